Source: an optimization exercise on an open RTL-to-GDS flow (aim: small area, a short achievable clock period and few clock cycles). Production flows keep margins and buffers that such runs may drop.
At most, simulation tests tie the RTL to the original design; equivalence was not proved.
Order is by start time. A run may have started before the one above it ended, and the first run may already hold edits.
The series may have gaps, and a smaller design here may also do less where the tests do not look.
Function not checked in runs 2 to 5: the RTL went through the layout flow alone.
Power figures rest on the tool's default switching activity, not on a simulated workload.

`run.sh`:
```
#!/bin/bash
# synth_recipe.tcl (not shown) runs the flow's synth.tcl, then flattens the netlist and writes it again
# the make line also repeats each setting of config.mk as NAME=value (left out here)
make -C /OpenROAD-flow-scripts/flow DESIGN_CONFIG=/design/flow/config.mk WORK_HOME=/design/flow/orfs CLKGATE_MAP_FILE= SYNTH_SCRIPT=/design/flow/synth_recipe.tcl finish
```
`config.mk`:
```
export PLATFORM = sky130hd
export DESIGN_NAME = rv32imc_instruction_execute
export DESIGN_NICKNAME = rv32imc_instruction_execute
export VERILOG_FILES = /design/flow/design.v
export SDC_FILE = /design/flow/constraint.sdc
export NUM_CORES = 4
export LEC_CHECK = 0
export CAP_MARGIN = 20
export CORE_MARGIN = 2
export CORE_UTILIZATION = 30
export PLACE_DENSITY = 0.45
export SLEW_MARGIN = 20
```
`constraint.sdc`:
```
create_clock -name core_clock -period 13.0 [get_ports {clk_i}]
set_input_delay 2.6000 -clock core_clock [delete_from_list [all_inputs] [get_ports {clk_i}]]
set_output_delay 2.6000 -clock core_clock [all_outputs]
set_load 0.01 [all_outputs]
```
`design.v`:
```
`default_nettype none
package rv32_pkg;
  localparam int unsigned RegCount = 32;
  typedef enum logic [2:0] {
    ST_DONE    = 3'd0,
    ST_READ    = 3'd1,
    ST_WRITE   = 3'd2,
    ST_ECALL   = 3'd3,
    ST_ILLEGAL = 3'd4,
    ST_FAULT   = 3'd5,
    ST_STRAY   = 3'd6
  } status_e;
  typedef enum logic [2:0] {
    PK_LB  = 3'd0,
    PK_LH  = 3'd1,
    PK_LW  = 3'd2,
    PK_LBU = 3'd3,
    PK_LHU = 3'd4,
    PK_ST  = 3'd5
  } pkind_e;
  localparam logic [0:0] CMD_EXEC = 1'b0;
  localparam logic [6:0] OP_LUI    = 7'h37;
  localparam logic [6:0] OP_AUIPC  = 7'h17;
  localparam logic [6:0] OP_JAL    = 7'h6f;
  localparam logic [6:0] OP_JALR   = 7'h67;
  localparam logic [6:0] OP_BRANCH = 7'h63;
  localparam logic [6:0] OP_LOAD   = 7'h03;
  localparam logic [6:0] OP_STORE  = 7'h23;
  localparam logic [6:0] OP_IMM    = 7'h13;
  localparam logic [6:0] OP_REG    = 7'h33;
  localparam logic [6:0] OP_SYSTEM = 7'h73;
  localparam logic [31:0] INSN_ECALL = 32'h0000_0073;
  typedef enum logic [3:0] {
    AOP_ADD, AOP_SUB, AOP_SLL, AOP_SLT, AOP_SLTU, AOP_XOR,
    AOP_SRL, AOP_SRA, AOP_OR, AOP_AND, AOP_PASSB, AOP_MUL
  } aop_e;
  typedef enum logic [2:0] {
    BR_NONE, BR_EQ, BR_NE, BR_LT, BR_GE, BR_LTU, BR_GEU, BR_ALWAYS
  } br_e;
  typedef struct packed {
    logic [4:0]  rs1;
    logic [4:0]  rs2;
    logic [4:0]  rd;
    logic        wr_en;
    logic        b_imm;       
    logic        a_pc;        
    logic [31:0] imm;
    aop_e        aop;
    logic [2:0]  mfunc;       
    logic        is_div;
    br_e         br;
    logic        jalr;        
    logic        link;        
    logic        load;
    logic        store;
    pkind_e      lkind;
    logic [2:0]  size;
    status_e     st;
    logic        comp;
  } dec_t;
  typedef enum logic [2:0] {
    S_IDLE, S_EXEC, S_MUL, S_DIV, S_DIVFIX, S_OUT
  } state_e;
  typedef struct packed {
    logic take_in;
    logic exec;
    logic mul_go;
    logic div_start;
    logic div_step;
    logic finish;
  } cmd_t;
  typedef struct packed {
    logic is_resp;
    logic is_mul;
    logic is_div;
    logic div_last;
  } sts_t;
  function automatic logic [31:0] sx12(input logic [11:0] v);
    sx12 = {{20{v[11]}}, v};
  endfunction
endpackage
`default_nettype wire
`default_nettype none
import rv32_pkg::*;
module rv32_decode (
  input  logic [31:0]       insn_i,
  output rv32_pkg::dec_t    dec_o
);
  logic [6:0]  op;
  logic [2:0]  f3, cf3;
  logic [6:0]  f7;
  logic [4:0]  crd, rs2c, p1, p2;
  logic [31:0] ci, jo, bo, wo, i4, i16, ilui, lwsp, swsp;
  always_comb begin
    op = insn_i[6:0];
    f3 = insn_i[14:12];
    f7 = insn_i[31:25];
    cf3 = insn_i[15:13];
    crd = insn_i[11:7];
    rs2c = insn_i[6:2];
    p1 = {2'b01, insn_i[9:7]};
    p2 = {2'b01, insn_i[4:2]};
    ci = {{26{insn_i[12]}}, insn_i[12], insn_i[6:2]};
    jo = {{21{insn_i[12]}}, insn_i[8], insn_i[10:9], insn_i[6], insn_i[7], insn_i[2],
          insn_i[11], insn_i[5:3], 1'b0};
    bo = {{24{insn_i[12]}}, insn_i[6:5], insn_i[2], insn_i[11:10], insn_i[4:3], 1'b0};
    wo = {25'd0, insn_i[5], insn_i[12:10], insn_i[6], 2'b00};
    i4 = {22'd0, insn_i[10:7], insn_i[12:11], insn_i[5], insn_i[6], 2'b00};
    i16 = {{23{insn_i[12]}}, insn_i[4:3], insn_i[5], insn_i[2], insn_i[6], 4'd0};
    ilui = {{15{insn_i[12]}}, insn_i[6:2], 12'd0};
    lwsp = {24'd0, insn_i[3:2], insn_i[12], insn_i[6:4], 2'b00};
    swsp = {24'd0, insn_i[8:7], insn_i[12:9], 2'b00};
    dec_o = '0;
    dec_o.aop = AOP_ADD;
    dec_o.br = BR_NONE;
    dec_o.lkind = PK_LB;
    dec_o.st = ST_DONE;
    if (insn_i[1:0] == 2'b11) begin
      dec_o.rs1 = insn_i[19:15];
      dec_o.rs2 = insn_i[24:20];
      dec_o.rd = insn_i[11:7];
      dec_o.imm = {{20{insn_i[31]}}, insn_i[31:20]};
      case (op)
        OP_LUI: begin
          dec_o.wr_en = 1'b1; dec_o.b_imm = 1'b1; dec_o.aop = AOP_PASSB;
          dec_o.imm = {insn_i[31:12], 12'd0};
        end
        OP_AUIPC: begin
          dec_o.wr_en = 1'b1; dec_o.b_imm = 1'b1; dec_o.a_pc = 1'b1;
          dec_o.imm = {insn_i[31:12], 12'd0};
        end
        OP_JAL: begin
          dec_o.link = 1'b1; dec_o.br = BR_ALWAYS;
          dec_o.imm = {{12{insn_i[31]}}, insn_i[19:12], insn_i[20], insn_i[30:21], 1'b0};
        end
        OP_JALR: begin
          if (f3 != 3'd0) dec_o.st = ST_ILLEGAL;
          else begin
            dec_o.link = 1'b1; dec_o.jalr = 1'b1;
          end
        end
        OP_BRANCH: begin
          dec_o.imm = {{20{insn_i[31]}}, insn_i[7], insn_i[30:25], insn_i[11:8], 1'b0};
          case (f3)
            3'd0: dec_o.br = BR_EQ;
            3'd1: dec_o.br = BR_NE;
            3'd4: dec_o.br = BR_LT;
            3'd5: dec_o.br = BR_GE;
            3'd6: dec_o.br = BR_LTU;
            3'd7: dec_o.br = BR_GEU;
            default: dec_o.st = ST_ILLEGAL;
          endcase
        end
        OP_LOAD: begin
          case (f3)
            3'd0: begin dec_o.lkind = PK_LB; dec_o.size = 3'd1; end
            3'd1: begin dec_o.lkind = PK_LH; dec_o.size = 3'd2; end
            3'd2: begin dec_o.lkind = PK_LW; dec_o.size = 3'd4; end
            3'd4: begin dec_o.lkind = PK_LBU; dec_o.size = 3'd1; end
            3'd5: begin dec_o.lkind = PK_LHU; dec_o.size = 3'd2; end
            default: dec_o.st = ST_ILLEGAL;
          endcase
          dec_o.load = (dec_o.st == ST_DONE);
          dec_o.b_imm = 1'b1;
        end
        OP_STORE: begin
          dec_o.imm = {{20{insn_i[31]}}, insn_i[31:25], insn_i[11:7]};
          dec_o.b_imm = 1'b1;
          case (f3)
            3'd0: dec_o.size = 3'd1;
            3'd1: dec_o.size = 3'd2;
            3'd2: dec_o.size = 3'd4;
            default: dec_o.st = ST_ILLEGAL;
          endcase
          dec_o.store = (dec_o.st == ST_DONE);
        end
        OP_IMM: begin
          dec_o.b_imm = 1'b1;
          if ((f3 == 3'd1 && f7 != 7'd0) ||
              (f3 == 3'd5 && f7 != 7'd0 && f7 != 7'h20)) dec_o.st = ST_ILLEGAL;
          else begin
            dec_o.wr_en = 1'b1;
            case (f3)
              3'd0: dec_o.aop = AOP_ADD;
              3'd1: dec_o.aop = AOP_SLL;
              3'd2: dec_o.aop = AOP_SLT;
              3'd3: dec_o.aop = AOP_SLTU;
              3'd4: dec_o.aop = AOP_XOR;
              3'd5: dec_o.aop = f7[5] ? AOP_SRA : AOP_SRL;
              3'd6: dec_o.aop = AOP_OR;
              default: dec_o.aop = AOP_AND;
            endcase
          end
        end
        OP_REG: begin
          dec_o.mfunc = f3;
          if (f7 == 7'h01) begin
            dec_o.wr_en = 1'b1;
            dec_o.aop = AOP_MUL;
            dec_o.is_div = f3[2];
          end else if (f7 == 7'd0 || (f7 == 7'h20 && (f3 == 3'd0 || f3 == 3'd5))) begin
            dec_o.wr_en = 1'b1;
            case (f3)
              3'd0: dec_o.aop = f7[5] ? AOP_SUB : AOP_ADD;
              3'd1: dec_o.aop = AOP_SLL;
              3'd2: dec_o.aop = AOP_SLT;
              3'd3: dec_o.aop = AOP_SLTU;
              3'd4: dec_o.aop = AOP_XOR;
              3'd5: dec_o.aop = f7[5] ? AOP_SRA : AOP_SRL;
              3'd6: dec_o.aop = AOP_OR;
              default: dec_o.aop = AOP_AND;
            endcase
          end else dec_o.st = ST_ILLEGAL;
        end
        OP_SYSTEM: dec_o.st = (insn_i == INSN_ECALL) ? ST_ECALL : ST_ILLEGAL;
        default: dec_o.st = ST_ILLEGAL;
      endcase
    end else begin
      dec_o.comp = 1'b1;
      case (insn_i[1:0])
        2'b00: begin
          case (cf3)
            3'd0: begin
              dec_o.rs1 = 5'd2; dec_o.rd = p2; dec_o.imm = i4; dec_o.b_imm = 1'b1;
              if (i4 == 32'd0) dec_o.st = ST_ILLEGAL; else dec_o.wr_en = 1'b1;
            end
            3'd2: begin
              dec_o.rs1 = p1; dec_o.rd = p2; dec_o.imm = wo; dec_o.b_imm = 1'b1;
              dec_o.load = 1'b1; dec_o.lkind = PK_LW; dec_o.size = 3'd4;
            end
            3'd6: begin
              dec_o.rs1 = p1; dec_o.rs2 = p2; dec_o.imm = wo; dec_o.b_imm = 1'b1;
              dec_o.store = 1'b1; dec_o.size = 3'd4;
            end
            default: dec_o.st = ST_ILLEGAL;
          endcase
        end
        2'b01: begin
          case (cf3)
            3'd0: begin
              dec_o.rs1 = crd; dec_o.rd = crd; dec_o.imm = ci; dec_o.b_imm = 1'b1;
              dec_o.wr_en = 1'b1;
            end
            3'd1: begin
              dec_o.rd = 5'd1; dec_o.link = 1'b1; dec_o.br = BR_ALWAYS; dec_o.imm = jo;
            end
            3'd2: begin
              dec_o.rd = crd; dec_o.imm = ci; dec_o.b_imm = 1'b1; dec_o.aop = AOP_PASSB;
              dec_o.wr_en = 1'b1;
            end
            3'd3: begin
              if (crd == 5'd2) begin
                dec_o.rs1 = 5'd2; dec_o.rd = 5'd2; dec_o.imm = i16; dec_o.b_imm = 1'b1;
                if (i16 == 32'd0) dec_o.st = ST_ILLEGAL; else dec_o.wr_en = 1'b1;
              end else begin
                dec_o.rd = crd; dec_o.imm = ilui; dec_o.b_imm = 1'b1;
                dec_o.aop = AOP_PASSB;
                if (ilui == 32'd0) dec_o.st = ST_ILLEGAL; else dec_o.wr_en = 1'b1;
              end
            end
            3'd4: begin
              dec_o.rs1 = p1; dec_o.rd = p1; dec_o.rs2 = p2;
              case (insn_i[11:10])
                2'd0, 2'd1: begin
                  dec_o.imm = {27'd0, rs2c}; dec_o.b_imm = 1'b1;
                  dec_o.aop = insn_i[10] ? AOP_SRA : AOP_SRL;
                  if (insn_i[12]) dec_o.st = ST_ILLEGAL; else dec_o.wr_en = 1'b1;
                end
                2'd2: begin
                  dec_o.imm = ci; dec_o.b_imm = 1'b1; dec_o.aop = AOP_AND;
                  dec_o.wr_en = 1'b1;
                end
                default: begin
                  case (insn_i[6:5])
                    2'd0: dec_o.aop = AOP_SUB;
                    2'd1: dec_o.aop = AOP_XOR;
                    2'd2: dec_o.aop = AOP_OR;
                    default: dec_o.aop = AOP_AND;
                  endcase
                  if (insn_i[12]) dec_o.st = ST_ILLEGAL; else dec_o.wr_en = 1'b1;
                end
              endcase
            end
            3'd5: begin dec_o.br = BR_ALWAYS; dec_o.imm = jo; end
            3'd6: begin dec_o.rs1 = p1; dec_o.br = BR_EQ; dec_o.imm = bo; end
            default: begin dec_o.rs1 = p1; dec_o.br = BR_NE; dec_o.imm = bo; end
          endcase
        end
        default: begin
          case (cf3)
            3'd0: begin
              dec_o.rs1 = crd; dec_o.rd = crd; dec_o.imm = {27'd0, rs2c};
              dec_o.b_imm = 1'b1; dec_o.aop = AOP_SLL;
              if (crd == 5'd0 || insn_i[12]) dec_o.st = ST_ILLEGAL;
              else dec_o.wr_en = 1'b1;
            end
            3'd2: begin
              dec_o.rs1 = 5'd2; dec_o.rd = crd; dec_o.imm = lwsp; dec_o.b_imm = 1'b1;
              dec_o.lkind = PK_LW; dec_o.size = 3'd4;
              if (crd == 5'd0) dec_o.st = ST_ILLEGAL; else dec_o.load = 1'b1;
            end
            3'd4: begin
              dec_o.rs1 = crd; dec_o.rs2 = rs2c;
              if (rs2c != 5'd0) begin
                dec_o.rd = crd; dec_o.wr_en = 1'b1;
                if (!insn_i[12]) begin
                  dec_o.rs1 = 5'd0;   
                end
              end else if (crd == 5'd0) dec_o.st = ST_ILLEGAL;
              else begin
                dec_o.jalr = 1'b1;
                if (insn_i[12]) begin
                  dec_o.link = 1'b1; dec_o.rd = 5'd1;
                end
              end
            end
            3'd6: begin
              dec_o.rs1 = 5'd2; dec_o.rs2 = rs2c; dec_o.imm = swsp; dec_o.b_imm = 1'b1;
              dec_o.store = 1'b1; dec_o.size = 3'd4;
            end
            default: dec_o.st = ST_ILLEGAL;
          endcase
        end
      endcase
    end
  end
endmodule
`default_nettype wire
`default_nettype none
import rv32_pkg::*;
module rv32_datapath (
  input  logic        clk_i,
  input  logic        rst_ni,
  input  logic        i_valid_i,
  input  logic        i_cmd_i,
  input  logic [31:0] i_data_i,
  input  logic        i_ok_i,
  output logic        i_adv_o,
  output logic        out_valid_o,
  input  logic        out_ready_i,
  output logic [2:0]  status_o,
  output logic [31:0] access_address_o,
  output logic [2:0]  access_size_o,
  output logic [31:0] write_data_o,
  output logic [31:0] next_pc_o
);
  logic [31:0] rf_q [1:31];
  logic [31:0] rfv_q;
  logic        ex_we;           
  logic [4:0]  ex_wa;
  logic [31:0] ex_wd;
  logic        go;              
  rv32_pkg::dec_t dec;
  rv32_decode u_dec (.insn_i(i_data_i), .dec_o(dec));
  logic [31:0] sel1, sel2;
  logic [31:0] r1, r2, v1, v2;
  always_comb begin
    for (int r = 0; r < 32; r++) begin
      sel1[r] = (dec.rs1 == 5'(r)) && rfv_q[r];
      sel2[r] = (dec.rs2 == 5'(r)) && rfv_q[r];
    end
    r1 = '0;
    r2 = '0;
    for (int r = 1; r < 32; r++) begin
      r1 = r1 | ({32{sel1[r]}} & rf_q[r]);
      r2 = r2 | ({32{sel2[r]}} & rf_q[r]);
    end
    v1 = (ex_we && ex_wa == dec.rs1) ? ex_wd : r1;
    v2 = (ex_we && ex_wa == dec.rs2) ? ex_wd : r2;
  end
  logic        vd_q;
  logic        d_resp, d_ok;
  logic [31:0] d_a, d_b, d_x;
  logic [4:0]  d_rd;
  logic        d_wr;            
  logic        d_md, d_div;     
  logic [2:0]  d_mf;
  logic        d_sub;
  logic [3:0]  d_aop;
  logic [2:0]  d_br;
  logic        d_jalr, d_link, d_apc, d_comp;
  logic        d_mem, d_store, d_load;
  rv32_pkg::pkind_e d_lkind;
  logic [2:0]  d_size;
  logic [2:0]  d_st;
  logic [31:0] sdata;
  always_comb begin
    case (dec.size)
      3'd1:    sdata = {24'd0, v2[7:0]};
      3'd2:    sdata = {16'd0, v2[15:0]};
      default: sdata = v2;
    endcase
  end
  assign i_adv_o = !vd_q || go;
  always_ff @(posedge clk_i or negedge rst_ni) begin
    if (!rst_ni) vd_q <= 1'b0;
    else if (i_adv_o) vd_q <= i_valid_i;
  end
  always_ff @(posedge clk_i) begin
    if (i_adv_o) begin
      d_resp  <= i_cmd_i;
      d_ok    <= i_ok_i;
      d_a     <= v1;
      d_b     <= (dec.b_imm || dec.jalr) ? dec.imm : v2;
      d_x     <= i_cmd_i ? i_data_i : (dec.store ? sdata : dec.imm);
      d_rd    <= dec.rd;
      d_wr    <= !i_cmd_i && (dec.link || (dec.wr_en && dec.aop != AOP_MUL)) && dec.rd != 5'd0;
      d_md    <= !i_cmd_i && dec.wr_en && dec.aop == AOP_MUL;
      d_div   <= dec.is_div;
      d_mf    <= dec.mfunc;
      d_sub   <= dec.aop == AOP_SUB || dec.aop == AOP_SLT || dec.aop == AOP_SLTU ||
                 (dec.br != BR_NONE && dec.br != BR_ALWAYS);
      d_aop   <= dec.aop;
      d_br    <= dec.br;
      d_jalr  <= dec.jalr;
      d_link  <= dec.link;
      d_apc   <= dec.a_pc;
      d_comp  <= dec.comp;
      d_mem   <= dec.st == ST_DONE && (dec.load || dec.store);
      d_store <= dec.store;
      d_load  <= dec.load;
      d_lkind <= dec.lkind;
      d_size  <= dec.size;
      d_st    <= dec.st != ST_DONE ? dec.st : dec.load ? ST_READ : dec.store ? ST_WRITE : ST_DONE;
    end
  end
  logic [31:0] pc_q;
  logic        pend_q;
  logic [4:0]  pdest_q;
  rv32_pkg::pkind_e pkind_q;
  logic [32:0] addr_sum;
  logic [31:0] sum;
  logic        ltu, lt, eq;
  assign addr_sum = {1'b0, d_a} + {1'b0, d_b ^ {32{d_sub}}} + {32'd0, d_sub};
  assign sum = addr_sum[31:0];
  assign ltu = !addr_sum[32];
  assign lt = (d_a[31] != d_b[31]) ? d_a[31] : sum[31];
  assign eq = d_a == d_b;
  logic        shl;
  logic [31:0] sh_in, sh_r, sh_out;
  logic [32:0] sh_ext;
  always_comb begin
    shl = d_aop == AOP_SLL;
    for (int i = 0; i < 32; i++) sh_in[i] = shl ? d_a[31 - i] : d_a[i];
    sh_ext = {d_aop == AOP_SRA && d_a[31], sh_in};
    sh_r = 32'($signed(sh_ext) >>> d_b[4:0]);
    for (int i = 0; i < 32; i++) sh_out[i] = shl ? sh_r[31 - i] : sh_r[i];
  end
  logic [31:0] alu_r;
  always_comb begin
    case (d_aop)
      AOP_SLL, AOP_SRL, AOP_SRA: alu_r = sh_out;
      AOP_SLT:   alu_r = {31'd0, lt};
      AOP_SLTU:  alu_r = {31'd0, ltu};
      AOP_XOR:   alu_r = d_a ^ d_b;
      AOP_OR:    alu_r = d_a | d_b;
      AOP_AND:   alu_r = d_a & d_b;
      AOP_PASSB: alu_r = d_b;
      default:   alu_r = sum;
    endcase
  end
  logic [31:0] tgt, pc_inc, pc_nx;
  logic        take;
  assign tgt = pc_q + d_x;
  assign pc_inc = pc_q + (d_comp ? 32'd2 : 32'd4);
  always_comb begin
    case (d_br)
      BR_EQ:     take = eq;
      BR_NE:     take = !eq;
      BR_LT:     take = lt;
      BR_GE:     take = !lt;
      BR_LTU:    take = ltu;
      BR_GEU:    take = !ltu;
      BR_ALWAYS: take = 1'b1;
      default:   take = 1'b0;
    endcase
    if (d_resp) pc_nx = pc_q;
    else if (d_jalr) pc_nx = {sum[31:1], 1'b0};
    else if (take) pc_nx = tgt;
    else pc_nx = pc_inc;
  end
  logic [31:0] ldv;
  always_comb begin
    case (pkind_q)
      PK_LB:   ldv = {{24{d_x[7]}}, d_x[7:0]};
      PK_LH:   ldv = {{16{d_x[15]}}, d_x[15:0]};
      PK_LBU:  ldv = {24'd0, d_x[7:0]};
      PK_LHU:  ldv = {16'd0, d_x[15:0]};
      default: ldv = d_x;
    endcase
  end
  localparam logic [2:0] M_START = 3'd0, M_MUL = 3'd1, M_NORM = 3'd2, M_DIV = 3'd3,
                         M_FINAL = 3'd4;
  logic [2:0]  ms_q;
  logic [1:0]  mc_q;           
  logic [4:0]  dc_q;           
  logic [32:0] p_hi;
  logic [31:0] p_lo;
  logic [31:0] dv_q;
  logic        qneg_q, rneg_q, bz_q;
  logic [31:0] md_res;
  logic [1:0]  mstep;
  logic [7:0]  chunk;
  logic        csign;
  logic [32:0] mcand;
  logic [41:0] pp, macc;
  always_comb begin
    mstep = (ms_q == M_START) ? 2'd0 : mc_q;
    case (mstep)
      2'd0: chunk = d_b[7:0];
      2'd1: chunk = d_b[15:8];
      2'd2: chunk = d_b[23:16];
      default: chunk = d_b[31:24];
    endcase
    csign = mstep == 2'd3 && d_mf == 3'd1 && d_b[31];
    mcand = {(d_mf == 3'd1 || d_mf == 3'd2) && d_a[31], d_a};
    pp = $signed(mcand) * $signed({csign, chunk});
    macc = pp + ((ms_q == M_START) ? 42'd0 : {{9{p_hi[32]}}, p_hi});
  end
  logic [5:0]  lzr, lzd;
  logic signed [6:0] kdiff;
  logic [32:0] dtrial;
  logic [31:0] amag, bmag;
  always_comb begin
    lzr = 6'd32;
    for (int i = 0; i < 32; i++) if (p_hi[i]) lzr = 6'(31 - i);
    lzd = 6'd32;
    for (int i = 0; i < 32; i++) if (dv_q[i]) lzd = 6'(31 - i);
    kdiff = $signed({1'b0, lzd}) - $signed({1'b0, lzr});
    dtrial = {1'b0, p_hi[31:0]} - {1'b0, dv_q};
    amag = (!d_mf[0] && d_a[31]) ? -d_a : d_a;
    bmag = (!d_mf[0] && d_b[31]) ? -d_b : d_b;
  end
  always_ff @(posedge clk_i or negedge rst_ni) begin
    if (!rst_ni) begin
      ms_q <= M_START;
    end else if (vd_q && d_md) begin
      case (ms_q)
        M_START: ms_q <= d_div ? M_NORM : M_MUL;
        M_MUL:   if (mc_q == 2'd3) ms_q <= M_FINAL;
        M_NORM:  ms_q <= (bz_q || kdiff[6]) ? M_FINAL : M_DIV;
        M_DIV:   if (dc_q == 5'd0) ms_q <= M_FINAL;
        M_FINAL: if (go) ms_q <= M_START;
        default: ms_q <= M_START;
      endcase
    end
  end
  always_ff @(posedge clk_i) begin
    case (ms_q)
      M_START: begin
        mc_q <= 2'd1;
        if (d_div) begin
          p_hi <= {1'b0, amag};
          p_lo <= '0;
          dv_q <= bmag;
          bz_q <= d_b == 32'd0;
          qneg_q <= !d_mf[0] && (d_a[31] ^ d_b[31]);
          rneg_q <= !d_mf[0] && d_a[31];
        end else begin
          p_hi <= macc[40:8];
          p_lo <= {macc[7:0], p_lo[31:8]};
        end
      end
      M_MUL: begin
        mc_q <= mc_q + 2'd1;
        p_hi <= macc[40:8];
        p_lo <= {macc[7:0], p_lo[31:8]};
      end
      M_NORM: begin
        dv_q <= dv_q << kdiff[4:0];
        dc_q <= kdiff[4:0];
      end
      M_DIV: begin
        dc_q <= dc_q - 5'd1;
        if (!dtrial[32]) p_hi <= {1'b0, dtrial[31:0]};
        p_lo <= {p_lo[30:0], !dtrial[32]};
        dv_q <= {1'b0, dv_q[31:1]};
      end
      default: ;
    endcase
  end
  always_comb begin
    if (!d_div) md_res = (d_mf == 3'd0) ? p_lo : p_hi[31:0];
    else if (d_mf[1]) md_res = rneg_q ? -p_hi[31:0] : p_hi[31:0];
    else if (bz_q) md_res = 32'hffff_ffff;
    else md_res = qneg_q ? -p_lo : p_lo;
  end
  logic vo_q;
  logic resp_wr;
  assign resp_wr = pend_q && d_ok && pkind_q != PK_ST && pdest_q != 5'd0;
  assign go = vd_q && (!d_md || ms_q == M_FINAL) && (!vo_q || out_ready_i);
  always_comb begin
    if (d_resp) begin
      ex_we = resp_wr;
      ex_wa = pdest_q;
      ex_wd = ldv;
    end else begin
      ex_we = d_wr || (d_md && d_rd != 5'd0);
      ex_wa = d_rd;
      if (d_md) ex_wd = md_res;
      else if (d_link) ex_wd = pc_inc;
      else if (d_apc) ex_wd = tgt;
      else ex_wd = alu_r;
    end
    ex_we = ex_we && vd_q;
  end
  always_ff @(posedge clk_i) begin
    for (int r = 1; r < 32; r++)
      if (go && ex_we && ex_wa == 5'(r)) rf_q[r] <= ex_wd;
  end
  always_ff @(posedge clk_i or negedge rst_ni) begin
    if (!rst_ni) begin
      rfv_q <= '0;
      pc_q <= '0;
      pend_q <= 1'b0;
      pdest_q <= '0;
      pkind_q <= PK_LB;
      vo_q <= 1'b0;
    end else begin
      for (int r = 1; r < 32; r++)
        if (go && ex_we && ex_wa == 5'(r)) rfv_q[r] <= 1'b1;
      if (go) begin
        pc_q <= pc_nx;
        if (d_resp) pend_q <= 1'b0;
        else begin
          pend_q <= d_mem;
          pdest_q <= d_load ? d_rd : 5'd0;
          pkind_q <= d_load ? d_lkind : PK_ST;
        end
      end
      if (go) vo_q <= 1'b1;
      else if (out_ready_i) vo_q <= 1'b0;
    end
  end
  logic [2:0]  o_st, o_sz;
  logic [31:0] o_ad, o_wd, o_pc;
  always_ff @(posedge clk_i) begin
    if (go) begin
      if (d_resp) begin
        o_st <= !pend_q ? ST_STRAY : (!d_ok ? ST_FAULT : ST_DONE);
        o_ad <= '0; o_sz <= '0; o_wd <= '0;
      end else begin
        o_st <= d_st;
        o_ad <= d_mem ? sum : 32'd0;
        o_sz <= d_mem ? d_size : 3'd0;
        o_wd <= (d_mem && d_store) ? d_x : 32'd0;
      end
      o_pc <= pc_nx;
    end
  end
  assign out_valid_o = vo_q;
  assign status_o = o_st;
  assign access_address_o = o_ad;
  assign access_size_o = o_sz;
  assign write_data_o = o_wd;
  assign next_pc_o = o_pc;
endmodule
`default_nettype wire
`default_nettype none
module rv32_ctrl (
  input  logic        clk_i,
  input  logic        rst_ni,
  input  logic        in_valid_i,
  output logic        in_ready_o,
  input  logic        cmd_i,
  input  logic [31:0] instruction_i,
  input  logic [31:0] read_data_i,
  input  logic        access_ok_i,
  output logic        i_valid_o,
  output logic        i_cmd_o,
  output logic [31:0] i_data_o,
  output logic        i_ok_o,
  input  logic        i_adv_i      
);
  logic        vi_q, vs_q;
  logic        ic_q, sc_q, io_q, so_q;
  logic [31:0] id_q, sd_q;
  logic        accept, take;
  logic [31:0] nd;
  assign in_ready_o = !vs_q;
  assign accept = in_valid_i && !vs_q;
  assign nd = cmd_i ? read_data_i : instruction_i;
  assign take = !vi_q || i_adv_i;
  always_ff @(posedge clk_i or negedge rst_ni) begin
    if (!rst_ni) begin
      vi_q <= 1'b0;
      vs_q <= 1'b0;
    end else begin
      if (take) begin
        vi_q <= vs_q || accept;
        vs_q <= 1'b0;
      end else if (accept) begin
        vs_q <= 1'b1;
      end
    end
  end
  always_ff @(posedge clk_i) begin
    if (take) begin
      if (vs_q) begin
        ic_q <= sc_q; id_q <= sd_q; io_q <= so_q;
      end else begin
        ic_q <= cmd_i; id_q <= nd; io_q <= access_ok_i;
      end
    end
    if (!vs_q) begin
      sc_q <= cmd_i; sd_q <= nd; so_q <= access_ok_i;
    end
  end
  assign i_valid_o = vi_q;
  assign i_cmd_o = ic_q;
  assign i_data_o = id_q;
  assign i_ok_o = io_q;
endmodule
`default_nettype wire
`default_nettype none
import rv32_pkg::*;
module rv32imc_instruction_execute (
  input  logic        clk_i,
  input  logic        rst_ni,
  input  logic        in_valid_i,
  output logic        in_ready_o,
  input  logic        cmd_i,
  input  logic [31:0] instruction_i,
  input  logic [31:0] read_data_i,
  input  logic        access_ok_i,
  output logic        out_valid_o,
  input  logic        out_ready_i,
  output logic [2:0]  status_o,
  output logic [31:0] access_address_o,
  output logic [2:0]  access_size_o,
  output logic [31:0] write_data_o,
  output logic [31:0] next_pc_o
);
  logic        i_valid, i_cmd, i_ok, i_adv;
  logic [31:0] i_data;
  rv32_ctrl u_ctrl (
    .clk_i, .rst_ni, .in_valid_i, .in_ready_o, .cmd_i, .instruction_i,
    .read_data_i, .access_ok_i, .i_valid_o(i_valid), .i_cmd_o(i_cmd),
    .i_data_o(i_data), .i_ok_o(i_ok), .i_adv_i(i_adv)
  );
  rv32_datapath u_dp (
    .clk_i, .rst_ni, .i_valid_i(i_valid), .i_cmd_i(i_cmd), .i_data_i(i_data),
    .i_ok_i(i_ok), .i_adv_o(i_adv), .out_valid_o, .out_ready_i, .status_o,
    .access_address_o, .access_size_o, .write_data_o, .next_pc_o
  );
endmodule
`default_nettype wire
```
==> notes.md, run 1 <==
status: no timing/DRC/antenna violations
crit share post-route: 68.7%
TritonCTS sink count: 1,481
CTS Buffer Depth: 4
initial core utilization: 30.2%
largest net degree at the start of global routing: 70
WL per Instance: 40.9 um
DR vias: 84,800
Filler cells: 30,800
slowest stage cell, crit path: o221a_2
vias per cell: 6.55
CTS buffer count: 177
Setup Skew: 0.101 ns
max-cap check violation count: 0
Total Routing Usage GR: 32.4%
DR pass1 iterations: 9
Netlist cell types: 97
RSZ-0062 raised after global routing: false
quantity of gates resized following cts: 0
Syn Nets: 9,191
Fin. Hold Viols: 0
layout net count: 9,279
mapped cell area: 0.0932 sq mm
most frequent cells in the layout: edfxtp_1 (1,368), nand2_1 (738), a22oi_1 (497)
Core Area: 0.309 sq mm
critical path arrival: 9.48 ns
row count: 204
sequential area share after synthesis: 46.9%
antenna-violating nets left: 0
critical path required time: 13.55 ns
CTS clk-pin slew, worst paths: 0.06 ns
first-pass GRT wire length: 705,000 um
CP endpoint kind: register
Root Buffer: clkbuf_16
DRC viols: 0
H-tree depth: 4
Syn Area/Cell: 10.9 sq um
worst-skew pair later-pin latency: 0.91 ns
Least-Margin Pin Slew: 1.25 ns
vias in the first global route: 81,000
type of the worst setup path: register to register
drt initial violations: 15,100
Main synth FF type: edfxtp_1
synthesized flop and latch total: 1,481
cell family with most CP delay: compound AO/OA/AOI/OAI gates
highest clock rate: 0.112 GHz
chip width: 561 um
hold crit path type: register to register
final setup vio count: 0
post-synth top area share: 44.1%
Ports: 174
setup tns final: 0 ns
Post-Route WL: 530,000 um
fin crit period: 8.93 ns
Worst Path Buf+Inv: 4
Post-synth EDFFs: 1,368
Setup crit start kind: register
initial antenna violation count: 36
buffers added on ports: 173
Layout Area Growth over Synthesis: 15.2%
Cells after Synth: 8,572
die height: 561 um
fraction of layout cells with a size suffix above 1: 11.1%
Slew Limit Fails: 0
FFs w/ async S/R, synth: 5.33%
Worst slew margin: 16.4%
CTS tree: done
Crit path largest cell delay: 0.75 ns
leading area contributor after synthesis: edfxtp_1
Hold Buf Count CTS: 0
die area: 0.315 sq mm
dpl hpwl: 361,000 um
RD Place Congestion: 0.998
most used cell, CP: fa_1
synth top area cells: edfxtp_1 (44%), fa_1 (5.9%), a22oi_1 (4.0%), ha_1 (3.7%), nand2_1 (3.0%)
gr ovfl total: 0
Syn. warnings: 4
Max FO, Critical Path: 40
commonest non-fill, non-tap cell in the layout: edfxtp_1
post-CTS setup buffers: 0
[worst reg2reg max path, delay by kind of cell (launching register included)]
kind,cells,cell delay [ns]
flops,1,0.54
compound gates,11,3.54
simple gates,4,1.14
xor+xnor,1,0.12
buf+inv,4,0.48
fa+ha+maj,6,2.80
[layout make-up]
| class | instances | area, sq um | area share [%] |
|---|---|---|---|
| Antenna cell | 23 | 57.6 | 0.0536 |
| Clock buffer | 205 | 4600 | 4.28 |
| Clock inverter | 119 | 1250 | 1.16 |
| Inverter | 450 | 1690 | 1.58 |
| Multi-Input combinational cell | 6019 | 46400 | 43.2 |
| Sequential cell | 1481 | 43700 | 40.7 |
| Tap cell | 4120 | 5150 | 4.80 |
| Timing Repair Buffer | 531 | 4470 | 4.17 |
[metal layers]
metal	GRT usage (%)	routed length, um
met1	38.9	191000
met2	50.0	233000
met3	9.03	60200
met4	22.9	45300
met5	0	183
[metrics by stage]
| step | utilization [%] | area (sq um) | hold WS, ns | cells | worst slack (ns) |
|---|---|---|---|---|---|
| 2_1_floorplan | - | 93200 | 0.400 | 8572 | 5.28 |
| 3_3_place_gp | 32.8 | 101000 | 0.418 | 12600 | 4.25 |
| 3_5_place_dp | 32.8 | 101000 | 0.417 | 12600 | 4.29 |
| 4_1_cts | 34.7 | 107000 | 0.430 | 12900 | 4.21 |
| 5_1_grt | 34.7 | 107000 | 0.436 | 12900 | 3.70 |
| 6_report | 34.7 | 107000 | 0.422 | 12900 | 4.07 |
[cells in the mapped netlist, types with 185 or more instances]
master and count:
inv_1 440, fa_1 276, clkbuf_1 513, nand2_1 740, nand4_1 218, nor2_1 429
a22oi_1 498, edfxtp_1 1368, a21oi_1 369, a22o_1 185, o21ai_0 418, ha_1 273
a221oi_1 261
[sequential cells by signal (all words and copies together) (netlist names), 31 cells and up]
name and flops:
u_ctrl.sd_q 32, u_dp.d_a 32, u_dp.rfv_q 31, u_dp.pc_q 32, u_dp.p_lo 32, u_dp.d_b 32, u_dp.o_pc 32, u_dp.rf_q 992
u_dp.dv_q 32, u_dp.o_wd 32, u_dp.d_x 32, u_dp.o_ad 32, u_dp.p_hi 33, u_ctrl.id_q 32
[final timing paths]
check,from,end,slack [ns],cells past startpoint
setup / recovery,u_dp.ms_q[1],u_dp.p_hi[27],4.07,26
hold / removal,u_ctrl.io_q,u_dp.d_ok,0.42,0
setup reg to reg,u_dp.ms_q[1],u_dp.p_hi[27],4.07,26
hold reg to reg,u_ctrl.io_q,u_dp.d_ok,0.42,0
max in group asynchronous,rst_ni,u_ctrl.vs_q,9.69,2
min in group asynchronous,rst_ni,u_dp.rfv_q[20],1.77,1
[logic make-up (layout without fill, tap and decap cells)]
| kind of cell | count (synthesis) | count (layout) | share of synthesized area [%] |
|---|---|---|---|
| compound gates | 2584 | 2584 | 20.0 |
| xor+xnor | 312 | 312 | 2.93 |
| buf+inv | 1072 | 1305 | 4.40 |
| fa+ha+maj | 549 | 549 | 9.59 |
| mux | 271 | 271 | 4.04 |
| other cells | 0 | 23 | 0 |
| simple gates | 2303 | 2303 | 12.1 |
| flops | 1481 | 1481 | 46.9 |
Testbench counts, summed over its fixed seeds: cycles 33,150.
Power of run 1 is not shown: default switching activity piles up to over one toggle a cycle in this logic, so the estimate is an artifact.
==> inputs of run 2 (changes only) <==
--- a/design.v
+++ b/design.v
@@ -335,6 +335,8 @@
   input  logic        i_cmd_i,
   input  logic [31:0] i_data_i,
   input  logic        i_ok_i,
+  input  logic [4:0]  i_rs1_i,
+  input  logic [4:0]  i_rs2_i,
   output logic        i_adv_o,
   output logic        out_valid_o,
   input  logic        out_ready_i,
@@ -356,8 +358,8 @@
   logic [31:0] r1, r2, v1, v2;
   always_comb begin
     for (int r = 0; r < 32; r++) begin
-      sel1[r] = (dec.rs1 == 5'(r)) && rfv_q[r];
-      sel2[r] = (dec.rs2 == 5'(r)) && rfv_q[r];
+      sel1[r] = (i_rs1_i == 5'(r)) && rfv_q[r];
+      sel2[r] = (i_rs2_i == 5'(r)) && rfv_q[r];
     end
     r1 = '0;
     r2 = '0;
@@ -365,8 +367,8 @@
       r1 = r1 | ({32{sel1[r]}} & rf_q[r]);
       r2 = r2 | ({32{sel2[r]}} & rf_q[r]);
     end
-    v1 = (ex_we && ex_wa == dec.rs1) ? ex_wd : r1;
-    v2 = (ex_we && ex_wa == dec.rs2) ? ex_wd : r2;
+    v1 = (ex_we && ex_wa == dec.rs1) ? ex_wd : (md_wr && mrd_q == dec.rs1) ? md_res : r1;
+    v2 = (ex_we && ex_wa == dec.rs2) ? ex_wd : (md_wr && mrd_q == dec.rs2) ? md_res : r2;
   end
   logic        vd_q;
   logic        d_resp, d_ok;
@@ -391,13 +393,24 @@
       default: sdata = v2;
     endcase
   end
-  assign i_adv_o = !vd_q || go;
+  logic d_en, hold, md_pend, d_mdp;
+  function automatic logic hits(input logic [4:0] r, input rv32_pkg::dec_t d);
+    hits = r != 5'd0 && (d.rs1 == r || d.rs2 == r || d.rd == r);
+  endfunction
+  always_comb begin
+    md_pend = ms_q != M_IDLE && !(ms_q == M_FIN && (md_wr || mrd_q == 5'd0));
+    d_mdp = vd_q && d_md;
+    hold = !i_cmd_i && (((md_pend || d_mdp) && dec.wr_en && dec.aop == AOP_MUL) ||
+                        (md_pend && hits(mrd_q, dec)) || (d_mdp && hits(d_rd, dec)));
+  end
+  assign d_en = !vd_q || go;
+  assign i_adv_o = d_en && !hold;
   always_ff @(posedge clk_i or negedge rst_ni) begin
     if (!rst_ni) vd_q <= 1'b0;
-    else if (i_adv_o) vd_q <= i_valid_i;
+    else if (d_en) vd_q <= i_valid_i && !hold;
   end
   always_ff @(posedge clk_i) begin
-    if (i_adv_o) begin
+    if (d_en) begin
       d_resp  <= i_cmd_i;
       d_ok    <= i_ok_i;
       d_a     <= v1;
@@ -489,33 +502,51 @@
       default: ldv = d_x;
     endcase
   end
-  localparam logic [2:0] M_START = 3'd0, M_MUL = 3'd1, M_NORM = 3'd2, M_DIV = 3'd3,
-                         M_FINAL = 3'd4;
+  localparam int MW = 8;
+  localparam int MS = 32 / MW;
+  localparam logic [2:0] M_IDLE = 3'd0, M_MUL = 3'd1, M_NORM = 3'd2, M_DIV = 3'd3,
+                         M_FIN = 3'd4, M_NEG = 3'd5, M_CLZ = 3'd6;
   logic [2:0]  ms_q;
-  logic [1:0]  mc_q;           
-  logic [4:0]  dc_q;           
+  logic [4:0]  mc_q;           
   logic [32:0] p_hi;
   logic [31:0] p_lo;
-  logic [31:0] dv_q;
-  logic        qneg_q, rneg_q, bz_q;
+  logic [32:0] dv_q;           
+  logic        qneg_q, rneg_q, bz_q, mdiv_q;
+  logic [2:0]  mmf_q;
+  logic [4:0]  mrd_q;
   logic [31:0] md_res;
-  logic [1:0]  mstep;
-  logic [7:0]  chunk;
-  logic        csign;
-  logic [32:0] mcand;
-  logic [41:0] pp, macc;
-  always_comb begin
-    mstep = (ms_q == M_START) ? 2'd0 : mc_q;
-    case (mstep)
-      2'd0: chunk = d_b[7:0];
-      2'd1: chunk = d_b[15:8];
-      2'd2: chunk = d_b[23:16];
-      default: chunk = d_b[31:24];
-    endcase
-    csign = mstep == 2'd3 && d_mf == 3'd1 && d_b[31];
-    mcand = {(d_mf == 3'd1 || d_mf == 3'd2) && d_a[31], d_a};
-    pp = $signed(mcand) * $signed({csign, chunk});
-    macc = pp + ((ms_q == M_START) ? 42'd0 : {{9{p_hi[32]}}, p_hi});
+  logic        md_wr, md_start;
+  logic        bprev_q;        
+  logic [MW:0] cb;
+  logic [41:0] mx, mx2, macc, nbits, xrow;
+  logic [41:0] rows [MW/2];
+  logic [41:0] t1s, t1c, t2s, t2c, t3s, t3c, t4s, t4c, t5s, t5c;
+  function automatic logic [83:0] csa(input logic [41:0] x, input logic [41:0] y,
+                                      input logic [41:0] z);
+    csa = {x ^ y ^ z, ((x & y) | (x & z) | (y & z)) << 1};
+  endfunction
+  always_comb begin
+    cb = {p_lo[MW-1:0], bprev_q};
+    mx = {{9{dv_q[32]}}, dv_q};
+    mx2 = {mx[40:0], 1'b0};
+    nbits = '0;
+    for (int k = 0; k < MW / 2; k++) begin
+      case (cb[2*k +: 3])
+        3'b001, 3'b010: rows[k] = mx << (2 * k);
+        3'b011:         rows[k] = mx2 << (2 * k);
+        3'b100:         rows[k] = ~(mx2 << (2 * k));
+        3'b101, 3'b110: rows[k] = ~(mx << (2 * k));
+        default:        rows[k] = '0;
+      endcase
+      nbits = nbits + 42'(cb[2 * k + 2] && !(cb[2 * k +: 3] == 3'b111));
+    end
+    xrow = (mc_q == 5'(MS - 1) && mmf_q != 3'd1 && p_lo[MW-1]) ? (mx << MW) : '0;
+    {t1s, t1c} = csa(rows[0], rows[1], rows[2]);
+    {t2s, t2c} = csa(rows[3], xrow, nbits);
+    {t3s, t3c} = csa(t1s, t1c, t2s);
+    {t4s, t4c} = csa(t3s, t3c, t2c);
+    {t5s, t5c} = csa(t4s, t4c, {{9{p_hi[32]}}, p_hi});
+    macc = t5s + t5c;
   end
   logic [5:0]  lzr, lzd;
   logic signed [6:0] kdiff;
@@ -527,86 +558,95 @@
     lzd = 6'd32;
     for (int i = 0; i < 32; i++) if (dv_q[i]) lzd = 6'(31 - i);
     kdiff = $signed({1'b0, lzd}) - $signed({1'b0, lzr});
-    dtrial = {1'b0, p_hi[31:0]} - {1'b0, dv_q};
-    amag = (!d_mf[0] && d_a[31]) ? -d_a : d_a;
-    bmag = (!d_mf[0] && d_b[31]) ? -d_b : d_b;
+    dtrial = {1'b0, p_hi[31:0]} - {1'b0, dv_q[31:0]};
+    amag = (!mmf_q[0] && p_hi[31]) ? -p_hi[31:0] : p_hi[31:0];
+    bmag = (!mmf_q[0] && dv_q[31]) ? -dv_q[31:0] : dv_q[31:0];
   end
+  assign md_start = d_en && i_valid_i && !hold && !i_cmd_i && dec.wr_en && dec.aop == AOP_MUL;
   always_ff @(posedge clk_i or negedge rst_ni) begin
     if (!rst_ni) begin
-      ms_q <= M_START;
-    end else if (vd_q && d_md) begin
+      ms_q <= M_IDLE;
+    end else begin
       case (ms_q)
-        M_START: ms_q <= d_div ? M_NORM : M_MUL;
-        M_MUL:   if (mc_q == 2'd3) ms_q <= M_FINAL;
-        M_NORM:  ms_q <= (bz_q || kdiff[6]) ? M_FINAL : M_DIV;
-        M_DIV:   if (dc_q == 5'd0) ms_q <= M_FINAL;
-        M_FINAL: if (go) ms_q <= M_START;
-        default: ms_q <= M_START;
+        M_IDLE:  if (md_start) ms_q <= dec.is_div ? M_NEG : M_MUL;
+        M_NEG:   ms_q <= M_CLZ;
+        M_CLZ:   ms_q <= (bz_q || kdiff[6]) ? M_FIN : M_NORM;
+        M_MUL:   if (mc_q == 5'(MS - 1)) ms_q <= M_FIN;
+        M_NORM:  ms_q <= M_DIV;
+        M_DIV:   if (mc_q == 5'd0) ms_q <= M_FIN;
+        M_FIN:   if (md_start) ms_q <= dec.is_div ? M_NEG : M_MUL;
+                 else if (md_wr || mrd_q == 5'd0) ms_q <= M_IDLE;
+        default: ms_q <= M_IDLE;
       endcase
     end
   end
   always_ff @(posedge clk_i) begin
-    case (ms_q)
-      M_START: begin
-        mc_q <= 2'd1;
-        if (d_div) begin
-          p_hi <= {1'b0, amag};
-          p_lo <= '0;
-          dv_q <= bmag;
-          bz_q <= d_b == 32'd0;
-          qneg_q <= !d_mf[0] && (d_a[31] ^ d_b[31]);
-          rneg_q <= !d_mf[0] && d_a[31];
-        end else begin
-          p_hi <= macc[40:8];
-          p_lo <= {macc[7:0], p_lo[31:8]};
-        end
+    if (md_start) begin
+      mc_q <= '0;
+      bprev_q <= 1'b0;
+      mdiv_q <= dec.is_div;
+      mmf_q <= dec.mfunc;
+      mrd_q <= dec.rd;
+      p_hi <= {1'b0, dec.is_div ? v1 : 32'd0};
+      p_lo <= v2;
+      dv_q <= {!dec.is_div && (dec.mfunc == 3'd1 || dec.mfunc == 3'd2) && v1[31],
+               dec.is_div ? v2 : v1};
+    end else case (ms_q)
+      M_NEG: begin
+        p_hi <= {1'b0, amag};
+        p_lo <= '0;
+        dv_q <= {1'b0, bmag};
+        bz_q <= dv_q[31:0] == 32'd0;
+        qneg_q <= !mmf_q[0] && (p_hi[31] ^ dv_q[31]);
+        rneg_q <= !mmf_q[0] && p_hi[31];
       end
       M_MUL: begin
-        mc_q <= mc_q + 2'd1;
-        p_hi <= macc[40:8];
-        p_lo <= {macc[7:0], p_lo[31:8]};
-      end
-      M_NORM: begin
-        dv_q <= dv_q << kdiff[4:0];
-        dc_q <= kdiff[4:0];
+        mc_q <= mc_q + 5'd1;
+        bprev_q <= p_lo[MW-1];
+        p_hi <= macc[MW+32:MW];
+        p_lo <= {macc[MW-1:0], p_lo[31:MW]};
       end
+      M_CLZ: mc_q <= kdiff[4:0];
+      M_NORM: dv_q <= {1'b0, dv_q[31:0] << mc_q};
       M_DIV: begin
-        dc_q <= dc_q - 5'd1;
+        mc_q <= mc_q - 5'd1;
         if (!dtrial[32]) p_hi <= {1'b0, dtrial[31:0]};
         p_lo <= {p_lo[30:0], !dtrial[32]};
-        dv_q <= {1'b0, dv_q[31:1]};
+        dv_q <= {2'b0, dv_q[31:1]};
       end
       default: ;
     endcase
   end
   always_comb begin
-    if (!d_div) md_res = (d_mf == 3'd0) ? p_lo : p_hi[31:0];
-    else if (d_mf[1]) md_res = rneg_q ? -p_hi[31:0] : p_hi[31:0];
+    if (!mdiv_q) md_res = (mmf_q == 3'd0) ? p_lo : p_hi[31:0];
+    else if (mmf_q[1]) md_res = rneg_q ? -p_hi[31:0] : p_hi[31:0];
     else if (bz_q) md_res = 32'hffff_ffff;
     else md_res = qneg_q ? -p_lo : p_lo;
   end
   logic vo_q;
   logic resp_wr;
   assign resp_wr = pend_q && d_ok && pkind_q != PK_ST && pdest_q != 5'd0;
-  assign go = vd_q && (!d_md || ms_q == M_FINAL) && (!vo_q || out_ready_i);
+  assign go = vd_q && (!vo_q || out_ready_i);
+  assign md_wr = ms_q == M_FIN && mrd_q != 5'd0 && !ex_we;
   always_comb begin
     if (d_resp) begin
       ex_we = resp_wr;
       ex_wa = pdest_q;
       ex_wd = ldv;
     end else begin
-      ex_we = d_wr || (d_md && d_rd != 5'd0);
+      ex_we = d_wr;
       ex_wa = d_rd;
-      if (d_md) ex_wd = md_res;
-      else if (d_link) ex_wd = pc_inc;
+      if (d_link) ex_wd = pc_inc;
       else if (d_apc) ex_wd = tgt;
       else ex_wd = alu_r;
     end
     ex_we = ex_we && vd_q;
   end
+  logic [31:0] rf_wd;
+  assign rf_wd = md_wr ? md_res : ex_wd;
   always_ff @(posedge clk_i) begin
     for (int r = 1; r < 32; r++)
-      if (go && ex_we && ex_wa == 5'(r)) rf_q[r] <= ex_wd;
+      if ((go && ex_we && ex_wa == 5'(r)) || (md_wr && mrd_q == 5'(r))) rf_q[r] <= rf_wd;
   end
   always_ff @(posedge clk_i or negedge rst_ni) begin
     if (!rst_ni) begin
@@ -618,7 +658,7 @@
       vo_q <= 1'b0;
     end else begin
       for (int r = 1; r < 32; r++)
-        if (go && ex_we && ex_wa == 5'(r)) rfv_q[r] <= 1'b1;
+        if ((go && ex_we && ex_wa == 5'(r)) || (md_wr && mrd_q == 5'(r))) rfv_q[r] <= 1'b1;
       if (go) begin
         pc_q <= pc_nx;
         if (d_resp) pend_q <= 1'b0;
@@ -657,6 +697,7 @@
 endmodule
 `default_nettype wire
 `default_nettype none
+import rv32_pkg::*;
 module rv32_ctrl (
   input  logic        clk_i,
   input  logic        rst_ni,
@@ -670,13 +711,19 @@
   output logic        i_cmd_o,
   output logic [31:0] i_data_o,
   output logic        i_ok_o,
+  output logic [4:0]  i_rs1_o,     
+  output logic [4:0]  i_rs2_o,
   input  logic        i_adv_i      
 );
   logic        vi_q, vs_q;
   logic        ic_q, sc_q, io_q, so_q;
   logic [31:0] id_q, sd_q;
   logic        accept, take;
-  logic [31:0] nd;
+  logic [31:0] nd, hd;
+  logic [4:0]  r1_q, r2_q;
+  rv32_pkg::dec_t hdec;
+  assign hd = vs_q ? sd_q : nd;
+  rv32_decode u_pdec (.insn_i(hd), .dec_o(hdec));
   assign in_ready_o = !vs_q;
   assign accept = in_valid_i && !vs_q;
   assign nd = cmd_i ? read_data_i : instruction_i;
@@ -696,6 +743,8 @@
   end
   always_ff @(posedge clk_i) begin
     if (take) begin
+      r1_q <= hdec.rs1;
+      r2_q <= hdec.rs2;
       if (vs_q) begin
         ic_q <= sc_q; id_q <= sd_q; io_q <= so_q;
       end else begin
@@ -710,6 +759,8 @@
   assign i_cmd_o = ic_q;
   assign i_data_o = id_q;
   assign i_ok_o = io_q;
+  assign i_rs1_o = r1_q;
+  assign i_rs2_o = r2_q;
 endmodule
 `default_nettype wire
 `default_nettype none
@@ -733,14 +784,16 @@
 );
   logic        i_valid, i_cmd, i_ok, i_adv;
   logic [31:0] i_data;
+  logic [4:0]  i_rs1, i_rs2;
   rv32_ctrl u_ctrl (
     .clk_i, .rst_ni, .in_valid_i, .in_ready_o, .cmd_i, .instruction_i,
     .read_data_i, .access_ok_i, .i_valid_o(i_valid), .i_cmd_o(i_cmd),
-    .i_data_o(i_data), .i_ok_o(i_ok), .i_adv_i(i_adv)
+    .i_data_o(i_data), .i_ok_o(i_ok), .i_rs1_o(i_rs1), .i_rs2_o(i_rs2),
+    .i_adv_i(i_adv)
   );
   rv32_datapath u_dp (
     .clk_i, .rst_ni, .i_valid_i(i_valid), .i_cmd_i(i_cmd), .i_data_i(i_data),
-    .i_ok_i(i_ok), .i_adv_o(i_adv), .out_valid_o, .out_ready_i, .status_o,
+    .i_ok_i(i_ok), .i_rs1_i(i_rs1), .i_rs2_i(i_rs2), .i_adv_o(i_adv), .out_valid_o, .out_ready_i, .status_o,
     .access_address_o, .access_size_o, .write_data_o, .next_pc_o
   );
 endmodule
--- a/config.mk
+++ b/config.mk
@@ -5,8 +5,11 @@
 export SDC_FILE = /design/flow/constraint.sdc
 export NUM_CORES = 4
 export LEC_CHECK = 0
+export ABC_CLOCK_PERIOD_IN_PS = 4000
 export CAP_MARGIN = 20
 export CORE_MARGIN = 2
-export CORE_UTILIZATION = 30
-export PLACE_DENSITY = 0.45
+export CORE_UTILIZATION = 45
+export PLACE_DENSITY = 0.6
+export SETUP_SLACK_MARGIN = 5
 export SLEW_MARGIN = 20
+export TNS_END_PERCENT = 100
==> notes.md, run 2 <==
layout net count: 9,577
chip width: 466 um
Cells after Synth: 9,148
gr ovfl total: 0
Levels on crit path: 25
CTS buffer count: 164
worst reg2reg path endpoint: u_dp.p_hi[31]
Syn. warnings: 5
count leader, synth: edfxtp_1
Root Buffer: clkbuf_16
leading area contributor after synthesis: edfxtp_1
critical path arrival: 8.27 ns
Slew Limit Fails: 0
peak supply drop: 0.163 mV
Setup Skew: 0.0942 ns
Layout Area Growth over Synthesis: 12.1%
most frequent cells in the layout: edfxtp_1 (1,376), nand2_1 (582), o21ai_0 (474)
WL per Instance: 41.5 um
commonest non-fill, non-tap cell in the layout: edfxtp_1
row count: 169
top flop regs: u_dp.rf_q x992, u_dp.dv_q x33, u_dp.p_hi x33
DR vias: 90,800
Core Area: 0.212 sq mm
Syn Nets: 9,642
Main synth FF type: edfxtp_1
Crit path largest cell delay: 0.71 ns
quantity of gates resized following cts: 0
critical path required time: 13.74 ns
final setup vio count: 0
worst reg2reg startpoint: u_dp.p_lo[7]
antenna-violating nets left: 0
Worst slew margin: 10.1%
Fin. Hold Viols: 0
DRC viols: 0
Syn Area/Cell: 10.5 sq um
placed insts: 11,700
fin crit period: 7.53 ns
filler-free cell count of the finished design: 12,100
fraction of layout cells with a size suffix above 1: 11.0%
FFs w/ async S/R, synth: 5.28%
Netlist cell types: 112
leakage power: 0.0389 uW
synthesized flop and latch total: 1,496
die area: 0.217 sq mm
post-CTS setup buffers: 0
type of the worst setup path: register to register
drt initial violations: 17,000
Worst Path Buf+Inv: 5
DR pass1 iterations: 8
commonest cells in the netlist: edfxtp_1 (1,376), clkbuf_1 (631), nand2_1 (585)
cell family with most CP delay: adder cells
crit share post-route: 57.9%
max reg flops: 992
Worst R2R Setup Slack: 5.47 ns
CP endpoint kind: register
first-pass GRT wire length: 685,000 um
slowest stage cell, crit path: edfxtp_1
CTS clk-pin slew, worst paths: 0.07 ns
initial antenna violation count: 25
dpl hpwl: 334,000 um
status: no timing/DRC/antenna violations
Ports: 174
Largest Register: u_dp.rf_q
Critical path origin: u_dp.p_lo[7]
Filler cells: 18,900
TritonCTS sink count: 1,496
sequential area share after synthesis: 45.9%
Total Routing Usage GR: 44.7%
initial core utilization: 45.3%
buffers added on ports: 173
hold crit path type: register to register
Max FO, Critical Path: 40
Post-Route WL: 500,000 um
largest net degree at the start of global routing: 76
Least-Margin Pin Slew: 1.34 ns
setup tns final: 0 ns
vias in the first global route: 84,700
Setup crit start kind: register
H-tree depth: 4
CTS tree: done
die height: 466 um
crit path capture: u_dp.p_hi[31]
highest clock rate: 0.133 GHz
worst-skew pair later-pin latency: 0.90 ns
PD cells: 237 mW/mm^2
synth top area cells: edfxtp_1 (43%), a221oi_1 (3.8%), ha_1 (3.5%), a22o_1 (3.5%), fa_1 (3.3%)
max-cap check violation count: 0
mapped cell area: 0.0961 sq mm
Post-synth EDFFs: 1,376
RSZ-0062 raised after global routing: false
CTS Buffer Depth: 3
Hold Buf Count CTS: 0
RD Place Congestion: 1.05
hold path startpoint: u_ctrl.io_q
post-synth top area share: 43.0%
FF-to-FF path depth: 25
vias per cell: 7.52
run 2: layer usage:
metal	track usage [%]	up-vias	wire length (um)
met3	15.1	2415	71200
met2	64.3	8317	207000
met4	30.8	18	44600
met5	0.725	-	262
li1	-	35600	-
met1	56.6	44400	177000
run 2: layout make-up:
type | instances | area [sq um] | share of cell area, %
antenna | 24 | 60.1 | 0.0558
clock inverter | 101 | 1220 | 1.13
inverter | 435 | 1640 | 1.52
timing repair buffer | 547 | 4580 | 4.26
sequential | 1496 | 44100 | 41.0
clock buffer | 204 | 4260 | 3.96
tap | 2821 | 3530 | 3.28
multi-input combinational | 6439 | 48300 | 44.8
run 2: worst min-delay path by stage:
| stage | end | slack, ns | cells past startpoint |
|---|---|---|---|
| 3_3_place_gp | u_dp.d_ok | 0.41 | 0 |
| 3_5_place_dp | u_dp.d_ok | 0.41 | 0 |
| 5_1_grt | u_dp.d_ok | 0.44 | 0 |
| 4_1_cts | u_dp.d_ok | 0.42 | 0 |
| 6_report | u_dp.d_ok | 0.42 | 0 |
| 2_1_floorplan | u_dp.d_ok | 0.40 | 0 |
run 2: cells by family after synthesis:
| group | count (synthesis) | synth area share (%) |
|---|---|---|
| XOR/XNOR | 431 | 3.93 |
| AO/OA/AOI/OAI | 3147 | 23.7 |
| flip-flops | 1496 | 45.9 |
| AND/OR/NAND/NOR | 2190 | 11.3 |
| adder cells (fa/ha/maj) | 424 | 6.75 |
| buffers and inverters | 1213 | 4.84 |
| multiplexers | 247 | 3.55 |
run 2: metrics by stage:
step                      utilization [%]  hold WS, ns  area, sq um  power (uW)  worst slack, ns
after floorplan                         -        0.400        96100       13700             5.10
after global placement               48.1        0.411       102000       19900             5.14
after detailed placement             48.1        0.405       102000       20000             5.02
after CTS                            50.7        0.419       107000       24800             5.00
after global routing                 50.7        0.439       108000       26000             5.01
final                                50.8        0.420       108000       25500             5.47
run 2: power breakdown:
| group | total (uW) | switching, uW | internal (uW) |
|---|---|---|---|
| combinational | 13100 | 9420 | 3710 |
| clock | 4840 | 2150 | 2690 |
| sequential | 7560 | 775 | 6780 |
| total | 25500 | 12300 | 13200 |
==> inputs of run 3 (changes only) <==
==> flow/run.sh (new file) <==
#!/bin/bash
set -euo pipefail
bash standard.sh SETUP_SLACK_MARGIN=8 finish > std_flow.log 2>&1
==> standard.sh (new file) <==
#!/bin/bash
# synth_recipe.tcl (not shown) runs the flow's synth.tcl, then flattens the netlist and writes it again
# the make line also repeats each setting of config.mk as NAME=value (left out here)
make -C /OpenROAD-flow-scripts/flow DESIGN_CONFIG=/design/flow/config.mk WORK_HOME=/design/flow/orfs CLKGATE_MAP_FILE= SYNTH_SCRIPT=/design/flow/synth_recipe.tcl "${@:-finish}"
--- a/config.mk
+++ b/config.mk
@@ -10,6 +10,5 @@
 export CORE_MARGIN = 2
 export CORE_UTILIZATION = 45
 export PLACE_DENSITY = 0.6
-export SETUP_SLACK_MARGIN = 5
 export SLEW_MARGIN = 20
 export TNS_END_PERCENT = 100
removed: run.sh
==> notes.md, run 3 <==
status: no timing/DRC/antenna violations
Cells after Synth: 9,148
Worst slew margin: 11.2%
final setup vio count: 0
fin crit period: 6.38 ns
Netlist cell types: 112
vias per cell: 7.56
Fin. Hold Viols: 0
CTS Buffer Depth: 3
Syn Nets: 9,642
Main synth FF type: edfxtp_1
DRC viols: 0
critical path arrival: 7.02 ns
row count: 169
chip width: 466 um
hold crit path type: register to register
Least-Margin Pin Slew: 1.32 ns
largest net degree at the start of global routing: 80
most frequent cells in the layout: edfxtp_1 (1,376), nand2_1 (571), nor2_1 (454)
Critical path origin: u_dp.p_lo[3]
synthesized flop and latch total: 1,496
DR pass1 iterations: 12
mapped cell area: 0.0961 sq mm
Total Routing Usage GR: 44.4%
RD Place Congestion: 1.10
post-synth top area share: 43.0%
RSZ-0062 raised after global routing: true
leakage power: 0.0402 uW
worst reg2reg startpoint: u_dp.p_lo[3]
CTS clk-pin slew, worst paths: 0.06 ns
worst-skew pair later-pin latency: 0.89 ns
sequential area share after synthesis: 45.9%
setup tns final: 0 ns
dpl hpwl: 327,000 um
Core Area: 0.212 sq mm
pre-CTS WS: 5.10 ns
PD cells: 235 mW/mm^2
Syn. warnings: 5
H-tree depth: 4
Setup Skew: 0.0820 ns
Ports: 174
max reg flops: 992
Layout Area Growth over Synthesis: 16.1%
leading area contributor after synthesis: edfxtp_1
die area: 0.217 sq mm
count leader, synth: edfxtp_1
crit share post-route: 49.1%
Slew Limit Fails: 0
Max FO, Critical Path: 2
initial core utilization: 45.3%
highest clock rate: 0.157 GHz
TritonCTS sink count: 1,496
CTS buffer count: 162
peak supply drop: 0.233 mV
gr ovfl total: 0
CTS tree: done
synth top area cells: edfxtp_1 (43%), a221oi_1 (3.8%), ha_1 (3.5%), a22o_1 (3.5%), fa_1 (3.3%)
WL per Instance: 41.1 um
Post-Route WL: 501,000 um
hold path startpoint: u_ctrl.io_q
fraction of layout cells with a size suffix above 1: 15.3%
commonest non-fill, non-tap cell in the layout: edfxtp_1
first-pass GRT wire length: 683,000 um
Largest Register: u_dp.rf_q
antenna-violating nets left: 0
drt initial violations: 18,400
vias in the first global route: 85,500
max-cap check violation count: 0
Syn Area/Cell: 10.5 sq um
Root Buffer: clkbuf_16
FFs w/ async S/R, synth: 5.28%
critical path required time: 13.64 ns
Post-synth EDFFs: 1,376
top flop regs: u_dp.rf_q x992, u_dp.dv_q x33, u_dp.p_hi x33
CP endpoint kind: register
final setup margin: 6.62 ns
DR vias: 92,200
type of the worst setup path: register to register
commonest cells in the netlist: edfxtp_1 (1,376), clkbuf_1 (631), nand2_1 (585)
layout net count: 9,713
die height: 466 um
Setup crit start kind: register
initial antenna violation count: 37
buffers added on ports: 173
[run 3: cell counts after synthesis]
No cell type changed its count.
[run 3: final timing paths]
| kind | end | slack (ns) | cells past startpoint |
|---|---|---|---|
| worst max-delay path | u_dp.p_hi[30] | 6.62 | 26 |
| worst min-delay path | u_dp.d_ok | 0.42 | 0 |
| worst max register to register | u_dp.p_hi[30] | 6.62 | 26 |
| worst min register to register | u_dp.d_ok | 0.42 | 0 |
| max in group asynchronous | u_dp.pc_q[19] | 9.95 | 2 |
| min in group asynchronous | u_dp.rfv_q[4] | 1.68 | 1 |
[run 3: metal layers]
layer | vias to the layer above | global-route usage (%) | routed length, um
li1 | 35900 | - | -
met1 | 44900 | 55.3 | 173000
met2 | 8818 | 63.6 | 206000
met3 | 2544 | 16.7 | 76400
met4 | 24 | 30.7 | 45000
met5 | - | 0 | 162
[run 3: cell families (layout without fill, tap and decap cells)]
kind of cell               Yosys count  after routing  synth area share (%)
and+or+nand+nor                   2190           2192                  11.3
xor gates and xnor gates           431            431                  3.93
other                                0             23                     0
muxes                              247            248                  3.55
buffers and inverters             1213           1406                  4.84
AOI/OAI and AO/OA                 3147           3149                  23.7
adders and majority gates          424            424                  6.75
DFF                               1496           1496                  45.9
[run 3: cell type report]
class	instances	area, sq um
clock inverters	101	1180
repair inverters	2	13.8
diodes	23	57.6
multi-input cells	6444	50400
clock buffers	190	4180
fillers	18500	101000
repair buffers	678	6390
well taps	2821	3530
inverters	435	1680
flip-flops and latches	1496	44100
[run 3: stage by stage]
step           cells  util, %  instance area, sq um  hold WS (ns)  power, uW
2_1_floorplan   9148        -                 96800         0.400      13800
3_3_place_gp   11700     48.0                102000         0.407      19800
3_5_place_dp   11700     48.1                102000         0.405      19900
4_1_cts        12100     51.9                110000         0.418      25100
5_1_grt        12200     52.5                111000         0.439      26500
6_report       12200     52.6                112000         0.417      26100
[run 3: what timing repair did]
| action | CTS | global route |
|---|---|---|
| gates resized for setup | 379 | 172 |
| setup endpoints to repair | 2115 | 854 |
| setup buffers | 95 | 51 |
| hold buffers | 0 | 0 |
| cloned | 14 | 3 |
| pin swaps | 131 | 82 |
[run 3: where the power goes]
group / internal, uW / switching [uW]
logic: 4090 / 9690
clock network: 2610 / 2160
registers: 6780 / 823
[run 3: critical path: stages (launching register included)]
cell and delay, ns:
edfxtp_1 0.43, buf_12 0.16, clkinvlp_4 0.09, buf_6 0.11, a21oi_4 0.04, ha_4 0.28, inv_2 0.03, fa_2 0.33
inv_2 0.08, ha_4 0.21, ha_4 0.21, fa_1 0.45, fa_1 0.54, fa_1 0.44, ha_1 0.32, a21oi_2 0.17
o211ai_1 0.17, o31a_1 0.39, o21ai_2 0.20, o211ai_1 0.10, buf_4 0.17, a31o_4 0.24, nor3b_4 0.15, a311o_1 0.39
xnor2_1 0.16, o21ai_1 0.07, o21a_1 0.20
==> inputs of run 4 (changes only) <==
--- a/design.v
+++ b/design.v
@@ -355,7 +355,8 @@
   rv32_pkg::dec_t dec;
   rv32_decode u_dec (.insn_i(i_data_i), .dec_o(dec));
   logic [31:0] sel1, sel2;
-  logic [31:0] r1, r2, v1, v2;
+  logic [31:0] r1, r2, v1, v2, w1, w2;
+  logic        e1, e2;
   always_comb begin
     for (int r = 0; r < 32; r++) begin
       sel1[r] = (i_rs1_i == 5'(r)) && rfv_q[r];
@@ -367,8 +368,12 @@
       r1 = r1 | ({32{sel1[r]}} & rf_q[r]);
       r2 = r2 | ({32{sel2[r]}} & rf_q[r]);
     end
-    v1 = (ex_we && ex_wa == dec.rs1) ? ex_wd : (md_wr && mrd_q == dec.rs1) ? md_res : r1;
-    v2 = (ex_we && ex_wa == dec.rs2) ? ex_wd : (md_wr && mrd_q == dec.rs2) ? md_res : r2;
+    e1 = ex_we && ex_wa == i_rs1_i;
+    e2 = ex_we && ex_wa == i_rs2_i;
+    w1 = (md_wr && mrd_q == i_rs1_i) ? md_res : r1;
+    w2 = (md_wr && mrd_q == i_rs2_i) ? md_res : r2;
+    v1 = e1 ? ex_wd : w1;
+    v2 = e2 ? ex_wd : w2;
   end
   logic        vd_q;
   logic        d_resp, d_ok;
@@ -385,17 +390,22 @@
   rv32_pkg::pkind_e d_lkind;
   logic [2:0]  d_size;
   logic [2:0]  d_st;
-  logic [31:0] sdata;
+  logic        bsel, xst;
+  logic [31:0] bw, xw, sw, se;
   always_comb begin
+    bsel = dec.b_imm || dec.jalr;
+    xst = !i_cmd_i && dec.store;
     case (dec.size)
-      3'd1:    sdata = {24'd0, v2[7:0]};
-      3'd2:    sdata = {16'd0, v2[15:0]};
-      default: sdata = v2;
+      3'd1:    begin sw = {24'd0, w2[7:0]};  se = {24'd0, ex_wd[7:0]};  end
+      3'd2:    begin sw = {16'd0, w2[15:0]}; se = {16'd0, ex_wd[15:0]}; end
+      default: begin sw = w2;                se = ex_wd;                end
     endcase
+    bw = bsel ? dec.imm : w2;
+    xw = i_cmd_i ? i_data_i : (dec.store ? sw : dec.imm);
   end
   logic d_en, hold, md_pend, d_mdp;
   function automatic logic hits(input logic [4:0] r, input rv32_pkg::dec_t d);
-    hits = r != 5'd0 && (d.rs1 == r || d.rs2 == r || d.rd == r);
+    hits = r != 5'd0 && (i_rs1_i == r || i_rs2_i == r || d.rd == r);
   endfunction
   always_comb begin
     md_pend = ms_q != M_IDLE && !(ms_q == M_FIN && (md_wr || mrd_q == 5'd0));
@@ -414,8 +424,8 @@
       d_resp  <= i_cmd_i;
       d_ok    <= i_ok_i;
       d_a     <= v1;
-      d_b     <= (dec.b_imm || dec.jalr) ? dec.imm : v2;
-      d_x     <= i_cmd_i ? i_data_i : (dec.store ? sdata : dec.imm);
+      d_b     <= (e2 && !bsel) ? ex_wd : bw;
+      d_x     <= (e2 && xst) ? se : xw;
       d_rd    <= dec.rd;
       d_wr    <= !i_cmd_i && (dec.link || (dec.wr_en && dec.aop != AOP_MUL)) && dec.rd != 5'd0;
       d_md    <= !i_cmd_i && dec.wr_en && dec.aop == AOP_MUL;
@@ -502,9 +512,7 @@
       default: ldv = d_x;
     endcase
   end
-  localparam int MW = 8;
-  localparam int MS = 32 / MW;
-  localparam logic [2:0] M_IDLE = 3'd0, M_MUL = 3'd1, M_NORM = 3'd2, M_DIV = 3'd3,
+    localparam logic [2:0] M_IDLE = 3'd0, M_MUL = 3'd1, M_NORM = 3'd2, M_DIV = 3'd3,
                          M_FIN = 3'd4, M_NEG = 3'd5, M_CLZ = 3'd6;
   logic [2:0]  ms_q;
   logic [4:0]  mc_q;           
@@ -516,37 +524,38 @@
   logic [4:0]  mrd_q;
   logic [31:0] md_res;
   logic        md_wr, md_start;
-  logic        bprev_q;        
-  logic [MW:0] cb;
-  logic [41:0] mx, mx2, macc, nbits, xrow;
-  logic [41:0] rows [MW/2];
-  logic [41:0] t1s, t1c, t2s, t2c, t3s, t3c, t4s, t4c, t5s, t5c;
+  logic [33:0] mc_c;           
+  logic        mci_q;          
+  logic        msa_q, msb_q;   
+  logic [41:0] ops [13];
+  logic [41:0] l1 [8];
+  logic [41:0] l2 [6];
+  logic [41:0] l3 [4];
+  logic [41:0] l4s, l4c, l5s, l5c;
+  logic [8:0]  mlow;
+  logic        mlast;
+  logic [32:0] mres;
   function automatic logic [83:0] csa(input logic [41:0] x, input logic [41:0] y,
                                       input logic [41:0] z);
     csa = {x ^ y ^ z, ((x & y) | (x & z) | (y & z)) << 1};
   endfunction
   always_comb begin
-    cb = {p_lo[MW-1:0], bprev_q};
-    mx = {{9{dv_q[32]}}, dv_q};
-    mx2 = {mx[40:0], 1'b0};
-    nbits = '0;
-    for (int k = 0; k < MW / 2; k++) begin
-      case (cb[2*k +: 3])
-        3'b001, 3'b010: rows[k] = mx << (2 * k);
-        3'b011:         rows[k] = mx2 << (2 * k);
-        3'b100:         rows[k] = ~(mx2 << (2 * k));
-        3'b101, 3'b110: rows[k] = ~(mx << (2 * k));
-        default:        rows[k] = '0;
-      endcase
-      nbits = nbits + 42'(cb[2 * k + 2] && !(cb[2 * k +: 3] == 3'b111));
-    end
-    xrow = (mc_q == 5'(MS - 1) && mmf_q != 3'd1 && p_lo[MW-1]) ? (mx << MW) : '0;
-    {t1s, t1c} = csa(rows[0], rows[1], rows[2]);
-    {t2s, t2c} = csa(rows[3], xrow, nbits);
-    {t3s, t3c} = csa(t1s, t1c, t2s);
-    {t4s, t4c} = csa(t3s, t3c, t2c);
-    {t5s, t5c} = csa(t4s, t4c, {{9{p_hi[32]}}, p_hi});
-    macc = t5s + t5c;
+    mlast = mc_q == 5'd3;
+    for (int j = 0; j < 8; j++) ops[j] = p_lo[j] ? (42'(dv_q[31:0]) << j) : '0;
+    ops[8] = {8'd0, p_hi};
+    ops[9] = {8'd0, mc_c};
+    ops[10] = msa_q ? {2'd0, ~p_lo[7:0], 32'd0} : '0;
+    ops[11] = (mlast && msb_q) ? {2'd0, ~dv_q[31:0], 8'd0} : '0;
+    ops[12] = mlast ? 42'({msa_q && msb_q, msa_q ^ msb_q}) << 8 : '0;
+    for (int k = 0; k < 4; k++) {l1[2*k], l1[2*k+1]} = csa(ops[3*k], ops[3*k+1], ops[3*k+2]);
+    for (int k = 0; k < 2; k++) {l2[2*k], l2[2*k+1]} = csa(l1[3*k], l1[3*k+1], l1[3*k+2]);
+    {l2[4], l2[5]} = csa(l1[6], l1[7], ops[12]);
+    {l3[0], l3[1]} = csa(l2[0], l2[1], l2[2]);
+    {l3[2], l3[3]} = csa(l2[3], l2[4], l2[5]);
+    {l4s, l4c} = csa(l3[0], l3[1], l3[2]);
+    {l5s, l5c} = csa(l4s, l4c, l3[3]);
+    mlow = {1'b0, l5s[7:0]} + {1'b0, l5c[7:0]} + {8'd0, mci_q};
+    mres = 33'(p_hi) + 33'(mc_c) + {32'd0, mci_q};
   end
   logic [5:0]  lzr, lzd;
   logic signed [6:0] kdiff;
@@ -571,7 +580,7 @@
         M_IDLE:  if (md_start) ms_q <= dec.is_div ? M_NEG : M_MUL;
         M_NEG:   ms_q <= M_CLZ;
         M_CLZ:   ms_q <= (bz_q || kdiff[6]) ? M_FIN : M_NORM;
-        M_MUL:   if (mc_q == 5'(MS - 1)) ms_q <= M_FIN;
+        M_MUL:   if (mlast) ms_q <= M_FIN;
         M_NORM:  ms_q <= M_DIV;
         M_DIV:   if (mc_q == 5'd0) ms_q <= M_FIN;
         M_FIN:   if (md_start) ms_q <= dec.is_div ? M_NEG : M_MUL;
@@ -583,14 +592,16 @@
   always_ff @(posedge clk_i) begin
     if (md_start) begin
       mc_q <= '0;
-      bprev_q <= 1'b0;
+      mc_c <= '0;
+      mci_q <= 1'b0;
+      msa_q <= (dec.mfunc == 3'd1 || dec.mfunc == 3'd2) && v1[31];
+      msb_q <= dec.mfunc == 3'd1 && v2[31];
       mdiv_q <= dec.is_div;
       mmf_q <= dec.mfunc;
       mrd_q <= dec.rd;
       p_hi <= {1'b0, dec.is_div ? v1 : 32'd0};
       p_lo <= v2;
-      dv_q <= {!dec.is_div && (dec.mfunc == 3'd1 || dec.mfunc == 3'd2) && v1[31],
-               dec.is_div ? v2 : v1};
+      dv_q <= {1'b0, dec.is_div ? v2 : v1};
     end else case (ms_q)
       M_NEG: begin
         p_hi <= {1'b0, amag};
@@ -602,9 +613,10 @@
       end
       M_MUL: begin
         mc_q <= mc_q + 5'd1;
-        bprev_q <= p_lo[MW-1];
-        p_hi <= macc[MW+32:MW];
-        p_lo <= {macc[MW-1:0], p_lo[31:MW]};
+        p_hi <= l5s[40:8];
+        mc_c <= l5c[41:8];
+        mci_q <= mlow[8];
+        p_lo <= {mlow[7:0], p_lo[31:8]};
       end
       M_CLZ: mc_q <= kdiff[4:0];
       M_NORM: dv_q <= {1'b0, dv_q[31:0] << mc_q};
@@ -618,7 +630,7 @@
     endcase
   end
   always_comb begin
-    if (!mdiv_q) md_res = (mmf_q == 3'd0) ? p_lo : p_hi[31:0];
+    if (!mdiv_q) md_res = (mmf_q == 3'd0) ? p_lo : mres[31:0];
     else if (mmf_q[1]) md_res = rneg_q ? -p_hi[31:0] : p_hi[31:0];
     else if (bz_q) md_res = 32'hffff_ffff;
     else md_res = qneg_q ? -p_lo : p_lo;
==> flow/run.sh (replaced) <==
#!/bin/bash
set -euo pipefail
bash standard.sh SETUP_SLACK_MARGIN=8.5 finish > std_flow.log 2>&1
==> notes.md, run 4 <==
chip width: 472 um
setup tns final: 0 ns
Setup crit start kind: register
most frequent cells in the layout: edfxtp_1 (1,377), nand2_1 (789), nor2_1 (510), buf_4 (510), inv_1 (479)
Switching Share: 48.9%
sequential area share after synthesis: 45.4%
fin crit period: 4.79 ns
Gate power share: 56.7%
initial core utilization: 45.4%
max reg flops: 992
commonest cells in the netlist: edfxtp_1 (1,377), nand2_1 (814), clkbuf_1 (592)
largest net degree at the start of global routing: 131
RSZ-0062 raised after global routing: true
clock network power share: 16.8%
Layout Area Growth over Synthesis: 19.7%
vias in the first global route: 89,000
instance area after placement: 0.105 sq mm
storage element area: 0.0448 sq mm
FFs w/ async S/R, synth: 5.16%
Psw: 14,900 uW
status: no timing/DRC/antenna violations
Fin. Hold Viols: 0
post-synth top area share: 41.9%
critical path arrival: 5.38 ns
dpl hpwl: 352,000 um
Final Instance Area: 0.118 sq mm
Least-Margin Pin Slew: 1.23 ns
highest clock rate: 0.209 GHz
DR vias: 96,800
CTS buffer count: 168
max-cap check violation count: 0
TritonCTS sink count: 1,531
Max FO, Critical Path: 11
Post-synth EDFFs: 1,377
Hold Buf Count CTS: 0
top flop regs: u_dp.rf_q x992, u_dp.mc_c x34, u_dp.p_hi x33
first-pass GRT wire length: 727,000 um
leading area contributor after synthesis: edfxtp_1
area of the multi-input gates: 0.0533 sq mm
Syn Area/Cell: 10.5 sq um
synthesized flop and latch total: 1,531
DRC viols: 0
count leader, synth: edfxtp_1
PD cells: 258 mW/mm^2
Syn Nets: 10,100
Final Core Density: 54.3%
final setup vio count: 0
RD Place Congestion: 1.06
critical path required time: 13.58 ns
Syn. warnings: 8
DR pass1 iterations: 14
Netlist cell types: 104
Post-Route WL: 541,000 um
Ports: 174
hold crit path type: register to register
CTS Buffer Depth: 3
type of the worst setup path: register to register
drt initial violations: 19,900
Root Buffer: clkbuf_16
antenna-violating nets left: 0
Setup Skew: 0.0637 ns
vias per cell: 7.57
commonest non-fill, non-tap cell in the layout: edfxtp_1
Largest Register: u_dp.rf_q
buffers added on ports: 173
gr ovfl total: 0
H-tree depth: 4
Total Routing Usage GR: 46.5%
mapped cell area: 0.0988 sq mm
Worst slew margin: 17.5%
CTS clk-pin slew, worst paths: 0.06 ns
CP endpoint kind: register
CTS tree: done
Cells after Synth: 9,449
Filler cells: 18,800
synth top area cells: edfxtp_1 (42%), fa_1 (5.9%), ha_1 (4.0%), a221oi_1 (3.3%), nand2_1 (3.1%)
layout net count: 10,400
Sequential Power Share: 26.6%
worst-skew pair later-pin latency: 0.89 ns
crit share post-route: 36.9%
die height: 472 um
fraction of layout cells with a size suffix above 1: 18.2%
row count: 171
initial antenna violation count: 37
Main synth FF type: edfxtp_1
WL per Instance: 42.4 um
Core Area: 0.218 sq mm
Slew Limit Fails: 0
die area: 0.223 sq mm
Pint: 15,600 uW
peak supply drop: 0.212 mV
leakage power: 0.0431 uW
-- run 4: cell families after synthesis --
group,synth area share (%)
xor gates and xnor gates,2.66
muxes,3.56
buffers and inverters,4.80
AOI/OAI and AO/OA,21.1
adders and majority gates,9.88
DFF,45.4
and+or+nand+nor,12.6
-- run 4: worst paths after layout --
path,from,end,slack [ns],depth (start not counted)
setup / recovery,u_dp.p_lo[2],u_dp.p_lo[31],8.21,14
hold / removal,u_ctrl.io_q,u_dp.d_ok,0.45,0
setup reg to reg,u_dp.p_lo[2],u_dp.p_lo[31],8.21,14
hold reg to reg,u_ctrl.io_q,u_dp.d_ok,0.45,0
max in group asynchronous,rst_ni,u_dp.pc_q[6],10.03,2
min in group asynchronous,rst_ni,u_dp.rfv_q[24],1.73,1
-- run 4: metal layers --
layer,track usage (%),routed length (um),up-vias
li1,-,-,36900
met1,57.3,183000,47000
met2,66.4,220000,9839
met3,17.5,84000,2965
met4,34.1,53200,32
met5,0.519,526,-
-- run 4: final cells by class --
cell class,instances,area share [%]
clock buffers,201,3.75
flip-flops and latches,1531,37.9
well taps,2854,3.02
repair buffers,852,7.26
inverters,523,1.74
multi-input cells,6676,45.0
repair inverters,1,0.00423
diodes,33,0.0698
clock inverters,110,1.19
-- run 4: timing repair --
action	CTS	global route
gates resized for setup	502	416
pin swaps	87	141
gates cloned	24	13
setup buffers	180	149
endpoints found under the setup margin	2437	1538
-- run 4: power groups by stage --
stage / combinational, uW / clock, uW / sequential (uW)
floorplan: 7330 / 0 / 7650
global placement: 13700 / 0 / 8180
detailed placement: 13700 / 0 / 8180
CTS: 14800 / 5100 / 8040
global route: 17400 / 5290 / 8080
finish: 17300 / 5120 / 8100
-- run 4: metrics by stage --
stage | setup WS [ns] | power (uW) | hold WS, ns | std cells
2_1_floorplan | 5.26 | 15000 | 0.400 | 9449
3_3_place_gp | 6.32 | 21800 | 0.423 | 12100
3_5_place_dp | 6.31 | 21900 | 0.445 | 12100
4_1_cts | 8.33 | 28000 | 0.459 | 12600
5_1_grt | 8.07 | 30800 | 0.470 | 12800
6_report | 8.21 | 30500 | 0.449 | 12800
-- run 4: critical path, cell delays in order (launching register included) --
cell,delay (ns)
edfxtp_1,0.44
buf_4,0.25
clkbuf_16,0.23
nand2_1,0.09
fa_1,0.58
fa_1,0.49
fa_1,0.50
inv_1,0.07
fa_1,0.47
ha_1,0.29
ha_1,0.35
a21oi_1,0.19
xor2_1,0.18
nor3_1,0.09
a221o_1,0.29
==> inputs of run 5 (changes only) <==
--- a/design.v
+++ b/design.v
@@ -635,10 +635,10 @@
     else if (bz_q) md_res = 32'hffff_ffff;
     else md_res = qneg_q ? -p_lo : p_lo;
   end
-  logic vo_q;
+  logic vo_q, vt_q;
   logic resp_wr;
   assign resp_wr = pend_q && d_ok && pkind_q != PK_ST && pdest_q != 5'd0;
-  assign go = vd_q && (!vo_q || out_ready_i);
+  assign go = vd_q && !vt_q;
   assign md_wr = ms_q == M_FIN && mrd_q != 5'd0 && !ex_we;
   always_comb begin
     if (d_resp) begin
@@ -668,6 +668,7 @@
       pdest_q <= '0;
       pkind_q <= PK_LB;
       vo_q <= 1'b0;
+      vt_q <= 1'b0;
     end else begin
       for (int r = 1; r < 32; r++)
         if ((go && ex_we && ex_wa == 5'(r)) || (md_wr && mrd_q == 5'(r))) rfv_q[r] <= 1'b1;
@@ -680,24 +681,34 @@
           pkind_q <= d_load ? d_lkind : PK_ST;
         end
       end
-      if (go) vo_q <= 1'b1;
-      else if (out_ready_i) vo_q <= 1'b0;
+      if (!vo_q || out_ready_i) vo_q <= vt_q || go;
+      if (vt_q) vt_q <= !out_ready_i;
+      else vt_q <= go && vo_q && !out_ready_i;
+    end
+  end
+  logic [2:0]  o_st, o_sz, t_st, t_sz, n_st, n_sz;
+  logic [31:0] o_ad, o_wd, o_pc, t_ad, t_wd, t_pc, n_ad, n_wd;
+  always_comb begin
+    if (d_resp) begin
+      n_st = !pend_q ? ST_STRAY : (!d_ok ? ST_FAULT : ST_DONE);
+      n_ad = '0; n_sz = '0; n_wd = '0;
+    end else begin
+      n_st = d_st;
+      n_ad = d_mem ? sum : 32'd0;
+      n_sz = d_mem ? d_size : 3'd0;
+      n_wd = (d_mem && d_store) ? d_x : 32'd0;
     end
   end
-  logic [2:0]  o_st, o_sz;
-  logic [31:0] o_ad, o_wd, o_pc;
   always_ff @(posedge clk_i) begin
-    if (go) begin
-      if (d_resp) begin
-        o_st <= !pend_q ? ST_STRAY : (!d_ok ? ST_FAULT : ST_DONE);
-        o_ad <= '0; o_sz <= '0; o_wd <= '0;
+    if (!vo_q || out_ready_i) begin
+      if (vt_q) begin
+        o_st <= t_st; o_ad <= t_ad; o_sz <= t_sz; o_wd <= t_wd; o_pc <= t_pc;
       end else begin
-        o_st <= d_st;
-        o_ad <= d_mem ? sum : 32'd0;
-        o_sz <= d_mem ? d_size : 3'd0;
-        o_wd <= (d_mem && d_store) ? d_x : 32'd0;
+        o_st <= n_st; o_ad <= n_ad; o_sz <= n_sz; o_wd <= n_wd; o_pc <= pc_nx;
       end
-      o_pc <= pc_nx;
+    end
+    if (!vt_q) begin
+      t_st <= n_st; t_ad <= n_ad; t_sz <= n_sz; t_wd <= n_wd; t_pc <= pc_nx;
     end
   end
   assign out_valid_o = vo_q;
==> flow/run.sh (replaced) <==
#!/bin/bash
set -euo pipefail
bash standard.sh SETUP_SLACK_MARGIN=9 finish > std_flow.log 2>&1
==> notes.md, run 5 <==
status: no timing/DRC/antenna violations
Filler cells: 18,900
post-synth top area share: 40.5%
die height: 481 um
Cells after Synth: 9,860
mapped cell area: 0.102 sq mm
leakage power: 0.0497 uW
layout net count: 11,300
Fin. Hold Viols: 0
Root Buffer: clkbuf_16
worst-skew pair later-pin latency: 0.91 ns
Worst R2R Setup Slack: 8.14 ns
hold path startpoint: u_ctrl.io_q
dpl hpwl: 373,000 um
Syn. warnings: 8
initial antenna violation count: 36
die area: 0.231 sq mm
drt initial violations: 19,700
sequential area share after synthesis: 45.9%
largest net degree at the start of global routing: 79
H-tree depth: 4
Least-Margin Pin Slew: 1.28 ns
critical path arrival: 5.46 ns
fraction of layout cells with a size suffix above 1: 26.3%
initial core utilization: 45.4%
CTS clk-pin slew, worst paths: 0.07 ns
Max FO, Critical Path: 9
Post-synth EDFFs: 1,377
WL per Instance: 42.3 um
worst reg2reg startpoint: u_dp.p_lo[0]
CTS Buffer Depth: 3
commonest cells in the netlist: edfxtp_1 (1,377), nand2_1 (914), a22oi_1 (825)
synthesized flop and latch total: 1,634
max reg flops: 992
hold crit path type: register to register
DRC viols: 0
commonest non-fill, non-tap cell in the layout: edfxtp_1
Crit path largest cell delay: 0.59 ns
most used cell, CP: fa_1
hold path depth: 0
TritonCTS sink count: 1,634
crit share post-route: 37.4%
Critical path origin: u_dp.p_lo[0]
placed insts: 12,600
Setup crit start kind: register
Hold Path Sink: u_dp.d_ok
top flop regs: u_dp.rf_q x992, u_dp.mc_c x34, u_dp.p_hi x33
setup tns final: 0 ns
RD Place Congestion: 1.04
Slew Limit Fails: 0
CP endpoint kind: register
leading area contributor after synthesis: edfxtp_1
Syn Area/Cell: 10.4 sq um
buffers added on ports: 173
CTS tree: done
worst reg2reg path endpoint: u_dp.p_lo[31]
instance area after placement: 0.109 sq mm
Levels on crit path: 15
cell family with most CP delay: adder cells
Total Routing Usage GR: 48.4%
chip width: 481 um
Main synth FF type: edfxtp_1
Worst slew margin: 14.8%
CTS buffer count: 176
Final Instance Area: 0.131 sq mm
vias in the first global route: 94,100
Largest Register: u_dp.rf_q
PD cells: 243 mW/mm^2
vias per cell: 7.39
highest clock rate: 0.206 GHz
type of the worst setup path: register to register
synth top area cells: edfxtp_1 (40%), a22oi_1 (6.1%), fa_1 (5.7%), ha_1 (3.8%), dfxtp_1 (3.5%)
filler-free cell count of the finished design: 13,800
slowest stage cell, crit path: fa_1
FFs w/ async S/R, synth: 4.90%
Setup Skew: 0.0817 ns
Worst Path Buf+Inv: 4
fin crit period: 4.86 ns
crit path cell chain: buf_6 > buf_4 > buf_4 > nand2_1 > fa_1 > fa_1 > fa_1 > fa_1 > inv_1 > fa_1 > ha_1 > xor2_1 > nand2_1 > o21ai_1 > o22ai_1
Hold Slack: 0.437 ns
peak supply drop: 0.173 mV
Layout Area Growth over Synthesis: 27.9%
row count: 174
gr ovfl total: 0
Syn Nets: 10,500
DR vias: 102,000
Post-Route WL: 582,000 um
antenna-violating nets left: 0
DR pass1 iterations: 14
most frequent cells in the layout: edfxtp_1 (1,377), nand2_1 (878), a22oi_1 (814)
Core Area: 0.225 sq mm
Netlist cell types: 100
count leader, synth: edfxtp_1
final setup vio count: 0
critical path required time: 13.60 ns
FF-to-FF path depth: 15
RSZ-0062 raised after global routing: true
first-pass GRT wire length: 778,000 um
Ports: 174
Hold Buf Count CTS: 0
max-cap check violation count: 0
run 5: cell types whose count changed in the layout (fill, tap and decap cells not counted), moves of 102 or more:
cell and delta:
a22oi_1 +466, a221oi_1 -272, buf_6 +191, a22o_1 -185
buf_4 +160, clkdlybuf4s50_1 -104, dfxtp_1 +102
run 5: how the worst max path moves through the flow:
stage / to / slack, ns
after floorplan: u_dp.p_lo[30] / 8.60
after global placement: u_dp.p_hi[14] / 6.32
after detailed placement: u_dp.p_hi[12] / 6.19
after CTS: u_dp.p_lo[31] / 8.19
after global routing: u_dp.ms_q[2] / 8.06
final: u_dp.p_lo[31] / 8.14
run 5: metal layers:
layer	wire length [um]	track usage, %
met1	200000	59.9
met2	235000	68.7
met3	91400	19.4
met4	54600	33.3
met5	489	0.414
run 5: where the power goes:
part / internal, uW / switching [uW]
combinational: 6910 / 11000
sequential: 7530 / 981
clock: 2930 / 2370
run 5: cells by family after synthesis:
logic type,Yosys count,synth area share [%]
AOI/OAI and AO/OA,3048,21.0
xor gates and xnor gates,275,2.36
adders and majority gates,604,9.54
buffers and inverters,1282,4.74
DFF,1634,45.9
muxes,266,3.48
and+or+nand+nor,2751,13.0
run 5: per-stage QoR:
step	power [uW]	utilization, %	worst slack, ns
after global routing	32200	58.0	8.06
after CTS	29000	55.7	8.19
final	31800	58.0	8.14
after floorplan	14200	-	8.60
after detailed placement	20000	48.2	6.19
after global placement	20000	48.2	6.32
run 5: timing repair:
item / in CTS / in global routing
cloned: 54 / 31
endpoints found under the setup margin: 2550 / 1699
setup buffers: 513 / 204
endpoints found under the hold margin: 0 / 0
pin swaps: 329 / 329
resized for setup: 1713 / 630
run 5: final cells by class:
type	count	area [sq um]	area share [%]
Timing Repair Buffer	1277	13000	9.98
Multi-Input combinational cell	6976	58700	44.9
Tap cell	2992	3740	2.86
Clock inverter	100	1250	0.958
Inverter	543	2180	1.67
Clock buffer	225	4720	3.61
Timing Repair inverter	3	33.8	0.0258
Sequential cell	1634	46900	35.9
Antenna cell	28	70.1	0.0536
==> inputs of run 6 (changes only) <==
--- a/design.v
+++ b/design.v
@@ -571,19 +571,22 @@
     amag = (!mmf_q[0] && p_hi[31]) ? -p_hi[31:0] : p_hi[31:0];
     bmag = (!mmf_q[0] && dv_q[31]) ? -dv_q[31:0] : dv_q[31:0];
   end
+  logic [2:0] md_first;
+  assign md_first = !dec.is_div ? M_MUL :
+                    (!dec.mfunc[0] && (v1[31] || v2[31])) ? M_NEG : M_CLZ;
   assign md_start = d_en && i_valid_i && !hold && !i_cmd_i && dec.wr_en && dec.aop == AOP_MUL;
   always_ff @(posedge clk_i or negedge rst_ni) begin
     if (!rst_ni) begin
       ms_q <= M_IDLE;
     end else begin
       case (ms_q)
-        M_IDLE:  if (md_start) ms_q <= dec.is_div ? M_NEG : M_MUL;
+        M_IDLE:  if (md_start) ms_q <= md_first;
         M_NEG:   ms_q <= M_CLZ;
-        M_CLZ:   ms_q <= (bz_q || kdiff[6]) ? M_FIN : M_NORM;
+        M_CLZ:   ms_q <= (lzd[5] || kdiff[6]) ? M_FIN : M_NORM;
         M_MUL:   if (mlast) ms_q <= M_FIN;
         M_NORM:  ms_q <= M_DIV;
         M_DIV:   if (mc_q == 5'd0) ms_q <= M_FIN;
-        M_FIN:   if (md_start) ms_q <= dec.is_div ? M_NEG : M_MUL;
+        M_FIN:   if (md_start) ms_q <= md_first;
                  else if (md_wr || mrd_q == 5'd0) ms_q <= M_IDLE;
         default: ms_q <= M_IDLE;
       endcase
@@ -600,16 +603,14 @@
       mmf_q <= dec.mfunc;
       mrd_q <= dec.rd;
       p_hi <= {1'b0, dec.is_div ? v1 : 32'd0};
-      p_lo <= v2;
+      p_lo <= dec.is_div ? 32'd0 : v2;
       dv_q <= {1'b0, dec.is_div ? v2 : v1};
+      qneg_q <= !dec.mfunc[0] && (v1[31] ^ v2[31]);
+      rneg_q <= !dec.mfunc[0] && v1[31];
     end else case (ms_q)
       M_NEG: begin
         p_hi <= {1'b0, amag};
-        p_lo <= '0;
         dv_q <= {1'b0, bmag};
-        bz_q <= dv_q[31:0] == 32'd0;
-        qneg_q <= !mmf_q[0] && (p_hi[31] ^ dv_q[31]);
-        rneg_q <= !mmf_q[0] && p_hi[31];
       end
       M_MUL: begin
         mc_q <= mc_q + 5'd1;
@@ -618,7 +619,10 @@
         mci_q <= mlow[8];
         p_lo <= {mlow[7:0], p_lo[31:8]};
       end
-      M_CLZ: mc_q <= kdiff[4:0];
+      M_CLZ: begin
+        mc_q <= kdiff[4:0];
+        bz_q <= lzd[5];
+      end
       M_NORM: dv_q <= {1'b0, dv_q[31:0] << mc_q};
       M_DIV: begin
         mc_q <= mc_q - 5'd1;
@@ -635,10 +639,10 @@
     else if (bz_q) md_res = 32'hffff_ffff;
     else md_res = qneg_q ? -p_lo : p_lo;
   end
-  logic vo_q, vt_q;
+  logic vo_q;
   logic resp_wr;
   assign resp_wr = pend_q && d_ok && pkind_q != PK_ST && pdest_q != 5'd0;
-  assign go = vd_q && !vt_q;
+  assign go = vd_q && (!vo_q || out_ready_i);
   assign md_wr = ms_q == M_FIN && mrd_q != 5'd0 && !ex_we;
   always_comb begin
     if (d_resp) begin
@@ -668,7 +672,6 @@
       pdest_q <= '0;
       pkind_q <= PK_LB;
       vo_q <= 1'b0;
-      vt_q <= 1'b0;
     end else begin
       for (int r = 1; r < 32; r++)
         if ((go && ex_we && ex_wa == 5'(r)) || (md_wr && mrd_q == 5'(r))) rfv_q[r] <= 1'b1;
@@ -681,34 +684,24 @@
           pkind_q <= d_load ? d_lkind : PK_ST;
         end
       end
-      if (!vo_q || out_ready_i) vo_q <= vt_q || go;
-      if (vt_q) vt_q <= !out_ready_i;
-      else vt_q <= go && vo_q && !out_ready_i;
-    end
-  end
-  logic [2:0]  o_st, o_sz, t_st, t_sz, n_st, n_sz;
-  logic [31:0] o_ad, o_wd, o_pc, t_ad, t_wd, t_pc, n_ad, n_wd;
-  always_comb begin
-    if (d_resp) begin
-      n_st = !pend_q ? ST_STRAY : (!d_ok ? ST_FAULT : ST_DONE);
-      n_ad = '0; n_sz = '0; n_wd = '0;
-    end else begin
-      n_st = d_st;
-      n_ad = d_mem ? sum : 32'd0;
-      n_sz = d_mem ? d_size : 3'd0;
-      n_wd = (d_mem && d_store) ? d_x : 32'd0;
+      if (go) vo_q <= 1'b1;
+      else if (out_ready_i) vo_q <= 1'b0;
     end
   end
+  logic [2:0]  o_st, o_sz;
+  logic [31:0] o_ad, o_wd, o_pc;
   always_ff @(posedge clk_i) begin
-    if (!vo_q || out_ready_i) begin
-      if (vt_q) begin
-        o_st <= t_st; o_ad <= t_ad; o_sz <= t_sz; o_wd <= t_wd; o_pc <= t_pc;
+    if (go) begin
+      if (d_resp) begin
+        o_st <= !pend_q ? ST_STRAY : (!d_ok ? ST_FAULT : ST_DONE);
+        o_ad <= '0; o_sz <= '0; o_wd <= '0;
       end else begin
-        o_st <= n_st; o_ad <= n_ad; o_sz <= n_sz; o_wd <= n_wd; o_pc <= pc_nx;
+        o_st <= d_st;
+        o_ad <= d_mem ? sum : 32'd0;
+        o_sz <= d_mem ? d_size : 3'd0;
+        o_wd <= (d_mem && d_store) ? d_x : 32'd0;
       end
-    end
-    if (!vt_q) begin
-      t_st <= n_st; t_ad <= n_ad; t_sz <= n_sz; t_wd <= n_wd; t_pc <= pc_nx;
+      o_pc <= pc_nx;
     end
   end
   assign out_valid_o = vo_q;
==> flow/run.sh (replaced) <==
#!/bin/bash
set -euo pipefail
bash standard.sh SETUP_SLACK_MARGIN=8.5 finish > std_flow.log 2>&1
==> notes.md, run 6 <==
most frequent cells in the layout: edfxtp_1 (1,377), nand2_1 (838), buf_4 (545)
Post-synth EDFFs: 1,377
fraction of layout cells with a size suffix above 1: 19.4%
type of the worst setup path: register to register
layout net count: 10,500
Fin. Hold Viols: 0
Slew Limit Fails: 0
vias per cell: 7.47
post-synthesis xor/xnor area fraction: 2.57%
Layout Area Growth over Synthesis: 21.3%
highest clock rate: 0.200 GHz
Pint: 15,900 uW
DR vias: 96,200
initial core utilization: 45.2%
dpl hpwl: 352,000 um
Total Routing Usage GR: 46.0%
CTS Buffer Depth: 3
Core Area: 0.219 sq mm
Switching Share: 48.7%
WL per Instance: 42.0 um
Least-Margin Pin Slew: 1.23 ns
die height: 473 um
max reg flops: 992
Worst Path Buf+Inv: 4
Final Core Density: 54.8%
final setup vio count: 0
largest net degree at the start of global routing: 131
RSZ-0062 raised after global routing: true
antenna-violating nets left: 0
drt initial violations: 19,200
Simple-Gate Fraction of Synth Area: 12.9%
Critical path origin: u_dp.dv_q[2]
die area: 0.224 sq mm
slowest stage cell, crit path: fa_1
worst-skew pair later-pin latency: 0.89 ns
DRC viols: 0
Main synth FF type: edfxtp_1
Largest Register: u_dp.rf_q
top flop regs: u_dp.rf_q x992, u_dp.mc_c x34, u_dp.p_hi x33
Root Buffer: clkbuf_16
CTS clk-pin slew, worst paths: 0.07 ns
post-synthesis compound-gate area fraction: 20.1%
first-pass GRT wire length: 723,000 um
Syn. warnings: 8
RD Place Congestion: 1.05
hold path startpoint: u_ctrl.io_q
commonest cells in the netlist: edfxtp_1 (1,377), nand2_1 (864), clkbuf_1 (579)
sequential area share after synthesis: 45.2%
Gate power share: 58.2%
most used cell, CP: fa_1
hold crit path type: register to register
chip width: 473 um
Sequential Power Share: 25.8%
buffers added on ports: 173
largest family of logic cells by synthesized area: compound AO/OA/AOI/OAI gates
Cells after Synth: 9,462
CTS buffer count: 166
TritonCTS sink count: 1,531
fin crit period: 4.99 ns
post-synth top area share: 41.7%
Syn Area/Cell: 10.5 sq um
max-cap check violation count: 0
Max FO, Critical Path: 4
clock network power share: 16.0%
count leader, synth: edfxtp_1
crit share post-route: 38.4%
DR pass1 iterations: 17
Setup crit start kind: register
synth top area cells: edfxtp_1 (42%), fa_1 (5.9%), ha_1 (4.0%), nand2_1 (3.3%), a22oi_1 (3.2%)
Adder-Cell Fraction of Synth Area: 9.85%
synthesized flop and latch total: 1,531
Crit path largest cell delay: 0.56 ns
vias in the first global route: 89,300
worst reg2reg startpoint: u_dp.dv_q[2]
mapped cell area: 0.0991 sq mm
FFs w/ async S/R, synth: 5.16%
Ports: 174
Netlist cell types: 104
Setup Skew: 0.0706 ns
leading area contributor after synthesis: edfxtp_1
Post-Route WL: 541,000 um
post-synthesis mux area share: 4.57%
setup tns final: 0 ns
peak supply drop: 0.231 mV
commonest non-fill, non-tap cell in the layout: edfxtp_1
Syn Nets: 10,100
PnR Total Power: 31,000 uW
CP endpoint kind: register
crit path cell chain: inv_4 > nor2_4 > fa_1 > fa_1 > inv_1 > fa_1 > fa_1 > inv_2 > ha_4 > ha_4 > inv_2 > o21bai_1 > a21oi_2 > o21ai_2 > a21oi_2 > xor2_2 > nand2_2 > o211ai_1 > o21ai_1
status: no timing/DRC/antenna violations
Worst R2R Setup Slack: 8.01 ns
gr ovfl total: 0
initial antenna violation count: 35
critical path required time: 13.58 ns
leakage power: 0.0441 uW
Psw: 15,100 uW
Worst slew margin: 17.6%
critical path arrival: 5.57 ns
cell family with most CP delay: adder cells
PD cells: 258 mW/mm^2
row count: 172
Hold Buf Count CTS: 0
CTS tree: done
H-tree depth: 4
## run 6: cell types whose count changed after synthesis, sizes merged, moves of 32 or more
cell    change
a22oi     -398
a221oi    +212
a22o      +133
dfxtp     -102
nand2      -49
o31ai      -37
a21oi      -35
o21ai      +34
clkbuf     -33
mux2i      +32
## run 6: repair_timing
action / in CTS / in global routing
cloned: 28 / 23
setup buffers: 240 / 138
endpoints found under the setup margin: 2440 / 1587
pin swaps: 164 / 170
resized for setup: 721 / 404
## run 6: path summary, 6_finish.rpt
path / endpoint / cells after the start
worst min register to register: u_dp.d_ok / 0
min in group asynchronous: u_dp.rfv_q[26] / 1
max in group asynchronous: u_dp.pc_q[15] / 2
worst max-delay path: u_dp.p_lo[31] / 19
worst min-delay path: u_dp.d_ok / 0
worst max register to register: u_dp.p_lo[31] / 19
## run 6: logic make-up (layout without fill, tap and decap cells)
| group | count (synthesis) | count (layout) |
|---|---|---|
| xor gates and xnor gates | 291 | 291 |
| AOI/OAI and AO/OA | 2800 | 2811 |
| adders and majority gates | 605 | 605 |
| DFF | 1531 | 1531 |
| other | 0 | 14 |
| buffers and inverters | 1245 | 1766 |
| muxes | 343 | 345 |
| and+or+nand+nor | 2647 | 2649 |
## run 6: layer usage
layer,track usage (%),wire [um],up-vias
li1,-,-,37100
met4,32.9,53000,40
met2,66.7,222000,9271
met1,57.0,185000,47000
met3,16.3,80200,2856
met5,0.216,391,-
## run 6: final cells by class
class / count / area, sq um
Inverter: 526 / 2050
Clock inverter: 97 / 1200
Multi-Input combinational cell: 6701 / 54400
Tap cell: 2871 / 3590
Sequential cell: 1531 / 44800
Timing Repair Buffer: 935 / 9720
Clock buffer: 208 / 4360
Fill cell: 18800 / 99100
Antenna cell: 14 / 35.0
## run 6: worst register-to-register path, delay by kind of cell (launching register included)
kind / cells / cell delay (ns)
and+or+nand+nor: 2 / 0.22
AOI/OAI and AO/OA: 6 / 0.86
adders and majority gates: 6 / 2.48
xor gates and xnor gates: 1 / 0.27
DFF: 1 / 0.52
buffers and inverters: 4 / 0.34
## run 6: stage by stage
step,area (sq um),instances,hold WS [ns],setup slack [ns]
floorplan,100000,9462,0.400,5.20
global placement,105000,12100,0.423,6.14
detailed placement,105000,12100,0.453,6.14
CTS,117000,12700,0.464,7.99
global route,120000,12900,0.459,7.92
finish,120000,12900,0.458,8.01
## run 6: power groups by stage
stage / registers [uW] / clock network, uW / logic, uW
after floorplan: 7570 / 0 / 7290
final: 8000 / 4960 / 18000
after detailed placement: 8110 / 0 / 13600
after CTS: 7950 / 4940 / 15700
after global routing: 7970 / 5120 / 18200
after global placement: 8100 / 0 / 13500
Testbench counts for the RTL of run 6, summed over its fixed seeds: cycles 27,994.
==> inputs of run 7 (changes only) <==
==> flow/run.sh (replaced) <==
#!/bin/bash
set -euo pipefail
bash standard.sh SETUP_SLACK_MARGIN=8 finish > std_flow.log 2>&1
--- a/config.mk
+++ b/config.mk
@@ -8,7 +8,7 @@
 export ABC_CLOCK_PERIOD_IN_PS = 4000
 export CAP_MARGIN = 20
 export CORE_MARGIN = 2
-export CORE_UTILIZATION = 45
-export PLACE_DENSITY = 0.6
+export CORE_UTILIZATION = 35
+export PLACE_DENSITY = 0.5
 export SLEW_MARGIN = 20
 export TNS_END_PERCENT = 100
==> notes.md, run 7 <==
status: no timing/DRC/antenna violations
commonest non-fill, non-tap cell in the layout: edfxtp_1
PD cells: 251 mW/mm^2
gr ovfl total: 0
CP endpoint kind: register
WL per Instance: 40.2 um
worst-skew pair later-pin latency: 0.91 ns
Worst R2R Setup Slack: 7.86 ns
final setup vio count: 0
highest clock rate: 0.194 GHz
Post-Route WL: 542,000 um
Least-Margin Pin Slew: 1.29 ns
top flop regs: u_dp.rf_q x992, u_dp.mc_c x34, u_dp.p_hi x33
Main synth FF type: edfxtp_1
initial core utilization: 35.1%
commonest cells in the netlist: edfxtp_1 (1,377), nand2_1 (864), clkbuf_1 (579)
FFs w/ async S/R, synth: 5.16%
peak supply drop: 0.133 mV
CTS buffer count: 179
Total Routing Usage GR: 36.3%
crit path cell chain: nor2b_1 > and3_2 > buf_4 > buf_4 > a22o_1 > a221oi_1 > nand4_1 > nor3_2 > nand2_1 > o21ai_0 > mux2i_1 > nand2_1 > o211ai_1
Worst slew margin: 13.2%
crit share post-route: 39.6%
Cells after Synth: 9,462
FF-to-FF path depth: 13
CTS tree: done
die area: 0.287 sq mm
DR vias: 92,300
Root Buffer: clkbuf_16
largest net degree at the start of global routing: 69
hold crit path type: register to register
leakage power: 0.0418 uW
Setup crit start kind: register
first-pass GRT wire length: 730,000 um
slowest stage cell, crit path: mux2i_1
critical path arrival: 5.84 ns
Hold Slack: 0.441 ns
Syn. warnings: 8
Netlist cell types: 104
vias in the first global route: 87,100
Post-synth EDFFs: 1,377
hold path depth: 0
dpl hpwl: 366,000 um
Filler cells: 27,200
Crit path largest cell delay: 0.90 ns
layout net count: 10,200
post-synth top area share: 41.7%
critical path required time: 13.69 ns
Core Area: 0.282 sq mm
RSZ-0062 raised after global routing: true
fraction of layout cells with a size suffix above 1: 13.4%
TritonCTS sink count: 1,531
antenna-violating nets left: 0
buffers added on ports: 173
max reg flops: 992
Slew Limit Fails: 0
H-tree depth: 4
leading area contributor after synthesis: edfxtp_1
RD Place Congestion: 1.01
CTS Buffer Depth: 4
mapped cell area: 0.0991 sq mm
sequential area share after synthesis: 45.2%
fin crit period: 5.14 ns
DRC viols: 0
row count: 195
Syn Nets: 10,100
vias per cell: 6.86
Layout Area Growth over Synthesis: 16.0%
type of the worst setup path: register to register
CTS clk-pin slew, worst paths: 0.06 ns
Fin. Hold Viols: 0
Largest Register: u_dp.rf_q
drt initial violations: 16,300
synth top area cells: edfxtp_1 (42%), fa_1 (5.9%), ha_1 (4.0%), nand2_1 (3.3%), a22oi_1 (3.2%)
Setup Skew: 0.0763 ns
die height: 536 um
synthesized flop and latch total: 1,531
DR pass1 iterations: 13
Ports: 174
Max FO, Critical Path: 13
count leader, synth: edfxtp_1
Syn Area/Cell: 10.5 sq um
initial antenna violation count: 30
chip width: 536 um
most frequent cells in the layout: edfxtp_1 (1,377), nand2_1 (850), nor2_1 (523)
max-cap check violation count: 0
setup tns final: 0 ns
run 7: cell counts after synthesis:
No cell type changed its count.
run 7: final timing paths:
check / start / end
max reg2reg: u_ctrl.r1_q[1] / u_dp.p_hi[0]
min reg2reg: u_ctrl.io_q / u_dp.d_ok
max in group asynchronous: rst_ni / u_dp.pc_q[23]
min: u_ctrl.io_q / u_dp.d_ok
min in group asynchronous: rst_ni / u_dp.rfv_q[25]
max: u_ctrl.r1_q[1] / u_dp.p_hi[0]
run 7: worst max-delay path: cells and delay by family (launching register included):
| kind | cells | cell delay (ns) |
|---|---|---|
| flops | 1 | 0.57 |
| compound gates | 4 | 0.52 |
| simple gates | 6 | 2.04 |
| buf+inv | 2 | 0.89 |
| mux | 1 | 0.90 |
run 7: what timing repair did:
| action | in CTS | in global routing |
|---|---|---|
| endpoints found under the setup margin | 1224 | 907 |
| setup buffers | 35 | 48 |
| gates cloned | 3 | 7 |
| gates resized for setup | 120 | 146 |
| pin swaps | 15 | 21 |
| hold buffers | 0 | 0 |
run 7: stage by stage:
step	util [%]	total power (uW)	worst slack (ns)	cell area [sq um]	cells
2_1_floorplan	-	14800	5.20	99900	9462
3_3_place_gp	37.7	21900	6.59	106000	13000
3_5_place_dp	37.8	22000	6.69	107000	13000
4_1_cts	40.3	27700	7.70	114000	13400
5_1_grt	40.7	29300	7.73	115000	13500
6_report	40.7	28800	7.86	115000	13500
run 7: cell type report:
cell class	instances	area [sq um]	share of cell area, %
inverters	526	2010	1.75
multi-input cells	6690	51400	44.8
diodes	16	40.0	0.0348
clock buffers	210	4690	4.08
repair buffers	627	5670	4.93
flip-flops and latches	1531	44800	39.0
clock inverters	119	1530	1.34
well taps	3743	4680	4.08
run 7: kinds of logic after synthesis:
kind of cell | Yosys count | synth area share (%)
multiplexers | 343 | 4.57
XOR/XNOR | 291 | 2.57
buffers and inverters | 1245 | 4.79
AO/OA/AOI/OAI | 2800 | 20.1
AND/OR/NAND/NOR | 2647 | 12.9
flip-flops | 1531 | 45.2
adder cells (fa/ha/maj) | 605 | 9.85
run 7: power by group:
group / switching (uW) / leakage, uW / internal (uW)
registers: 975 / 0.0142 / 7060
logic: 10900 / 0.0245 / 4410
clock network: 2270 / 0.00301 / 3220
run 7: metal layers:
metal | up-vias | routed length [um] | track usage [%]
met4 | 39 | 43500 | 23.0
met2 | 7605 | 232000 | 54.7
met5 | - | 478 | 0.383
li1 | 36400 | - | -
met1 | 46200 | 199000 | 45.4
met3 | 2045 | 66700 | 10.5
==> inputs of run 8 (changes only) <==
--- a/design.v
+++ b/design.v
@@ -560,6 +560,8 @@
   logic [5:0]  lzr, lzd;
   logic signed [6:0] kdiff;
   logic [32:0] dtrial;
+  logic [31:0] asmear;
+  logic        dlt;
   logic [31:0] amag, bmag;
   always_comb begin
     lzr = 6'd32;
@@ -568,6 +570,8 @@
     for (int i = 0; i < 32; i++) if (dv_q[i]) lzd = 6'(31 - i);
     kdiff = $signed({1'b0, lzd}) - $signed({1'b0, lzr});
     dtrial = {1'b0, p_hi[31:0]} - {1'b0, dv_q[31:0]};
+    for (int i = 0; i < 32; i++) asmear[i] = |(p_hi[31:0] >> i);
+    dlt = |(dv_q[31:0] & ~asmear);
     amag = (!mmf_q[0] && p_hi[31]) ? -p_hi[31:0] : p_hi[31:0];
     bmag = (!mmf_q[0] && dv_q[31]) ? -dv_q[31:0] : dv_q[31:0];
   end
@@ -582,7 +586,7 @@
       case (ms_q)
         M_IDLE:  if (md_start) ms_q <= md_first;
         M_NEG:   ms_q <= M_CLZ;
-        M_CLZ:   ms_q <= (lzd[5] || kdiff[6]) ? M_FIN : M_NORM;
+        M_CLZ:   ms_q <= (dv_q[31:0] == 32'd0 || dlt) ? M_FIN : M_NORM;
         M_MUL:   if (mlast) ms_q <= M_FIN;
         M_NORM:  ms_q <= M_DIV;
         M_DIV:   if (mc_q == 5'd0) ms_q <= M_FIN;
@@ -621,7 +625,7 @@
       end
       M_CLZ: begin
         mc_q <= kdiff[4:0];
-        bz_q <= lzd[5];
+        bz_q <= dv_q[31:0] == 32'd0;
       end
       M_NORM: dv_q <= {1'b0, dv_q[31:0] << mc_q};
       M_DIV: begin
==> flow/run.sh (replaced) <==
#!/bin/bash
set -euo pipefail
bash standard.sh SETUP_SLACK_MARGIN=8.5 finish > std_flow.log 2>&1
--- a/config.mk
+++ b/config.mk
@@ -8,7 +8,7 @@
 export ABC_CLOCK_PERIOD_IN_PS = 4000
 export CAP_MARGIN = 20
 export CORE_MARGIN = 2
-export CORE_UTILIZATION = 35
-export PLACE_DENSITY = 0.5
+export CORE_UTILIZATION = 45
+export PLACE_DENSITY = 0.6
 export SLEW_MARGIN = 20
 export TNS_END_PERCENT = 100
==> notes.md, run 8 <==
status: no timing/DRC/antenna violations
type of the worst setup path: register to register
die area: 0.225 sq mm
final setup vio count: 0
crit path cell chain: inv_2 > buf_12 > nor2_4 > fa_1 > fa_1 > inv_1 > fa_2 > fa_1 > inv_2 > ha_4 > ha_4 > nor2b_4 > o21ai_2 > nand2_2 > a21oi_2 > o21bai_2 > xnor2_2 > nor2_1 > a21oi_1 > o22ai_1
Crit path largest cell delay: 0.55 ns
sequential area share after synthesis: 45.0%
drt initial violations: 19,400
die height: 474 um
FFs w/ async S/R, synth: 5.16%
fin crit period: 4.87 ns
Setup crit start kind: register
row count: 172
worst-skew pair later-pin latency: 0.86 ns
Fin. Hold Viols: 0
Post-Route WL: 533,000 um
Least-Margin Pin Slew: 1.18 ns
CTS Buffer Depth: 3
Layout Area Growth over Synthesis: 19.7%
initial core utilization: 45.3%
vias per cell: 7.36
Ports: 174
max reg flops: 992
mapped cell area: 0.0996 sq mm
gr ovfl total: 0
max-cap check violation count: 0
Netlist cell types: 103
highest clock rate: 0.205 GHz
Post-synth EDFFs: 1,377
top flop regs: u_dp.rf_q x992, u_dp.mc_c x34, u_dp.p_hi x33
most used cell, CP: fa_1
Syn. warnings: 8
CTS buffer count: 166
DRC viols: 0
slowest stage cell, crit path: edfxtp_1
count leader, synth: edfxtp_1
RD Place Congestion: 1.06
synth top area cells: edfxtp_1 (42%), a22oi_1 (6.4%), fa_1 (5.9%), nand2_1 (4.0%), ha_1 (3.9%)
layout net count: 10,700
chip width: 474 um
DR pass1 iterations: 13
post-synth top area share: 41.5%
WL per Instance: 40.5 um
Syn Area/Cell: 10.3 sq um
Worst slew margin: 19.6%
crit share post-route: 37.5%
CP endpoint kind: register
Cells after Synth: 9,689
setup tns final: 0 ns
vias in the first global route: 89,300
Hold Buf Count CTS: 0
Main synth FF type: edfxtp_1
initial antenna violation count: 26
leading area contributor after synthesis: edfxtp_1
Worst Path Buf+Inv: 4
CTS clk-pin slew, worst paths: 0.07 ns
RSZ-0062 raised after global routing: true
fraction of layout cells with a size suffix above 1: 17.9%
antenna-violating nets left: 0
Core Area: 0.220 sq mm
DR vias: 96,700
CTS tree: done
Max FO, Critical Path: 4
first-pass GRT wire length: 715,000 um
Syn Nets: 10,400
commonest non-fill, non-tap cell in the layout: edfxtp_1
H-tree depth: 4
dpl hpwl: 346,000 um
Slew Limit Fails: 0
Setup Skew: 0.0614 ns
synthesized flop and latch total: 1,531
critical path required time: 13.61 ns
TritonCTS sink count: 1,531
cell family with most CP delay: adder cells
critical path arrival: 5.48 ns
commonest cells in the netlist: edfxtp_1 (1,377), nand2_1 (1,051), a22oi_1 (845)
largest net degree at the start of global routing: 83
Root Buffer: clkbuf_16
instance area after placement: 0.106 sq mm
Largest Register: u_dp.rf_q
buffers added on ports: 173
Worst R2R Setup Slack: 8.13 ns
most frequent cells in the layout: edfxtp_1 (1,377), nand2_1 (1,016), a22oi_1 (840)
hold crit path type: register to register
Final Instance Area: 0.119 sq mm
Total Routing Usage GR: 45.3%
## run 8: cell types whose count changed after synthesis, sizes merged, moves of 20 or more
cell / change
nor3: +28
nand4: -31
a22o: -196
nand3: -37
nor4: +31
a22oi: +418
nand2: +186
o21ai: -85
nor2: +31
and2: +42
a222oi: +20
o22ai: -35
a221oi: -213
o31ai: +27
## run 8: repair_timing
action / in CTS / in global routing
gates cloned: 19 / 20
setup buffers: 156 / 180
setup endpoints to repair: 2415 / 1315
resized for setup: 460 / 379
pin swaps: 94 / 138
hold endpoints to repair: 0 / 0
## run 8: cell families after synthesis
logic type,count (synthesis),share of synthesized area [%]
xor+xnor,291,2.56
mux,322,4.25
simple gates,2903,13.9
fa+ha+maj,604,9.79
buf+inv,1249,4.76
compound gates,2789,19.7
flops,1531,45.0
## run 8: final timing paths
path,startpoint,end,cells after the start
min in group asynchronous,rst_ni,u_dp.rfv_q[15],1
hold / removal,u_ctrl.io_q,u_dp.d_ok,0
setup reg to reg,u_dp.p_lo[0],u_dp.p_lo[31],20
max in group asynchronous,rst_ni,u_dp.ms_q[1],2
setup / recovery,u_dp.p_lo[0],u_dp.p_lo[31],20
hold reg to reg,u_ctrl.io_q,u_dp.d_ok,0
## run 8: per-stage QoR
step / util [%] / hold WS (ns) / setup WS [ns] / std cells
after floorplan: - / 0.400 / 5.08 / 9689
after global placement: 48.2 / 0.414 / 5.96 / 12400
after detailed placement: 48.2 / 0.412 / 5.96 / 12400
after CTS: 52.5 / 0.440 / 8.06 / 12900
final: 54.2 / 0.442 / 8.13 / 13100
after global routing: 54.2 / 0.466 / 8.00 / 13100
## run 8: layout make-up
cell class	instances	area, sq um
antenna	23	57.6
clock buffer	204	4410
clock inverter	102	1310
fill	19200	101000
inverter	526	2070
multi-input combinational	6924	54300
sequential	1531	44800
tap	2958	3700
timing repair buffer	865	8450
timing repair inverter	5	38.8
## run 8: per-layer routing
layer	GRT usage [%]	routed length, um	vias up
li1	-	-	37400
met1	55.8	182000	46700
met2	63.9	214000	9533
met3	17.9	83300	2972
met4	33.5	53500	30
met5	0	366	-
Testbench counts for the RTL of run 8, summed over its fixed seeds: cycles 27,994.
Power of run 8 is left out: the tool's default activity adds up to more than one toggle a clock period on the data nets, which glitch-free logic cannot reach.
==> inputs of run 9 (changes only) <==
==> flow/run.sh (replaced) <==
#!/bin/bash
set -euo pipefail
bash standard.sh SETUP_SLACK_MARGIN=8 finish > std_flow.log 2>&1
--- a/config.mk
+++ b/config.mk
@@ -5,7 +5,7 @@
 export SDC_FILE = /design/flow/constraint.sdc
 export NUM_CORES = 4
 export LEC_CHECK = 0
-export ABC_CLOCK_PERIOD_IN_PS = 4000
+export ABC_AREA = 1
 export CAP_MARGIN = 20
 export CORE_MARGIN = 2
 export CORE_UTILIZATION = 45
==> notes.md, run 9 <==
Worst slew margin: 12.2%
dpl hpwl: 384,000 um
largest net degree at the start of global routing: 76
buffers added on ports: 173
Fin. Hold Viols: 0
status: no timing/DRC/antenna violations
Main synth FF type: edfxtp_1
initial core utilization: 45.3%
critical path arrival: 5.89 ns
worst-skew pair later-pin latency: 0.94 ns
gr ovfl total: 0
count leader, synth: nand2_1
max reg flops: 992
fin crit period: 5.29 ns
CP endpoint kind: register
mapped cell area: 0.101 sq mm
first-pass GRT wire length: 727,000 um
storage element area: 0.0448 sq mm
Post-synth EDFFs: 1,377
antenna-violating nets left: 0
WL per Instance: 35.2 um
Hold Slack: 0.439 ns
leading area contributor after synthesis: edfxtp_1
critical path required time: 13.61 ns
Syn Nets: 12,500
Layout Area Growth over Synthesis: 14.3%
vias per cell: 6.63
Max FO, Critical Path: 23
setup tns final: 0 ns
Hold Buf Count CTS: 0
H-tree depth: 4
sequential area share after synthesis: 44.6%
CTS tree: done
placed insts: 14,700
instance area after placement: 0.107 sq mm
Largest Register: u_dp.rf_q
vias in the first global route: 93,500
RD Place Congestion: 1.14
Root Buffer: clkbuf_16
filler-free cell count of the finished design: 15,200
FFs w/ async S/R, synth: 5.16%
type of the worst setup path: register to register
area of the multi-input gates: 0.0486 sq mm
post-synth top area share: 41.1%
Ports: 174
fraction of layout cells with a size suffix above 1: 8.55%
Post-Route WL: 534,000 um
die area: 0.227 sq mm
max-cap check violation count: 0
Syn. warnings: 8
synthesized flop and latch total: 1,531
initial antenna violation count: 39
TritonCTS sink count: 1,531
top flop regs: u_dp.rf_q x992, u_dp.mc_c x34, u_dp.p_hi x33
CTS clk-pin slew, worst paths: 0.07 ns
DRC viols: 0
final setup vio count: 0
highest clock rate: 0.189 GHz
Filler cells: 20,700
row count: 173
layout net count: 12,700
Worst R2R Setup Slack: 7.71 ns
CTS buffer count: 171
chip width: 477 um
Netlist cell types: 76
Total Routing Usage GR: 45.3%
Core Area: 0.222 sq mm
DR vias: 100,000
Syn Area/Cell: 8.52 sq um
Slew Limit Fails: 0
die height: 477 um
RSZ-0062 raised after global routing: true
hold path depth: 0
Least-Margin Pin Slew: 1.31 ns
Setup crit start kind: register
commonest cells in the netlist: nand2_1 (2,643), inv_1 (1,697), edfxtp_1 (1,377)
CTS Buffer Depth: 3
drt initial violations: 18,600
Setup Skew: 0.0962 ns
FF-to-FF path depth: 17
Final Instance Area: 0.115 sq mm
most frequent cells in the layout: nand2_1 (2,612), inv_1 (1,677), edfxtp_1 (1,377)
hold crit path type: register to register
commonest non-fill, non-tap cell in the layout: nand2_1
Cells after Synth: 11,800
crit share post-route: 40.7%
synth top area cells: edfxtp_1 (41%), nand2_1 (9.9%), inv_1 (6.3%), fa_1 (5.8%), o21ai_0 (4.9%)
DR pass1 iterations: 10
==> run 9: cell types whose count changed in the layout (fill, tap and decap cells not counted), sizes merged, moves of 127 or more <==
cell    before   now
nand3      263   684
nand2     1052  2647
xnor2      177    38
a221oi      97   224
o21ai      398  1020
buf        675   408
and3       160     4
and2       136     3
mux2i      199    32
nor2       569   760
a22oi      845    38
inv        506  1709
==> run 9: through the flow <==
stage	utilization, %	worst slack [ns]
2_1_floorplan	-	7.33
3_3_place_gp	48.3	5.98
3_5_place_dp	48.3	6.13
4_1_cts	51.2	8.00
5_1_grt	51.7	7.96
6_report	51.7	7.71
==> run 9: final cells by class <==
type	count	area share (%)
Timing Repair Buffer	584	4.48
Clock buffer	221	3.95
Multi-Input combinational cell	7981	42.3
Sequential cell	1531	39.0
Tap cell	2975	3.24
Inverter	1746	5.77
Timing Repair inverter	3	0.0131
Antenna cell	30	0.0654
Clock inverter	95	1.10
==> run 9: repair_timing <==
item,in CTS,in global routing
pin swaps,12,12
cloned,5,5
setup endpoints to repair,1202,1062
setup buffers,34,38
gates resized for setup,78,132
==> run 9: final timing paths <==
kind                                      from             end
worst max-delay path            u_ctrl.r2_q[2]    u_dp.d_b[10]
worst min-delay path               u_ctrl.io_q       u_dp.d_ok
worst max register to register  u_ctrl.r2_q[2]    u_dp.d_b[10]
worst min register to register     u_ctrl.io_q       u_dp.d_ok
max in group asynchronous               rst_ni     u_ctrl.vs_q
min in group asynchronous               rst_ni  u_dp.rfv_q[13]
==> run 9: kinds of logic after synthesis <==
kind of cell	count (synthesis)	share of synthesized area [%]
adders and majority gates	604	9.70
xor gates and xnor gates	185	1.61
buffers and inverters	2290	8.61
AOI/OAI and AO/OA	2606	16.2
DFF	1531	44.6
and+or+nand+nor	4548	19.0
muxes	32	0.319
==> run 9: layer usage <==
| metal | routed length, um | share of wire (%) | GRT usage [%] |
|---|---|---|---|
| met4 | 54900 | 10 | 36.3 |
| met3 | 75900 | 14 | 15.9 |
| met1 | 185000 | 35 | 55.4 |
| met5 | 264 | 0.049 | 0.336 |
| met2 | 218000 | 41 | 64.8 |
==> run 9: critical path: stages (launching register included) <==
cell and delay, ns:
edfxtp_1 0.52, clkinvlp_4 0.24, nand2_1 0.18, nor2_1 0.08, nand3_1 0.07, buf_4 0.47, clkinvlp_4 0.47, buf_4 0.31
nand2_1 0.07, o2111ai_1 0.33, a21oi_1 0.28, o2111a_1 0.45, nand4_1 0.52, nand2_1 0.22, o21ai_0 0.13, nand2_1 0.10
nand2_1 0.22, o21a_1 0.25
Power of run 9 is not shown: the default activity estimate is doubtful for this run.
==> inputs of run 10 (changes only) <==
==> flow/run.sh (replaced) <==
#!/bin/bash
set -euo pipefail
bash standard.sh SETUP_SLACK_MARGIN=8.5 finish > std_flow.log 2>&1
==> notes.md, run 10 <==
synth top area cells: edfxtp_1 (41%), nand2_1 (9.9%), inv_1 (6.3%), fa_1 (5.8%), o21ai_0 (4.9%)
Worst R2R Setup Slack: 8.22 ns
setup tns final: 0 ns
row count: 173
sequential area share after synthesis: 44.6%
Adder-Cell Fraction of Synth Area: 9.70%
post-synthesis compound-gate area fraction: 16.2%
layout net count: 12,800
top flop regs: u_dp.rf_q x992, u_dp.mc_c x34, u_dp.p_hi x33
die area: 0.227 sq mm
Core Area: 0.222 sq mm
dpl hpwl: 388,000 um
TritonCTS sink count: 1,531
Syn. warnings: 8
Total Routing Usage GR: 46.6%
Netlist cell types: 76
Largest Register: u_dp.rf_q
H-tree depth: 4
worst reg2reg path endpoint: u_dp.dv_q[6]
final setup vio count: 0
slowest stage cell, crit path: o211ai_1
Root Buffer: clkbuf_16
Least-Margin Pin Slew: 1.23 ns
Post-synth EDFFs: 1,377
die height: 477 um
CTS tree: done
gr ovfl total: 0
leading area contributor after synthesis: edfxtp_1
count leader, synth: nand2_1
initial core utilization: 45.3%
post-synthesis xor/xnor area fraction: 1.61%
Hold Buf Count CTS: 0
vias per cell: 6.63
Syn Area/Cell: 8.52 sq um
CTS Buffer Depth: 3
type of the worst setup path: register to register
Crit path largest cell delay: 0.54 ns
Layout Area Growth over Synthesis: 18.3%
mapped cell area: 0.101 sq mm
Syn Nets: 12,500
cell family with most CP delay: simple AND/OR/NAND/NOR gates
GR Util met1: 58.6%
worst-skew pair later-pin latency: 0.92 ns
DRC viols: 0
Simple-Gate Fraction of Synth Area: 19.0%
hold crit path type: register to register
Slew Limit Fails: 0
grt met3 use: 13.3%
CTS clk-pin slew, worst paths: 0.06 ns
hold path depth: 0
status: no timing/DRC/antenna violations
highest clock rate: 0.209 GHz
synthesized flop and latch total: 1,531
post-synthesis mux area share: 0.319%
buffers added on ports: 173
CTS buffer count: 171
most frequent cells in the layout: nand2_1 (2,536), inv_1 (1,646), edfxtp_1 (1,377)
CP endpoint kind: register
fin crit period: 4.78 ns
largest net degree at the start of global routing: 91
Filler cells: 20,600
FF-to-FF path depth: 15
Cells after Synth: 11,800
commonest cells in the netlist: nand2_1 (2,643), inv_1 (1,697), edfxtp_1 (1,377)
Max FO, Critical Path: 24
max-cap check violation count: 0
GRT met2 Usage: 67.7%
RD Place Congestion: 1.09
Hold Path Sink: u_dp.d_ok
Worst slew margin: 17.2%
vias in the first global route: 94,200
post-synth top area share: 41.1%
antenna-violating nets left: 0
Post-Route WL: 550,000 um
first-pass GRT wire length: 746,000 um
Ports: 174
global route hottest layer: met2
commonest non-fill, non-tap cell in the layout: nand2_1
max reg flops: 992
WL per Instance: 35.9 um
critical path arrival: 5.41 ns
Final Core Density: 53.5%
Critical path origin: u_ctrl.r2_q[1]
crit share post-route: 36.8%
hold path startpoint: u_ctrl.io_q
worst reg2reg startpoint: u_ctrl.r2_q[1]
FFs w/ async S/R, synth: 5.16%
DR vias: 102,000
Setup Skew: 0.113 ns
Main synth FF type: edfxtp_1
critical path required time: 13.63 ns
Setup crit start kind: register
initial antenna violation count: 36
fraction of layout cells with a size suffix above 1: 12.2%
drt initial violations: 17,500
DR pass1 iterations: 10
crit path cell chain: buf_4 > nand2_1 > nor2_1 > nand3_1 > buf_4 > clkinv_1 > buf_4 > a221oi_1 > o211ai_1 > a221oi_2 > nand4_1 > nand3_2 > nand2_1 > nand2_1 > nand3_1
RSZ-0062 raised after global routing: true
Fin. Hold Viols: 0
chip width: 477 um
Worst Path Buf+Inv: 4
largest family of logic cells by synthesized area: simple AND/OR/NAND/NOR gates
## run 10: area by class of cell
cell class | instances | area (sq um) | area share (%)
clock buffer | 207 | 4440 | 3.74
clock inverter | 109 | 1370 | 1.15
antenna | 35 | 87.6 | 0.0737
timing repair buffer | 735 | 7400 | 6.22
inverter | 1746 | 6690 | 5.62
sequential | 1531 | 44800 | 37.7
timing repair inverter | 4 | 25.0 | 0.0210
multi-input combinational | 7985 | 50300 | 42.3
tap | 2975 | 3720 | 3.13
## run 10: worst max-delay path by stage
| stage | to | slack, ns | depth (start not counted) |
|---|---|---|---|
| after floorplan | u_dp.p_lo[0] | 7.34 | 10 |
| after global placement | u_ctrl.r1_q[4] | 6.31 | 9 |
| after detailed placement | u_ctrl.r1_q[4] | 6.39 | 9 |
| after CTS | u_dp.p_hi[5] | 8.34 | 13 |
| after global routing | u_dp.p_lo[31] | 8.26 | 23 |
| final | u_dp.dv_q[6] | 8.22 | 15 |
## run 10: worst reg2reg max path, cell delays in order (launching register included)
cell and delay, ns:
edfxtp_1 0.50, buf_4 0.20, nand2_1 0.11, nor2_1 0.12, nand3_1 0.10, buf_4 0.34
clkinv_1 0.11, buf_4 0.30, a221oi_1 0.41, o211ai_1 0.54, a221oi_2 0.52, nand4_1 0.48
nand3_2 0.32, nand2_1 0.29, nand2_1 0.14, nand3_1 0.07
## run 10: cells by family after synthesis
kind of cell             count (synthesis)
AO/OA/AOI/OAI                         2606
XOR/XNOR                               185
adder cells (fa/ha/maj)                604
buffers and inverters                 2290
flip-flops                            1531
multiplexers                            32
AND/OR/NAND/NOR                       4548
## run 10: per-layer routing
layer | vias to the layer above | wire, um | share of wire, %
met5 | - | 152 | 0.028
met4 | 22 | 55700 | 10
met3 | 2369 | 73300 | 13
met2 | 8607 | 227000 | 41
met1 | 49200 | 194000 | 35
li1 | 41400 | - | -
## run 10: stage by stage
step	instances	hold WS, ns	setup WS [ns]	cell area (sq um)
after floorplan	11800	0.400	7.34	101000
after global placement	14700	0.406	6.31	107000
after detailed placement	14700	0.406	6.39	107000
after CTS	15200	0.441	8.34	116000
after global routing	15300	0.446	8.26	119000
final	15300	0.436	8.22	119000
## run 10: timing repair
| item | in CTS | in global routing |
|---|---|---|
| endpoints found under the setup margin | 2162 | 1506 |
| pin swaps | 83 | 148 |
| gates cloned | 19 | 5 |
| gates resized for setup | 388 | 441 |
| setup buffers | 106 | 115 |
Power of run 10 is not shown: the default activity estimate is doubtful for this run.
==> inputs of run 11 (changes only) <==
--- a/design.v
+++ b/design.v
@@ -405,7 +405,10 @@
   end
   logic d_en, hold, md_pend, d_mdp;
   function automatic logic hits(input logic [4:0] r, input rv32_pkg::dec_t d);
-    hits = r != 5'd0 && (i_rs1_i == r || i_rs2_i == r || d.rd == r);
+    hits = r != 5'd0 &&
+           ((i_rs1_i == r && !(d.aop == AOP_PASSB || d.a_pc || d.br == BR_ALWAYS)) ||
+            (i_rs2_i == r && ((!d.b_imm && !d.jalr) || d.store)) ||
+            (d.rd == r && (d.wr_en || d.link || d.load)));
   endfunction
   always_comb begin
     md_pend = ms_q != M_IDLE && !(ms_q == M_FIN && (md_wr || mrd_q == 5'd0));
==> notes.md, run 11 <==
chip width: 476 um
Post-synth EDFFs: 1,377
max reg flops: 992
crit share post-route: 37.3%
die area: 0.227 sq mm
gr ovfl total: 0
vias in the first global route: 92,800
Final Core Density: 53.8%
initial antenna violation count: 33
Hold Slack: 0.426 ns
type of the worst setup path: register to register
final setup margin: 8.15 ns
Root Buffer: clkbuf_16
first-pass GRT wire length: 737,000 um
vias per cell: 6.57
Hold Buf Count CTS: 0
largest net degree at the start of global routing: 80
synth top area cells: edfxtp_1 (41%), nand2_1 (10%), inv_1 (6.2%), fa_1 (5.8%), o21ai_0 (4.9%)
synthesized flop and latch total: 1,531
RD Place Congestion: 1.06
hold path startpoint: u_ctrl.io_q
final setup vio count: 0
commonest cells in the netlist: nand2_1 (2,759), inv_1 (1,647), edfxtp_1 (1,377)
Netlist cell types: 74
pre-CTS WS: 6.18 ns
RSZ-0062 raised after global routing: true
TritonCTS sink count: 1,531
DRC viols: 0
critical path arrival: 5.47 ns
highest clock rate: 0.206 GHz
CTS Buffer Depth: 3
most frequent cells in the layout: nand2_1 (2,649), inv_1 (1,596), edfxtp_1 (1,377)
initial core utilization: 45.2%
Setup crit start kind: register
Main synth FF type: edfxtp_1
worst reg2reg startpoint: u_ctrl.r1_q[4]
Ports: 174
CTS tree: done
top flop regs: u_dp.rf_q x992, u_dp.mc_c x34, u_dp.p_hi x33
count leader, synth: nand2_1
sequential area share after synthesis: 44.7%
Setup Skew: 0.125 ns
drt initial violations: 17,400
Max FO, Critical Path: 13
dpl hpwl: 390,000 um
setup tns final: 0 ns
critical path required time: 13.62 ns
status: no timing/DRC/antenna violations
leading area contributor after synthesis: edfxtp_1
Least-Margin Pin Slew: 1.25 ns
Slew Limit Fails: 0
fin crit period: 4.85 ns
die height: 476 um
commonest non-fill, non-tap cell in the layout: nand2_1
CTS buffer count: 165
max-cap check violation count: 0
fraction of layout cells with a size suffix above 1: 13.4%
CTS clk-pin slew, worst paths: 0.06 ns
DR vias: 101,000
worst-skew pair later-pin latency: 0.92 ns
FFs w/ async S/R, synth: 5.16%
mapped cell area: 0.100 sq mm
Cells after Synth: 11,700
Filler cells: 20,300
Layout Area Growth over Synthesis: 19.0%
Critical path origin: u_ctrl.r1_q[4]
DR pass1 iterations: 8
post-synth top area share: 41.2%
antenna-violating nets left: 0
WL per Instance: 35.6 um
Core Area: 0.222 sq mm
layout net count: 12,900
Total Routing Usage GR: 46.6%
buffers added on ports: 173
Syn Nets: 12,400
hold crit path type: register to register
Post-Route WL: 547,000 um
Syn Area/Cell: 8.53 sq um
Fin. Hold Viols: 0
CP endpoint kind: register
row count: 173
H-tree depth: 4
Worst slew margin: 16.0%
Syn. warnings: 8
Largest Register: u_dp.rf_q
run 11: timing repair:
| item | in CTS | in global routing |
|---|---|---|
| gates resized for setup | 486 | 421 |
| setup buffers | 157 | 143 |
| pin swaps | 51 | 118 |
| cloned | 21 | 15 |
| endpoints found under the setup margin | 2615 | 1761 |
run 11: worst paths after layout:
check	endpoint	slack, ns	cells past startpoint
worst min register to register	u_dp.d_ok	0.43	0
worst min-delay path	u_dp.d_ok	0.43	0
max in group asynchronous	u_ctrl.vs_q	10.09	2
min in group asynchronous	u_dp.pdest_q[4]	1.72	1
worst max-delay path	u_dp.dv_q[0]	8.15	14
worst max register to register	u_dp.dv_q[0]	8.15	14
run 11: layout make-up:
type                            count  area, sq um  area share, %
Antenna cell                       26         65.1         0.0545
Clock buffer                      200         4340           3.64
Clock inverter                    109         1490           1.25
Inverter                         1703         6540           5.48
Multi-Input combinational cell   8006        50400           42.3
Sequential cell                  1531        44800           37.6
Tap cell                         2975         3720           3.12
Timing Repair Buffer              803         7860           6.59
Timing Repair inverter              1         5.00        0.00419
run 11: metrics by stage:
step                instances  area [sq um]
global placement        14700        107000
CTS                     15200        116000
floorplan               11700        101000
global route            15300        119000
finish                  15400        119000
detailed placement      14700        107000
run 11: layer usage:
metal / share of wire (%) / GRT usage, % / vias to the layer above
met2: 41 / 67.2 / 8563
met4: 9.1 / 32.4 / 22
li1: - / - / 41400
met3: 14 / 15.9 / 2315
met5: 0.029 / 0.0853 / -
met1: 36 / 58.6 / 48600
run 11: kinds of logic (layout without fill, tap and decap cells):
kind of cell / after synthesis / after routing / share of synthesized area, %
other: 0 / 26 / 0
AO/OA/AOI/OAI: 2629 / 2641 / 16.3
multiplexers: 30 / 30 / 0.300
AND/OR/NAND/NOR: 4547 / 4550 / 18.9
adder cells (fa/ha/maj): 605 / 605 / 9.74
XOR/XNOR: 180 / 180 / 1.57
flip-flops: 1531 / 1531 / 44.7
buffers and inverters: 2226 / 2816 / 8.47
run 11: critical path, cell delays in order (launching register included):
cell       delay [ns]
edfxtp_1         0.51
buf_4            0.21
buf_4            0.18
nand3_1          0.12
buf_4            0.40
inv_2            0.30
buf_4            0.35
nand2_1          0.10
o211ai_1         0.12
a221oi_2         0.61
o2111ai_2        0.47
o311ai_1         0.68
nand2_2          0.32
nand2_1          0.14
nand3_1          0.07
Testbench counts for the RTL of run 11, summed over its fixed seeds: cycles 27,686.
Power of run 11 is not shown: the default activity estimate is doubtful for this run.
==> inputs of run 12 (changes only) <==
==> run.sh (new file) <==
#!/bin/bash
# synth_recipe.tcl (not shown) runs the flow's synth.tcl, then flattens the netlist and writes it again
# the make line also repeats each setting of config.mk as NAME=value (left out here)
make -C /OpenROAD-flow-scripts/flow DESIGN_CONFIG=/design/flow/config.mk WORK_HOME=/design/flow/orfs CLKGATE_MAP_FILE= SYNTH_SCRIPT=/design/flow/synth_recipe.tcl finish
--- a/config.mk
+++ b/config.mk
@@ -10,5 +10,6 @@
 export CORE_MARGIN = 2
 export CORE_UTILIZATION = 45
 export PLACE_DENSITY = 0.6
+export SETUP_SLACK_MARGIN = 5
 export SLEW_MARGIN = 20
 export TNS_END_PERCENT = 100
removed: flow/run.sh
removed: standard.sh
==> notes.md, run 12 <==
dpl hpwl: 383,000 um
Worst slew margin: 8.71%
Syn Nets: 12,400
quantity of gates resized following cts: 0
mapped cell area: 0.100 sq mm
global route hottest layer: met2
first-pass GRT wire length: 705,000 um
FFs w/ async S/R, synth: 5.16%
WL per Instance: 34.1 um
die height: 476 um
largest net degree at the start of global routing: 85
DR pass1 iterations: 7
die area: 0.227 sq mm
Main synth FF type: edfxtp_1
drt initial violations: 15,800
CTS clk-pin slew, worst paths: 0.07 ns
antenna-violating nets left: 0
Post-Route WL: 513,000 um
vias per cell: 6.47
count leader, synth: nand2_1
crit share post-route: 49.8%
final setup vio count: 0
critical path arrival: 6.96 ns
Root Buffer: clkbuf_16
DR vias: 97,400
DRC viols: 0
highest clock rate: 0.155 GHz
pre-CTS WS: 6.39 ns
sequential area share after synthesis: 44.7%
Least-Margin Pin Slew: 1.36 ns
fin crit period: 6.47 ns
Core Area: 0.222 sq mm
RSZ-0062 raised after global routing: false
critical path required time: 13.49 ns
Ports: 174
row count: 173
H-tree depth: 4
setup tns final: 0 ns
max-cap check violation count: 0
grt met3 use: 12.0%
Fin. Hold Viols: 0
RD Place Congestion: 1.10
Cells after Synth: 11,700
status: no timing/DRC/antenna violations
commonest non-fill, non-tap cell in the layout: nand2_1
instance area after placement: 0.107 sq mm
Syn Area/Cell: 8.53 sq um
CTS tree: done
type of the worst setup path: register to register
Post-synth EDFFs: 1,377
Largest Register: u_dp.rf_q
worst-skew pair later-pin latency: 0.91 ns
layout net count: 12,600
Max FO, Critical Path: 75
buffers added on ports: 173
Slew Limit Fails: 0
most frequent cells in the layout: nand2_1 (2,756), inv_1 (1,640), edfxtp_1 (1,377)
post-CTS setup buffers: 0
top flop regs: u_dp.rf_q x992, u_dp.mc_c x34, u_dp.p_hi x33
Hold Buf Count CTS: 0
CTS buffer count: 166
GRT met2 Usage: 65.3%
leading area contributor after synthesis: edfxtp_1
vias in the first global route: 90,700
max reg flops: 992
initial antenna violation count: 40
CTS Buffer Depth: 3
Total Routing Usage GR: 44.2%
hold crit path type: register to register
TritonCTS sink count: 1,531
Setup crit start kind: register
Setup Skew: 0.108 ns
Netlist cell types: 74
final setup margin: 6.53 ns
post-synth top area share: 41.2%
Layout Area Growth over Synthesis: 12.1%
commonest cells in the netlist: nand2_1 (2,759), inv_1 (1,647), edfxtp_1 (1,377)
CP endpoint kind: register
chip width: 476 um
Syn. warnings: 8
fraction of layout cells with a size suffix above 1: 7.01%
gr ovfl total: 0
initial core utilization: 45.2%
Final Instance Area: 0.112 sq mm
GR Util met1: 57.3%
synthesized flop and latch total: 1,531
synth top area cells: edfxtp_1 (41%), nand2_1 (10%), inv_1 (6.2%), fa_1 (5.8%), o21ai_0 (4.9%)
==> run 12: cell counts after synthesis <==
Identical to the previous run, type by type.
==> run 12: path summary, 6_finish.rpt <==
kind,startpoint,to,slack [ns],cells past startpoint
max,u_dp.ms_q[2],u_dp.dv_q[17],6.53,14
min,u_ctrl.io_q,u_dp.d_ok,0.44,0
max reg2reg,u_dp.ms_q[2],u_dp.dv_q[17],6.53,14
min reg2reg,u_ctrl.io_q,u_dp.d_ok,0.44,0
max in group asynchronous,rst_ni,u_dp.pc_q[30],10.11,2
min in group asynchronous,rst_ni,u_dp.rfv_q[9],1.77,1
==> run 12: cell type report <==
cell class / count / area [sq um]
Antenna cell: 23 / 57.6
Clock buffer: 204 / 4340
Clock inverter: 99 / 1150
Fill cell: 21100 / 109000
Inverter: 1703 / 6400
Multi-Input combinational cell: 7991 / 47600
Sequential cell: 1531 / 44800
Tap cell: 2975 / 3720
Timing Repair Buffer: 521 / 4340
==> run 12: critical path, cell delays in order (launching register included) <==
cell and delay (ns):
dfrtp_1 0.50, inv_1 0.18, nor2_1 0.78, nand2_1 0.49
inv_1 0.33, nor2_1 0.30, a21oi_1 0.90, nor2_1 0.10
nand2_1 0.12, nand3_1 0.14, nand2_1 0.16, nand3_4 0.44
buf_4 0.62, nand2_1 0.52, buf_4 0.39
==> run 12: kinds of logic after synthesis <==
family,Yosys count,share of synthesized area [%]
AOI/OAI and AO/OA,2629,16.3
xor gates and xnor gates,180,1.57
adders and majority gates,605,9.74
buffers and inverters,2226,8.47
DFF,1531,44.7
muxes,30,0.300
and+or+nand+nor,4547,18.9
==> run 12: metal layers <==
metal | part of all wire, % | wire [um] | vias to the layer above
met5 | 0.057 | 292 | -
met3 | 12 | 62900 | 1884
met4 | 7.8 | 39900 | 40
met1 | 37 | 191000 | 47200
met2 | 43 | 218000 | 7487
li1 | - | - | 40800
==> run 12: stage by stage <==
step,util (%),hold slack (ns),std cells
detailed placement,48.2,0.418,14700
global placement,48.1,0.426,14700
global route,50.6,0.447,15000
floorplan,-,0.400,11700
finish,50.7,0.436,15000
CTS,50.6,0.432,15000
Power of run 12 is not shown: the default activity estimate is doubtful for this run.
==> inputs of run 13 (changes only) <==
--- a/design.v
+++ b/design.v
@@ -404,6 +404,10 @@
     xw = i_cmd_i ? i_data_i : (dec.store ? sw : dec.imm);
   end
   logic d_en, hold, md_pend, d_mdp;
+  logic        mqv_q, mqdiv_q;
+  logic [31:0] mqa_q, mqb_q;
+  logic [4:0]  mqrd_q;
+  logic [2:0]  mqmf_q;
   function automatic logic hits(input logic [4:0] r, input rv32_pkg::dec_t d);
     hits = r != 5'd0 &&
            ((i_rs1_i == r && !(d.aop == AOP_PASSB || d.a_pc || d.br == BR_ALWAYS)) ||
@@ -413,8 +417,9 @@
   always_comb begin
     md_pend = ms_q != M_IDLE && !(ms_q == M_FIN && (md_wr || mrd_q == 5'd0));
     d_mdp = vd_q && d_md;
-    hold = !i_cmd_i && (((md_pend || d_mdp) && dec.wr_en && dec.aop == AOP_MUL) ||
-                        (md_pend && hits(mrd_q, dec)) || (d_mdp && hits(d_rd, dec)));
+    hold = !i_cmd_i && ((md_pend && mqv_q && dec.wr_en && dec.aop == AOP_MUL) ||
+                        (md_pend && hits(mrd_q, dec)) || (mqv_q && hits(mqrd_q, dec)) ||
+                        (d_mdp && hits(d_rd, dec)));
   end
   assign d_en = !vd_q || go;
   assign i_adv_o = d_en && !hold;
@@ -578,10 +583,34 @@
     amag = (!mmf_q[0] && p_hi[31]) ? -p_hi[31:0] : p_hi[31:0];
     bmag = (!mmf_q[0] && dv_q[31]) ? -dv_q[31:0] : dv_q[31:0];
   end
-  logic [2:0] md_first;
-  assign md_first = !dec.is_div ? M_MUL :
-                    (!dec.mfunc[0] && (v1[31] || v2[31])) ? M_NEG : M_CLZ;
-  assign md_start = d_en && i_valid_i && !hold && !i_cmd_i && dec.wr_en && dec.aop == AOP_MUL;
+  logic [2:0]  md_first;
+  logic        m_in, m_enq, s_div;
+  logic [31:0] s_a, s_b;
+  logic [4:0]  s_rd;
+  logic [2:0]  s_mf;
+  assign m_in = d_en && i_valid_i && !hold && !i_cmd_i && dec.wr_en && dec.aop == AOP_MUL;
+  assign md_start = !md_pend && (mqv_q || m_in);
+  assign m_enq = m_in && (md_pend || mqv_q);
+  assign s_a = mqv_q ? mqa_q : v1;
+  assign s_b = mqv_q ? mqb_q : v2;
+  assign s_rd = mqv_q ? mqrd_q : dec.rd;
+  assign s_mf = mqv_q ? mqmf_q : dec.mfunc;
+  assign s_div = mqv_q ? mqdiv_q : dec.is_div;
+  assign md_first = !s_div ? M_MUL : (!s_mf[0] && (s_a[31] || s_b[31])) ? M_NEG : M_CLZ;
+  always_ff @(posedge clk_i or negedge rst_ni) begin
+    if (!rst_ni) mqv_q <= 1'b0;
+    else if (md_start && mqv_q) mqv_q <= m_enq;
+    else if (m_enq) mqv_q <= 1'b1;
+  end
+  always_ff @(posedge clk_i) begin
+    if (m_enq) begin
+      mqa_q <= v1;
+      mqb_q <= v2;
+      mqrd_q <= dec.rd;
+      mqmf_q <= dec.mfunc;
+      mqdiv_q <= dec.is_div;
+    end
+  end
   always_ff @(posedge clk_i or negedge rst_ni) begin
     if (!rst_ni) begin
       ms_q <= M_IDLE;
@@ -604,16 +633,16 @@
       mc_q <= '0;
       mc_c <= '0;
       mci_q <= 1'b0;
-      msa_q <= (dec.mfunc == 3'd1 || dec.mfunc == 3'd2) && v1[31];
-      msb_q <= dec.mfunc == 3'd1 && v2[31];
-      mdiv_q <= dec.is_div;
-      mmf_q <= dec.mfunc;
-      mrd_q <= dec.rd;
-      p_hi <= {1'b0, dec.is_div ? v1 : 32'd0};
-      p_lo <= dec.is_div ? 32'd0 : v2;
-      dv_q <= {1'b0, dec.is_div ? v2 : v1};
-      qneg_q <= !dec.mfunc[0] && (v1[31] ^ v2[31]);
-      rneg_q <= !dec.mfunc[0] && v1[31];
+      msa_q <= (s_mf == 3'd1 || s_mf == 3'd2) && s_a[31];
+      msb_q <= s_mf == 3'd1 && s_b[31];
+      mdiv_q <= s_div;
+      mmf_q <= s_mf;
+      mrd_q <= s_rd;
+      p_hi <= {1'b0, s_div ? s_a : 32'd0};
+      p_lo <= s_div ? 32'd0 : s_b;
+      dv_q <= {1'b0, s_div ? s_b : s_a};
+      qneg_q <= !s_mf[0] && (s_a[31] ^ s_b[31]);
+      rneg_q <= !s_mf[0] && s_a[31];
     end else case (ms_q)
       M_NEG: begin
         p_hi <= {1'b0, amag};
==> flow/run.sh (new file) <==
#!/bin/bash
set -euo pipefail
bash standard.sh SETUP_SLACK_MARGIN=8.5 finish > std_flow.log 2>&1
==> standard.sh (new file) <==
#!/bin/bash
# synth_recipe.tcl (not shown) runs the flow's synth.tcl, then flattens the netlist and writes it again
# the make line also repeats each setting of config.mk as NAME=value (left out here)
make -C /OpenROAD-flow-scripts/flow DESIGN_CONFIG=/design/flow/config.mk WORK_HOME=/design/flow/orfs CLKGATE_MAP_FILE= SYNTH_SCRIPT=/design/flow/synth_recipe.tcl "${@:-finish}"
--- a/config.mk
+++ b/config.mk
@@ -10,6 +10,5 @@
 export CORE_MARGIN = 2
 export CORE_UTILIZATION = 45
 export PLACE_DENSITY = 0.6
-export SETUP_SLACK_MARGIN = 5
 export SLEW_MARGIN = 20
 export TNS_END_PERCENT = 100
removed: run.sh
==> notes.md, run 13 <==
status: no timing/DRC/antenna violations
antenna-violating nets left: 0
most frequent cells in the layout: nand2_1 (2,964), inv_1 (1,643), edfxtp_1 (1,450)
die area: 0.237 sq mm
Max FO, Critical Path: 5
H-tree depth: 4
Worst slew margin: 11.2%
Post-Route WL: 582,000 um
largest net degree at the start of global routing: 98
row count: 177
buffers added on ports: 173
setup tns final: 0 ns
gr ovfl total: 0
critical path required time: 13.61 ns
CTS clk-pin slew, worst paths: 0.06 ns
fraction of layout cells with a size suffix above 1: 13.8%
Syn Nets: 13,200
Main synth FF type: edfxtp_1
Syn Area/Cell: 8.41 sq um
synth top area cells: edfxtp_1 (41%), nand2_1 (11%), inv_1 (6.1%), fa_1 (5.6%), nand3_1 (4.3%)
initial core utilization: 45.2%
FFs w/ async S/R, synth: 4.98%
hold crit path type: register to register
die height: 487 um
initial antenna violation count: 45
Root Buffer: clkbuf_16
DR vias: 107,000
vias in the first global route: 98,300
vias per cell: 6.62
Fin. Hold Viols: 0
Filler cells: 21,400
CTS tree: done
drt initial violations: 17,800
worst-skew pair later-pin latency: 0.96 ns
Setup Skew: 0.114 ns
commonest cells in the netlist: nand2_1 (3,082), inv_1 (1,702), edfxtp_1 (1,450)
Slew Limit Fails: 0
count leader, synth: nand2_1
synthesized flop and latch total: 1,605
fin crit period: 4.84 ns
max reg flops: 992
crit share post-route: 37.2%
TritonCTS sink count: 1,605
sequential area share after synthesis: 44.8%
Ports: 174
Post-synth EDFFs: 1,450
CTS Buffer Depth: 3
mapped cell area: 0.105 sq mm
Least-Margin Pin Slew: 1.32 ns
Layout Area Growth over Synthesis: 19.6%
chip width: 487 um
RD Place Congestion: 1.08
type of the worst setup path: register to register
DR pass1 iterations: 8
dpl hpwl: 412,000 um
top flop regs: u_dp.rf_q x992, u_dp.mc_c x34, u_dp.p_hi x33
Cells after Synth: 12,500
CTS buffer count: 177
critical path arrival: 5.45 ns
CP endpoint kind: register
Netlist cell types: 73
DRC viols: 0
first-pass GRT wire length: 785,000 um
Core Area: 0.233 sq mm
commonest non-fill, non-tap cell in the layout: nand2_1
Total Routing Usage GR: 47.3%
layout net count: 13,700
Setup crit start kind: register
RSZ-0062 raised after global routing: true
final setup vio count: 0
highest clock rate: 0.207 GHz
max-cap check violation count: 0
post-synth top area share: 41.4%
Syn. warnings: 8
WL per Instance: 35.9 um
leading area contributor after synthesis: edfxtp_1
Largest Register: u_dp.rf_q
## run 13: cell count changes in the layout (fill, tap and decap cells not counted), sizes merged, moves of 28 or more
| cell | change |
|---|---|
| inv | +40 |
| o21ai | -147 |
| nand4 | +78 |
| a22oi | -28 |
| nand2 | +333 |
| nand3 | +294 |
| a31oi | +39 |
| edfxtp | +73 |
| buf | +312 |
| o22ai | +41 |
| o211ai | -52 |
| nor2 | +52 |
| a221oi | -63 |
## run 13: cells by family (layout without fill, tap and decap cells)
logic type | count (synthesis) | after routing | share of synthesized area (%)
simple gates | 5354 | 5360 | 21.6
xor+xnor | 176 | 176 | 1.47
mux | 18 | 18 | 0.171
buf+inv | 2326 | 2935 | 8.40
fa+ha+maj | 605 | 605 | 9.29
other cells | 0 | 34 | 0
flops | 1605 | 1605 | 44.8
compound gates | 2419 | 2427 | 14.3
## run 13: critical path, cell delays in order (launching register included)
cell and delay, ns:
edfxtp_1 0.50, buf_12 0.19, buf_6 0.11, buf_6 0.12
buf_8 0.14, nand2_1 0.07, fa_1 0.46, fa_1 0.51
fa_1 0.53, inv_1 0.07, fa_1 0.47, ha_1 0.29
ha_1 0.34, o21ai_1 0.10, nand2_1 0.09, or2_4 0.24
nand3_4 0.07, o21ai_4 0.10, nand2_1 0.10, o21ai_1 0.08
## run 13: worst paths after layout
kind                         startpoint            end  slack, ns  cells after the start
setup / recovery           u_dp.p_lo[0]  u_dp.p_lo[31]       8.16                     19
setup reg to reg           u_dp.p_lo[0]  u_dp.p_lo[31]       8.16                     19
max in group asynchronous        rst_ni    u_ctrl.vs_q      10.00                      2
min in group asynchronous        rst_ni  u_dp.rfv_q[7]       1.67                      1
hold reg to reg             u_ctrl.io_q      u_dp.d_ok       0.42                      0
hold / removal              u_ctrl.io_q      u_dp.d_ok       0.42                      0
## run 13: cell type report
| type | count | area, sq um | share of cell area, % |
|---|---|---|---|
| Tap cell | 3043 | 3810 | 3.03 |
| Timing Repair Buffer | 851 | 8780 | 6.99 |
| Clock buffer | 214 | 4660 | 3.71 |
| Multi-Input combinational cell | 8586 | 53300 | 42.4 |
| Clock inverter | 113 | 1210 | 0.966 |
| Sequential cell | 1605 | 47100 | 37.4 |
| Timing Repair inverter | 1 | 7.51 | 0.00597 |
| Antenna cell | 34 | 85.1 | 0.0677 |
| Inverter | 1756 | 6760 | 5.38 |
## run 13: per-stage QoR
step           area, sq um  cells  worst slack [ns]  utilization (%)  hold slack (ns)
2_1_floorplan       106000  12500              6.87                -            0.400
3_3_place_gp        112000  15500              6.76             48.3            0.411
3_5_place_dp        112000  15500              6.76             48.4            0.410
4_1_cts             122000  16000              8.18             52.4            0.424
5_1_grt             126000  16200              8.11             54.0            0.444
6_report            126000  16200              8.16             54.1            0.423
## run 13: what timing repair did
item                                   in CTS  in global routing
setup endpoints to repair                2679               2136
pin swaps                                  62                149
gates resized for setup                   482                531
endpoints found under the hold margin       0                  0
setup buffers                             132                176
hold buffers                                0                  0
gates cloned                               23                 12
## run 13: per-layer routing
metal	track usage, %	vias up	part of all wire [%]
met5	0	-	0.072
met4	35.2	44	9.2
met3	16.1	2458	14
met2	67.8	8931	41
met1	59.0	51800	36
li1	-	43900	-
Testbench counts for the RTL of run 13, summed over its fixed seeds: cycles 26,888.
Power of run 13 is not shown: the default activity estimate is doubtful for this run.
==> inputs of run 14 (changes only) <==
==> design.v: back to that of run 11 <==
--- a/config.mk
+++ b/config.mk
@@ -8,7 +8,7 @@
 export ABC_AREA = 1
 export CAP_MARGIN = 20
 export CORE_MARGIN = 2
-export CORE_UTILIZATION = 45
-export PLACE_DENSITY = 0.6
+export CORE_UTILIZATION = 40
+export PLACE_DENSITY = 0.55
 export SLEW_MARGIN = 20
 export TNS_END_PERCENT = 100
==> notes.md, run 14 <==
Post-Route WL: 540,000 um
CTS buffer count: 175
type of the worst setup path: register to register
RSZ-0062 raised after global routing: true
first-pass GRT wire length: 733,000 um
count leader, synth: nand2_1
mapped cell area: 0.100 sq mm
Netlist cell types: 74
critical path arrival: 5.35 ns
Main synth FF type: edfxtp_1
drt initial violations: 15,500
gr ovfl total: 0
DRC viols: 0
FF-to-FF path depth: 20
Syn Nets: 12,400
commonest non-fill, non-tap cell in the layout: nand2_1
Slew Limit Fails: 0
synthesized flop and latch total: 1,531
sequential area share after synthesis: 44.7%
Core Area: 0.249 sq mm
setup tns final: 0 ns
H-tree depth: 4
CP endpoint kind: register
die area: 0.255 sq mm
DR pass1 iterations: 7
worst-skew pair later-pin latency: 0.90 ns
Largest Register: u_dp.rf_q
hold crit path type: register to register
Filler cells: 24,000
max-cap check violation count: 0
Worst R2R Setup Slack: 8.24 ns
Worst slew margin: 15.3%
max reg flops: 992
buffers added on ports: 173
largest net degree at the start of global routing: 85
commonest cells in the netlist: nand2_1 (2,759), inv_1 (1,647), edfxtp_1 (1,377)
crit share post-route: 36.6%
row count: 183
Syn Area/Cell: 8.53 sq um
FFs w/ async S/R, synth: 5.16%
dpl hpwl: 389,000 um
Post-synth EDFFs: 1,377
DR vias: 98,400
WL per Instance: 34.5 um
vias per cell: 6.29
critical path required time: 13.59 ns
fraction of layout cells with a size suffix above 1: 12.8%
Max FO, Critical Path: 6
top flop regs: u_dp.rf_q x992, u_dp.mc_c x34, u_dp.p_hi x33
most frequent cells in the layout: nand2_1 (2,645), inv_1 (1,581), edfxtp_1 (1,377)
antenna-violating nets left: 0
worst reg2reg path endpoint: u_dp.p_lo[31]
CTS clk-pin slew, worst paths: 0.06 ns
TritonCTS sink count: 1,531
worst reg2reg startpoint: u_dp.p_lo[1]
Cells after Synth: 11,700
post-synth top area share: 41.2%
Final Core Density: 47.8%
Fin. Hold Viols: 0
Ports: 174
layout net count: 12,800
Root Buffer: clkbuf_16
Syn. warnings: 8
area of the multi-input gates: 0.0501 sq mm
Setup crit start kind: register
Total Routing Usage GR: 40.7%
CTS tree: done
chip width: 505 um
fin crit period: 4.76 ns
vias in the first global route: 91,100
initial core utilization: 40.3%
Hold Path Sink: u_dp.d_ok
die height: 505 um
highest clock rate: 0.210 GHz
Least-Margin Pin Slew: 1.27 ns
hold path startpoint: u_ctrl.io_q
Layout Area Growth over Synthesis: 18.6%
Hold Buf Count CTS: 0
Setup Skew: 0.129 ns
RD Place Congestion: 1.04
leading area contributor after synthesis: edfxtp_1
final setup vio count: 0
CTS Buffer Depth: 3
hold path depth: 0
status: no timing/DRC/antenna violations
synth top area cells: edfxtp_1 (41%), nand2_1 (10%), inv_1 (6.2%), fa_1 (5.8%), o21ai_0 (4.9%)
storage element area: 0.0448 sq mm
initial antenna violation count: 34
-- run 14: changes by cell type after synthesis, moves of 63 or more --
cell and change:
nand2_1 -323, nand4_1 -77, edfxtp_1 -73, nand3_1 -294, a221oi_1 +63, o21ai_0 +163
-- run 14: critical path, cell delays in order (launching register included) --
cell and delay (ns):
edfxtp_1 0.48, buf_12 0.19, nand2_1 0.05, inv_1 0.04
fa_1 0.47, fa_1 0.53, fa_1 0.58, fa_1 0.45
ha_4 0.30, ha_4 0.19, inv_1 0.11, o21bai_1 0.09
nand2_1 0.06, inv_1 0.07, o21ai_1 0.12, nand2_1 0.07
or2_4 0.24, nand3_4 0.10, o21ai_4 0.12, nand2_1 0.10
o21ai_1 0.08
-- run 14: area by class of cell --
cell class | count | share of cell area (%)
Multi-Input combinational cell | 8001 | 42.1
Sequential cell | 1531 | 37.7
Timing Repair Buffer | 746 | 6.21
Inverter | 1703 | 5.49
Clock buffer | 220 | 3.87
Tap cell | 3330 | 3.50
Clock inverter | 101 | 1.06
Antenna cell | 7 | 0.0147
Timing Repair inverter | 1 | 0.00631
-- run 14: how the worst max path moves through the flow --
stage / cells past startpoint / end / from / slack (ns)
floorplan: 11 / u_dp.dv_q[10] / out_ready_i / 7.22
global placement: 17 / u_dp.dv_q[25] / u_dp.d_resp / 6.66
detailed placement: 17 / u_dp.p_hi[17] / u_dp.d_resp / 6.68
CTS: 29 / u_dp.ms_q[0] / u_dp.d_sub / 8.28
global route: 42 / u_dp.mc_q[4] / u_dp.p_hi[1] / 8.01
finish: 20 / u_dp.p_lo[31] / u_dp.p_lo[1] / 8.24
-- run 14: metrics by stage --
step                      cell area, sq um  std cells  hold slack, ns  setup slack, ns
after CTS                           116000      15500           0.429             8.28
after floorplan                     101000      11700           0.400             7.22
after global placement              107000      15100           0.406             6.66
final                               119000      15600           0.427             8.24
after global routing                119000      15600           0.433             8.01
after detailed placement            107000      15100           0.416             6.68
-- run 14: layer usage --
layer	GRT usage, %	wire length, um
met2	60.6	228000
met1	53.9	208000
met3	10.3	65000
met5	0	274
met4	22.9	39100
-- run 14: kinds of logic after synthesis --
| kind of cell | count (synthesis) | synth area share, % |
|---|---|---|
| buffers and inverters | 2226 | 8.47 |
| multiplexers | 30 | 0.300 |
| AO/OA/AOI/OAI | 2629 | 16.3 |
| AND/OR/NAND/NOR | 4547 | 18.9 |
| XOR/XNOR | 180 | 1.57 |
| flip-flops | 1531 | 44.7 |
| adder cells (fa/ha/maj) | 605 | 9.74 |
-- run 14: timing repair --
item	4_1_cts	5_1_grt
pin swaps	58	139
gates resized for setup	424	449
endpoints found under the setup margin	2502	1354
cloned	24	11
setup buffers	131	89
Testbench counts for the RTL of run 14, summed over its fixed seeds: cycles 27,686.
Power of run 14 is not shown: the default activity estimate is doubtful for this run.
==> inputs of run 15 (changes only) <==
--- a/config.mk
+++ b/config.mk
@@ -8,7 +8,7 @@
 export ABC_AREA = 1
 export CAP_MARGIN = 20
 export CORE_MARGIN = 2
-export CORE_UTILIZATION = 40
-export PLACE_DENSITY = 0.55
+export CORE_UTILIZATION = 35
+export PLACE_DENSITY = 0.5
 export SLEW_MARGIN = 20
 export TNS_END_PERCENT = 100
==> notes.md, run 15 <==
Filler cells: 28,400
Hold Slack: 0.434 ns
fraction of layout cells with a size suffix above 1: 13.3%
FF-to-FF path depth: 17
crit share post-route: 36.3%
H-tree depth: 4
Syn. warnings: 8
CTS tree: done
Setup Skew: 0.0867 ns
top flop regs: u_dp.rf_q x992, u_dp.mc_c x34, u_dp.p_hi x33
Total Routing Usage GR: 37.2%
Top Layer Used: met5
Layout Area Growth over Synthesis: 19.3%
synthesized flop and latch total: 1,531
TritonCTS sink count: 1,531
Slew Limit Fails: 0
max-cap check violation count: 0
hold path startpoint: u_ctrl.io_q
storage element area: 0.0448 sq mm
area of the multi-input gates: 0.0501 sq mm
row count: 196
Syn Nets: 12,400
Syn Area/Cell: 8.53 sq um
Max FO, Critical Path: 18
synth top area cells: edfxtp_1 (41%), nand2_1 (10%), inv_1 (6.2%), fa_1 (5.8%), o21ai_0 (4.9%)
status: no timing/DRC/antenna violations
WL per Instance: 34.8 um
leading area contributor after synthesis: edfxtp_1
mapped cell area: 0.100 sq mm
CP endpoint kind: register
highest clock rate: 0.212 GHz
sequential area share after synthesis: 44.7%
commonest cells in the netlist: nand2_1 (2,759), inv_1 (1,647), edfxtp_1 (1,377)
chip width: 539 um
Post-Route WL: 562,000 um
DR pass1 iterations: 7
drt initial violations: 14,200
crit path cell chain: buf_6 > clkinvlp_4 > buf_4 > nand3_1 > buf_4 > inv_1 > buf_4 > nand2_1 > o21ai_0 > a211oi_1 > o2111ai_1 > nor4_2 > nand2_1 > nand3_1 > nand2_1 > nand2_1 > nand3_1
CTS buffer count: 182
post-synth top area share: 41.2%
dpl hpwl: 408,000 um
largest family of logic cells by synthesized area: simple AND/OR/NAND/NOR gates
hold crit path type: register to register
post-synthesis xor/xnor area fraction: 1.57%
RSZ-0062 raised after global routing: true
critical path required time: 13.62 ns
Largest Register: u_dp.rf_q
initial core utilization: 35.2%
max reg flops: 992
WL met1: 221,000 um
first-pass GRT wire length: 760,000 um
vias per cell: 6.09
CTS Buffer Depth: 4
layout net count: 12,900
type of the worst setup path: register to register
Cells after Synth: 11,700
die area: 0.291 sq mm
final setup vio count: 0
Hold Path Sink: u_dp.d_ok
worst-skew pair later-pin latency: 0.91 ns
Adder-Cell Fraction of Synth Area: 9.74%
count leader, synth: nand2_1
fin crit period: 4.72 ns
Core Area: 0.285 sq mm
die height: 539 um
largest net degree at the start of global routing: 76
most used cell, CP: nand2_1
RD Place Congestion: 1.03
most frequent cells in the layout: nand2_1 (2,641), inv_1 (1,554), edfxtp_1 (1,377)
Worst R2R Setup Slack: 8.28 ns
post-synthesis compound-gate area fraction: 16.3%
critical path arrival: 5.35 ns
Main synth FF type: edfxtp_1
hold path depth: 0
Root Buffer: clkbuf_16
worst reg2reg path endpoint: u_dp.dv_q[27]
buffers added on ports: 173
Fin. Hold Viols: 0
initial antenna violation count: 42
Netlist cell types: 74
CTS clk-pin slew, worst paths: 0.06 ns
Hold Buf Count CTS: 0
Worst slew margin: 15.1%
slowest stage cell, crit path: nor4_2
Post-synth EDFFs: 1,377
post-synthesis mux area share: 0.300%
setup tns final: 0 ns
DR vias: 98,200
met3 wire len: 58,100 um
vias in the first global route: 91,400
Simple-Gate Fraction of Synth Area: 18.9%
Setup crit start kind: register
worst reg2reg startpoint: u_ctrl.r1_q[4]
DRC viols: 0
gr ovfl total: 0
Least-Margin Pin Slew: 1.27 ns
antenna-violating nets left: 0
FFs w/ async S/R, synth: 5.16%
commonest non-fill, non-tap cell in the layout: nand2_1
Ports: 174
Crit path largest cell delay: 0.53 ns
met2 routed WL: 244,000 um
==> run 15: cell counts after synthesis <==
No cell type changed its count.
==> run 15: layer usage <==
layer  track usage (%)  vias to the layer above
met3              7.86                     1485
met1              49.0                    48800
met4              20.8                       34
met5                 0                        -
li1                  -                    41500
met2              56.8                     6398
==> run 15: per-stage QoR <==
step	cell area (sq um)	worst slack (ns)	cells	util, %
after floorplan	101000	7.22	11700	-
after global placement	108000	6.61	15500	37.9
after detailed placement	108000	6.82	15500	37.9
after CTS	117000	8.34	16000	41.1
after global routing	120000	8.14	16100	42.0
final	120000	8.28	16100	42.0
==> run 15: cells by family (layout without fill, tap and decap cells) <==
group	Yosys count	count (layout)
buf+inv	2226	2822
other cells	0	16
xor+xnor	180	180
mux	30	30
fa+ha+maj	605	605
simple gates	4547	4555
flops	1531	1531
compound gates	2629	2632
==> run 15: worst max path at each step <==
stage | startpoint | end | slack, ns | cells after the start
after floorplan | out_ready_i | u_dp.dv_q[10] | 7.22 | 11
after global placement | u_ctrl.r1_q[4] | u_dp.dv_q[0] | 6.61 | 12
after detailed placement | out_ready_i | u_dp.rf_q[16][25] | 6.82 | 12
after CTS | u_dp.p_lo[1] | u_dp.p_lo[31] | 8.34 | 21
after global routing | u_dp.p_lo[1] | u_dp.p_lo[31] | 8.14 | 21
final | u_ctrl.r1_q[4] | u_dp.dv_q[27] | 8.28 | 17
==> run 15: cell type report <==
| class | count | share of cell area (%) |
|---|---|---|
| multi-input combinational | 8002 | 41.9 |
| sequential | 1531 | 37.5 |
| timing repair buffer | 791 | 6.41 |
| inverter | 1703 | 5.50 |
| clock buffer | 226 | 3.98 |
| tap | 3762 | 3.94 |
| clock inverter | 102 | 0.761 |
| antenna | 16 | 0.0335 |
==> run 15: critical path, delay by kind of cell (launching register included) <==
family / cells / cell delay, ns
buffers and inverters: 6 / 1.56
AOI/OAI and AO/OA: 3 / 0.81
DFF: 1 / 0.34
and+or+nand+nor: 8 / 1.64
==> run 15: timing repair <==
action / in CTS / in global routing
setup buffers: 175 / 85
setup endpoints to repair: 2493 / 1231
cloned: 17 / 5
pin swaps: 84 / 161
gates resized for setup: 452 / 469
Power of run 15 is not shown: the default activity estimate is doubtful for this run.
==> inputs of run 16 (changes only) <==
==> flow/run.sh (replaced) <==
#!/bin/bash
set -euo pipefail
bash standard.sh SETUP_SLACK_MARGIN=8.25 finish > std_flow.log 2>&1
--- a/config.mk
+++ b/config.mk
@@ -8,7 +8,7 @@
 export ABC_AREA = 1
 export CAP_MARGIN = 20
 export CORE_MARGIN = 2
-export CORE_UTILIZATION = 35
-export PLACE_DENSITY = 0.5
+export CORE_UTILIZATION = 40
+export PLACE_DENSITY = 0.55
 export SLEW_MARGIN = 20
 export TNS_END_PERCENT = 100
==> notes.md, run 16 <==
status: no timing/DRC/antenna violations
type of the worst setup path: register to register
leading area contributor after synthesis: edfxtp_1
worst-skew pair later-pin latency: 0.91 ns
Hold Buf Count CTS: 0
DRC viols: 0
FFs w/ async S/R, synth: 5.16%
Main synth FF type: edfxtp_1
highest clock rate: 0.202 GHz
top flop regs: u_dp.rf_q x992, u_dp.mc_c x34, u_dp.p_hi x33
Max FO, Critical Path: 6
Cells after Synth: 11,700
Ports: 174
worst reg2reg path endpoint: u_dp.dv_q[13]
final setup margin: 8.05 ns
RD Place Congestion: 1.06
row count: 183
Setup Skew: 0.103 ns
dpl hpwl: 402,000 um
critical path arrival: 5.51 ns
Syn Nets: 12,400
vias in the first global route: 90,800
Final Core Density: 46.9%
gr ovfl total: 0
Root Buffer: clkbuf_16
initial core utilization: 40.3%
sequential area share after synthesis: 44.7%
Worst slew margin: 13.3%
drt initial violations: 15,500
Slew Limit Fails: 0
hold path startpoint: u_ctrl.io_q
layout net count: 12,800
max reg flops: 992
most frequent cells in the layout: nand2_1 (2,709), inv_1 (1,618), edfxtp_1 (1,377)
mapped cell area: 0.100 sq mm
crit share post-route: 38.1%
count leader, synth: nand2_1
TritonCTS sink count: 1,531
Largest Register: u_dp.rf_q
largest net degree at the start of global routing: 78
max-cap check violation count: 0
chip width: 505 um
Total Routing Usage GR: 41.2%
fraction of layout cells with a size suffix above 1: 10.4%
CTS clk-pin slew, worst paths: 0.06 ns
Hold Slack: 0.425 ns
post-synth top area share: 41.2%
synthesized flop and latch total: 1,531
FF-to-FF path depth: 14
final setup vio count: 0
commonest non-fill, non-tap cell in the layout: nand2_1
setup tns final: 0 ns
slowest stage cell, crit path: edfxtp_1
WL per Instance: 35.1 um
die height: 505 um
worst reg2reg startpoint: u_dp.p_hi[10]
CTS Buffer Depth: 3
Fin. Hold Viols: 0
H-tree depth: 4
CTS buffer count: 172
hold path depth: 0
DR vias: 98,000
Syn. warnings: 8
Hold Path Sink: u_dp.d_ok
crit path cell chain: nor2_1 > nand2_1 > nor3_1 > nand2_1 > xor2_1 > o21ai_0 > o21ai_0 > nand2_1 > nand2_1 > inv_1 > o211ai_1 > nand2_1 > nand2_1 > nand3_1
Layout Area Growth over Synthesis: 16.4%
buffers added on ports: 173
hold crit path type: register to register
vias per cell: 6.29
Netlist cell types: 74
Worst R2R Setup Slack: 8.05 ns
Least-Margin Pin Slew: 1.29 ns
DR pass1 iterations: 7
critical path required time: 13.56 ns
initial antenna violation count: 41
Syn Area/Cell: 8.53 sq um
die area: 0.255 sq mm
synth top area cells: edfxtp_1 (41%), nand2_1 (10%), inv_1 (6.2%), fa_1 (5.8%), o21ai_0 (4.9%)
CTS tree: done
Post-synth EDFFs: 1,377
pre-CTS WS: 6.60 ns
commonest cells in the netlist: nand2_1 (2,759), inv_1 (1,647), edfxtp_1 (1,377)
Core Area: 0.249 sq mm
Crit path largest cell delay: 0.67 ns
first-pass GRT wire length: 739,000 um
CP endpoint kind: register
RSZ-0062 raised after global routing: true
Filler cells: 24,300
most used cell, CP: nand2_1
antenna-violating nets left: 0
Setup crit start kind: register
Post-Route WL: 547,000 um
fin crit period: 4.95 ns
==> run 16: worst max path at each step <==
stage	start	end	slack, ns	cells past startpoint
final	u_dp.p_hi[10]	u_dp.dv_q[13]	8.05	14
after global routing	u_dp.p_hi[0]	u_dp.mc_q[4]	8.00	42
after CTS	u_dp.d_aop[1]	u_dp.rf_q[17][22]	8.09	19
after detailed placement	out_ready_i	u_dp.rf_q[18][17]	6.60	12
after global placement	out_ready_i	u_dp.rf_q[18][12]	6.64	12
after floorplan	out_ready_i	u_dp.dv_q[10]	7.22	11
==> run 16: layer usage <==
metal / routed length (um) / up-vias / global-route usage, %
li1: - / 41200 / -
met1: 211000 / 48200 / 53.8
met2: 234000 / 6890 / 62.0
met3: 62200 / 1713 / 9.99
met4: 40000 / 28 / 24.5
met5: 199 / - / 0
==> run 16: worst max-delay path, delay by kind of cell, from the launching register on <==
family | cells | cell delay, ns
simple gates | 9 | 2.46
compound gates | 3 | 1.04
flops | 1 | 0.67
xor+xnor | 1 | 0.32
buf+inv | 1 | 0.13
==> run 16: final cells by class <==
| type | count | area [sq um] | share of cell area [%] |
|---|---|---|---|
| inverter | 1703 | 6480 | 5.56 |
| timing repair buffer | 675 | 6350 | 5.44 |
| multi-input combinational | 7998 | 48900 | 41.9 |
| sequential | 1531 | 44800 | 38.4 |
| clock inverter | 95 | 1290 | 1.11 |
| tap | 3330 | 4170 | 3.57 |
| antenna | 22 | 55.1 | 0.0472 |
| clock buffer | 218 | 4610 | 3.95 |
==> run 16: logic make-up after synthesis <==
| group | synth area share [%] |
|---|---|
| buf+inv | 8.47 |
| fa+ha+maj | 9.74 |
| flops | 44.7 |
| compound gates | 16.3 |
| simple gates | 18.9 |
| mux | 0.300 |
| xor+xnor | 1.57 |
==> run 16: through the flow <==
stage                     cells  cell area (sq um)
after floorplan           11700             101000
after global placement    15100             107000
after detailed placement  15100             107000
after CTS                 15500             115000
after global routing      15600             117000
final                     15600             117000
==> run 16: repair_timing <==
action | in CTS | in global routing
pin swaps | 20 | 53
setup buffers | 59 | 79
setup endpoints to repair | 2115 | 1555
gates cloned | 11 | 8
gates resized for setup | 229 | 262
Power of run 16 is not shown: the default activity estimate is doubtful for this run.

-- what the ideal ports hide --
No port has a modelled driver above. Below, the same layouts with a new extraction and two added sets of constraints.
Step 1: set_driving_cell puts a clkbuf_16 on clk_i and a buf_2 on each other input, an assumption about the parent block.
Step 2 adds t to the input delays and takes it off the output delays; t is the mean of the earliest and latest rising clock arrival at the registers after step 1. Input paths then give back, and output paths get back, about the clock's delay inside the block.
Slacks: no drivers / after step 1 / after step 2; pairs: no drivers / after step 1.
| run | shift t [ns] | setup WS [ns] | hold WS [ns] | worst setup path at the end |
|---|---|---|---|---|
| run 1 | 0.958 | 4.070 / 4.070 / 4.070 | 0.422 / 0.422 / 0.422 | register to register |
| run 2 | 0.943 | 5.467 / 5.467 / 5.467 | 0.420 / 0.420 / 0.420 | register to register |
| run 3 | 0.946 | 6.617 / 6.617 / 6.617 | 0.417 / 0.417 / 0.417 | register to register |
| run 4 | 0.945 | 8.206 / 8.206 / 7.569 | 0.449 / 0.449 / 0.449 | input to register |
| run 5 | 0.969 | 8.136 / 8.136 / 8.136 | 0.437 / 0.437 / 0.437 | register to register |
| run 6 | 0.944 | 8.010 / 8.010 / 7.604 | 0.458 / 0.458 / 0.458 | input to register |
| run 7 | 0.972 | 7.858 / 7.858 / 7.095 | 0.441 / 0.441 / 0.441 | input to register |
| run 8 | 0.928 | 8.129 / 8.129 / 7.642 | 0.442 / 0.442 / 0.442 | input to register |
| run 9 | 0.993 | 7.714 / 7.714 / 7.131 | 0.439 / 0.439 / 0.439 | input to register |
| run 10 | 0.966 | 8.219 / 8.219 / 7.652 | 0.436 / 0.436 / 0.436 | input to register |
| run 11 | 0.960 | 8.146 / 8.146 / 7.676 | 0.426 / 0.426 / 0.426 | input to register |
| run 12 | 0.950 | 6.529 / 6.529 / 6.240 | 0.436 / 0.436 / 0.436 | input to register |
| run 13 | 0.994 | 8.161 / 8.161 / 7.682 | 0.423 / 0.423 / 0.423 | input to register |
| run 14 | 0.932 | 8.242 / 8.242 / 7.678 | 0.427 / 0.427 / 0.427 | input to register |
| run 15 | 0.971 | 8.279 / 8.279 / 7.667 | 0.434 / 0.434 / 0.434 | input to register |
| run 16 | 0.957 | 8.049 / 8.049 / 7.537 | 0.425 / 0.425 / 0.425 | input to register |
After both steps every run listed still meets setup and hold. The setup slack of run 7, which loses most, moves by 0.000 ns with the drivers and by -0.763 ns with both steps.
